Source: an optimization exercise on an open RTL-to-GDS flow (aim: small area and a short achievable clock period). Production flows keep margins and buffers that such runs may drop.
RTL that was checked went through simulation tests only; none was proved equivalent to the original.
The runs stand in the order in which they began. Some may have run side by side, so a run need not build on the results above it, and the first need not be the original design.
Some runs may be left out. An edit can pass the tests and still lose a function that they never use.
Only the layout flow was run in runs 1 to 5, 8 to 10 and 12 to 14; the RTL was not checked for function there.
Power and IR drop assume default switching activity.

<file path="flow/design.v">
package mem_pkg;
    typedef enum logic [1:0] {IDLE, WAIT, DONE} state_t;
    localparam int AW_DEF = 8;
    localparam int DW_DEF = 8;
    localparam logic RD = 1'b1;
    localparam logic WR = 1'b0;
endpackage
module mem_array (
    input  logic        CLK,
    input  logic        we,
    input  logic [15:0] hi,
    input  logic [15:0] lo,
    input  logic [7:0]  wdata,
    output logic [7:0]  rdata
);
    logic [7:0] mem [256];
    always_ff @(posedge CLK)
        for (int w = 0; w < 256; w++)
            if (we && hi[w/16] && lo[w%16]) mem[w] <= wdata;
    always_comb begin
        rdata = '0;
        for (int h = 0; h < 16; h++) begin
            logic [7:0] row;
            row = '0;
            for (int l = 0; l < 16; l++)
                row = row | (mem[16*h+l] & {8{lo[l]}});
            rdata = rdata | (row & {8{hi[h]}});
        end
    end
endmodule
module mem_responder (
    input  logic       CLK,
    input  logic       RST_N,
    input  logic [7:0] bus_in,
    input  logic       MAR_in,
    input  logic       MBR_in,
    input  logic       MBR_out,
    input  logic       WMFC,
    input  logic       rnw,
    output logic [7:0] bus_out,
    output logic       bus_oe,
    output logic       MFC,
    output logic       busy
);
    logic [15:0] mar_hi, mar_lo;    
    logic [7:0]  mbr;
    logic [1:0]  cnt;
    logic        op;
    logic        busy_q, done_q;
    logic [7:0]  rdata;
    logic        fire;
    assign fire = busy_q && !done_q && (cnt == 2'd0);
    mem_array u_mem (
        .CLK   (CLK),
        .we    (fire && (op == mem_pkg::WR)),
        .hi    (mar_hi),
        .lo    (mar_lo),
        .wdata (mbr),
        .rdata (rdata)
    );
    function automatic logic [15:0] onehot4(input logic [3:0] v);
        onehot4 = 16'd1 << v;
    endfunction
    always_ff @(posedge CLK or negedge RST_N) begin
        if (!RST_N) begin
            busy_q <= 1'b0;
            done_q <= 1'b0;
            mar_hi <= 16'd1;
            mar_lo <= 16'd1;
            mbr    <= '0;
            cnt    <= '0;
            op     <= 1'b0;
        end else if (!busy_q) begin
            if (MAR_in) begin
                mar_hi <= onehot4(bus_in[7:4]);
                mar_lo <= onehot4(bus_in[3:0]);
            end
            if (MBR_in) mbr <= bus_in;
            if (WMFC) begin
                op     <= rnw;
                cnt    <= 2'd2;
                busy_q <= 1'b1;
            end
        end else if (!done_q) begin
            if (cnt != 2'd0) begin
                cnt <= cnt - 2'd1;
            end else begin
                if (op == mem_pkg::RD) mbr <= rdata;
                done_q <= 1'b1;
            end
        end else if (!WMFC) begin
            busy_q <= 1'b0;
            done_q <= 1'b0;
        end
    end
    assign MFC     = done_q;
    assign busy    = busy_q;
    assign bus_out = mbr;
    assign bus_oe  = MBR_out;
endmodule
</file>
<file path="flow/run.sh">
#!/bin/bash
# synth_recipe.tcl (not shown) runs the flow's synth.tcl, then flattens the netlist and writes it again
# the make line also repeats each setting of config.mk as NAME=value (left out here)
make -C /OpenROAD-flow-scripts/flow DESIGN_CONFIG=/design/flow/config.mk WORK_HOME=/design/flow/orfs CLKGATE_MAP_FILE= SYNTH_SCRIPT=/design/flow/synth_recipe.tcl finish
</file>
<file path="flow/config.mk">
export PLATFORM = sky130hd
export DESIGN_NAME = mem_responder
export DESIGN_NICKNAME = mem_responder
export VERILOG_FILES = /design/flow/design.v
export SDC_FILE = /design/flow/constraint.sdc
export NUM_CORES = 4
export LEC_CHECK = 0
export CAP_MARGIN = 20
export CORE_MARGIN = 2
export CORE_UTILIZATION = 40
export SLEW_MARGIN = 20
</file>
<file path="flow/constraint.sdc">
create_clock -name core_clock -period 4.5 [get_ports {CLK}]
set_input_delay 0.9000 -clock core_clock [delete_from_list [all_inputs] [get_ports {CLK}]]
set_output_delay 0.9000 -clock core_clock [all_outputs]
set_load 0.01 [all_outputs]
</file>
==> impl_results.md, run 1 <==
* Aggregate negative setup slack at 0 ps
* Post-route total power at 50.3 mW
* Syn Nets at 4,106
* Fin. max-slew vios at 0
* Setup slack after layout at 635 ps
* CP Buf/Inv Count at 2
* Yosys cell types at 46
* Skew-Pair Late Insertion Delay at 870 ps
* Crit-path leading delay family: compound AO/OA/AOI/OAI gates
* WL final at 214,000 µm
* Share of the synthesized area in the top cell type at 79.7%
* Max-cap violations at 0
* Worst vdd ir at 0.619 mV
* CTS tree: built
* Seq/Total Area, Yosys at about four fifths
* Reg-to-reg slack, setup at 640 ps
* Die W at 443 µm
* IO Count at 26
* Synth Area per Inst at 18.9 µm²
* Ratio of cells with drive above 1 in the final layout at 11.3%
* Ys async rst share at 2.15%
* WL/cell at 31.3 µm
* Final Hold Viols at 0
* Crit-path max cell delay at between 1000 and 1500 ps
* Slowest CP cell: a222oi_1
* Startpoint Class: register
* Leak at 27.8 nW
* DR DRC count at 0
* Htree depth at 4
* Actual slew at the worst max-slew pin at 1210 ps
* Final Setup Violations at 0
* Vias at 42,546
* Die H at 443 µm
* Post-Syn Instances at about 4,100
* Via/cell ratio at 6.23
* GRT Total Usage at 21.2%
* Clock slew at reported path FFs at ~60 ps
* Power Density at slightly below 600 mW/mm²
* Post-cts sizing count at 0
* First-pass GRT wire length at ~310,000 µm
* Initial Utilization at 40.2%
* Crit share post-route at 85.9%
* CP Cell Sequence: buf_12 > buf_4 > a22o_1 > a221oi_1 > nand4_1 > a222oi_1 > and4_1 > a21oi_1
* Crit-path max FO at a little under 50
* Antenna Violating Nets Remaining at 0
* Antenna violations before repair at 6
* Die area at 0.196 mm²
* Overflow after GRT at 0
* Layout Utilization at 45.4%
* Num CTS Buffers at 206
* Largest area contributor in the netlist: edfxtp_1
* Row count at about 160
* Yosys Warn Count at 3
* Vias in the first global route at 40,791
* Worst Path Required at 5250 ps
* DRT iter0 DRCs at approximately 6,100
* Floorplan core area at 0.192 mm²
* RSZ-0062 raised after global routing: false
* Worst slew margin at 19.6%
* Buffers on Ports at 23
* Minimum clock period after layout at about 3900 ps
* Status: timing/DRC/antenna clean
* Dpl ws at about 790 ps
* Max Clk Rate at around 260 MHz
* Synth area leaders: edfxtp_1 (80%), a22o_1 (4.9%), a221oi_1 (4.5%), a22oi_1 (2.2%), and3_1 (2.1%)
* Clock sinks at roughly 2,100
* RePlAce Congestion at ~0.86
* Worst EP arrival at 4610 ps
* Root Buffer: clkbuf_16
* TritonRoute pass-1 iters at 6
* Flops & latches, synth at 2,093
* P&R area growth vs syn at 13.1%
* Top FF cell, synth: edfxtp_1
* Nets at 4,140
* Crit Path Class: reg -> reg
* CTS Hold Bufs at 0
* Number of synthesized flops with an enable pin at 2,048
* CTS Buffer Depth at 3
* Dpl hpwl at ~130,000 µm
* Syn Std Cell Area at 0.0772 mm²
* CP endpoint kind: register
* Post-CTS setup buffer count at 0
* HP Class: in -> async
* Clock skew at 82.2 ps
* Largest net degree at the start of global routing at 177
state kept, by name (all words and copies together), names as in the netlist:
name	cells
busy_q	1
cnt	2
done_q	1
mar_hi	16
mar_lo	16
mbr	8
op	1
u_mem.mem	2048
report_power, final:
group | leakage (nW) | internal, mW | switching [mW] | total [mW]
clock | 3.36 | 9.91 | 7.48 | 17.4
sequential | 18.8 | 24.1 | 1.04 | 25.1
combinational | 5.68 | 1.90 | 5.92 | 7.82
routing by layer:
layer | vias up | GRT usage [%] | share of wire [%]
met3 | 340 | 3.34 | 7.7
li1 | 17650 | - | -
met1 | 22430 | 30.0 | 42
met5 | - | 0 | 0.0066
met2 | 2122 | 33.8 | 48
met4 | 4 | 6.64 | 3.1
placed cells by master, fill, tap and decap left out, drive strengths merged, types with 6 or more instances in the layout:
cell and n:
a22oi 224, or3 6, edfxtp 2048, clkbuf 263, o21ai 13, a221oi 414, clkinv 91, dfrtp 43
and4 7, o31ai 16, a21oi 17, buf 128, clkdlybuf4s50 22, a22o 436, inv 12, o31a 11
bufinv 19, and3 262, clkinvlp 11, nand4 127, nand3 6, nor2 13, nand2 63
worst reg2reg max path: cells and delay by family (launching register included):
family | cells | cell delay [ps]
flip-flops | 1 | 650
buffers and inverters | 2 | 610
AND/OR/NAND/NOR | 2 | 680
AO/OA/AOI/OAI | 4 | 1830
per-stage QoR:
| step | instances | hold WS [ps] | cell area (µm²) |
|---|---|---|---|
| 4_1_cts | 6829 | 109 | 87200 |
| 5_1_grt | 6831 | 156 | 87300 |
| 6_report | 6832 | 140 | 87300 |
| 2_1_floorplan | 4090 | 505 | 77200 |
| 3_5_place_dp | 6440 | 549 | 80300 |
| 3_3_place_gp | 6440 | 532 | 80300 |
synthesized netlist by cell type (2+ instances only):
| master | count |
|---|---|
| nand2b_1 | 5 |
| a21oi_1 | 17 |
| nand2_1 | 63 |
| buf_1 | 22 |
| and3_1 | 262 |
| o31ai_1 | 16 |
| dfrtp_1 | 43 |
| o21ai_0 | 12 |
| o21a_1 | 2 |
| a22oi_1 | 224 |
| clkbuf_1 | 161 |
| a22o_1 | 436 |
| and4_1 | 7 |
| nor3_1 | 5 |
| a32o_1 | 5 |
| nor3b_1 | 2 |
| a222oi_1 | 5 |
| inv_1 | 7 |
| or3_1 | 6 |
| buf_4 | 17 |
| nand3_1 | 6 |
| a221oi_2 | 14 |
| nor2b_1 | 5 |
| dfstp_2 | 2 |
| o31a_1 | 11 |
| a31oi_1 | 2 |
| o2111ai_1 | 3 |
| o22ai_1 | 2 |
| nand4_1 | 127 |
| edfxtp_1 | 2048 |
| nor4_1 | 3 |
| a221oi_1 | 400 |
| a221o_1 | 3 |
| buf_6 | 37 |
| buf_2 | 87 |
| nor2_1 | 13 |
cell type report:
cell class	count	area, µm²
antenna	1	2.50
clock buffer	263	5570
clock inverter	126	1340
fill	16189	105000
inverter	7	26.3
multi-input combinational	1666	12900
sequential	2093	62700
tap	2526	3160
timing repair buffer	150	1580
worst paths after layout:
check / depth (start not counted) / startpoint / to
max: 8 / mar_lo[1] / mbr[0]
min: 2 / RST_N / cnt[0]
max reg2reg: 8 / mar_lo[1] / mbr[0]
min reg2reg: 2 / cnt[1] / cnt[1]
max in group asynchronous: 2 / RST_N / mar_lo[4]
min in group core_clock: 2 / cnt[1] / cnt[1]
logic make-up after synthesis:
logic type	synth area share, %
muxes	0.0146
DFF	81.2
AOI/OAI and AO/OA	12.8
xor gates and xnor gates	0.0114
adders and majority gates	0.0162
and+or+nand+nor	3.85
buffers and inverters	2.19
==> inputs of run 2 (changes only) <==
--- a/flow/config.mk
+++ b/flow/config.mk
@@ -8,4 +8,5 @@
 export CAP_MARGIN = 20
 export CORE_MARGIN = 2
-export CORE_UTILIZATION = 40
+export CORE_UTILIZATION = 60
+export SETUP_SLACK_MARGIN = 2.0
 export SLEW_MARGIN = 20
==> impl_results.md, run 2 <==
* Ys async rst share at 2.15% (unchanged)
* First-pass GRT wire length at 337,000 µm (+10%)
* Clock sinks at 2,093 (unchanged)
* RePlAce Congestion at 0.878 (+2.6%)
* Die W at 363 µm (-18%)
* Synth area leaders: edfxtp_1 (80%), a22o_1 (4.9%), a221oi_1 (4.5%), a22oi_1 (2.2%), and3_1 (2.1%)
* Largest register by flop count: u_mem.mem
* Worst EP arrival at 4010 ps (-600 ps)
* Initial Utilization at 60.5% (+20 points)
* Clock slew at reported path FFs at 60 ps (about the same)
* Seq pwr share at 47.8% (-2.1 points)
* Crit share post-route at 73.3% (-13 points)
* Vias at 45,635 (+7.3%)
* NetSw at 15.3 mW (+6.1%)
* Worst path depth at 7 (-1)
* Dpl hpwl at 127,000 µm (+0.66%)
* P_int at 35.9 mW (about the same)
* Yosys Warn Count at 3 (unchanged)
* Slowest CP cell: a222oi_1
* Synth Area per Inst at 18.9 µm² (unchanged)
* Worst slew margin at 12.8% (-6.8 points)
* Final Hold Viols at 0 (unchanged)
* Post-route total power at 51.2 mW (+1.7%)
* Hold slack at 183 ps (+42.4 ps)
* Final Setup Violations at 0 (unchanged)
* Row count at 131 (-19%)
* Number of synthesized flops with an enable pin at 2,048 (unchanged)
* Max reg flops at 2,048 (unchanged)
* Nets at 4,316 (+4.3%)
* Max-cap violations at 0 (unchanged)
* Largest registers: u_mem.mem x2048, mar_hi x16, mar_lo x16
* GRT Total Usage at 37.0% (+16 points)
* Critical path's most frequent cell: nand4_1
* HP Class: in -> async
* Leak at 28.9 nW (+3.9%)
* Largest net degree at the start of global routing at 153 (-14%)
* Most common cell in the netlist: edfxtp_1
* Flops & latches, synth at 2,093 (unchanged)
* Startpoint Class: register
* Power Density at 575 mW/mm² (-0.31%)
* Buffers on Ports at 23 (unchanged)
* Crit-path leading delay family: compound AO/OA/AOI/OAI gates
* CTS tree: built
* Overflow after GRT at 0 (unchanged)
* Gate power share at 20.7% (+5.2 points)
* Antenna violations before repair at 26 (+20)
* Ratio of cells with drive above 1 in the final layout at 20.6% (+9.3 points)
* Yosys cell types at 46 (unchanged)
* Floorplan core area at 0.128 mm² (-34%)
* Top FF cell, synth: edfxtp_1
* CP Cell Sequence: buf_12 > a22o_1 > a221oi_1 > nand4_1 > a222oi_1 > nand4_1 > o21a_1
* Post-Syn Instances at 4,090 (unchanged)
* Minimum clock period after layout at 3300 ps (-566 ps)
* WL/cell at 40.1 µm (+28%)
* Largest area contributor in the netlist: edfxtp_1
* Post-synth top cells: edfxtp_1 (2,048), a22o_1 (436), a221oi_1 (400)
* Htree depth at 4 (unchanged)
* Num CTS Buffers at 202 (-1.9%)
* Root Buffer: clkbuf_16
* Crit-path max FO at 54 (+10%)
* Fin. max-slew vios at 0 (unchanged)
* Syn Std Cell Area at 0.0772 mm² (unchanged)
* IO Count at 26 (unchanged)
* Actual slew at the worst max-slew pin at 1290 ps (+88.7 ps)
* Die H at 363 µm (-18%)
* CTS Buffer Depth at 3 (unchanged)
* Worst Path Required at 5210 ps (-40 ps)
* Die area at 0.131 mm² (-33%)
* Setup slack after layout at 1200 ps (+566 ps)
* TritonRoute pass-1 iters at 8 (+2)
* Skew-Pair Late Insertion Delay at 840 ps (-30 ps)
* Seq/Total Area, Yosys at 81.2% (unchanged)
* Clock skew at 28.3 ps (-53.8 ps)
* Switching share of power at 29.9% (+1.2 points)
* Syn Nets at 4,106 (unchanged)
* Layout Utilization at 69.8% (+24 points)
* Worst vdd ir at 0.872 mV (+41%)
* Most common cell after layout, fill and taps aside: edfxtp_1
* WL final at 246,000 µm (+15%)
* Crit Path Class: reg -> reg
* P&R area growth vs syn at 15.4%
* Clk pwr share at 31.5% (-3.0 points)
* RSZ-0062 raised after global routing: true
* Status: timing/DRC/antenna clean
* Crit-path max cell delay at 1130 ps (+20 ps)
* Via/cell ratio at 7.45 (+20%)
* Dpl ws at 674 ps (-112 ps)
* Most frequent cells in the layout: edfxtp_1 (2,048), a22o_1 (434), a221oi_1 (324)
* CTS Hold Bufs at 0 (unchanged)
* Antenna Violating Nets Remaining at 0 (unchanged)
* Max Clk Rate at 303 MHz (+17%)
* Vias in the first global route at 43,281 (+6.1%)
* DRT iter0 DRCs at 7,881 (+30%)
* DR DRC count at 0 (unchanged)
* CP endpoint kind: register
* Aggregate negative setup slack at 0 ps (unchanged)
* Share of the synthesized area in the top cell type at 79.7% (unchanged)
* CP Buf/Inv Count at 1 (-1)
* R2R depth at 7 (-1)
[run 2: per-layer routing]
metal | wire length [µm] | track usage (%) | share of wire, % | vias to the layer above
met5 | 517 | 0.703 | 0.21 | -
met1 | 89400 | 51.6 | 36 | 23618
met4 | 11300 | 14.9 | 4.6 | 28
met3 | 33300 | 11.3 | 14 | 539
met2 | 111000 | 55.2 | 45 | 3414
li1 | - | - | - | 18036
[run 2: cell families (layout without fill, tap and decap cells)]
logic type | count (synthesis) | count (layout) | share of synthesized area [%]
AOI/OAI and AO/OA | 1159 | 1159 | 12.8
xor gates and xnor gates | 1 | 1 | 0.0114
adders and majority gates | 1 | 1 | 0.0162
buffers and inverters | 331 | 700 | 2.19
DFF | 2093 | 2093 | 81.2
muxes | 1 | 1 | 0.0146
other | 0 | 8 | 0
and+or+nand+nor | 504 | 504 | 3.85
[run 2: timing repair]
item / CTS / global route
pin swaps: 58 / 51
cloned: 7 / 4
setup buffers: 131 / 27
resized for setup: 281 / 125
endpoints found under the setup margin: 2139 / 459
[run 2: worst paths after layout]
path | start | end | slack [ps]
max reg2reg | mar_lo[15] | mbr[3] | 1200
min in group core_clock | mar_hi[3] | mar_hi[3] | 490
max | mar_lo[15] | mbr[3] | 1200
max in group asynchronous | RST_N | mbr[4] | 3650
min | RST_N | op | 180
min reg2reg | mar_hi[3] | mar_hi[3] | 490
[run 2: power groups by stage]
stage / combinational (mW) / clock (mW) / sequential, mW
finish: 10.6 / 16.1 / 24.5
global route: 10.8 / 16.9 / 24.5
CTS: 9.94 / 16.2 / 24.5
detailed placement: 7.64 / 0 / 25.6
global placement: 7.48 / 0 / 25.5
floorplan: 2.91 / 0 / 25.9
[run 2: layout make-up]
cell class	instances	area, µm²
clock buffers	262	5420
inverters	7	26.3
clock inverters	101	785
well taps	1662	2080
fillers	7872	38500
multi-input cells	1666	13900
repair buffers	330	4090
diodes	8	20.0
flip-flops and latches	2093	62700
[run 2: stage by stage]
step           area (µm²)  std cells
3_5_place_dp        79300       5588
6_report            89100       6129
5_1_grt             89000       6122
2_1_floorplan       77200       4090
4_1_cts             88100       6089
3_3_place_gp        79200       5585
[run 2: worst register-to-register path, cell delays in order, from the launching register on]
cell and delay (ps):
dfrtp_4 560, buf_12 220, a22o_1 300, a221oi_1 240, nand4_1 260, a222oi_1 1130, nand4_1 210, o21a_1 270
==> inputs of run 3 (changes only) <==
--- a/flow/config.mk
+++ b/flow/config.mk
@@ -9,4 +9,6 @@
 export CORE_MARGIN = 2
 export CORE_UTILIZATION = 60
+export CTS_BUF_LIST = sky130_fd_sc_hd__clkbuf_8 sky130_fd_sc_hd__clkbuf_4
+export CTS_CLUSTER_SIZE = 30
 export SETUP_SLACK_MARGIN = 2.0
 export SLEW_MARGIN = 20
==> impl_results.md, run 3 <==
* Skew-Pair Late Insertion Delay at 1020 ps (+180 ps)
* Clock skew at 47.7 ps (+19.3 ps)
* GRT Total Usage at 37.6% (+0.55 points)
* Synth area leaders: edfxtp_1 (80%), a22o_1 (4.9%), a221oi_1 (4.5%), a22oi_1 (2.2%), and3_1 (2.1%)
* CP Buf/Inv Count at 1 (unchanged)
* WL/cell at 39.2 µm (-2.4%)
* Largest net degree at the start of global routing at 153 (unchanged)
* Adder-cell share of the synthesized area at 0.0162% (unchanged)
* RePlAce Congestion at 0.878 (unchanged)
* Syn Nets at 4,106 (unchanged)
* RR Endpoint: mbr[3]
* Switching share of power at 30.5% (+0.58 points)
* CTS Buffer Depth at 4 (+1)
* Slowest CP cell: a222oi_1
* Minimum clock period after layout at 3260 ps (-42.3 ps)
* Top FF cell, synth: edfxtp_1
* NetSw at 15.5 mW (+1.3%)
* Inst Count DP at 5,588 (unchanged)
* CP Cell Sequence: buf_12 > a22o_1 > a221oi_2 > nand4_1 > a222oi_1 > nand4_1 > o21a_1
* Clock sinks at 2,093 (unchanged)
* TritonRoute pass-1 iters at 6 (-2)
* CP endpoint kind: register
* Nets at 4,471 (+3.6%)
* Die area at 0.131 mm² (unchanged)
* DR DRC count at 0 (unchanged)
* Vias in the first global route at 44,556 (+2.9%)
* Post-Syn Instances at 4,090 (unchanged)
* Simple-gate share of the synthesized area at 3.85% (unchanged)
* Crit-path leading delay family: compound AO/OA/AOI/OAI gates
* Ys async rst share at 2.15% (unchanged)
* Via/cell ratio at 7.32 (-1.7%)
* R2R depth at 7 (unchanged)
* XOR/XNOR Fraction of Synth Area at 0.0114% (unchanged)
* Syn Std Cell Area at 0.0772 mm² (unchanged)
* Crit share post-route at 72.4% (-0.94 points)
* HP Class: reg -> reg
* RSZ-0062 raised after global routing: true
* DRT iter0 DRCs at 7,769 (-1.4%)
* Leak at 29.3 nW (+1.6%)
* Largest registers: u_mem.mem x2048, mar_hi x16, mar_lo x16
* Seq/Total Area, Yosys at 81.2% (unchanged)
* Status: timing/DRC/antenna clean
* WL final at 249,000 µm (+1.3%)
* P&R area growth vs syn at 16.0%
* Antenna Violating Nets Remaining at 0 (unchanged)
* Yosys cell types at 46 (unchanged)
* Antenna violations before repair at 24 (-7.7%)
* Largest area contributor in the netlist: edfxtp_1
* HP Start: mar_hi[3]
* Worst Path Required at 5400 ps (+190 ps)
* Fillcell total at 7,942 (+0.89%)
* Gate power share at 20.8% (about the same)
* Number of synthesized flops with an enable pin at 2,048 (unchanged)
* Synth Area per Inst at 18.9 µm² (unchanged)
* Worst EP arrival at 4150 ps (+140 ps)
* Buffers on Ports at 23 (unchanged)
* Final Instance Count excl. Fillers at 6,362 (+3.8%)
* Vias at 46,544 (+2.0%)
* P_int at 35.4 mW (-1.4%)
* Most frequent cells in the layout: edfxtp_1 (2,048), a22o_1 (432), clkbuf_8 (352)
* Power Density at 569 mW/mm² (-1.1%)
* Final Setup Violations at 0 (unchanged)
* Dpl hpwl at 127,000 µm (unchanged)
* Crit-path max cell delay at 1010 ps (-120 ps)
* Share of the synthesized area in the top cell type at 79.7% (unchanged)
* CTS tree: built
* Ratio of cells with drive above 1 in the final layout at 25.7% (+5.1 points)
* Mux share of post-synthesis cell area at 0.0146% (unchanged)
* Die W at 363 µm (unchanged)
* Crit-path max FO at 53 (-1.9%)
* First-pass GRT wire length at 343,000 µm (+1.8%)
* Crit Path Class: reg -> reg
* Worst r2r src: mar_lo[7]
* Row count at 131 (unchanged)
* Largest register by flop count: u_mem.mem
* Floorplan core area at 0.128 mm² (unchanged)
* Seq pwr share at 48.2% (+0.4 points)
* Post-route total power at 50.9 mW (-0.60%)
* Fin. max-slew vios at 0 (unchanged)
* Most common cell after layout, fill and taps aside: edfxtp_1
* Reg-to-reg slack, setup at 1240 ps (+40 ps)
* Main combinational cell family by area after synthesis: compound AO/OA/AOI/OAI gates
* Clk pwr share at 31.0% (-0.5 points)
* Die H at 363 µm (unchanged)
* Yosys Warn Count at 3 (unchanged)
* Flops & latches, synth at 2,093 (unchanged)
* Aggregate negative setup slack at 0 ps (unchanged)
* Startpoint Class: register
* Worst slew margin at 12.6% (-0.18 points)
* Max Clk Rate at 307 MHz (+1.3%)
* Final Hold Viols at 0 (unchanged)
* Layout Utilization at 70.2% (+0.35 points)
* Actual slew at the worst max-slew pin at 1310 ps (+16.4 ps)
* Worst path depth at 7 (unchanged)
* Overflow after GRT at 0 (unchanged)
* Crit path launch: mar_lo[7]
* Worst vdd ir at 0.830 mV (-4.8%)
* Clock slew at reported path FFs at 60 ps (about the same)
* IO Count at 26 (unchanged)
* Max reg flops at 2,048 (unchanged)
* Max-cap violations at 0 (unchanged)
* Num CTS Buffers at 337 (+67%)
* Critical path's most frequent cell: nand4_1
* Post-synth top cells: edfxtp_1 (2,048), a22o_1 (436), a221oi_1 (400)
* Most common cell in the netlist: edfxtp_1
* Htree depth at 5 (+1)
* Initial Utilization at 60.5% (unchanged)
* Post-synthesis compound-gate area fraction at 12.8% (unchanged)
* Worst setup path endpoint: mbr[3]
* Root Buffer: clkbuf_8
-- run 3: changes by cell type in the layout (fill, tap and decap cells not counted), sizes merged, moves of 2 or more --
cell	before	now
buf	308	322
bufbuf	4	8
bufinv	11	5
clkbuf	266	485
inv	15	7
clkinvlp	3	5
clkinv	79	90
diode	8	6
-- run 3: worst min-delay path, stage by stage (launching register included) --
cell     delay, ps
dfrtp_1        340
nand2_1         50
o31ai_1         60
-- run 3: power by group through the flow --
stage	Clock, mW	Combinational, mW	Sequential [mW]
floorplan	0	2.91	25.9
global placement	0	7.48	25.5
detailed placement	0	7.64	25.6
CTS	15.8	10.0	24.5
global route	16.6	10.8	24.5
finish	15.8	10.6	24.6
-- run 3: area by class of cell --
type	instances	area, µm²	share of cell area (%)
clock buffer	478	5780	6.46
multi-input combinational	1666	14100	15.7
inverter	7	26.3	0.0294
tap	1662	2080	2.32
clock inverter	100	558	0.624
timing repair buffer	350	4240	4.74
sequential	2093	62700	70.1
antenna	6	15.0	0.0168
-- run 3: cell families (layout without fill, tap and decap cells) --
kind of cell             after synthesis  after routing
adder cells (fa/ha/maj)                1              1
flip-flops                          2093           2093
buffers and inverters                331            935
XOR/XNOR                               1              1
other                                  0              6
AO/OA/AOI/OAI                       1159           1159
AND/OR/NAND/NOR                      504            504
multiplexers                           1              1
-- run 3: how the worst min path moves through the flow --
stage | endpoint | slack [ps] | depth (start not counted)
floorplan | op | 500 | 1
global placement | mar_hi[3] | 470 | 2
detailed placement | mar_hi[3] | 470 | 2
CTS | op | 450 | 2
global route | op | 470 | 2
finish | mar_hi[3] | 490 | 2
-- run 3: metal layers --
metal	global-route usage, %	part of all wire, %
met1	53.0	37
met4	16.4	4.7
met2	55.6	45
met5	0	0.062
met3	10.6	13
-- run 3: repair_timing --
item,in CTS,in global routing
pin swaps,56,52
setup endpoints to repair,2145,1126
setup buffers,136,39
hold buffers,1,0
cloned,10,4
resized for setup,276,190
hold endpoints to repair,5,0
-- run 3: through the flow --
| step | setup WS, ps | instance area, µm² | hold slack [ps] |
|---|---|---|---|
| finish | 1240 | 89500 | 485 |
| global route | 1340 | 89500 | 466 |
| CTS | 1500 | 88500 | 446 |
| detailed placement | 674 | 79300 | 473 |
| global placement | 233 | 79200 | 469 |
| floorplan | 2270 | 77200 | 505 |
==> inputs of run 4 (changes only) <==
--- a/flow/design.v
+++ b/flow/design.v
@@ -15,17 +15,22 @@
 );
     logic [7:0] mem [256];
+    logic [7:0] grp_q [4];
     always_ff @(posedge CLK)
         for (int w = 0; w < 256; w++)
             if (we && hi[w/16] && lo[w%16]) mem[w] <= wdata;
-    always_comb begin
-        rdata = '0;
-        for (int h = 0; h < 16; h++) begin
-            logic [7:0] row;
-            row = '0;
-            for (int l = 0; l < 16; l++)
-                row = row | (mem[16*h+l] & {8{lo[l]}});
-            rdata = rdata | (row & {8{hi[h]}});
+    always_ff @(posedge CLK)
+        for (int g = 0; g < 4; g++) begin
+            logic [7:0] acc;
+            acc = '0;
+            for (int h = 4*g; h < 4*g+4; h++) begin
+                logic [7:0] row;
+                row = '0;
+                for (int l = 0; l < 16; l++)
+                    row = row | (mem[16*h+l] & {8{lo[l]}});
+                acc = acc | (row & {8{hi[h]}});
+            end
+            grp_q[g] <= acc;
         end
-    end
+    assign rdata = grp_q[0] | grp_q[1] | grp_q[2] | grp_q[3];
 endmodule
 module mem_responder (
--- a/flow/config.mk
+++ b/flow/config.mk
@@ -9,6 +9,4 @@
 export CORE_MARGIN = 2
 export CORE_UTILIZATION = 60
-export CTS_BUF_LIST = sky130_fd_sc_hd__clkbuf_8 sky130_fd_sc_hd__clkbuf_4
-export CTS_CLUSTER_SIZE = 30
 export SETUP_SLACK_MARGIN = 2.0
 export SLEW_MARGIN = 20
==> impl_results.md, run 4 <==
* Status: timing/DRC/antenna clean
* Yosys Warn Count at 4 (+1)
* Most frequent cells in the layout: edfxtp_1 (2,048), a22o_1 (367), a22oi_1 (339)
* Seq pwr share at 49.1% (+0.9 points)
* Floorplan core area at 0.129 mm² (+1.2%)
* Crit-path max cell delay at 520 ps (-490 ps)
* CTS Buffer Depth at 3 (-1)
* Ratio of cells with drive above 1 in the final layout at 17.3% (-8.4 points)
* Area of the multi-input gates at 0.0133 mm² (-5.1%)
* Max Clk Rate at 384 MHz (+25%)
* Via/cell ratio at 7.11 (-2.9%)
* GRT Total Usage at 33.3% (-4.3 points)
* P_int at 36.5 mW (+3.1%)
* Largest net degree at the start of global routing at 194 (+27%)
* Busiest layer in global routing: met2
* Crit-path max FO at 2 (-96%)
* Most common cell in the netlist: edfxtp_1
* Buffers on Ports at 23 (unchanged)
* Worst EP arrival at 1700 ps (-2450 ps)
* Reg-to-reg slack, setup at 2010 ps (+770 ps)
* Ys async rst share at 2.12% (-0.032 points)
* Vias at 43,857 (-5.8%)
* Gate power share at 17.6% (-3.2 points)
* RePlAce Congestion at 0.872 (-0.69%)
* Startpoint Class: register
* Final Setup Violations at 0 (unchanged)
* Die H at 364 µm (+0.38%)
* P&R area growth vs syn at 13.3%
* CTS Hold Bufs at 0 (-1)
* Flops & latches, synth at 2,125 (+1.5%)
* Clock skew at 28.9 ps (-18.7 ps)
* Clk pwr share at 33.3% (+2.3 points)
* Syn Std Cell Area at 0.0778 mm² (+0.78%)
* Initial Utilization at 60.3% (-0.22 points)
* Switching share of power at 28.4% (-2.1 points)
* Dpl hpwl at 112,000 µm (-11%)
* Crit share post-route at 57.9% (-15 points)
* Seq/Total Area, Yosys at 81.4% (+0.20 points)
* Synth Area per Inst at 18.6 µm² (-1.6%)
* Power Density at 578 mW/mm² (+1.7%)
* Share of the synthesized area in the top cell type at 79.1% (-0.62 points)
* Nets at 4,278 (-4.3%)
* Worst Path Required at 3600 ps (-1800 ps)
* TritonRoute pass-1 iters at 6 (unchanged)
* Minimum clock period after layout at 2600 ps (-653 ps)
* Skew-Pair Late Insertion Delay at 820 ps (-200 ps)
* GR Util met1 at 48.5% (-4.4 points)
* Slowest CP cell: dfrtp_4
* Root Buffer: clkbuf_16
* Row count at 132 (+0.76%)
* Actual slew at the worst max-slew pin at 1240 ps (-68.8 ps)
* Met2 Track Usage GR at 50.9% (-4.7 points)
* Die W at 364 µm (+0.38%)
* Largest registers: u_mem.mem x2048, u_mem.grp_q x32
* Post-synth top cells: edfxtp_1 (2,048), a22o_1 (367), a22oi_1 (352)
* WL final at 222,000 µm (-11%)
* Post-route total power at 50.9 mW (about the same)
* Fillcell total at 8,203 (+3.3%)
* Storage element area at 0.0634 mm² (+1.0%)
* NetSw at 14.5 mW (-6.8%)
* DRT iter0 DRCs at 6,453 (-17%)
* CP Cell Sequence: clkdlybuf4s15_1
* Most common cell after layout, fill and taps aside: edfxtp_1
* Number of synthesized flops with an enable pin at 2,048 (unchanged)
* Die area at 0.133 mm² (+0.77%)
* IO Count at 26 (unchanged)
* Routing usage on met3 at 7.73% (-2.8 points)
* Leak at 28.7 nW (-2.1%)
* Max-cap violations at 0 (unchanged)
* Worst slew margin at 17.2% (+4.6 points)
* Syn Nets at 4,206 (+2.4%)
* Yosys cell types at 38 (-17%)
* Fin. max-slew vios at 0 (unchanged)
* Antenna Violating Nets Remaining at 0 (unchanged)
* DR DRC count at 0 (unchanged)
* Num CTS Buffers at 200 (-41%)
* Crit Path Class: reg -> out
* WL/cell at 36.0 µm (-8.0%)
* HP Class: in -> async
* Vias in the first global route at 42,072 (-5.6%)
* RSZ-0062 raised after global routing: true
* Aggregate negative setup slack at 0 ps (unchanged)
* Clock slew at reported path FFs at 60 ps (about the same)
* Clock sinks at 2,125 (+1.5%)
* Antenna violations before repair at 21 (-13%)
* CP Buf/Inv Count at 1 (unchanged)
* CTS tree: built
* CP endpoint kind: output pin
* Inst Count DP at 5,709 (+2.2%)
* First-pass GRT wire length at 309,000 µm (-9.7%)
* Largest area contributor in the netlist: edfxtp_1
* Final Instance Count excl. Fillers at 6,171 (-3.0%)
* Final Hold Viols at 0 (unchanged)
* Synth area leaders: edfxtp_1 (79%), a22o_1 (4.1%), a221oi_1 (3.9%), a22oi_1 (3.4%), and3_1 (2.1%)
* Overflow after GRT at 0 (unchanged)
* Largest register by flop count: u_mem.mem
* Crit-path leading delay family: flip-flops
* Post-Syn Instances at 4,190 (+2.4%)
* Worst vdd ir at 1.20 mV (+45%)
* Max reg flops at 2,048 (unchanged)
* Top FF cell, synth: edfxtp_1
* Htree depth at 4 (-1)
==> run 4: power groups by stage <==
stage	registers (mW)	logic, mW	clock network (mW)
finish	25.0	8.97	16.9
floorplan	26.1	2.90	0
global placement	26.0	6.86	0
CTS	25.0	8.71	17.1
detailed placement	26.0	6.99	0
global route	25.0	9.37	17.8
==> run 4: metal layers <==
metal | wire [µm] | up-vias
met4 | 6400 | 18
met1 | 87800 | 22807
li1 | - | 17985
met3 | 25200 | 335
met5 | 106 | -
met2 | 103000 | 2712
==> run 4: cell families after synthesis <==
logic type,share of synthesized area [%]
compound gates,12.3
xor+xnor,0.0113
fa+ha+maj,0.0161
buf+inv,2.20
flops,81.4
simple gates,4.10
==> run 4: worst paths after layout <==
path	start	endpoint	cells after the start
setup / recovery	mbr[6]	bus_out[6]	1
hold / removal	RST_N	mar_lo[15]	2
setup reg to reg	mar_lo[8]	u_mem.grp_q[2][4]	5
hold reg to reg	mar_hi[12]	mar_hi[12]	1
max in group asynchronous	RST_N	mbr[5]	2
min in group core_clock	mar_hi[12]	mar_hi[12]	1
==> run 4: cell type report <==
cell class	instances	share of cell area (%)
Inverter	5	0.0213
Clock inverter	108	1.30
Timing Repair Buffer	197	2.90
Multi-Input combinational cell	1733	15.2
Antenna cell	1	0.00284
Tap cell	1742	2.47
Clock buffer	260	6.21
Sequential cell	2125	71.9
==> run 4: timing repair <==
item,CTS,global route
resized for setup,119,201
pin swaps,5,2
setup endpoints to repair,2174,1424
setup buffers,69,18
cloned,4,1
==> run 4: worst reg2reg max path: stages, from the launching register on <==
cell and delay, ps:
dfrtp_4 670, buf_4 350, a221oi_1 500, nand3_1 180
o21ai_1 320, nand3_1 280
==> run 4: through the flow <==
stage	instance area [µm²]	hold slack, ps	utilization [%]	worst slack (ps)
final	88100	207	68.3	1900
after global routing	88100	233	68.3	1880
after CTS	87500	179	67.8	1840
after detailed placement	79400	514	61.6	1420
after global placement	79400	502	61.6	1460
after floorplan	77800	485	-	2270
==> inputs of run 5 (changes only) <==
--- a/flow/design.v
+++ b/flow/design.v
@@ -53,10 +53,9 @@
     logic        op;
     logic        busy_q, done_q;
+    logic        wstb, rstb;       
     logic [7:0]  rdata;
-    logic        fire;
-    assign fire = busy_q && !done_q && (cnt == 2'd0);
     mem_array u_mem (
         .CLK   (CLK),
-        .we    (fire && (op == mem_pkg::WR)),
+        .we    (wstb),
         .hi    (mar_hi),
         .lo    (mar_lo),
@@ -76,4 +75,6 @@
             cnt    <= '0;
             op     <= 1'b0;
+            wstb   <= 1'b0;
+            rstb   <= 1'b0;
         end else if (!busy_q) begin
             if (MAR_in) begin
@@ -90,6 +91,12 @@
             if (cnt != 2'd0) begin
                 cnt <= cnt - 2'd1;
+                if (cnt == 2'd1) begin
+                    wstb <= (op == mem_pkg::WR);
+                    rstb <= (op == mem_pkg::RD);
+                end
             end else begin
-                if (op == mem_pkg::RD) mbr <= rdata;
+                if (rstb) mbr <= rdata;
+                wstb   <= 1'b0;
+                rstb   <= 1'b0;
                 done_q <= 1'b1;
             end
--- a/flow/config.mk
+++ b/flow/config.mk
@@ -9,4 +9,6 @@
 export CORE_MARGIN = 2
 export CORE_UTILIZATION = 60
-export SETUP_SLACK_MARGIN = 2.0
+export CTS_CLUSTER_DIAMETER = 60
+export CTS_CLUSTER_SIZE = 30
+export SETUP_SLACK_MARGIN = 2.4
 export SLEW_MARGIN = 20
==> impl_results.md, run 5 <==
* Nets at 4,324 (+1.1%)
* Htree depth at 4 (unchanged)
* Slowest CP cell: dfrtp_4
* Worst EP arrival at 1520 ps (-180 ps)
* Worst slew margin at 23.5% (+6.3 points)
* Flops & latches, synth at 2,127 (+0.094%)
* DR DRC count at 0 (unchanged)
* XOR/XNOR Fraction of Synth Area at 0% (-0.011 points)
* Simple-gate share of the synthesized area at 4.08% (-0.022 points)
* Skew-Pair Late Insertion Delay at 800 ps (-20 ps)
* Crit path launch: mbr[0]
* Antenna violations before repair at 19 (-9.5%)
* Worst vdd ir at 0.772 mV (-36%)
* CP Buf/Inv Count at 1 (unchanged)
* Largest net degree at the start of global routing at 178 (-8.2%)
* Synth area leaders: edfxtp_1 (79%), a22o_1 (4.1%), a221oi_1 (3.8%), a22oi_1 (3.4%), and3_1 (2.1%)
* Vias in the first global route at 42,310 (+0.57%)
* Minimum clock period after layout at 2420 ps (-180 ps)
* Crit-path max cell delay at 560 ps (+40 ps)
* Yosys Warn Count at 4 (unchanged)
* Met3 Routed Length at 25,700 µm (+2.2%)
* Crit share post-route at 53.9% (-4.0 points)
* TritonRoute pass-1 iters at 8 (+2)
* Status: timing/DRC/antenna clean
* Number of synthesized flops with an enable pin at 2,048 (unchanged)
* Layout Utilization at 69.4% (+1.1 points)
* Ys async rst share at 2.21% (+0.092 points)
* Root Buffer: clkbuf_16
* Row count at 132 (unchanged)
* DRT iter0 DRCs at 7,035 (+9.0%)
* Yosys cell types at 37 (-2.6%)
* Num CTS Buffers at 141 (-30%)
* Max Clk Rate at 412 MHz (+7.4%)
* Seq pwr share at 51.1% (+2.0 points)
* CP endpoint kind: output pin
* Die H at 364 µm (about the same)
* GRT Total Usage at 33.3% (about the same)
* Fin. max-slew vios at 0 (unchanged)
* RR Endpoint: u_mem.grp_q[2][0]
* Crit-path max FO at 2 (unchanged)
* Post-synth top cells: edfxtp_1 (2,048), a22o_1 (367), a22oi_1 (352)
* Post-synthesis compound-gate area fraction at 12.3% (+0.016 points)
* Adder-cell share of the synthesized area at 0.0321% (+0.016 points)
* Synth Area per Inst at 18.6 µm² (about the same)
* Clock slew at reported path FFs at 100 ps (+40 ps)
* CP Cell Sequence: buf_6
* Setup slack after layout at 2080 ps (+180 ps)
* CTS Buffer Depth at 3 (unchanged)
* Worst setup path endpoint: bus_out[0]
* Main combinational cell family by area after synthesis: compound AO/OA/AOI/OAI gates
* Clock sinks at 2,127 (+0.094%)
* IO Count at 26 (unchanged)
* Worst r2r src: mar_lo[0]
* Leak at 29.5 nW (+2.5%)
* NetSw at 15.1 mW (+4.2%)
* R2R depth at 8 (+3)
* Mux share of post-synthesis cell area at 0.0145% (+0.014 points)
* Reg-to-reg slack, setup at 2100 ps (+90 ps)
* Dpl hpwl at 111,000 µm (-1.5%)
* Largest registers: u_mem.mem x2048, u_mem.grp_q x32
* Via/cell ratio at 7.23 (+1.7%)
* WL final at 231,000 µm (+3.7%)
* Max-cap violations at 0 (unchanged)
* RSZ-0062 raised after global routing: true
* First-pass GRT wire length at 310,000 µm (+0.20%)
* Floorplan core area at 0.129 mm² (+0.13%)
* Die W at 364 µm (about the same)
* WL/cell at 37.4 µm (+3.8%)
* Syn Std Cell Area at 0.0778 mm² (about the same)
* Crit-path leading delay family: flip-flops
* Die area at 0.133 mm² (about the same)
* HP Class: in -> async
* Max reg flops at 2,048 (unchanged)
* Crit Path Class: reg -> out
* Final Setup Violations at 0 (unchanged)
* Switching share of power at 30.6% (+2.2 points)
* Syn Nets at 4,211 (+0.12%)
* Seq/Total Area, Yosys at 81.3% (about the same)
* Overflow after GRT at 0 (unchanged)
* Initial Utilization at 60.3% (about the same)
* Worst Path Required at 3600 ps (about the same)
* Dpl ws at 1350 ps (-74.1 ps)
* Buffers on Ports at 23 (unchanged)
* RePlAce Congestion at 0.828 (-5.0%)
* Worst path depth at 1 (unchanged)
* Vias at 44,585 (+1.7%)
* Share of the synthesized area in the top cell type at 79.0% (about the same)
* Met2 Wirelength at 109,000 µm (+5.5%)
* Final Hold Viols at 0 (unchanged)
* Startpoint Class: register
* Most common cell after layout, fill and taps aside: edfxtp_1
* Antenna Violating Nets Remaining at 0 (unchanged)
* Top FF cell, synth: edfxtp_1
* Ratio of cells with drive above 1 in the final layout at 20.0% (+2.6 points)
* Actual slew at the worst max-slew pin at 1150 ps (-93.8 ps)
* CTS tree: built
* P&R area growth vs syn at 15.2%
* Most frequent cells in the layout: edfxtp_1 (2,048), a22o_1 (357), a22oi_1 (321)
* CTS Hold Bufs at 0 (unchanged)
* Clock skew at 33.9 ps (+5.01 ps)
* Most common cell in the netlist: edfxtp_1
* Highest routed layer: met5
* Post-Syn Instances at 4,194 (+0.095%)
* Largest area contributor in the netlist: edfxtp_1
* Gate power share at 21.1% (+3.5 points)
* Aggregate negative setup slack at 0 ps (unchanged)
* Clk pwr share at 27.9% (-5.4 points)
* DRT met1 WL at 88,600 µm (+0.92%)
* Largest register by flop count: u_mem.mem
* Power Density at 549 mW/mm² (-5.0%)
* P_int at 34.2 mW (-6.3%)
## run 5: changes by cell type after synthesis, sizes merged, moves of 3 or more
cell | previous run | this run
nor3 | 2 | 7
o31ai | 7 | 3
inv | 5 | 8
nand2b | 5 | 2
nor2 | 8 | 5
## run 5: logic make-up (layout without fill, tap and decap cells)
| kind of cell | after synthesis | count (layout) |
|---|---|---|
| compound gates | 1179 | 1179 |
| fa+ha+maj | 2 | 2 |
| flops | 2127 | 2127 |
| buf+inv | 335 | 555 |
| mux | 1 | 1 |
| simple gates | 550 | 550 |
| other cells | 0 | 12 |
## run 5: repair_timing
| item | CTS | global route |
|---|---|---|
| resized for setup | 423 | 133 |
| cloned | 7 | 15 |
| pin swaps | 90 | 120 |
| setup buffers | 127 | 42 |
| endpoints found under the setup margin | 2210 | 415 |
## run 5: worst reg2reg max path: stages (launching register included)
cell	delay [ps]
dfstp_4	520
buf_6	130
buf_12	160
buf_12	160
a22o_1	250
a221oi_2	270
nand4_1	270
a22oi_2	360
nand3_1	140
## run 5: layout make-up
| type | count | area [µm²] |
|---|---|---|
| inverter | 8 | 30.0 |
| sequential | 2127 | 63400 |
| clock buffer | 158 | 3700 |
| antenna | 12 | 30.0 |
| multi-input combinational | 1732 | 14900 |
| tap | 1742 | 2180 |
| clock inverter | 92 | 1100 |
| fill | 8174 | 39500 |
| timing repair buffer | 297 | 4290 |
## run 5: worst min-delay path by stage
| stage | endpoint | depth (start not counted) |
|---|---|---|
| 3_3_place_gp | rstb | 2 |
| 4_1_cts | wstb | 2 |
| 3_5_place_dp | mar_hi[6] | 2 |
| 5_1_grt | cnt[1] | 2 |
| 2_1_floorplan | rstb | 2 |
| 6_report | cnt[1] | 2 |
## run 5: layer usage
metal	vias to the layer above	GRT usage (%)
li1	18101	-
met1	23371	47.8
met2	2715	51.6
met3	390	7.16
met4	8	11.0
met5	-	0
## run 5: power by group through the flow
stage | clock (mW) | sequential (mW) | combinational (mW)
after floorplan | 0 | 26.4 | 2.94
after global placement | 0 | 26.4 | 6.70
after detailed placement | 0 | 26.4 | 6.95
after CTS | 13.8 | 25.1 | 9.66
after global routing | 14.5 | 25.1 | 10.7
final | 13.7 | 25.1 | 10.4
## run 5: through the flow
stage / cell area, µm² / power [mW] / instances / hold WS [ps]
2_1_floorplan: 77900 / 29.3 / 4194 / 465
3_3_place_gp: 79400 / 33.1 / 5714 / 485
3_5_place_dp: 79400 / 33.3 / 5715 / 475
4_1_cts: 88200 / 48.6 / 6099 / 175
5_1_grt: 89600 / 50.4 / 6157 / 234
6_report: 89600 / 49.3 / 6168 / 192
==> inputs of run 6 (changes only) <==
--- a/flow/design.v
+++ b/flow/design.v
@@ -15,22 +15,21 @@
 );
     logic [7:0] mem [256];
-    logic [7:0] grp_q [4];
+    logic [7:0] row_q [16];
     always_ff @(posedge CLK)
         for (int w = 0; w < 256; w++)
             if (we && hi[w/16] && lo[w%16]) mem[w] <= wdata;
     always_ff @(posedge CLK)
-        for (int g = 0; g < 4; g++) begin
-            logic [7:0] acc;
-            acc = '0;
-            for (int h = 4*g; h < 4*g+4; h++) begin
-                logic [7:0] row;
-                row = '0;
-                for (int l = 0; l < 16; l++)
-                    row = row | (mem[16*h+l] & {8{lo[l]}});
-                acc = acc | (row & {8{hi[h]}});
-            end
-            grp_q[g] <= acc;
+        for (int h = 0; h < 16; h++) begin
+            logic [7:0] row;
+            row = '0;
+            for (int l = 0; l < 16; l++)
+                row = row | (mem[16*h+l] & {8{lo[l]}});
+            row_q[h] <= row;
         end
-    assign rdata = grp_q[0] | grp_q[1] | grp_q[2] | grp_q[3];
+    always_comb begin
+        rdata = '0;
+        for (int h = 0; h < 16; h++)
+            rdata = rdata | (row_q[h] & {8{hi[h]}});
+    end
 endmodule
 module mem_responder (
==> impl_results.md, run 6 <==
* Crit path launch: mbr[3]
* Yosys Warn Count at 4 (unchanged)
* Leak at 28.5 nW (-3.4%)
* Setup slack after layout at 2060 ps (-13.5 ps)
* CTS Buffer Depth at 3 (unchanged)
* Fin. max-slew vios at 0 (unchanged)
* Num CTS Buffers at 142 (+0.71%)
* Worst Path Required at 3600 ps (about the same)
* Startpoint Class: register
* Largest registers: u_mem.mem x2048, u_mem.row_q x128
* Nets at 4,228 (-2.2%)
* Ys async rst share at 2.11% (-0.095 points)
* Die area at 0.135 mm² (+1.9%)
* Routing usage on met3 at 6.60% (-0.56 points)
* Fin area at 0.0881 mm² (-1.7%)
* Vias in the first global route at 42,907 (+1.4%)
* Largest register by flop count: u_mem.mem
* Largest area contributor in the netlist: edfxtp_1
* Via/cell ratio at 7.38 (+2.1%)
* Top FF cell, synth: edfxtp_1
* Initial Utilization at 60.4% (+0.18 points)
* Final Setup Violations at 0 (unchanged)
* First-pass GRT wire length at 326,000 µm (+5.3%)
* Post-route total power at 50.9 mW (+3.3%)
* Die H at 368 µm (+0.97%)
* HP Class: in -> async
* Share of the synthesized area in the top cell type at 77.5% (-1.5 points)
* Crit-path leading delay family: flip-flops
* Synth area leaders: edfxtp_1 (77%), a22o_1 (5.8%), a221oi_1 (5.7%), dfxtp_1 (3.2%), and3_1 (2.0%)
* DR DRC count at 0 (unchanged)
* Overflow after GRT at 0 (unchanged)
* WL final at 232,000 µm (+0.67%)
* P&R area growth vs syn at 11.1%
* Layout Utilization at 67.1% (-2.3 points)
* Crit share post-route at 54.2% (+0.30 points)
* Worst vdd ir at 0.657 mV (-15%)
* Fillcell total at 8,468 (+3.6%)
* Ratio of cells with drive above 1 in the final layout at 12.9% (-7.0 points)
* TritonRoute pass-1 iters at 6 (-2)
* IO Count at 26 (unchanged)
* Most frequent cells in the layout: edfxtp_1 (2,048), a22o_1 (528), a221oi_1 (480)
* Htree depth at 4 (unchanged)
* Number of synthesized flops with an enable pin at 2,048 (unchanged)
* Final Hold Viols at 0 (unchanged)
* Area after DPL at 0.0814 mm² (+2.5%)
* Synth Area per Inst at 18.9 µm² (+2.0%)
* Antenna violations before repair at 14 (-5)
* RePlAce Congestion at 0.898 (+8.4%)
* GRT Total Usage at 34.2% (+0.88 points)
* Dpl hpwl at 119,000 µm (+7.7%)
* Dpl ws at 1570 ps (+217 ps)
* Floorplan core area at 0.131 mm² (+1.7%)
* Max reg flops at 2,048 (unchanged)
* CP Cell Sequence: buf_6
* Buffers on Ports at 23 (unchanged)
* Post-Syn Instances at 4,191 (-0.072%)
* GR Util met1 at 50.5% (+2.7 points)
* Status: timing/DRC/antenna clean
* CP Buf/Inv Count at 1 (unchanged)
* Aggregate negative setup slack at 0 ps (unchanged)
* Clock skew at 28.0 ps (-5.95 ps)
* Most common cell after layout, fill and taps aside: edfxtp_1
* Seq/Total Area, Yosys at 82.2% (+0.86 points)
* RSZ-0062 raised after global routing: true
* Clock slew at reported path FFs at 80 ps (-20 ps)
* Max Clk Rate at 410 MHz (-0.55%)
* Busiest layer in global routing: met2
* Crit Path Class: reg -> out
* Slowest CP cell: dfrtp_4
* Area of the multi-input gates at 0.0132 mm² (-12%)
* Clock sinks at 2,223 (+4.5%)
* Antenna Violating Nets Remaining at 0 (unchanged)
* Vias at 44,844 (+0.58%)
* CP endpoint kind: output pin
* Row count at 133 (+0.76%)
* Worst slew margin at 35.4% (+12 points)
* DRT iter0 DRCs at 7,211 (+2.5%)
* Worst r2r src: mar_lo[0]
* Crit-path max FO at 2 (unchanged)
* Yosys cell types at 37 (unchanged)
* Largest net degree at the start of global routing at 158 (-11%)
* WL/cell at 38.2 µm (+2.2%)
* Root Buffer: clkbuf_16
* Met2 Track Usage GR at 51.8% (+0.20 points)
* Power Density at 577 mW/mm² (+5.1%)
* Flops & latches, synth at 2,223 (+4.5%)
* Max-cap violations at 0 (unchanged)
* Crit-path max cell delay at 580 ps (+20 ps)
* Worst EP arrival at 1540 ps (+20 ps)
* Post-synth top cells: edfxtp_1 (2,048), a22o_1 (528), a221oi_1 (512)
* CTS tree: built
* Antenna cells at 0 (-12)
* Syn Std Cell Area at 0.0794 mm² (+2.0%)
* Minimum clock period after layout at 2440 ps (+13.5 ps)
* Actual slew at the worst max-slew pin at 970 ps (-178 ps)
* Skew-Pair Late Insertion Delay at 790 ps (about the same)
* Die W at 368 µm (+0.97%)
* Storage element area at 0.0653 mm² (+3.0%)
* Most common cell in the netlist: edfxtp_1
* Syn Nets at 4,208 (-0.071%)
## run 6: cell types whose count changed in the layout (fill, tap and decap cells not counted), moves of 96 or more
cell,change
a22oi_1,-281
nand3_1,-123
a221oi_2,-183
a22o_1,+171
dfxtp_1,+96
a221oi_1,+363
## run 6: power breakdown
part	switching (mW)	internal, mW
Combinational	7.35	2.42
Sequential	1.08	26.3
Clock	7.09	6.61
Total	15.5	35.4
## run 6: path summary, 6_finish.rpt
kind	depth (start not counted)	endpoint	slack (ps)
setup / recovery	1	bus_out[3]	2060
hold / removal	1	op	140
setup reg to reg	4	u_mem.row_q[4][2]	2340
hold reg to reg	2	u_mem.row_q[10][2]	480
max in group asynchronous	1	mbr[0]	3790
min in group core_clock	2	u_mem.row_q[10][2]	480
## run 6: worst register-to-register path, cell delays in order (launching register included)
cell	delay (ps)
dfstp_4	610
buf_16	240
a22o_1	570
a221oi_1	450
nand4_1	150
## run 6: area by class of cell
| type | count | share of cell area (%) |
|---|---|---|
| clock buffers | 167 | 4.36 |
| clock inverters | 86 | 0.958 |
| inverters | 5 | 0.0213 |
| multi-input cells | 1635 | 14.9 |
| flip-flops and latches | 2223 | 74.1 |
| well taps | 1755 | 2.49 |
| repair buffers | 204 | 3.11 |
## run 6: timing repair
action	4_1_cts	5_1_grt
hold buffers	0	0
setup buffers	95	3
endpoints found under the setup margin	2187	553
gates resized for setup	125	61
pin swaps	7	4
gates cloned	3	1
## run 6: cell families after synthesis
group                      after synthesis  share of synthesized area (%)
DFF                                   2223                           82.2
AOI/OAI and AO/OA                     1137                           12.4
and+or+nand+nor                        495                           3.67
muxes                                    1                         0.0142
buffers and inverters                  333                           1.67
adders and majority gates                2                         0.0315
## run 6: stage by stage
step / instances / hold WS, ps
2_1_floorplan: 4191 / 443
3_3_place_gp: 5720 / 455
3_5_place_dp: 5720 / 460
4_1_cts: 6071 / 333
5_1_grt: 6075 / 165
6_report: 6075 / 136
## run 6: per-layer routing
metal	share of wire [%]	wire (µm)
met5	0.039	91
met3	11	26000
met4	3.8	8780
met1	39	90900
met2	46	106000
==> inputs of run 7 (changes only) <==
--- a/flow/config.mk
+++ b/flow/config.mk
@@ -9,6 +9,6 @@
 export CORE_MARGIN = 2
 export CORE_UTILIZATION = 60
-export CTS_CLUSTER_DIAMETER = 60
+export CTS_CLUSTER_DIAMETER = 100
 export CTS_CLUSTER_SIZE = 30
-export SETUP_SLACK_MARGIN = 2.4
+export SETUP_SLACK_MARGIN = 2.1
 export SLEW_MARGIN = 20
==> impl_results.md, run 7 <==
* Status: timing/DRC/antenna clean
* Final Setup Violations at 0 (unchanged)
* Most common cell in the netlist: edfxtp_1
* Syn Std Cell Area at 0.0794 mm² (unchanged)
* Crit Path Class: reg -> reg
* Overflow after GRT at 0 (unchanged)
* Power Density at 546 mW/mm² (-5.4%)
* Die W at 368 µm (unchanged)
* RePlAce Congestion at 0.898 (unchanged)
* Largest net degree at the start of global routing at 158 (unchanged)
* Vias in the first global route at 41,603 (-3.0%)
* TritonRoute pass-1 iters at 8 (+2)
* GRT Total Usage at 32.1% (-2.0 points)
* Root Buffer: clkbuf_16
* Vias at 43,689 (-2.6%)
* Final Hold Viols at 0 (unchanged)
* Minimum clock period after layout at 2490 ps (+47.9 ps)
* Mux share of post-synthesis cell area at 0.0142% (unchanged)
* Largest registers: u_mem.mem x2048, u_mem.row_q x128
* Top FF cell, synth: edfxtp_1
* RSZ-0062 raised after global routing: true
* XOR/XNOR Fraction of Synth Area at 0% (unchanged)
* Floorplan core area at 0.131 mm² (unchanged)
* Final Instance Count excl. Fillers at 5,923 (-2.5%)
* Ratio of cells with drive above 1 in the final layout at 6.41% (-6.5 points)
* Crit share post-route at 55.2% (+1.1 points)
* Startpoint Class: register
* Inst Count DP at 5,720 (unchanged)
* Most common cell after layout, fill and taps aside: edfxtp_1
* Adder-cell share of the synthesized area at 0.0315% (unchanged)
* CTS Buffer Depth at 3 (unchanged)
* Worst slew margin at 15.6% (-20 points)
* Seq/Total Area, Yosys at 82.2% (unchanged)
* Max-cap violations at 0 (unchanged)
* Max Clk Rate at 402 MHz (-1.9%)
* Synth Area per Inst at 18.9 µm² (unchanged)
* Main combinational cell family by area after synthesis: compound AO/OA/AOI/OAI gates
* WL/cell at 37.5 µm (-1.8%)
* DRT iter0 DRCs at 6,829 (-5.3%)
* Fin area at 0.0846 mm² (-4.0%)
* Simple-gate share of the synthesized area at 3.67% (unchanged)
* Nets at 4,110 (-2.8%)
* Number of synthesized flops with an enable pin at 2,048 (unchanged)
* Flops & latches, synth at 2,223 (unchanged)
* Row count at 133 (unchanged)
* Largest register by flop count: u_mem.mem
* Antenna Violating Nets Remaining at 0 (unchanged)
* Synth area leaders: edfxtp_1 (77%), a22o_1 (5.8%), a221oi_1 (5.7%), dfxtp_1 (3.2%), and3_1 (2.0%)
* Skew-Pair Late Insertion Delay at 750 ps (-40 ps)
* Ys async rst share at 2.11% (unchanged)
* Post-synthesis compound-gate area fraction at 12.4% (unchanged)
* DR DRC count at 0 (unchanged)
* Yosys Warn Count at 4 (unchanged)
* Crit-path max cell delay at 860 ps (+280 ps)
* CP Cell Sequence: buf_4 > a222oi_1 > o21ai_0 > nor4_1 > a211oi_2
* WL final at 222,000 µm (-4.3%)
* Reg-to-reg slack, setup at 2010 ps (-330 ps)
* Clock sinks at 2,223 (unchanged)
* Crit-path leading delay family: compound AO/OA/AOI/OAI gates
* First-pass GRT wire length at 310,000 µm (-4.9%)
* R2R depth at 5 (+1)
* Fin. max-slew vios at 0 (unchanged)
* Crit-path max FO at 16 (+14)
* Most frequent cells in the layout: edfxtp_1 (2,048), a22o_1 (528), a221oi_1 (508)
* Post-Syn Instances at 4,191 (unchanged)
* Yosys cell types at 37 (unchanged)
* Via/cell ratio at 7.38 (about the same)
* Dpl hpwl at 119,000 µm (unchanged)
* Initial Utilization at 60.4% (unchanged)
* Worst path depth at 5 (+4)
* Actual slew at the worst max-slew pin at 1270 ps (+296 ps)
* Area after DPL at 0.0814 mm² (unchanged)
* Post-synth top cells: edfxtp_1 (2,048), a22o_1 (528), a221oi_1 (512)
* Htree depth at 3 (-1)
* Num CTS Buffers at 84 (-41%)
* Clock skew at 30.5 ps (+2.54 ps)
* HP Class: in -> async
* Worst EP arrival at 3110 ps (+1570 ps)
* Buffers on Ports at 23 (unchanged)
* CP Buf/Inv Count at 1 (unchanged)
* P&R area growth vs syn at 6.61%
* Die area at 0.135 mm² (unchanged)
* CP endpoint kind: register
* Worst Path Required at 5120 ps (+1520 ps)
* CTS Hold Bufs at 0 (unchanged)
* Leak at 26.8 nW (-5.8%)
* IO Count at 26 (unchanged)
* Syn Nets at 4,208 (unchanged)
* Die H at 368 µm (unchanged)
* Max reg flops at 2,048 (unchanged)
* Aggregate negative setup slack at 0 ps (unchanged)
* Largest area contributor in the netlist: edfxtp_1
* CTS tree: built
* Share of the synthesized area in the top cell type at 77.5% (unchanged)
* Clock slew at reported path FFs at 120 ps (+40 ps)
* Worst vdd ir at 0.786 mV (+20%)
* Antenna violations before repair at 25 (+11)
* Slowest CP cell: a222oi_1
run 7: cell counts after synthesis:
No cell type changed its count.
run 7: final cells by class:
| type | instances | area, µm² |
|---|---|---|
| sequential | 2223 | 65300 |
| fill | 8858 | 46700 |
| multi-input combinational | 1635 | 12800 |
| clock buffer | 149 | 2390 |
| tap | 1755 | 2200 |
| timing repair buffer | 144 | 1740 |
| clock inverter | 7 | 85.1 |
| inverter | 5 | 18.8 |
| antenna | 5 | 12.5 |
run 7: worst paths after layout:
kind / startpoint / to
max: mar_hi[8] / mbr[5]
min: RST_N / op
max reg2reg: mar_hi[8] / mbr[5]
min reg2reg: u_mem.mem[203][4] / u_mem.row_q[12][4]
max in group asynchronous: RST_N / mar_lo[10]
min in group core_clock: u_mem.mem[203][4] / u_mem.row_q[12][4]
run 7: power breakdown:
group          switching [mW]  internal (mW)
Clock                    5.98           3.71
Sequential               1.22           26.3
Combinational            6.87           2.08
run 7: metal layers:
metal | GRT usage (%) | wire length [µm]
met5 | 0 | 241
met4 | 9.67 | 7500
met2 | 48.7 | 102000
met3 | 6.05 | 23800
met1 | 48.2 | 88600
run 7: cell families (layout without fill, tap and decap cells):
kind of cell | Yosys count | count (layout)
compound gates | 1137 | 1137
fa+ha+maj | 2 | 2
buf+inv | 333 | 305
flops | 2223 | 2223
mux | 1 | 1
other cells | 0 | 5
simple gates | 495 | 495
run 7: timing repair:
item                       4_1_cts  5_1_grt
setup endpoints to repair      629       88
setup buffers                   32       10
gates resized for setup         43       10
pin swaps                        0        1
run 7: stage by stage:
step           utilization [%]  power (mW)  hold slack, ps  setup WS (ps)
6_report                  64.4        46.2             158           2010
5_1_grt                   64.4        47.4             174           2030
4_1_cts                   64.3        46.0             368           1940
3_5_place_dp              62.0        36.0             460           1570
3_3_place_gp              62.0        35.8             455           1580
2_1_floorplan                -        31.4             443           2270
==> inputs of run 8 (changes only) <==
--- a/flow/design.v
+++ b/flow/design.v
@@ -48,10 +48,19 @@
 );
     logic [15:0] mar_hi, mar_lo;    
-    logic [7:0]  mbr;
+    logic [7:0]  mbr_o, mbr_n;
     logic [1:0]  cnt;
     logic        op;
-    logic        busy_q, done_q;
+    logic        busy_o, idle_q;
+    logic        mfc_o, ndone_q;
     logic        wstb, rstb;       
     logic [7:0]  rdata;
+    logic        in_idle, in_wait, in_done;
+    logic        go, fire, release_;
+    assign in_idle  = idle_q;
+    assign in_wait  = !idle_q && ndone_q;
+    assign in_done  = !ndone_q;
+    assign go       = in_idle && WMFC;           
+    assign fire     = in_wait && (cnt == 2'd0);  
+    assign release_ = in_done && !WMFC;          
     mem_array u_mem (
         .CLK   (CLK),
@@ -59,5 +68,5 @@
         .hi    (mar_hi),
         .lo    (mar_lo),
-        .wdata (mbr),
+        .wdata (~mbr_n),
         .rdata (rdata)
     );
@@ -67,45 +76,60 @@
     always_ff @(posedge CLK or negedge RST_N) begin
         if (!RST_N) begin
-            busy_q <= 1'b0;
-            done_q <= 1'b0;
+            busy_o  <= 1'b0;
+            idle_q  <= 1'b1;
+            mfc_o   <= 1'b0;
+            ndone_q <= 1'b1;
+            cnt     <= '0;
+            op      <= 1'b0;
+            wstb    <= 1'b0;
+            rstb    <= 1'b0;
+        end else begin
+            if (go) begin
+                op     <= rnw;
+                cnt    <= 2'd2;
+                busy_o <= 1'b1;
+                idle_q <= 1'b0;
+            end
+            if (in_wait) begin
+                if (cnt != 2'd0) cnt <= cnt - 2'd1;
+                wstb <= (cnt == 2'd1) && (op == mem_pkg::WR);
+                rstb <= (cnt == 2'd1) && (op == mem_pkg::RD);
+            end
+            if (fire) begin
+                mfc_o   <= 1'b1;
+                ndone_q <= 1'b0;
+            end
+            if (release_) begin
+                busy_o  <= 1'b0;
+                idle_q  <= 1'b1;
+                mfc_o   <= 1'b0;
+                ndone_q <= 1'b1;
+            end
+        end
+    end
+    always_ff @(posedge CLK or negedge RST_N) begin
+        if (!RST_N) begin
             mar_hi <= 16'd1;
             mar_lo <= 16'd1;
-            mbr    <= '0;
-            cnt    <= '0;
-            op     <= 1'b0;
-            wstb   <= 1'b0;
-            rstb   <= 1'b0;
-        end else if (!busy_q) begin
-            if (MAR_in) begin
-                mar_hi <= onehot4(bus_in[7:4]);
-                mar_lo <= onehot4(bus_in[3:0]);
-            end
-            if (MBR_in) mbr <= bus_in;
-            if (WMFC) begin
-                op     <= rnw;
-                cnt    <= 2'd2;
-                busy_q <= 1'b1;
-            end
-        end else if (!done_q) begin
-            if (cnt != 2'd0) begin
-                cnt <= cnt - 2'd1;
-                if (cnt == 2'd1) begin
-                    wstb <= (op == mem_pkg::WR);
-                    rstb <= (op == mem_pkg::RD);
-                end
-            end else begin
-                if (rstb) mbr <= rdata;
-                wstb   <= 1'b0;
-                rstb   <= 1'b0;
-                done_q <= 1'b1;
-            end
-        end else if (!WMFC) begin
-            busy_q <= 1'b0;
-            done_q <= 1'b0;
+        end else if (in_idle && MAR_in) begin
+            mar_hi <= onehot4(bus_in[7:4]);
+            mar_lo <= onehot4(bus_in[3:0]);
         end
     end
-    assign MFC     = done_q;
-    assign busy    = busy_q;
-    assign bus_out = mbr;
+    always_ff @(posedge CLK or negedge RST_N) begin
+        if (!RST_N) begin
+            mbr_o <= '0;
+            mbr_n <= '1;
+        end else if (in_idle && MBR_in) begin
+            mbr_o <= bus_in;
+            mbr_n <= ~bus_in;
+        end else if (rstb) begin
+            mbr_o <= rdata;
+            mbr_n <= ~rdata;
+        end
+    end
+    assign MFC     = mfc_o;
+    assign busy    = busy_o;
+    assign bus_out = mbr_o;
     assign bus_oe  = MBR_out;
 endmodule
--- a/flow/config.mk
+++ b/flow/config.mk
@@ -11,4 +11,4 @@
 export CTS_CLUSTER_DIAMETER = 100
 export CTS_CLUSTER_SIZE = 30
-export SETUP_SLACK_MARGIN = 2.1
+export SETUP_SLACK_MARGIN = 2.2
 export SLEW_MARGIN = 20
==> impl_results.md, run 8 <==
* Root Buffer: clkbuf_16
* Crit-path leading delay family: compound AO/OA/AOI/OAI gates
* Synth area leaders: edfxtp_1 (77%), a22o_1 (5.8%), a221oi_1 (5.3%), dfxtp_1 (3.2%), and3_1 (2.1%)
* Ys async rst share at 2.55% (+0.44 points)
* Largest area contributor in the netlist: edfxtp_1
* Leak at 26.9 nW (+0.44%)
* Post-route total power at 45.6 mW (-1.4%)
* P&R area growth vs syn at 6.50%
* Htree depth at 3 (unchanged)
* CP Buf/Inv Count at 1 (unchanged)
* Via/cell ratio at 7.37 (-0.11%)
* Syn Std Cell Area at 0.0801 mm² (+0.93%)
* First-pass GRT wire length at 313,000 µm (+0.91%)
* HP Class: in -> async
* Top FF cell, synth: edfxtp_1
* Syn Nets at 4,231 (+0.55%)
* Clock skew at 32.4 ps (+1.90 ps)
* Number of synthesized flops with an enable pin at 2,048 (unchanged)
* Worst Path Required at 5060 ps (-60 ps)
* Die H at 369 µm (+0.46%)
* Post-synth top cells: edfxtp_1 (2,048), a22o_1 (526), a221oi_1 (483)
* Buffers on Ports at 23 (unchanged)
* Worst slew margin at 20.8% (+5.2 points)
* Most common cell after layout, fill and taps aside: edfxtp_1
* WL final at 223,000 µm (+0.12%)
* RSZ-0062 raised after global routing: true
* Fin. max-slew vios at 0 (unchanged)
* Seq/Total Area, Yosys at 81.8% (-0.43 points)
* Crit share post-route at 52.9% (-2.3 points)
* Reg-to-reg slack, setup at 2120 ps (+100 ps)
* GRT Total Usage at 32.2% (+0.068 points)
* Status: timing/DRC/antenna clean
* Worst vdd ir at 0.777 mV (-1.2%)
* Overflow after GRT at 0 (unchanged)
* Num CTS Buffers at 84 (unchanged)
* CP Cell Sequence: buf_12 > a22o_1 > a221oi_1 > nand4_1
* CP endpoint kind: register
* Hold slack at 102 ps (-55.9 ps)
* Die W at 369 µm (+0.46%)
* Post-Syn Instances at 4,216 (+0.60%)
* Final Hold Viols at 0 (unchanged)
* Crit-path max cell delay at 730 ps (-130 ps)
* DR DRC count at 0 (unchanged)
* Clock sinks at 2,233 (+0.45%)
* Yosys Warn Count at 4 (unchanged)
* Largest registers: u_mem.mem x2048, u_mem.row_q x128
* IO Count at 26 (unchanged)
* Flops & latches, synth at 2,233 (+0.45%)
* Power Density at 534 mW/mm² (-2.2%)
* Row count at 134 (+0.75%)
* Vias in the first global route at 41,987 (+0.92%)
* Most frequent cells in the layout: edfxtp_1 (2,048), a22o_1 (526), a221oi_1 (474)
* WL/cell at 37.4 µm (-0.42%)
* Most common cell in the netlist: edfxtp_1
* Worst EP arrival at 2940 ps (-170 ps)
* Minimum clock period after layout at 2380 ps (-105 ps)
* Fillcell total at 9,011 (+1.7%)
* Clock slew at reported path FFs at 110 ps (about the same)
* RePlAce Congestion at 0.871 (-3.0%)
* Max reg flops at 2,048 (unchanged)
* Share of the synthesized area in the top cell type at 76.8% (-0.72 points)
* Crit Path Class: reg -> reg
* Slowest CP cell: dfrtp_4
* CTS tree: built
* Yosys cell types at 40 (+8.1%)
* Max Clk Rate at 420 MHz (+4.4%)
* Antenna violations before repair at 10 (-60%)
* Die area at 0.136 mm² (+0.92%)
* Largest net degree at the start of global routing at 167 (+5.7%)
* Final Setup Violations at 0 (unchanged)
* CTS Buffer Depth at 3 (unchanged)
* Setup slack after layout at 2120 ps (+105 ps)
* Aggregate negative setup slack at 0 ps (unchanged)
* Startpoint Class: register
* TritonRoute pass-1 iters at 7 (-1)
* Synth Area per Inst at 19.0 µm² (+0.33%)
* Largest register by flop count: u_mem.mem
* Actual slew at the worst max-slew pin at 1190 ps (-78.4 ps)
* Initial Utilization at 60.2% (-0.20 points)
* Dpl hpwl at 122,000 µm (+2.3%)
* Max-cap violations at 0 (unchanged)
* Vias at 43,875 (+0.43%)
* Layout Utilization at 64.2% (-0.28 points)
* Floorplan core area at 0.133 mm² (+1.3%)
* Antenna Violating Nets Remaining at 0 (unchanged)
* Ratio of cells with drive above 1 in the final layout at 8.03% (+1.6 points)
* Dpl ws at 1800 ps (+234 ps)
* Nets at 4,132 (+0.54%)
* Crit-path max FO at 59 (+43)
* DRT iter0 DRCs at 6,599 (-3.4%)
* Skew-Pair Late Insertion Delay at 730 ps (-20 ps)
run 8: cell families after synthesis:
group / after synthesis / share of synthesized area [%]
flip-flops: 2233 / 81.8
AO/OA/AOI/OAI: 1146 / 12.6
AND/OR/NAND/NOR: 497 / 3.70
buffers and inverters: 338 / 1.88
multiplexers: 2 / 0.0266
run 8: report_power, final:
group / leakage (nW) / total (mW) / internal [mW] / switching, mW
logic: 5.76 / 8.58 / 2.11 / 6.47
clock network: 1.18 / 9.77 / 3.79 / 5.98
registers: 20.0 / 27.2 / 26.1 / 1.11
total: 26.9 / 45.6 / 32.0 / 13.6
run 8: worst reg2reg max path: stages (launching register included):
cell and delay, ps:
dfrtp_4 730, buf_12 280, a22o_1 480, a221oi_1 480
nand4_1 250
run 8: final timing paths:
kind / end / cells past startpoint / startpoint
setup / recovery: u_mem.row_q[3][3] / 4 / mar_lo[4]
hold / removal: mar_lo[4] / 1 / RST_N
setup reg to reg: u_mem.row_q[3][3] / 4 / mar_lo[4]
hold reg to reg: u_mem.row_q[15][3] / 2 / u_mem.mem[255][3]
max in group asynchronous: mbr_o[2] / 2 / RST_N
min in group core_clock: u_mem.row_q[15][3] / 2 / u_mem.mem[255][3]
run 8: layout make-up:
type | instances | area [µm²] | area share [%]
clock buffer | 152 | 2460 | 2.89
timing repair buffer | 140 | 1780 | 2.09
tap | 1768 | 2210 | 2.59
antenna | 3 | 7.51 | 0.00880
timing repair inverter | 3 | 17.5 | 0.0205
clock inverter | 1 | 20.0 | 0.0235
multi-input combinational | 1645 | 13200 | 15.4
inverter | 10 | 67.6 | 0.0792
sequential | 2233 | 65600 | 76.9
run 8: routing by layer:
layer	vias up	GRT usage [%]	wire length [µm]	share of wire [%]
met5	-	0	80	0.036
met4	12	8.44	6750	3.0
met3	326	5.81	22100	9.9
met2	2622	49.7	104000	47
met1	23220	48.0	89900	40
li1	17695	-	-	-
run 8: timing repair:
action	in CTS	in global routing
pin swaps	0	1
gates cloned	2	1
setup buffers	18	4
setup endpoints to repair	2210	288
gates resized for setup	56	22
hold buffers	0	0
run 8: per-stage QoR:
| step | instance area (µm²) | std cells |
|---|---|---|
| 3_3_place_gp | 82200 | 5773 |
| 2_1_floorplan | 80100 | 4216 |
| 6_report | 85300 | 5955 |
| 4_1_cts | 85100 | 5947 |
| 3_5_place_dp | 82300 | 5774 |
| 5_1_grt | 85300 | 5952 |
==> inputs of run 9 (changes only) <==
--- a/flow/design.v
+++ b/flow/design.v
@@ -8,5 +8,5 @@
 module mem_array (
     input  logic        CLK,
-    input  logic        we,
+    input  logic [15:0] wrow,
     input  logic [15:0] hi,
     input  logic [15:0] lo,
@@ -18,5 +18,5 @@
     always_ff @(posedge CLK)
         for (int w = 0; w < 256; w++)
-            if (we && hi[w/16] && lo[w%16]) mem[w] <= wdata;
+            if (wrow[w/16] && lo[w%16]) mem[w] <= wdata;
     always_ff @(posedge CLK)
         for (int h = 0; h < 16; h++) begin
@@ -27,8 +27,10 @@
             row_q[h] <= row;
         end
-    always_comb begin
-        rdata = '0;
+    always_ff @(posedge CLK) begin
+        logic [7:0] acc;
+        acc = '0;
         for (int h = 0; h < 16; h++)
-            rdata = rdata | (row_q[h] & {8{hi[h]}});
+            acc = acc | (row_q[h] & {8{hi[h]}});
+        rdata <= acc;
     end
 endmodule
@@ -53,5 +55,6 @@
     logic        busy_o, idle_q;
     logic        mfc_o, ndone_q;
-    logic        wstb, rstb;       
+    logic [15:0] wrow;             
+    logic        rstb;             
     logic [7:0]  rdata;
     logic        in_idle, in_wait, in_done;
@@ -65,5 +68,5 @@
     mem_array u_mem (
         .CLK   (CLK),
-        .we    (wstb),
+        .wrow  (wrow),
         .hi    (mar_hi),
         .lo    (mar_lo),
@@ -82,5 +85,5 @@
             cnt     <= '0;
             op      <= 1'b0;
-            wstb    <= 1'b0;
+            wrow    <= '0;
             rstb    <= 1'b0;
         end else begin
@@ -93,5 +96,5 @@
             if (in_wait) begin
                 if (cnt != 2'd0) cnt <= cnt - 2'd1;
-                wstb <= (cnt == 2'd1) && (op == mem_pkg::WR);
+                wrow <= ((cnt == 2'd1) && (op == mem_pkg::WR)) ? mar_hi : '0;
                 rstb <= (cnt == 2'd1) && (op == mem_pkg::RD);
             end
==> impl_results.md, run 9 <==
* Buffers on Ports at 23 (unchanged)
* Flops & latches, synth at 2,256 (+1.0%)
* Top FF cell, synth: edfxtp_1
* CP Cell Sequence: buf_2
* Area after DPL at 0.0822 mm² (about the same)
* Crit Path Class: reg -> out
* WL/cell at 33.2 µm (-11%)
* Most frequent cells in the layout: edfxtp_1 (2,048), a22o_1 (561), a221oi_1 (528)
* Max-cap violations at 0 (unchanged)
* Leak at 26.2 nW (-2.7%)
* Gate power share at 17.8% (-1.0 points)
* IO Count at 26 (unchanged)
* Max reg flops at 2,048 (unchanged)
* First-pass GRT wire length at 281,000 µm (-10%)
* Clock slew at reported path FFs at 120 ps (about the same)
* Htree depth at 3 (unchanged)
* Startpoint Class: register
* Largest register by flop count: u_mem.mem
* Antenna Violating Nets Remaining at 0 (unchanged)
* Dpl hpwl at 109,000 µm (-10%)
* Synth Area per Inst at 19.1 µm² (+0.61%)
* CP Buf/Inv Count at 1 (unchanged)
* Syn Nets at 4,234 (+0.071%)
* RePlAce Congestion at 0.826 (-5.1%)
* Seq pwr share at 60.7% (+1.0 points)
* P_int at 32.3 mW (+0.83%)
* Final Hold Viols at 0 (unchanged)
* Initial Utilization at 60.4% (+0.18 points)
* Ys async rst share at 3.19% (+0.64 points)
* RSZ-0062 raised after global routing: true
* WL final at 198,000 µm (-11%)
* Final Setup Violations at 0 (unchanged)
* Number of synthesized flops with an enable pin at 2,048 (unchanged)
* Clock skew at 40.2 ps (+7.81 ps)
* Crit-path max FO at 3 (-95%)
* Largest area contributor in the netlist: edfxtp_1
* CP endpoint kind: output pin
* Minimum clock period after layout at 2300 ps (-76.9 ps)
* Max Clk Rate at 434 MHz (+3.3%)
* Crit path launch: mfc_o
* Power Density at 530 mW/mm² (-0.81%)
* CTS Hold Bufs at 0 (unchanged)
* Share of the synthesized area in the top cell type at 76.3% (-0.52 points)
* Syn Std Cell Area at 0.0806 mm² (+0.68%)
* Clock sinks at 2,256 (+1.0%)
* HP Class: in -> async
* DR DRC count at 0 (unchanged)
* Largest registers: u_mem.mem x2048, u_mem.row_q x128
* Crit share post-route at 51.2% (-1.7 points)
* Aggregate negative setup slack at 0 ps (unchanged)
* Actual slew at the worst max-slew pin at 1110 ps (-81.8 ps)
* Crit-path leading delay family: flip-flops
* Die H at 371 µm (+0.33%)
* NetSw at 13.0 mW (-4.4%)
* GRT Total Usage at 28.5% (-3.7 points)
* Via/cell ratio at 6.91 (-6.3%)
* Clk pwr share at 21.5% (about the same)
* Most common cell after layout, fill and taps aside: edfxtp_1
* Worst Path Required at 3600 ps (-1460 ps)
* Row count at 134 (unchanged)
* Synth area leaders: edfxtp_1 (76%), a22o_1 (6.1%), a221oi_1 (5.9%), dfxtp_1 (3.4%), and2_1 (2.0%)
* Ratio of cells with drive above 1 in the final layout at 5.94% (-2.1 points)
* Post-Syn Instances at 4,219 (+0.071%)
* Nets at 4,116 (-0.39%)
* Worst vdd ir at 0.834 mV (+7.3%)
* Seq/Total Area, Yosys at 81.9% (+0.11 points)
* TritonRoute pass-1 iters at 5 (-2)
* Yosys Warn Count at 4 (unchanged)
* Slowest CP cell: dfrtp_2
* Most common cell in the netlist: edfxtp_1
* Floorplan core area at 0.133 mm² (+0.38%)
* Post-synth top cells: edfxtp_1 (2,048), a22o_1 (561), a221oi_1 (542)
* Vias in the first global route at 40,308 (-4.0%)
* Fin. max-slew vios at 0 (unchanged)
* Status: timing/DRC/antenna clean
* Worst EP arrival at 1400 ps (-1540 ps)
* Root Buffer: clkbuf_16
* Vias at 41,064 (-6.4%)
* Skew-Pair Late Insertion Delay at 740 ps (about the same)
* P&R area growth vs syn at 5.87%
* CTS tree: built
* CTS Buffer Depth at 3 (unchanged)
* Die area at 0.137 mm² (+0.67%)
* Antenna violations before repair at 19 (+9)
* Overflow after GRT at 0 (unchanged)
* Worst slew margin at 26.3% (+5.5 points)
* Crit-path max cell delay at 460 ps (-270 ps)
* Worst r2r src: mbr_n[7]
* DRT iter0 DRCs at 4,605 (-30%)
* Yosys cell types at 36 (-10%)
* Die W at 371 µm (+0.33%)
* Largest net degree at the start of global routing at 207 (+24%)
* Num CTS Buffers at 85 (+1.2%)
* Fin area at 0.0854 mm² (about the same)
* Switching share of power at 28.7% (-1.1 points)
[run 9: cells by family (layout without fill, tap and decap cells)]
kind of cell | count (synthesis) | after routing | synth area share (%)
multiplexers | 16 | 16 | 0.200
flip-flops | 2256 | 2256 | 81.9
AO/OA/AOI/OAI | 1160 | 1160 | 12.4
other | 0 | 4 | 0
AND/OR/NAND/NOR | 472 | 472 | 3.52
buffers and inverters | 315 | 270 | 1.97
[run 9: timing repair]
item,4_1_cts,5_1_grt
gates cloned,1,0
resized for setup,64,15
setup buffers,19,4
setup endpoints to repair,843,323
[run 9: final cells by class]
class	instances	area [µm²]
diodes	4	10.0
repair inverters	1	5.00
inverters	9	63.8
clock buffers	155	2450
repair buffers	100	1360
multi-input cells	1648	13100
well taps	1768	2210
clock inverters	5	72.6
flip-flops and latches	2256	66100
fillers	9103	48100
[run 9: final timing paths]
check	depth (start not counted)	to	slack [ps]
max	1	MFC	2200
min	1	busy_o	200
max reg2reg	2	u_mem.mem[99][7]	2220
min reg2reg	2	u_mem.row_q[1][4]	490
max in group asynchronous	1	mar_lo[10]	3710
min in group core_clock	2	u_mem.row_q[1][4]	490
[run 9: per-layer routing]
metal | routed length (µm) | GRT usage [%] | part of all wire [%] | up-vias
met1 | 79900 | 40.4 | 40 | 21689
met5 | 125 | 0 | 0.063 | -
met3 | 15400 | 4.94 | 7.8 | 270
met2 | 96900 | 46.8 | 49 | 1609
li1 | - | - | - | 17474
met4 | 5330 | 6.82 | 2.7 | 22
[run 9: power by group through the flow]
stage / Clock [mW] / Sequential [mW] / Combinational (mW)
after floorplan: 0 / 27.6 / 4.26
after global placement: 0 / 28.0 / 7.36
after detailed placement: 0 / 28.1 / 7.61
after CTS: 9.85 / 27.5 / 8.06
after global routing: 10.5 / 27.5 / 8.62
final: 9.71 / 27.5 / 8.04
[run 9: stage by stage]
stage	power, mW	hold slack (ps)	utilization [%]	setup slack [ps]	instances
after floorplan	31.9	427	-	1530	4219
after global placement	35.4	458	61.6	1750	5756
after detailed placement	35.7	461	61.6	1700	5756
after CTS	45.4	334	63.8	1990	5936
after global routing	46.7	202	64.0	2140	5942
final	45.2	199	64.0	2200	5946
==> inputs of run 10 (changes only) <==
==> flow/design.v (replaced) <==
package mem_pkg;
    typedef enum logic [1:0] {IDLE, WAIT, DONE} state_t;
    localparam int AW_DEF = 8;
    localparam int DW_DEF = 8;
    localparam logic RD = 1'b1;
    localparam logic WR = 1'b0;
endpackage
module mem_array (
    input  logic        CLK,
    input  logic [15:0] wrow,
    input  logic [15:0] hi,
    input  logic [15:0] lo0,
    input  logic [15:0] lo1,
    input  logic [7:0]  wdata,
    output logic [7:0]  rdata
);
    logic [7:0] mem [256];
    logic [7:0] row_q [16];
    logic [255:0] csel;
    always_comb
        for (int w = 0; w < 256; w++)
            csel[w] = (w < 128) ? lo0[w%16] : lo1[w%16];
    always_ff @(posedge CLK)
        for (int w = 0; w < 256; w++)
            if (wrow[w/16] && csel[w]) mem[w] <= wdata;
    always_ff @(posedge CLK)
        for (int h = 0; h < 16; h++) begin
            logic [7:0] row;
            row = '0;
            for (int l = 0; l < 16; l++)
                row = row | (mem[16*h+l] & {8{csel[16*h+l]}});
            row_q[h] <= row;
        end
    always_comb begin
        rdata = '0;
        for (int h = 0; h < 16; h++)
            rdata = rdata | (row_q[h] & {8{hi[h]}});
    end
endmodule
module mem_responder (
    input  logic       CLK,
    input  logic       RST_N,
    input  logic [7:0] bus_in,
    input  logic       MAR_in,
    input  logic       MBR_in,
    input  logic       MBR_out,
    input  logic       WMFC,
    input  logic       rnw,
    output logic [7:0] bus_out,
    output logic       bus_oe,
    output logic       MFC,
    output logic       busy
);
    logic [7:0]  mar;
    logic [15:0] hi_q, lo0_q, lo1_q;    
    logic [7:0]  mbr_o, mbr_n;
    logic [1:0]  cnt;
    logic        op;
    logic        busy_o, idle_q;
    logic        mfc_o, ndone_q;
    logic [15:0] wrow;             
    logic        rstb;             
    logic [7:0]  rdata;
    logic        in_idle, in_wait, in_done;
    logic        go, fire, release_;
    logic        busy_d, mfc_d;
    logic [7:0]  mbr_d;
    assign in_idle  = idle_q;
    assign in_wait  = !idle_q && ndone_q;
    assign in_done  = !ndone_q;
    assign go       = in_idle && WMFC;           
    assign fire     = in_wait && (cnt == 2'd0);  
    assign release_ = in_done && !WMFC;          
    mem_array u_mem (
        .CLK   (CLK),
        .wrow  (wrow),
        .hi    (hi_q),
        .lo0   (lo0_q),
        .lo1   (lo1_q),
        .wdata (~mbr_n),
        .rdata (rdata)
    );
    always_ff @(posedge CLK) begin
        hi_q  <= 16'd1 << mar[7:4];
        lo0_q <= mar[7] ? 16'd0 : (16'd1 << mar[3:0]);
        lo1_q <= mar[7] ? (16'd1 << mar[3:0]) : 16'd0;
    end
    assign busy_d = go ? 1'b1 : release_ ? 1'b0 : !idle_q;
    assign mfc_d  = fire ? 1'b1 : release_ ? 1'b0 : !ndone_q;
    assign mbr_d  = (in_idle && MBR_in) ? bus_in : rstb ? rdata : ~mbr_n;
    always_ff @(posedge CLK or negedge RST_N) begin
        if (!RST_N) begin
            busy_o  <= 1'b0;
            idle_q  <= 1'b1;
            mfc_o   <= 1'b0;
            ndone_q <= 1'b1;
            cnt     <= '0;
            op      <= 1'b0;
            wrow    <= '0;
            rstb    <= 1'b0;
            mar     <= '0;
            mbr_o   <= '0;
            mbr_n   <= '1;
        end else begin
            busy_o  <= busy_d;
            idle_q  <= !busy_d;
            mfc_o   <= mfc_d;
            ndone_q <= !mfc_d;
            mbr_o   <= mbr_d;
            mbr_n   <= ~mbr_d;
            if (go) begin
                op  <= rnw;
                cnt <= 2'd2;
            end
            if (in_wait) begin
                if (cnt != 2'd0) cnt <= cnt - 2'd1;
                wrow <= ((cnt == 2'd1) && (op == mem_pkg::WR)) ? hi_q : '0;
                rstb <= (cnt == 2'd1) && (op == mem_pkg::RD);
            end
            if (in_idle && MAR_in) mar <= bus_in;
        end
    end
    assign MFC     = mfc_o;
    assign busy    = busy_o;
    assign bus_out = mbr_o;
    assign bus_oe  = MBR_out;
endmodule
==> impl_results.md, run 10 <==
* Status: timing/DRC/antenna clean
* Ys async rst share at 2.11% (-1.1 points)
* Max Clk Rate at 433 MHz (-0.21%)
* Worst EP arrival at 1410 ps (about the same)
* P_int at 32.5 mW (+0.81%)
* Largest register by flop count: u_mem.mem
* Crit-path leading delay family: flip-flops
* Minimum clock period after layout at 2310 ps (+4.77 ps)
* GRT Total Usage at 30.7% (+2.2 points)
* DR DRC count at 0 (unchanged)
* Dpl hpwl at 123,000 µm (+12%)
* Final Setup Violations at 0 (unchanged)
* Clk pwr share at 21.2% (-0.3 points)
* Yosys cell types at 41 (+14%)
* Crit share post-route at 51.3% (+0.11 points)
* Synth area leaders: edfxtp_1 (76%), a22o_1 (5.9%), a221oi_1 (5.8%), dfxtp_1 (4.4%), and2_1 (2.0%)
* Switching share of power at 29.6% (+0.89 points)
* Post-CTS setup buffer count at 0 (-19)
* Clock skew at 37.0 ps (-3.25 ps)
* Antenna violations before repair at 12 (-7)
* Skew-Pair Late Insertion Delay at 740 ps (about the same)
* Nets at 4,119 (+0.073%)
* Top FF cell, synth: edfxtp_1
* Actual slew at the worst max-slew pin at 1070 ps (-30.9 ps)
* Most common cell after layout, fill and taps aside: edfxtp_1
* HP Class: in -> async
* Floorplan core area at 0.133 mm² (unchanged)
* Layout Utilization at 63.7% (-0.32 points)
* Clock slew at reported path FFs at 120 ps (about the same)
* Power Density at 543 mW/mm² (+2.6%)
* P&R area growth vs syn at 5.42%
* Met2 Track Usage GR at 47.4% (+0.57 points)
* Post-route total power at 46.2 mW (+2.1%)
* Post-Syn Instances at 4,216 (-0.071%)
* Largest registers: u_mem.mem x2048, u_mem.row_q x128
* Number of synthesized flops with an enable pin at 2,048 (unchanged)
* Fin area at 0.0850 mm² (-0.50%)
* Largest net degree at the start of global routing at 197 (-4.8%)
* Max-cap violations at 0 (unchanged)
* Seq/Total Area, Yosys at 82.2% (+0.31 points)
* Crit-path max cell delay at 430 ps (-30 ps)
* Slowest CP cell: dfrtp_1
* TritonRoute pass-1 iters at 6 (+1)
* Antenna Violating Nets Remaining at 0 (unchanged)
* Root Buffer: clkbuf_16
* Share of the synthesized area in the top cell type at 76.3% (about the same)
* IO Count at 26 (unchanged)
* First-pass GRT wire length at 301,000 µm (+7.0%)
* Die H at 370 µm (about the same)
* Aggregate negative setup slack at 0 ps (unchanged)
* Startpoint Class: register
* Die area at 0.137 mm² (about the same)
* Max reg flops at 2,048 (unchanged)
* Post-synth top cells: edfxtp_1 (2,048), a22o_1 (545), a221oi_1 (530)
* Routing usage on met3 at 4.47% (-0.47 points)
* CP Cell Sequence: clkbuf_2
* Die W at 370 µm (about the same)
* Syn Nets at 4,231 (-0.071%)
* Busiest layer in global routing: met2
* Area after DPL at 0.0825 mm² (+0.30%)
* Seq pwr share at 61.1% (+0.4 points)
* Worst vdd ir at 0.603 mV (-28%)
* Crit-path max FO at 1 (-2)
* RePlAce Congestion at 0.927 (+12%)
* Vias in the first global route at 40,760 (+1.1%)
* Storage element area at 0.0663 mm² (+0.36%)
* DRT iter0 DRCs at 6,035 (+31%)
* Synth Area per Inst at 19.1 µm² (about the same)
* Initial Utilization at 60.4% (about the same)
* Num CTS Buffers at 85 (unchanged)
* Buffers on Ports at 23 (unchanged)
* Gate power share at 17.7% (about the same)
* Worst Path Required at 3600 ps (about the same)
* Ratio of cells with drive above 1 in the final layout at 6.04% (+0.096 points)
* Vias at 42,207 (+2.8%)
* RSZ-0062 raised after global routing: true
* Worst slew margin at 28.0% (+1.7 points)
* Syn Std Cell Area at 0.0806 mm² (about the same)
* GR Util met1 at 46.7% (+6.3 points)
* Most frequent cells in the layout: edfxtp_1 (2,048), a22o_1 (545), a221oi_1 (530)
* Fillcell total at 9,165 (+0.68%)
* Fin. max-slew vios at 0 (unchanged)
* CTS tree: built
* Most common cell in the netlist: edfxtp_1
* Yosys Warn Count at 4 (unchanged)
* NetSw at 13.7 mW (+5.3%)
* Overflow after GRT at 0 (unchanged)
* CP Buf/Inv Count at 1 (unchanged)
* Largest area contributor in the netlist: edfxtp_1
* Row count at 134 (unchanged)
* Flops & latches, synth at 2,272 (+0.71%)
* CTS Hold Bufs at 0 (unchanged)
* Area of the multi-input gates at 0.0129 mm² (-1.4%)
* CP endpoint kind: output pin
* Via/cell ratio at 7.10 (+2.8%)
* CTS Buffer Depth at 3 (unchanged)
* Clock sinks at 2,272 (+0.71%)
* WL final at 212,000 µm (+7.2%)
* Final Hold Viols at 0 (unchanged)
* Leak at 26.0 nW (-0.84%)
* Hold slack at 197 ps (-1.35 ps)
* Htree depth at 3 (unchanged)
* WL/cell at 35.6 µm (+7.2%)
* Crit Path Class: reg -> out
-- run 10: changes by cell type after synthesis, moves of 16 or more --
cell      before  now
o21ai_0       29    5
clkbuf_1     205  162
nor2_1        11   46
dfxtp_1      136  176
a22oi_1        0   28
nand2_1       42   15
dfrtp_1       60   38
buf_2         36  115
buf_6         47   12
a22o_1       561  545
-- run 10: repair_timing --
action | 4_1_cts | 5_1_grt
endpoints found under the setup margin | 449 | 164
cloned | 3 | 1
resized for setup | 48 | 5
hold endpoints to repair | 0 | 0
-- run 10: layout make-up --
cell class,count,area share [%]
flip-flops and latches,2272,78.1
clock buffers,156,2.92
repair buffers,98,1.05
diodes,2,0.00589
inverters,11,0.0840
well taps,1768,2.60
clock inverters,1,0.0103
multi-input cells,1632,15.2
repair inverters,4,0.0265
-- run 10: final timing paths --
| path | from | end | slack (ps) | cells after the start |
|---|---|---|---|---|
| worst max-delay path | mbr_o[5] | bus_out[5] | 2190 | 1 |
| worst min-delay path | RST_N | cnt[1] | 200 | 1 |
| worst max register to register | lo1_q[7] | u_mem.mem[199][2] | 2230 | 2 |
| worst min register to register | u_mem.mem[237][4] | u_mem.row_q[14][4] | 490 | 2 |
| max in group asynchronous | RST_N | mbr_o[0] | 3770 | 1 |
| min in group core_clock | u_mem.mem[237][4] | u_mem.row_q[14][4] | 490 | 2 |
-- run 10: power by group through the flow --
stage / clock network [mW] / logic [mW] / registers [mW]
5_1_grt: 10.6 / 8.75 / 28.2
2_1_floorplan: 0 / 5.06 / 27.6
3_5_place_dp: 0 / 8.14 / 28.6
4_1_cts: 9.87 / 8.15 / 28.1
6_report: 9.79 / 8.17 / 28.2
3_3_place_gp: 0 / 7.94 / 28.6
-- run 10: layer usage --
layer,vias to the layer above,part of all wire [%]
met1,22386,42
met4,12,2.6
li1,17448,-
met3,264,9.1
met5,-,0.033
met2,2097,47
-- run 10: cells by family (layout without fill, tap and decap cells) --
| logic type | after synthesis | after routing | synth area share (%) |
|---|---|---|---|
| flip-flops | 2272 | 2272 | 82.2 |
| AO/OA/AOI/OAI | 1131 | 1131 | 12.2 |
| AND/OR/NAND/NOR | 492 | 492 | 3.69 |
| buffers and inverters | 312 | 270 | 1.78 |
| multiplexers | 9 | 9 | 0.126 |
| other | 0 | 2 | 0 |
-- run 10: metrics by stage --
step | std cells | setup WS, ps
after floorplan | 4216 | 1530
after global placement | 5781 | 1980
after detailed placement | 5781 | 1910
after CTS | 5941 | 1980
after global routing | 5942 | 2170
final | 5944 | 2190
==> inputs of run 11 (changes only) <==
--- a/flow/design.v
+++ b/flow/design.v
@@ -12,5 +12,6 @@
     input  logic [15:0] lo0,
     input  logic [15:0] lo1,
-    input  logic [7:0]  wdata,
+    input  logic [7:0]  wdata0,
+    input  logic [7:0]  wdata1,
     output logic [7:0]  rdata
 );
@@ -23,5 +24,5 @@
     always_ff @(posedge CLK)
         for (int w = 0; w < 256; w++)
-            if (wrow[w/16] && csel[w]) mem[w] <= wdata;
+            if (wrow[w/16] && csel[w]) mem[w] <= (w < 128) ? wdata0 : wdata1;
     always_ff @(posedge CLK)
         for (int h = 0; h < 16; h++) begin
@@ -54,4 +55,5 @@
     logic [7:0]  mar;
     logic [15:0] hi_q, lo0_q, lo1_q;    
+    logic [7:0]  wd0_q, wd1_q;          
     logic [7:0]  mbr_o, mbr_n;
     logic [1:0]  cnt;
@@ -78,5 +80,6 @@
         .lo0   (lo0_q),
         .lo1   (lo1_q),
-        .wdata (~mbr_n),
+        .wdata0(wd0_q),
+        .wdata1(wd1_q),
         .rdata (rdata)
     );
@@ -85,4 +88,8 @@
         lo0_q <= mar[7] ? 16'd0 : (16'd1 << mar[3:0]);
         lo1_q <= mar[7] ? (16'd1 << mar[3:0]) : 16'd0;
+    end
+    always_ff @(posedge CLK) begin
+        wd0_q <= mar[7] ? 8'h00 : ~mbr_n;
+        wd1_q <= mar[7] ? ~mbr_n : 8'h00;
     end
     assign busy_d = go ? 1'b1 : release_ ? 1'b0 : !idle_q;
==> impl_results.md, run 11 <==
* Most frequent cells in the layout: edfxtp_1 (2,048), a22o_1 (540), a221oi_1 (530)
* Seq pwr share at 63.0% (+1.9 points)
* DR DRC count at 0 (unchanged)
* GRT Total Usage at 29.9% (-0.85 points)
* Leak at 26.6 nW (+2.3%)
* Post-synth top cells: edfxtp_1 (2,048), a22o_1 (540), a221oi_1 (530)
* Crit-path leading delay family: flip-flops
* WL final at 206,000 µm (-2.8%)
* Final Setup Violations at 0 (unchanged)
* CTS Hold Bufs at 0 (unchanged)
* Htree depth at 3 (unchanged)
* Minimum clock period after layout at 2290 ps (-16.6 ps)
* Worst vdd ir at 0.337 mV (-44%)
* Flops & latches, synth at 2,288 (+0.70%)
* Final Hold Viols at 0 (unchanged)
* Worst slew margin at 29.7% (+1.8 points)
* Die area at 0.138 mm² (+0.48%)
* Max reg flops at 2,048 (unchanged)
* Top FF cell, synth: edfxtp_1
* CP endpoint kind: output pin
* Max Clk Rate at 436 MHz (+0.72%)
* Vias in the first global route at 40,775 (+0.037%)
* Die W at 371 µm (+0.24%)
* Fillcell total at 9,050 (-1.3%)
* Worst r2r src: lo0_q[7]
* Largest area contributor in the netlist: edfxtp_1
* Worst Path Required at 3600 ps (about the same)
* Synth Area per Inst at 19.1 µm² (-0.13%)
* Synth area leaders: edfxtp_1 (76%), a22o_1 (5.8%), a221oi_1 (5.7%), dfxtp_1 (4.7%), and2_1 (2.0%)
* Root Buffer: clkbuf_16
* Aggregate negative setup slack at 0 ps (unchanged)
* Largest registers: u_mem.mem x2048, u_mem.row_q x128
* Clock slew at reported path FFs at 110 ps (about the same)
* Crit-path max cell delay at 510 ps (+80 ps)
* RR Endpoint: u_mem.mem[119][3]
* Skew-Pair Late Insertion Delay at 740 ps (about the same)
* Vias at 42,112 (-0.23%)
* Worst EP arrival at 1390 ps (-20 ps)
* Ratio of cells with drive above 1 in the final layout at 6.25% (+0.21 points)
* Antenna violations before repair at 8 (-4)
* DRT iter0 DRCs at 5,386 (-11%)
* Startpoint Class: register
* HP Class: in -> async
* Num CTS Buffers at 86 (+1.2%)
* Buffers on Ports at 23 (unchanged)
* Crit share post-route at 50.9% (-0.37 points)
* Row count at 134 (unchanged)
* Crit-path max FO at 1 (unchanged)
* Clk pwr share at 21.4% (+0.2 points)
* Clock sinks at 2,288 (+0.70%)
* WL/cell at 34.5 µm (-3.1%)
* Ys async rst share at 2.10% (-0.015 points)
* Fin area at 0.0854 mm² (+0.53%)
* P_int at 32.7 mW (+0.45%)
* Seq/Total Area, Yosys at 82.2% (about the same)
* Initial Utilization at 60.6% (+0.22 points)
* Largest register by flop count: u_mem.mem
* Actual slew at the worst max-slew pin at 1050 ps (-20.5 ps)
* Slowest CP cell: dfrtp_2
* Share of the synthesized area in the top cell type at 75.9% (-0.37 points)
* Clock skew at 30.5 ps (-6.48 ps)
* TritonRoute pass-1 iters at 5 (-1)
* Die H at 371 µm (+0.24%)
* CTS tree: built
* Most common cell in the netlist: edfxtp_1
* Post-Syn Instances at 4,242 (+0.62%)
* R2R depth at 2 (unchanged)
* CTS Buffer Depth at 3 (unchanged)
* Via/cell ratio at 7.06 (-0.58%)
* Nets at 4,141 (+0.53%)
* Yosys cell types at 42 (+2.4%)
* Reg-to-reg slack, setup at 2230 ps (about the same)
* RSZ-0062 raised after global routing: true
* IO Count at 26 (unchanged)
* P&R area growth vs syn at 5.47% (about the same)
* Post-CTS setup buffer count at 0 (unchanged)
* Area after DPL at 0.0828 mm² (+0.37%)
* Yosys Warn Count at 4 (unchanged)
* Syn Nets at 4,257 (+0.61%)
* Crit Path Class: reg -> out
* First-pass GRT wire length at 297,000 µm (-1.3%)
* Dpl hpwl at 124,000 µm (+1.0%)
* Number of synthesized flops with an enable pin at 2,048 (unchanged)
* Status: timing/DRC/antenna clean
* RePlAce Congestion at 0.958 (+3.3%)
* Syn Std Cell Area at 0.0810 mm² (+0.49%)
* CP Cell Sequence: buf_6
* Fin. max-slew vios at 0 (unchanged)
* NetSw at 13.7 mW (+0.61%)
* Overflow after GRT at 0 (unchanged)
* Largest net degree at the start of global routing at 95 (-52%)
* Floorplan core area at 0.134 mm² (+0.13%)
* Power Density at 543 mW/mm² (about the same)
* Antenna Violating Nets Remaining at 0 (unchanged)
* CP Buf/Inv Count at 1 (unchanged)
* Switching share of power at 29.6% (+0.034 points)
* Max-cap violations at 0 (unchanged)
* Most common cell after layout, fill and taps aside: edfxtp_1
* Gate power share at 15.7% (-2.0 points)
run 11: cell count changes after synthesis:
cell      previous run  this run
dfxtp_1            176       192
inv_1               11         3
nor2_1              46        54
nor2b_1              0         8
buf_2              115       109
a22o_1             545       540
a22o_2               2         7
buf_1                5         9
buf_6               12        14
clkbuf_1           162       164
run 11: cell families (layout without fill, tap and decap cells):
logic type      count (synthesis)  after routing  share of synthesized area (%)
compound gates               1131           1131                           12.2
simple gates                  508            508                           3.77
mux                             9              9                          0.125
buf+inv                       306            259                           1.75
flops                        2288           2288                           82.2
other cells                     0              2                              0
run 11: power groups by stage:
stage | Combinational, mW | Sequential [mW] | Clock [mW]
after global routing | 7.75 | 29.4 | 10.7
after detailed placement | 6.79 | 30.1 | 0
final | 7.27 | 29.2 | 9.91
after global placement | 6.69 | 30.0 | 0
after CTS | 6.80 | 29.6 | 10.0
after floorplan | 3.80 | 28.4 | 0
run 11: how the worst max path moves through the flow:
stage	from	end	slack, ps	cells after the start
3_5_place_dp	MBR_in	mbr_o[3]	2060	5
5_1_grt	mbr_o[1]	bus_out[1]	2170	1
4_1_cts	mbr_o[1]	bus_out[1]	2170	1
3_3_place_gp	MBR_in	register	2040	5
6_report	mbr_o[1]	bus_out[1]	2210	1
2_1_floorplan	MBR_out	bus_oe	2580	1
run 11: final cells by class:
class,instances,area (µm²),share of cell area [%]
sequential,2288,66700,78.1
clock buffer,155,2470,2.90
clock inverter,2,50.0,0.0586
multi-input combinational,1648,13000,15.2
antenna,2,5.00,0.00586
timing repair buffer,99,950,1.11
tap,1768,2210,2.59
inverter,3,11.3,0.0132
run 11: stage by stage:
step	cells	hold slack (ps)	setup WS (ps)	util, %	power (mW)
floorplan	4242	443	2580	-	32.2
global placement	5801	473	2040	61.9	36.7
detailed placement	5801	475	2060	61.9	36.9
CTS	5958	182	2170	63.8	46.4
global route	5963	207	2170	63.9	47.8
finish	5965	196	2210	63.9	46.4
run 11: worst register-to-register path: stages, from the launching register on:
cell     delay [ps]
dfxtp_2         760
buf_4           570
and2_1          570
run 11: what timing repair did:
item                       CTS  global route
setup endpoints to repair   42            11
pin swaps                    0             0
resized for setup           48             3
run 11: layer usage:
layer	track usage [%]	wire length, µm	vias up
met5	0	52	-
met4	6.23	4340	10
met3	4.26	17100	230
met2	47.2	98700	2057
met1	45.1	85800	22282
li1	-	-	17533
==> inputs of run 12 (changes only) <==
--- a/flow/design.v
+++ b/flow/design.v
@@ -9,4 +9,5 @@
     input  logic        CLK,
     input  logic [15:0] wrow,
+    input  logic [15:0] wcol,
     input  logic [15:0] hi,
     input  logic [15:0] lo0,
@@ -24,5 +25,5 @@
     always_ff @(posedge CLK)
         for (int w = 0; w < 256; w++)
-            if (wrow[w/16] && csel[w]) mem[w] <= (w < 128) ? wdata0 : wdata1;
+            if (wrow[w/16] && wcol[w%16]) mem[w] <= (w < 128) ? wdata0 : wdata1;
     always_ff @(posedge CLK)
         for (int h = 0; h < 16; h++) begin
@@ -62,4 +63,5 @@
     logic        mfc_o, ndone_q;
     logic [15:0] wrow;             
+    logic [15:0] wcol;             
     logic        rstb;             
     logic [7:0]  rdata;
@@ -77,4 +79,5 @@
         .CLK   (CLK),
         .wrow  (wrow),
+        .wcol  (wcol),
         .hi    (hi_q),
         .lo0   (lo0_q),
@@ -88,4 +91,5 @@
         lo0_q <= mar[7] ? 16'd0 : (16'd1 << mar[3:0]);
         lo1_q <= mar[7] ? (16'd1 << mar[3:0]) : 16'd0;
+        wcol  <= (in_wait && (cnt == 2'd1) && (op == mem_pkg::WR)) ? lo0_q | lo1_q : 16'd0;
     end
     always_ff @(posedge CLK) begin
--- a/flow/config.mk
+++ b/flow/config.mk
@@ -11,4 +11,4 @@
 export CTS_CLUSTER_DIAMETER = 100
 export CTS_CLUSTER_SIZE = 30
-export SETUP_SLACK_MARGIN = 2.2
+export SETUP_SLACK_MARGIN = 2.5
 export SLEW_MARGIN = 20
==> impl_results.md, run 12 <==
* Status: timing/DRC/antenna clean
* Crit share post-route at 51.8% (+0.85 points)
* Aggregate negative setup slack at 0 ps (unchanged)
* Htree depth at 3 (unchanged)
* Worst path depth at 1 (unchanged)
* Layout Utilization at 64.1% (+0.17 points)
* Slowest CP cell: dfrtp_2
* Buffers on Ports at 23 (unchanged)
* Largest area contributor in the netlist: edfxtp_1
* Crit-path max FO at 1 (unchanged)
* Die area at 0.139 mm² (+0.51%)
* Yosys cell types at 43 (+2.4%)
* Vias at 44,764 (+6.3%)
* Initial Utilization at 60.2% (-0.37 points)
* Most common cell in the netlist: edfxtp_1
* Ratio of cells with drive above 1 in the final layout at 8.05% (+1.8 points)
* Die W at 372 µm (+0.25%)
* Syn Std Cell Area at 0.0814 mm² (+0.52%)
* WL/cell at 40.4 µm (+17%)
* Nets at 4,218 (+1.9%)
* Fillcell total at 9,227 (+2.0%)
* Share of the synthesized area in the top cell type at 75.6% (-0.39 points)
* Max Clk Rate at 429 MHz (-1.6%)
* R2R depth at 4 (+2)
* Clock skew at 35.6 ps (+5.10 ps)
* Leak at 27.1 nW (+2.0%)
* GRT Total Usage at 34.8% (+4.9 points)
* Num CTS Buffers at 86 (unchanged)
* Post-route total power at 47.2 mW (+1.8%)
* Worst vdd ir at 0.343 mV (+1.8%)
* Hold slack at 215 ps (+19.2 ps)
* Flops & latches, synth at 2,304 (+0.70%)
* Largest register by flop count: u_mem.mem
* Startpoint Class: register
* Number of synthesized flops with an enable pin at 2,048 (unchanged)
* CTS Buffer Depth at 3 (unchanged)
* Max-cap violations at 0 (unchanged)
* RSZ-0062 raised after global routing: true
* P&R area growth vs syn at 6.39%
* Largest net degree at the start of global routing at 100 (+5.3%)
* Post-synth top cells: edfxtp_1 (2,048), a22o_1 (544), a221oi_1 (526)
* Synth area leaders: edfxtp_1 (76%), a22o_1 (5.9%), a221oi_1 (5.7%), dfxtp_1 (5.1%), and2_1 (2.0%)
* CP endpoint kind: output pin
* Synth Area per Inst at 19.1 µm² (about the same)
* Most common cell after layout, fill and taps aside: edfxtp_1
* First-pass GRT wire length at 334,000 µm (+13%)
* Seq/Total Area, Yosys at 82.2% (about the same)
* Crit-path max cell delay at 510 ps (about the same)
* Fin area at 0.0866 mm² (+1.4%)
* Crit-path leading delay family: flip-flops
* Worst Path Required at 3600 ps (about the same)
* Yosys Warn Count at 4 (unchanged)
* CTS tree: built
* Worst EP arrival at 1430 ps (+40 ps)
* CP Buf/Inv Count at 1 (unchanged)
* Worst slew margin at 26.9% (-2.8 points)
* Most frequent cells in the layout: edfxtp_1 (2,048), a22o_1 (544), a221oi_1 (505)
* Minimum clock period after layout at 2330 ps (+38.4 ps)
* DR DRC count at 0 (unchanged)
* Post-Syn Instances at 4,261 (+0.45%)
* Dpl hpwl at 146,000 µm (+18%)
* Clock slew at reported path FFs at 120 ps (about the same)
* Final Hold Viols at 0 (unchanged)
* Floorplan core area at 0.135 mm² (+1.1%)
* DRT iter0 DRCs at 7,149 (+33%)
* Die H at 372 µm (+0.25%)
* Final Setup Violations at 0 (unchanged)
* CP Cell Sequence: buf_6
* Storage element area at 0.0671 mm² (+0.53%)
* Largest registers: u_mem.mem x2048, u_mem.row_q x128
* Clock sinks at 2,304 (+0.70%)
* Syn Nets at 4,276 (+0.45%)
* Skew-Pair Late Insertion Delay at 760 ps (+20 ps)
* Top FF cell, synth: edfxtp_1
* IO Count at 26 (unchanged)
* Vias in the first global route at 42,122 (+3.3%)
* Overflow after GRT at 0 (unchanged)
* Actual slew at the worst max-slew pin at 1100 ps (+42.4 ps)
* Area of the multi-input gates at 0.0133 mm² (+2.1%)
* Max reg flops at 2,048 (unchanged)
* HP Class: in -> async
* Crit Path Class: reg -> out
* Antenna Violating Nets Remaining at 0 (unchanged)
* Ys async rst share at 2.08% (-0.015 points)
* CTS Hold Bufs at 0 (unchanged)
* TritonRoute pass-1 iters at 6 (+1)
* Root Buffer: clkbuf_16
* Antenna violations before repair at 20 (+12)
* Via/cell ratio at 7.38 (+4.5%)
* Fin. max-slew vios at 0 (unchanged)
* Area after DPL at 0.0834 mm² (+0.84%)
* WL final at 245,000 µm (+19%)
* Row count at 135 (+0.75%)
* RePlAce Congestion at 0.929 (-3.0%)
* Power Density at 545 mW/mm² (+0.40%)
[run 12: cell type report]
class / count / area share, %
Clock inverter: 5 / 0.0592
Timing Repair Buffer: 141 / 1.73
Tap cell: 1781 / 2.57
Clock buffer: 155 / 2.83
Antenna cell: 10 / 0.0289
Sequential cell: 2304 / 77.4
Inverter: 3 / 0.0130
Multi-Input combinational cell: 1667 / 15.3
[run 12: timing repair]
action,CTS,global route
pin swaps,1,3
setup buffers,5,11
resized for setup,96,14
setup endpoints to repair,567,366
cloned,0,0
[run 12: where the power goes]
| group | internal [mW] | total [mW] | leakage (nW) | switching [mW] |
|---|---|---|---|---|
| Clock | 3.79 | 10.0 | 1.19 | 6.22 |
| Sequential | 26.6 | 29.5 | 20.9 | 2.92 |
| Combinational | 2.54 | 7.72 | 4.97 | 5.18 |
| Total | 32.9 | 47.2 | 27.1 | 14.3 |
[run 12: final timing paths]
path	endpoint	slack, ps	startpoint
setup / recovery	bus_out[6]	2170	mbr_o[6]
hold / removal	wrow[14]	220	RST_N
setup reg to reg	u_mem.row_q[8][7]	2470	lo1_q[1]
hold reg to reg	u_mem.row_q[3][7]	480	u_mem.mem[63][7]
max in group asynchronous	mar[7]	3710	RST_N
min in group core_clock	u_mem.row_q[3][7]	480	u_mem.mem[63][7]
[run 12: cells by family (layout without fill, tap and decap cells)]
family                 Yosys count  count (layout)  share of synthesized area (%)
buffers and inverters          290             304                           1.70
DFF                           2304            2304                           82.2
AOI/OAI and AO/OA             1145            1145                           12.2
and+or+nand+nor                513             513                           3.80
muxes                            9               9                          0.125
other                            0              10                              0
[run 12: per-stage QoR]
| stage | std cells | worst slack, ps |
|---|---|---|
| after floorplan | 4261 | 2580 |
| after global placement | 5876 | 1980 |
| after detailed placement | 5878 | 2000 |
| after CTS | 6043 | 2140 |
| after global routing | 6056 | 2120 |
| final | 6066 | 2170 |
[run 12: worst reg2reg max path: stages, from the launching register on]
cell	delay [ps]
dfxtp_4	550
buf_4	420
a22o_1	230
a221oi_1	520
nand4_1	180
[run 12: metal layers]
metal / routed length (µm) / global-route usage, %
met1: 95400 / 50.1
met2: 116000 / 54.4
met3: 25300 / 6.70
met4: 8620 / 11.1
met5: 70 / 0
==> inputs of run 13 (changes only) <==
--- a/flow/config.mk
+++ b/flow/config.mk
@@ -8,7 +8,8 @@
 export CAP_MARGIN = 20
 export CORE_MARGIN = 2
-export CORE_UTILIZATION = 60
-export CTS_CLUSTER_DIAMETER = 100
-export CTS_CLUSTER_SIZE = 30
+export CORE_UTILIZATION = 70
+export CTS_CLUSTER_DIAMETER = 90
+export CTS_CLUSTER_SIZE = 25
+export PLACE_DENSITY = 0.75
 export SETUP_SLACK_MARGIN = 2.5
 export SLEW_MARGIN = 20
==> impl_results.md, run 13 <==
* Status: timing/DRC/antenna clean
* First-pass GRT wire length at 304,000 µm (-9.0%)
* P_int at 33.4 mW (+1.4%)
* RSZ-0062 raised after global routing: true
* Leak at 27.0 nW (-0.40%)
* Fillcell total at 6,516 (-29%)
* Fin area at 0.0862 mm² (-0.46%)
* Worst Path Required at 3600 ps (about the same)
* Die H at 345 µm (-7.3%)
* Crit-path leading delay family: flip-flops
* WL/cell at 37.4 µm (-7.6%)
* Seq/Total Area, Yosys at 82.2% (unchanged)
* CP endpoint kind: output pin
* Initial Utilization at 70.3% (+10 points)
* RePlAce Congestion at 0.955 (+2.7%)
* Htree depth at 3 (unchanged)
* CP Buf/Inv Count at 1 (unchanged)
* CP Cell Sequence: buf_6
* Syn Nets at 4,276 (unchanged)
* Crit share post-route at 51.1% (-0.66 points)
* Post-Syn Instances at 4,261 (unchanged)
* CTS Buffer Depth at 3 (unchanged)
* Post-route total power at 47.0 mW (-0.45%)
* Yosys Warn Count at 4 (unchanged)
* Clock sinks at 2,304 (unchanged)
* Die area at 0.119 mm² (-14%)
* Largest register by flop count: u_mem.mem
* Gate power share at 14.0% (-2.3 points)
* Most common cell after layout, fill and taps aside: edfxtp_1
* Overflow after GRT at 0 (unchanged)
* Root Buffer: clkbuf_16
* Switching share of power at 29.0% (-1.3 points)
* Floorplan core area at 0.116 mm² (-14%)
* Dpl hpwl at 122,000 µm (-16%)
* HP Class: reg -> reg
* Clock slew at reported path FFs at 90 ps (-30 ps)
* Startpoint Class: register
* Num CTS Buffers at 102 (+19%)
* Clk pwr share at 22.9% (+1.7 points)
* Yosys cell types at 43 (unchanged)
* Flops & latches, synth at 2,304 (unchanged)
* DRT iter0 DRCs at 7,464 (+4.4%)
* Antenna violations before repair at 18 (-10%)
* Max reg flops at 2,048 (unchanged)
* Antenna Violating Nets Remaining at 0 (unchanged)
* Ratio of cells with drive above 1 in the final layout at 7.16% (-0.89 points)
* Vias at 44,416 (-0.78%)
* Ys async rst share at 2.08% (unchanged)
* Slowest CP cell: dfrtp_2
* Max-cap violations at 0 (unchanged)
* Number of synthesized flops with an enable pin at 2,048 (unchanged)
* Power Density at 546 mW/mm² (about the same)
* CTS tree: built
* Largest registers: u_mem.mem x2048, u_mem.row_q x128
* Nets at 4,186 (-0.76%)
* NetSw at 13.7 mW (-4.7%)
* P&R area growth vs syn at 5.90%
* Top FF cell, synth: edfxtp_1
* Syn Std Cell Area at 0.0814 mm² (unchanged)
* Share of the synthesized area in the top cell type at 75.6% (unchanged)
* Skew-Pair Late Insertion Delay at 740 ps (-20 ps)
* Crit-path max cell delay at 510 ps (about the same)
* Die W at 345 µm (-7.3%)
* Crit-path max FO at 1 (unchanged)
* IO Count at 26 (unchanged)
* DR DRC count at 0 (unchanged)
* Area after DPL at 0.0828 mm² (-0.75%)
* Row count at 125 (-7.4%)
* Minimum clock period after layout at 2300 ps (-29.8 ps)
* Actual slew at the worst max-slew pin at 1080 ps (-19.1 ps)
* Most frequent cells in the layout: edfxtp_1 (2,048), a22o_1 (544), a221oi_1 (512)
* Seq pwr share at 63.1% (+0.6 points)
* Max Clk Rate at 435 MHz (+1.3%)
* Largest net degree at the start of global routing at 96 (-4.0%)
* Final Hold Viols at 0 (unchanged)
* Fin. max-slew vios at 0 (unchanged)
* Worst slew margin at 28.2% (+1.3 points)
* Clock skew at 28.4 ps (-7.24 ps)
* Largest area contributor in the netlist: edfxtp_1
* Most common cell in the netlist: edfxtp_1
* Worst vdd ir at 0.482 mV (+41%)
* Aggregate negative setup slack at 0 ps (unchanged)
* Crit Path Class: reg -> out
* Post-synth top cells: edfxtp_1 (2,048), a22o_1 (544), a221oi_1 (526)
* Synth Area per Inst at 19.1 µm² (unchanged)
* Vias in the first global route at 41,811 (-0.74%)
* WL final at 217,000 µm (-11%)
* Buffers on Ports at 23 (unchanged)
* TritonRoute pass-1 iters at 6 (unchanged)
* Final Setup Violations at 0 (unchanged)
* Via/cell ratio at 7.65 (+3.6%)
* GRT Total Usage at 36.4% (+1.6 points)
* Worst EP arrival at 1400 ps (-30 ps)
* Synth area leaders: edfxtp_1 (76%), a22o_1 (5.9%), a221oi_1 (5.7%), dfxtp_1 (5.1%), and2_1 (2.0%)
-- run 13: path summary, 6_finish.rpt --
kind,start,to,slack (ps),depth (start not counted)
worst max-delay path,mbr_o[5],bus_out[5],2200,1
worst min-delay path,u_mem.mem[255][0],u_mem.row_q[15][0],480,2
worst max register to register,wcol[12],u_mem.mem[28][4],2390,1
worst min register to register,u_mem.mem[255][0],u_mem.row_q[15][0],480,2
max in group asynchronous,RST_N,mbr_o[6],2980,3
min in group asynchronous,RST_N,cnt[1],530,2
-- run 13: area by class of cell --
class                   instances  area, µm²  area share, %
multi-input cells            1668      13200           15.4
clock inverters                 5       57.6         0.0668
diodes                         25       62.6         0.0726
repair buffers                 92        902           1.05
flip-flops and latches       2304      67100           77.8
inverters                       3       11.3         0.0131
clock buffers                 188       2960           3.43
well taps                    1524       1910           2.21
-- run 13: logic make-up after synthesis --
family | synth area share, %
DFF | 82.2
and+or+nand+nor | 3.80
muxes | 0.125
AOI/OAI and AO/OA | 12.2
buffers and inverters | 1.70
-- run 13: what timing repair did --
| item | CTS | global route |
|---|---|---|
| gates resized for setup | 70 | 20 |
| hold buffers | 1 | 0 |
| setup buffers | 1 | 4 |
| gates cloned | 0 | 1 |
| endpoints found under the hold margin | 5 | 0 |
| setup endpoints to repair | 112 | 70 |
-- run 13: worst min-delay path: cells and delay by family (launching register included) --
kind / cells / cell delay [ps]
DFF: 1 / 330
and+or+nand+nor: 1 / 60
AOI/OAI and AO/OA: 1 / 70
-- run 13: power by group through the flow --
stage          registers [mW]  logic, mW  clock network (mW)
3_5_place_dp             30.1       6.14                   0
4_1_cts                  29.6       6.22                10.7
2_1_floorplan            28.5       3.72                   0
6_report                 29.7       6.57                10.8
3_3_place_gp             30.0       5.98                   0
5_1_grt                  29.7       6.91                11.4
-- run 13: metrics by stage --
step	hold slack (ps)	std cells	utilization (%)	setup WS, ps
floorplan	443	4261	-	2580
global placement	451	5583	71.6	2090
detailed placement	464	5583	71.6	2080
CTS	483	5778	74.2	2200
global route	502	5788	74.4	2190
finish	484	5809	74.5	2200
-- run 13: metal layers --
metal	global-route usage (%)	routed length (µm)
met1	52.5	78700
met4	13.7	7570
met2	55.4	102000
met5	0	61
met3	8.51	28900
==> inputs of run 14 (changes only) <==
--- a/flow/design.v
+++ b/flow/design.v
@@ -9,4 +9,5 @@
     input  logic        CLK,
     input  logic [15:0] wrow,
+    input  logic [15:0] wrow_n,
     input  logic [15:0] wcol,
     input  logic [15:0] hi,
@@ -23,7 +24,18 @@
         for (int w = 0; w < 256; w++)
             csel[w] = (w < 128) ? lo0[w%16] : lo1[w%16];
+    logic       p_q;
+    logic [7:0] wenc0, wenc1;
+    logic [255:0] we, hold;
+    always_ff @(posedge CLK) p_q <= ~p_q;
+    assign wenc0 = wdata0 ^ {8{p_q}};
+    assign wenc1 = wdata1 ^ {8{p_q}};
+    always_comb
+        for (int w = 0; w < 256; w++) begin
+            we[w]   = wrow[w/16] & wcol[w%16];
+            hold[w] = wrow_n[w/16] | ~wcol[w%16];
+        end
     always_ff @(posedge CLK)
         for (int w = 0; w < 256; w++)
-            if (wrow[w/16] && wcol[w%16]) mem[w] <= (w < 128) ? wdata0 : wdata1;
+            mem[w] <= ~((mem[w] & {8{hold[w]}}) | (((w < 128) ? wenc0 : wenc1) & {8{we[w]}}));
     always_ff @(posedge CLK)
         for (int h = 0; h < 16; h++) begin
@@ -38,4 +50,5 @@
         for (int h = 0; h < 16; h++)
             rdata = rdata | (row_q[h] & {8{hi[h]}});
+        rdata = rdata ^ {8{~p_q}};
     end
 endmodule
@@ -63,4 +76,5 @@
     logic        mfc_o, ndone_q;
     logic [15:0] wrow;             
+    logic [15:0] wrow_n;           
     logic [15:0] wcol;             
     logic        rstb;             
@@ -79,4 +93,5 @@
         .CLK   (CLK),
         .wrow  (wrow),
+        .wrow_n(wrow_n),
         .wcol  (wcol),
         .hi    (hi_q),
@@ -109,4 +124,5 @@
             op      <= 1'b0;
             wrow    <= '0;
+            wrow_n  <= '1;
             rstb    <= 1'b0;
             mar     <= '0;
@@ -126,5 +142,6 @@
             if (in_wait) begin
                 if (cnt != 2'd0) cnt <= cnt - 2'd1;
-                wrow <= ((cnt == 2'd1) && (op == mem_pkg::WR)) ? hi_q : '0;
+                wrow   <= ((cnt == 2'd1) && (op == mem_pkg::WR)) ? hi_q : '0;
+                wrow_n <= ((cnt == 2'd1) && (op == mem_pkg::WR)) ? ~hi_q : '1;
                 rstb <= (cnt == 2'd1) && (op == mem_pkg::RD);
             end
--- a/flow/config.mk
+++ b/flow/config.mk
@@ -8,8 +8,7 @@
 export CAP_MARGIN = 20
 export CORE_MARGIN = 2
-export CORE_UTILIZATION = 70
+export CORE_UTILIZATION = 60
 export CTS_CLUSTER_DIAMETER = 90
 export CTS_CLUSTER_SIZE = 25
-export PLACE_DENSITY = 0.75
-export SETUP_SLACK_MARGIN = 2.5
+export SETUP_SLACK_MARGIN = 2.35
 export SLEW_MARGIN = 20
==> impl_results.md, run 14 <==
* Status: timing/DRC/antenna clean
* Inst Count DP at 8,136 (+46%)
* Setup slack after layout at 2150 ps (-49.8 ps)
* Synth Area per Inst at 11.2 µm² (-41%)
* Top FF cell, synth: dfxtp_1
* Vias in the first global route at 61,334 (+47%)
* Overflow after GRT at 0 (unchanged)
* Antenna Violating Nets Remaining at 0 (unchanged)
* WL/cell at 38.1 µm (+2.0%)
* Post-synth top cells: dfxtp_1 (2,257), a22oi_1 (2,048), a22o_1 (561)
* Post-route total power at 43.0 mW (-8.5%)
* Seq/Total Area, Yosys at 57.6% (-25 points)
* Floorplan core area at 0.135 mm² (+17%)
* Die area at 0.138 mm² (+16%)
* RSZ-0062 raised after global routing: true
* Root Buffer: clkbuf_16
* Die W at 372 µm (+7.8%)
* Syn Nets at 7,250 (+70%)
* Row count at 135 (+8.0%)
* Skew-Pair Late Insertion Delay at 770 ps (+30 ps)
* Worst r2r src: lo0_q[6]
* Yosys Warn Count at 4 (unchanged)
* Fin area at 0.0843 mm² (-2.2%)
* CP Cell Sequence: buf_6
* Via/cell ratio at 7.97 (+4.2%)
* Area after DPL at 0.0805 mm² (-2.8%)
* Antenna violations before repair at 18 (unchanged)
* Syn Std Cell Area at 0.0813 mm² (-0.15%)
* R2R depth at 4 (+3)
* Largest register by flop count: u_mem.mem
* Reg-to-reg slack, setup at 2240 ps (-150 ps)
* Slowest CP cell: dfrtp_2
* Largest area contributor in the netlist: dfxtp_1
* Synth area leaders: dfxtp_1 (56%), a22oi_1 (19%), a22o_1 (6.0%), a221oi_1 (5.9%), nand2b_1 (2.0%)
* Nets at 6,510 (+56%)
* Die H at 372 µm (+7.8%)
* Minimum clock period after layout at 2350 ps (+49.8 ps)
* Largest registers: u_mem.mem x2048, u_mem.row_q x128
* P&R area growth vs syn at 3.67%
* IO Count at 26 (unchanged)
* Yosys cell types at 39 (-9.3%)
* Actual slew at the worst max-slew pin at 1240 ps (+162 ps)
* Power Density at 511 mW/mm² (-6.4%)
* Final Instance Count excl. Fillers at 8,331 (+43%)
* Worst EP arrival at 1450 ps (+50 ps)
* Largest net degree at the start of global routing at 59 (-39%)
* Most frequent cells in the layout: dfxtp_1 (2,208), a22oi_1 (2,048), a22o_1 (561)
* TritonRoute pass-1 iters at 8 (+2)
* Initial Utilization at 60.2% (-10 points)
* Clock slew at reported path FFs at 100 ps (about the same)
* Most common cell after layout, fill and taps aside: dfxtp_1
* Post-Syn Instances at 7,235 (+70%)
* Layout Utilization at 62.4% (-12 points)
* Crit-path max cell delay at 520 ps (about the same)
* Worst Path Required at 3600 ps (about the same)
* Leak at 41.8 nW (+55%)
* Worst slew margin at 17.2% (-11 points)
* HP Class: in -> async
* CP Buf/Inv Count at 1 (unchanged)
* First-pass GRT wire length at 439,000 µm (+45%)
* CTS tree: built
* Share of the synthesized area in the top cell type at 55.6% (-20 points)
* Buffers on Ports at 23 (unchanged)
* Max reg flops at 2,048 (unchanged)
* Max-cap violations at 0 (unchanged)
* DR DRC count at 0 (unchanged)
* Worst vdd ir at 0.348 mV (-28%)
* Ratio of cells with drive above 1 in the final layout at 7.49% (+0.33 points)
* RePlAce Congestion at 0.907 (-5.0%)
* Most common cell in the netlist: dfxtp_1
* Final Hold Viols at 0 (unchanged)
* Max Clk Rate at 425 MHz (-2.1%)
* GRT Total Usage at 43.3% (+6.9 points)
* WL final at 318,000 µm (+46%)
* Fin. max-slew vios at 0 (unchanged)
* Crit-path max FO at 1 (unchanged)
* Worst setup path endpoint: bus_out[1]
* Hold slack at 210 ps (-274 ps)
* Vias at 66,400 (+49%)
* Ys async rst share at 2.76% (+0.67 points)
* Startpoint Class: register
* Crit path launch: mbr_o[1]
* Dpl ws at 1600 ps (-486 ps)
* Num CTS Buffers at 102 (unchanged)
* Crit share post-route at 52.2% (+1.1 points)
* Htree depth at 3 (unchanged)
* Final Setup Violations at 0 (unchanged)
* Worst path depth at 1 (unchanged)
* Crit-path leading delay family: flip-flops
* Crit Path Class: reg -> out
* CP endpoint kind: output pin
* DRT iter0 DRCs at 11,584 (+55%)
* RR Endpoint: u_mem.row_q[4][2]
* CTS Buffer Depth at 3 (unchanged)
* Clock skew at 20.8 ps (-7.62 ps)
* Dpl hpwl at 169,000 µm (+39%)
* Flops & latches, synth at 2,321 (+0.74%)
* Number of synthesized flops with an enable pin at 0 (-100%)
* Aggregate negative setup slack at 0 ps (unchanged)
* Clock sinks at 2,321 (+0.74%)
[run 14: how the worst min path moves through the flow]
| stage | end | from | slack, ps | cells after the start |
|---|---|---|---|---|
| 5_1_grt | wrow[5] | RST_N | 260 | 1 |
| 3_3_place_gp | u_mem.mem[226][2] | u_mem.mem[226][2] | 430 | 1 |
| 6_report | wrow[5] | RST_N | 210 | 1 |
| 3_5_place_dp | u_mem.mem[198][0] | u_mem.mem[198][0] | 430 | 1 |
| 4_1_cts | wrow[5] | RST_N | 260 | 1 |
| 2_1_floorplan | u_mem.mem[100][2] | u_mem.mem[100][2] | 420 | 1 |
[run 14: report_power, final]
group | total (mW) | internal [mW] | switching [mW]
Combinational | 9.27 | 3.75 | 5.52
Clock | 10.8 | 4.32 | 6.50
Sequential | 22.9 | 21.2 | 1.77
Total | 43.0 | 29.2 | 13.8
[run 14: area by class of cell]
cell class	instances	area, µm²
clock buffers	133	2730
diodes	25	62.6
multi-input cells	3880	30000
clock inverters	1	30.0
flip-flops and latches	2321	47000
well taps	1781	2230
inverters	4	15.0
repair buffers	186	2160
fillers	10818	50700
[run 14: kinds of logic after synthesis]
family          synth area share (%)
flops                           57.6
compound gates                  31.3
xor+xnor                       0.490
mux                            0.125
buf+inv                         5.77
simple gates                    4.71
[run 14: per-layer routing]
layer | vias to the layer above | global-route usage, % | wire length [µm]
met2 | 5362 | 64.0 | 137000
met1 | 33194 | 58.1 | 120000
met5 | - | 0 | 54
li1 | 26760 | - | -
met3 | 1074 | 12.1 | 43300
met4 | 10 | 21.6 | 17600
[run 14: timing repair]
| item | in CTS | in global routing |
|---|---|---|
| hold buffers | 0 | 0 |
| cloned | 0 | 0 |
| setup buffers | 21 | 15 |
| pin swaps | 7 | 1 |
| setup endpoints to repair | 2073 | 396 |
| gates resized for setup | 116 | 44 |
==> inputs of run 15 (changes only) <==
--- a/flow/design.v
+++ b/flow/design.v
@@ -9,6 +9,4 @@
     input  logic        CLK,
     input  logic [15:0] wrow,
-    input  logic [15:0] wrow_n,
-    input  logic [15:0] wcol,
     input  logic [15:0] hi,
     input  logic [15:0] lo0,
@@ -24,18 +22,7 @@
         for (int w = 0; w < 256; w++)
             csel[w] = (w < 128) ? lo0[w%16] : lo1[w%16];
-    logic       p_q;
-    logic [7:0] wenc0, wenc1;
-    logic [255:0] we, hold;
-    always_ff @(posedge CLK) p_q <= ~p_q;
-    assign wenc0 = wdata0 ^ {8{p_q}};
-    assign wenc1 = wdata1 ^ {8{p_q}};
-    always_comb
-        for (int w = 0; w < 256; w++) begin
-            we[w]   = wrow[w/16] & wcol[w%16];
-            hold[w] = wrow_n[w/16] | ~wcol[w%16];
-        end
     always_ff @(posedge CLK)
         for (int w = 0; w < 256; w++)
-            mem[w] <= ~((mem[w] & {8{hold[w]}}) | (((w < 128) ? wenc0 : wenc1) & {8{we[w]}}));
+            if (wrow[w/16] && csel[w]) mem[w] <= (w < 128) ? wdata0 : wdata1;
     always_ff @(posedge CLK)
         for (int h = 0; h < 16; h++) begin
@@ -50,5 +37,4 @@
         for (int h = 0; h < 16; h++)
             rdata = rdata | (row_q[h] & {8{hi[h]}});
-        rdata = rdata ^ {8{~p_q}};
     end
 endmodule
@@ -76,6 +62,4 @@
     logic        mfc_o, ndone_q;
     logic [15:0] wrow;             
-    logic [15:0] wrow_n;           
-    logic [15:0] wcol;             
     logic        rstb;             
     logic [7:0]  rdata;
@@ -93,6 +77,4 @@
         .CLK   (CLK),
         .wrow  (wrow),
-        .wrow_n(wrow_n),
-        .wcol  (wcol),
         .hi    (hi_q),
         .lo0   (lo0_q),
@@ -106,5 +88,4 @@
         lo0_q <= mar[7] ? 16'd0 : (16'd1 << mar[3:0]);
         lo1_q <= mar[7] ? (16'd1 << mar[3:0]) : 16'd0;
-        wcol  <= (in_wait && (cnt == 2'd1) && (op == mem_pkg::WR)) ? lo0_q | lo1_q : 16'd0;
     end
     always_ff @(posedge CLK) begin
@@ -124,5 +105,4 @@
             op      <= 1'b0;
             wrow    <= '0;
-            wrow_n  <= '1;
             rstb    <= 1'b0;
             mar     <= '0;
@@ -142,6 +122,5 @@
             if (in_wait) begin
                 if (cnt != 2'd0) cnt <= cnt - 2'd1;
-                wrow   <= ((cnt == 2'd1) && (op == mem_pkg::WR)) ? hi_q : '0;
-                wrow_n <= ((cnt == 2'd1) && (op == mem_pkg::WR)) ? ~hi_q : '1;
+                wrow <= ((cnt == 2'd1) && (op == mem_pkg::WR)) ? hi_q : '0;
                 rstb <= (cnt == 2'd1) && (op == mem_pkg::RD);
             end
--- a/flow/config.mk
+++ b/flow/config.mk
@@ -9,6 +9,6 @@
 export CORE_MARGIN = 2
 export CORE_UTILIZATION = 60
-export CTS_CLUSTER_DIAMETER = 90
-export CTS_CLUSTER_SIZE = 25
+export CTS_CLUSTER_DIAMETER = 100
+export CTS_CLUSTER_SIZE = 30
 export SETUP_SLACK_MARGIN = 2.35
 export SLEW_MARGIN = 20
==> impl_results.md, run 15 <==
* Largest registers: u_mem.mem x2048, u_mem.row_q x128
* Post-synth top cells: edfxtp_1 (2,048), a22o_1 (540), a221oi_1 (530)
* Minimum clock period after layout at 2290 ps (-64.5 ps)
* Most common cell in the netlist: edfxtp_1
* Top FF cell, synth: edfxtp_1
* Crit-path max FO at 1 (unchanged)
* Overflow after GRT at 0 (unchanged)
* HP Class: in -> async
* Clock slew at reported path FFs at 120 ps (+20 ps)
* Crit share post-route at 50.8% (-1.4 points)
* Clock sinks at 2,288 (-1.4%)
* Aggregate negative setup slack at 0 ps (unchanged)
* Switching share of power at 29.7% (-2.3 points)
* Fin area at 0.0856 mm² (+1.6%)
* Buffers on Ports at 23 (unchanged)
* WL final at 210,000 µm (-34%)
* Htree depth at 3 (unchanged)
* WL/cell at 35.2 µm (-7.6%)
* Synth area leaders: edfxtp_1 (76%), a22o_1 (5.8%), a221oi_1 (5.7%), dfxtp_1 (4.7%), and2_1 (2.0%)
* GRT Total Usage at 30.3% (-13 points)
* Worst vdd ir at 0.341 mV (-1.8%)
* CTS tree: built
* Largest register by flop count: u_mem.mem
* Vias in the first global route at 40,921 (-33%)
* Most common cell after layout, fill and taps aside: edfxtp_1
* Dpl ws at 2060 ps (+462 ps)
* Yosys Warn Count at 4 (unchanged)
* Area after DPL at 0.0828 mm² (+2.8%)
* CTS Hold Bufs at 0 (unchanged)
* Crit Path Class: reg -> out
* Skew-Pair Late Insertion Delay at 730 ps (-40 ps)
* Worst EP arrival at 1390 ps (-60 ps)
* Worst slew margin at 29.7% (+13 points)
* Initial Utilization at 60.6% (+0.38 points)
* P&R area growth vs syn at 5.72%
* Actual slew at the worst max-slew pin at 1050 ps (-186 ps)
* Max reg flops at 2,048 (unchanged)
* Antenna Violating Nets Remaining at 0 (unchanged)
* Antenna violations before repair at 10 (-8)
* Ys async rst share at 2.10% (-0.66 points)
* Max Clk Rate at 437 MHz (+2.8%)
* Status: timing/DRC/antenna clean
* Dpl hpwl at 124,000 µm (-27%)
* Syn Std Cell Area at 0.0810 mm² (-0.37%)
* DRT iter0 DRCs at 6,003 (-48%)
* Root Buffer: clkbuf_16
* Number of synthesized flops with an enable pin at 2,048 (+2,048)
* Crit-path leading delay family: flip-flops
* Slowest CP cell: dfrtp_2
* TritonRoute pass-1 iters at 6 (-2)
* Vias at 42,628 (-36%)
* CTS Buffer Depth at 3 (unchanged)
* Power Density at 544 mW/mm² (+6.5%)
* CP Buf/Inv Count at 1 (unchanged)
* Post-Syn Instances at 4,242 (-41%)
* Yosys cell types at 42 (+7.7%)
* Max-cap violations at 0 (unchanged)
* Crit-path max cell delay at 510 ps (about the same)
* RePlAce Congestion at 0.958 (+5.6%)
* Share of the synthesized area in the top cell type at 75.9% (+20 points)
* P_int at 32.7 mW (+12%)
* DR DRC count at 0 (unchanged)
* Startpoint Class: register
* Gate power share at 16.1% (-5.4 points)
* Final Hold Viols at 0 (unchanged)
* CP endpoint kind: output pin
* Die area at 0.138 mm² (-0.36%)
* Row count at 134 (-0.74%)
* Most frequent cells in the layout: edfxtp_1 (2,048), a22o_1 (540), a221oi_1 (530)
* First-pass GRT wire length at 300,000 µm (-32%)
* Floorplan core area at 0.134 mm² (-0.99%)
* Largest net degree at the start of global routing at 95 (+61%)
* Seq pwr share at 62.5% (+9.2 points)
* NetSw at 13.9 mW (+0.45%)
* Ratio of cells with drive above 1 in the final layout at 6.47% (-1.0 points)
* Final Setup Violations at 0 (unchanged)
* Via/cell ratio at 7.14 (-10%)
* Clk pwr share at 21.3% (-3.9 points)
* Clock skew at 30.5 ps (+9.71 ps)
* Nets at 4,149 (-36%)
* Leak at 26.7 nW (-36%)
* Layout Utilization at 64.1% (+1.6 points)
* Flops & latches, synth at 2,288 (-1.4%)
* CP Cell Sequence: buf_6
* Worst Path Required at 3600 ps (about the same)
* Synth Area per Inst at 19.1 µm² (+70%)
* RSZ-0062 raised after global routing: true
* Largest area contributor in the netlist: edfxtp_1
* Seq/Total Area, Yosys at 82.2% (+25 points)
* Setup slack after layout at 2210 ps (+64.5 ps)
* IO Count at 26 (unchanged)
* Num CTS Buffers at 86 (-16%)
* Syn Nets at 4,257 (-41%)
* Fin. max-slew vios at 0 (unchanged)
* Die W at 371 µm (-0.18%)
* Die H at 371 µm (-0.18%)
==> run 15: power by group through the flow <==
stage	combinational, mW	sequential [mW]	clock, mW
after global placement	6.69	30.0	0
after detailed placement	6.79	30.1	0
after floorplan	3.80	28.4	0
final	7.52	29.1	9.93
after CTS	6.95	29.6	10.0
after global routing	7.98	29.3	10.7
==> run 15: what timing repair did <==
action	4_1_cts	5_1_grt
pin swaps	0	0
endpoints found under the setup margin	275	90
setup buffers	5	3
gates resized for setup	67	5
gates cloned	0	0
==> run 15: layer usage <==
layer  vias up  GRT usage (%)  part of all wire (%)
li1      17554              -                     -
met1     22531           45.7                    41
met2      2263           47.5                    48
met3       268           4.32                   8.8
met4        12           7.03                   2.5
met5         -              0                 0.029
==> run 15: path summary, 6_finish.rpt <==
path                       slack (ps)                 to  cells past startpoint              from
max                              2210         bus_out[1]                      1          mbr_o[1]
min                               200             cnt[1]                      1             RST_N
max reg2reg                      2400  u_mem.mem[134][4]                      2          lo1_q[6]
min reg2reg                       490  u_mem.row_q[5][3]                      2  u_mem.mem[90][3]
max in group asynchronous        3730           mbr_o[2]                      1             RST_N
min in group core_clock           490  u_mem.row_q[5][3]                      2  u_mem.mem[90][3]
==> run 15: cell type report <==
class	count	area, µm²
antenna	2	5.00
clock buffer	155	2470
clock inverter	2	50.0
fill	9038	48000
inverter	3	11.3
multi-input combinational	1648	13000
sequential	2288	66700
tap	1768	2210
timing repair buffer	107	1140
==> run 15: through the flow <==
step	hold WS (ps)	std cells	power [mW]
after floorplan	443	4242	32.2
after global placement	473	5801	36.7
after detailed placement	475	5801	36.9
after CTS	182	5963	46.5
after global routing	209	5971	48.0
final	195	5973	46.6
==> run 15: kinds of logic after synthesis <==
logic type | Yosys count | synth area share, %
buf+inv | 306 | 1.75
simple gates | 508 | 3.77
compound gates | 1131 | 12.2
flops | 2288 | 82.2
mux | 9 | 0.125
==> inputs of run 16 (changes only) <==
--- a/flow/design.v
+++ b/flow/design.v
@@ -9,4 +9,7 @@
     input  logic        CLK,
     input  logic [15:0] wrow,
+    input  logic [15:0] wrow_n,
+    input  logic [15:0] wcol,
+    input  logic [15:0] wcol_n,
     input  logic [15:0] hi,
     input  logic [15:0] lo0,
@@ -22,7 +25,18 @@
         for (int w = 0; w < 256; w++)
             csel[w] = (w < 128) ? lo0[w%16] : lo1[w%16];
+    logic       p_q;
+    logic [7:0] wenc0, wenc1;
+    logic [255:0] we, hold;
+    always_ff @(posedge CLK) p_q <= ~p_q;
+    assign wenc0 = wdata0 ^ {8{p_q}};
+    assign wenc1 = wdata1 ^ {8{p_q}};
+    always_comb
+        for (int w = 0; w < 256; w++) begin
+            we[w]   = ~(wrow_n[w/16] | wcol_n[w%16]);
+            hold[w] = ~(wrow[w/16] & wcol[w%16]);
+        end
     always_ff @(posedge CLK)
         for (int w = 0; w < 256; w++)
-            if (wrow[w/16] && csel[w]) mem[w] <= (w < 128) ? wdata0 : wdata1;
+            mem[w] <= ~((mem[w] & {8{hold[w]}}) | (((w < 128) ? wenc0 : wenc1) & {8{we[w]}}));
     always_ff @(posedge CLK)
         for (int h = 0; h < 16; h++) begin
@@ -37,4 +51,5 @@
         for (int h = 0; h < 16; h++)
             rdata = rdata | (row_q[h] & {8{hi[h]}});
+        rdata = rdata ^ {8{~p_q}};
     end
 endmodule
@@ -62,4 +77,7 @@
     logic        mfc_o, ndone_q;
     logic [15:0] wrow;             
+    logic [15:0] wrow_n;           
+    logic [15:0] wcol;             
+    logic [15:0] wcol_n;           
     logic        rstb;             
     logic [7:0]  rdata;
@@ -77,4 +95,7 @@
         .CLK   (CLK),
         .wrow  (wrow),
+        .wrow_n(wrow_n),
+        .wcol  (wcol),
+        .wcol_n(wcol_n),
         .hi    (hi_q),
         .lo0   (lo0_q),
@@ -88,4 +109,6 @@
         lo0_q <= mar[7] ? 16'd0 : (16'd1 << mar[3:0]);
         lo1_q <= mar[7] ? (16'd1 << mar[3:0]) : 16'd0;
+        wcol   <= (in_wait && (cnt == 2'd1) && (op == mem_pkg::WR)) ? lo0_q | lo1_q : 16'd0;
+        wcol_n <= (in_wait && (cnt == 2'd1) && (op == mem_pkg::WR)) ? ~(lo0_q | lo1_q) : 16'hffff;
     end
     always_ff @(posedge CLK) begin
@@ -105,4 +128,5 @@
             op      <= 1'b0;
             wrow    <= '0;
+            wrow_n  <= '1;
             rstb    <= 1'b0;
             mar     <= '0;
@@ -122,5 +146,6 @@
             if (in_wait) begin
                 if (cnt != 2'd0) cnt <= cnt - 2'd1;
-                wrow <= ((cnt == 2'd1) && (op == mem_pkg::WR)) ? hi_q : '0;
+                wrow   <= ((cnt == 2'd1) && (op == mem_pkg::WR)) ? hi_q : '0;
+                wrow_n <= ((cnt == 2'd1) && (op == mem_pkg::WR)) ? ~hi_q : '1;
                 rstb <= (cnt == 2'd1) && (op == mem_pkg::RD);
             end
--- a/flow/config.mk
+++ b/flow/config.mk
@@ -9,5 +9,5 @@
 export CORE_MARGIN = 2
 export CORE_UTILIZATION = 60
-export CTS_CLUSTER_DIAMETER = 100
+export CTS_CLUSTER_DIAMETER = 90
 export CTS_CLUSTER_SIZE = 30
 export SETUP_SLACK_MARGIN = 2.35
==> impl_results.md, run 16 <==
* Ratio of cells with drive above 1 in the final layout at 5.80% (-0.67 points)
* RR Endpoint: u_mem.row_q[12][6]
* RSZ-0062 raised after global routing: true
* Crit-path max FO at 1 (unchanged)
* Max-cap violations at 0 (unchanged)
* First-pass GRT wire length at 428,000 µm (+43%)
* Yosys Warn Count at 4 (unchanged)
* CTS Buffer Depth at 3 (unchanged)
* Synth Area per Inst at 11.3 µm² (-41%)
* Crit share post-route at 51.5% (+0.70 points)
* Layout Utilization at 63.4% (-0.67 points)
* Slowest CP cell: dfrtp_2
* Htree depth at 3 (unchanged)
* Vias in the first global route at 60,140 (+47%)
* Vias at 65,912 (+55%)
* Reg-to-reg slack, setup at 2230 ps (-170 ps)
* R2R depth at 3 (+1)
* Top FF cell, synth: dfxtp_1
* WL final at 300,000 µm (+43%)
* Worst vdd ir at 0.547 mV (+60%)
* Status: timing/DRC/antenna clean
* Share of the synthesized area in the top cell type at 57.6% (-18 points)
* Via/cell ratio at 7.86 (+10%)
* Crit-path leading delay family: flip-flops
* Buffers on Ports at 23 (unchanged)
* IO Count at 26 (unchanged)
* Largest area contributor in the netlist: dfxtp_1
* Nets at 6,607 (+59%)
* Initial Utilization at 60.2% (-0.35 points)
* Final Setup Violations at 0 (unchanged)
* Ys async rst share at 2.74% (+0.64 points)
* Die H at 367 µm (-1.2%)
* Worst r2r src: lo1_q[4]
* Clock sinks at 2,337 (+2.1%)
* HP Class: in -> async
* Clock slew at reported path FFs at 120 ps (about the same)
* Final Hold Viols at 0 (unchanged)
* Max Clk Rate at 431 MHz (-1.4%)
* GRT Total Usage at 42.6% (+12 points)
* Post-synth top cells: dfxtp_1 (2,273), a22oi_1 (2,048), a22o_1 (560)
* CP Buf/Inv Count at 1 (unchanged)
* P_int at 29.0 mW (-11%)
* Antenna violations before repair at 12 (+2)
* Die area at 0.135 mm² (-2.4%)
* Syn Nets at 6,994 (+64%)
* Gate power share at 29.4% (+13 points)
* WL/cell at 35.8 µm (+1.7%)
* CP endpoint kind: output pin
* RePlAce Congestion at 0.995 (+3.9%)
* Syn Std Cell Area at 0.0790 mm² (-2.4%)
* Worst EP arrival at 1420 ps (+30 ps)
* Crit Path Class: reg -> out
* Die W at 367 µm (-1.2%)
* Root Buffer: clkbuf_16
* Row count at 133 (-0.75%)
* Actual slew at the worst max-slew pin at 1350 ps (+298 ps)
* Minimum clock period after layout at 2320 ps (+31.7 ps)
* Seq pwr share at 49.1% (-13 points)
* Synth area leaders: dfxtp_1 (58%), a22oi_1 (19%), a22o_1 (6.2%), a221oi_1 (6.0%), buf_2 (1.6%)
* DRT iter0 DRCs at 11,884 (+98%)
* Worst Path Required at 3600 ps (about the same)
* Yosys cell types at 39 (-7.1%)
* Largest registers: u_mem.mem x2048, u_mem.row_q x128
* P&R area growth vs syn at 5.23%
* Number of synthesized flops with an enable pin at 0 (-100%)
* Clock skew at 26.3 ps (-4.19 ps)
* NetSw at 17.6 mW (+27%)
* Seq/Total Area, Yosys at 59.7% (-23 points)
* Power Density at 561 mW/mm² (+3.0%)
* Floorplan core area at 0.131 mm² (-1.9%)
* Max reg flops at 2,048 (unchanged)
* Skew-Pair Late Insertion Delay at 760 ps (+30 ps)
* Aggregate negative setup slack at 0 ps (unchanged)
* DR DRC count at 0 (unchanged)
* Dpl hpwl at 181,000 µm (+46%)
* Most common cell after layout, fill and taps aside: dfxtp_1
* CTS tree: built
* Worst slew margin at 9.86% (-20 points)
* TritonRoute pass-1 iters at 10 (+4)
* Most frequent cells in the layout: dfxtp_1 (2,208), a22oi_1 (2,048), a22o_1 (560)
* CP Cell Sequence: buf_6
* Overflow after GRT at 0 (unchanged)
* Crit-path max cell delay at 500 ps (about the same)
* Startpoint Class: register
* Largest net degree at the start of global routing at 129 (+36%)
* CTS Hold Bufs at 0 (unchanged)
* Switching share of power at 37.8% (+8.0 points)
* Fin. max-slew vios at 0 (unchanged)
* Clk pwr share at 21.5% (+0.2 points)
* Post-Syn Instances at 6,979 (+65%)
* Num CTS Buffers at 87 (+1.2%)
* Largest register by flop count: u_mem.mem
* Leak at 35.3 nW (+32%)
* Most common cell in the netlist: dfxtp_1
* Antenna Violating Nets Remaining at 0 (unchanged)
* Flops & latches, synth at 2,337 (+2.1%)
run 16: worst max-delay path by stage:
stage	start	depth (start not counted)	slack, ps	to
CTS	mbr_o[5]	1	2160	bus_out[5]
finish	mbr_o[5]	1	2180	bus_out[5]
global route	mbr_o[0]	1	2170	bus_out[0]
detailed placement	MBR_in	4	1370	mbr_o[0]
global placement	MBR_in	4	1330	mbr_o[6]
floorplan	MBR_out	1	2580	bus_oe
run 16: layer usage:
metal  up-vias  wire length (µm)  GRT usage (%)
met3       837             38000           11.1
met1     33265            116000           58.5
met2      4713            128000           62.5
li1      27087                 -              -
met4        10             17500           20.6
met5         -                68              0
run 16: layout make-up:
type	count	area (µm²)
Timing Repair Buffer	133	1510
Inverter	20	75.1
Multi-Input combinational cell	4013	29700
Sequential cell	2337	47300
Fill cell	10789	48000
Tap cell	1755	2200
Antenna cell	12	30.0
Clock inverter	1	5.00
Clock buffer	117	2330
run 16: what timing repair did:
item,CTS,global route
gates cloned,5,0
pin swaps,10,8
setup endpoints to repair,1412,48
gates resized for setup,75,29
setup buffers,8,2
run 16: cell families (layout without fill, tap and decap cells):
logic type	count (synthesis)	after routing	share of synthesized area (%)
xor+xnor	24	29	0.266
mux	9	9	0.128
simple gates	769	769	4.24
compound gates	3206	3206	32.2
flops	2337	2337	59.7
buf+inv	634	271	3.53
other cells	0	12	0
run 16: power groups by stage:
stage | Combinational, mW | Clock (mW) | Sequential [mW]
CTS | 12.9 | 10.0 | 22.8
global route | 13.8 | 10.7 | 22.9
global placement | 12.8 | 0 | 23.2
floorplan | 7.83 | 0 | 22.0
finish | 13.7 | 10.0 | 22.9
detailed placement | 12.8 | 0 | 23.2
run 16: metrics by stage:
stage	cell area (µm²)	setup slack, ps	total power [mW]	cells	hold WS (ps)
2_1_floorplan	79000	2580	29.8	6979	432
3_3_place_gp	80300	1330	36.0	8243	440
3_5_place_dp	80300	1370	35.9	8243	446
4_1_cts	82900	2160	45.7	8374	215
5_1_grt	83100	2170	47.4	8376	223
6_report	83100	2180	46.6	8388	209
==> inputs of run 17 (changes only) <==
--- a/flow/config.mk
+++ b/flow/config.mk
@@ -8,7 +8,8 @@
 export CAP_MARGIN = 20
 export CORE_MARGIN = 2
-export CORE_UTILIZATION = 60
+export CORE_UTILIZATION = 70
 export CTS_CLUSTER_DIAMETER = 90
 export CTS_CLUSTER_SIZE = 30
-export SETUP_SLACK_MARGIN = 2.35
+export PLACE_DENSITY = 0.75
+export SETUP_SLACK_MARGIN = 2.4
 export SLEW_MARGIN = 20
==> impl_results.md, run 17 <==
* Overflow after GRT at 0 (unchanged)
* Ratio of cells with drive above 1 in the final layout at 6.13% (+0.33 points)
* Htree depth at 3 (unchanged)
* Fillcell total at 7,931 (-26%)
* Antenna Violating Nets Remaining at 0 (unchanged)
* Most frequent cells in the layout: dfxtp_1 (2,206), a22oi_1 (2,048), a22o_1 (560)
* Yosys Warn Count at 4 (unchanged)
* Post-Syn Instances at 6,979 (unchanged)
* Initial Utilization at 70.4% (+10 points)
* Die area at 0.116 mm² (-14%)
* Floorplan core area at 0.112 mm² (-14%)
* Clock sinks at 2,337 (unchanged)
* CP Buf/Inv Count at 1 (unchanged)
* Slowest CP cell: dfrtp_2
* Crit-path leading delay family: flip-flops
* Final Setup Violations at 0 (unchanged)
* Root Buffer: clkbuf_16
* Simple-gate share of the synthesized area at 4.24% (unchanged)
* R2R depth at 3 (unchanged)
* RSZ-0062 raised after global routing: true
* WL/cell at 35.6 µm (-0.65%)
* Crit Path Class: reg -> out
* Main combinational cell family by area after synthesis: compound AO/OA/AOI/OAI gates
* Skew-Pair Late Insertion Delay at 750 ps (about the same)
* Adder-cell share of the synthesized area at 0% (unchanged)
* Crit share post-route at 51.3% (-0.25 points)
* Syn Nets at 6,994 (unchanged)
* CP endpoint kind: output pin
* IO Count at 26 (unchanged)
* Buffers on Ports at 23 (unchanged)
* Row count at 123 (-7.5%)
* Top FF cell, synth: dfxtp_1
* Leak at 35.3 nW (+0.12%)
* Fin. max-slew vios at 0 (unchanged)
* GRT Total Usage at 47.7% (+5.1 points)
* CTS tree: built
* Max reg flops at 2,048 (unchanged)
* Startpoint Class: register
* Layout Utilization at 74.0% (+11 points)
* Antenna violations before repair at 23 (+11)
* Die H at 340 µm (-7.3%)
* Worst vdd ir at 0.549 mV (+0.35%)
* Nets at 6,609 (+0.030%)
* Largest register by flop count: u_mem.mem
* P&R area growth vs syn at 5.09%
* CTS Buffer Depth at 3 (unchanged)
* Power Density at 558 mW/mm² (-0.40%)
* HP Class: in -> async
* Clock slew at reported path FFs at 110 ps (about the same)
* Syn Std Cell Area at 0.0790 mm² (unchanged)
* TritonRoute pass-1 iters at 9 (-1)
* Worst path depth at 1 (unchanged)
* RePlAce Congestion at 0.942 (-5.3%)
* Worst slew margin at 8.37% (-1.5 points)
* Die W at 340 µm (-7.3%)
* Flops & latches, synth at 2,337 (unchanged)
* Clock skew at 32.9 ps (+6.67 ps)
* Status: timing/DRC/antenna clean
* CP Cell Sequence: buf_6
* Post-synth top cells: dfxtp_1 (2,273), a22oi_1 (2,048), a22o_1 (560)
* Ys async rst share at 2.74% (unchanged)
* Max Clk Rate at 433 MHz (+0.48%)
* Minimum clock period after layout at 2310 ps (-11.1 ps)
* Synth area leaders: dfxtp_1 (58%), a22oi_1 (19%), a22o_1 (6.2%), a221oi_1 (6.0%), buf_2 (1.6%)
* Most common cell in the netlist: dfxtp_1
* Largest area contributor in the netlist: dfxtp_1
* Yosys cell types at 39 (unchanged)
* WL final at 290,000 µm (-3.5%)
* Num CTS Buffers at 87 (unchanged)
* First-pass GRT wire length at 415,000 µm (-3.0%)
* Largest registers: u_mem.mem x2048, u_mem.row_q x128
* Mux share of post-synthesis cell area at 0.128% (unchanged)
* Crit-path max FO at 1 (unchanged)
* Actual slew at the worst max-slew pin at 1370 ps (+22.4 ps)
* Dpl hpwl at 171,000 µm (-5.5%)
* Share of the synthesized area in the top cell type at 57.6% (unchanged)
* Worst Path Required at 3600 ps (about the same)
* Number of synthesized flops with an enable pin at 0 (unchanged)
* Worst EP arrival at 1410 ps (about the same)
* DRT iter0 DRCs at 12,149 (+2.2%)
* Largest net degree at the start of global routing at 129 (unchanged)
* Via/cell ratio at 8.19 (+4.3%)
* Vias in the first global route at 61,712 (+2.6%)
* XOR/XNOR Fraction of Synth Area at 0.266% (unchanged)
* Max-cap violations at 0 (unchanged)
* Seq/Total Area, Yosys at 59.7% (unchanged)
* Crit-path max cell delay at 510 ps (about the same)
* Most common cell after layout, fill and taps aside: dfxtp_1
* Aggregate negative setup slack at 0 ps (unchanged)
* Synth Area per Inst at 11.3 µm² (unchanged)
* DR DRC count at 0 (unchanged)
* Vias at 66,737 (+1.3%)
* Post-synthesis compound-gate area fraction at 32.2% (unchanged)
* Final Hold Viols at 0 (unchanged)
[run 17: logic make-up (layout without fill, tap and decap cells)]
group	count (synthesis)	count (layout)
AOI/OAI and AO/OA	3206	3206
xor gates and xnor gates	24	27
buffers and inverters	634	272
DFF	2337	2337
muxes	9	9
other	0	24
and+or+nand+nor	769	769
[run 17: worst paths after layout]
check                      slack [ps]         startpoint                end
setup reg to reg                 2280           lo0_q[3]  u_mem.row_q[6][0]
min in group core_clock           460  u_mem.mem[172][4]  u_mem.mem[172][4]
setup / recovery                 2190             busy_o               busy
max in group asynchronous        3300              RST_N            ndone_q
hold / removal                    220              RST_N            wrow[7]
hold reg to reg                   460  u_mem.mem[172][4]  u_mem.mem[172][4]
[run 17: stage by stage]
step / setup slack (ps) / cells / power [mW] / cell area, µm² / hold slack (ps)
after global routing: 2190 / 8121 / 47.0 / 83000 / 219
after detailed placement: 1480 / 7983 / 35.4 / 79800 / 447
after global placement: 1410 / 7983 / 35.4 / 79800 / 440
final: 2190 / 8144 / 46.4 / 83000 / 222
after floorplan: 2580 / 6979 / 29.8 / 79000 / 432
after CTS: 2180 / 8113 / 45.1 / 82500 / 216
[run 17: timing repair]
| action | CTS | global route |
|---|---|---|
| setup endpoints to repair | 1424 | 287 |
| gates cloned | 3 | 1 |
| resized for setup | 84 | 44 |
| endpoints found under the hold margin | 0 | 0 |
| pin swaps | 14 | 10 |
| hold buffers | 0 | 0 |
| setup buffers | 12 | 5 |
[run 17: final cells by class]
class                      instances  area (µm²)  share of cell area [%]
inverter                          20        75.1                  0.0904
sequential                      2337       47300                    57.0
tap                             1500        1880                    2.26
clock buffer                     110        2310                    2.78
timing repair buffer             137        1530                    1.85
antenna                           24        60.1                  0.0723
clock inverter                     5        40.0                  0.0482
multi-input combinational       4011       29800                    35.9
[run 17: report_power, final]
group / internal (mW) / switching [mW]
clock: 3.67 / 6.27
sequential: 21.3 / 1.32
combinational: 4.01 / 9.76
total: 29.0 / 17.3
[run 17: per-layer routing]
layer / global-route usage [%] / vias to the layer above / wire length (µm)
met2: 67.5 / 5662 / 121000
met4: 30.9 / 44 / 23000
met1: 62.7 / 32678 / 103000
met3: 15.5 / 1233 / 42500
li1: - / 27120 / -
met5: 0 / - / 299

re-timing with driven ports:
The flow's constraints put no driver on any port. The routed layouts listed below were extracted and timed again, unchanged, in two steps.
Step 1: set_driving_cell puts a clkbuf_16 on CLK and a buf_2 on each other input, an assumption about the parent block.
Step 2, shift: input delay + t, output delay - t, t = (earliest + latest rising clock arrival at the registers) / 2. This alone moves slack from input paths to output paths.
Slacks: ideal / step 1 / step 2; pairs: ideal / step 1.
run	t, ns	slack for setup (ns)	pins driven straight from the clock port
run 1	0.915	0.635 / 0.635 / 0.635	1
run 2	0.909	1.201 / 1.201 / 1.174	1
run 3	1.081	1.243 / 1.243 / 1.243	1
run 4	0.888	1.896 / 1.817 / 1.555	1
run 5	0.869	2.075 / 1.992 / 1.810	1
run 6	0.856	2.062 / 1.981 / 1.771	1
run 7	0.818	2.014 / 2.002 / 1.634	1
run 8	0.799	2.119 / 2.119 / 1.743	1
run 9	0.788	2.196 / 2.123 / 1.630	1
run 10	0.804	2.191 / 2.109 / 1.862	1
run 11	0.807	2.207 / 2.123 / 1.863	1
run 12	0.816	2.169 / 2.094 / 1.920	1
run 13	0.810	2.199 / 2.116 / 1.878	1
run 14	0.841	2.149 / 2.069 / 1.719	1
run 15	0.803	2.213 / 2.130 / 1.871	1
run 16	0.834	2.182 / 2.093 / 1.689	1
run 17	0.821	2.193 / 2.108 / 1.785	1
After both steps setup and hold are still met in every run listed. For run 9, which loses most, drivers alone change the setup slack by -0.073 ns; drivers and shift together by -0.566 ns.
